This design comes from an exercise in tuning for small area, a short achievable clock period and few clock cycles per item on the open sky130 flow, not from production work.
Only simulation tests tie the RTL to the original design; equivalence was not proved.
The runs stand in the order in which they began. Some may have run side by side, so a run need not build on the results above it, and the first need not be the original design.
Not every run is shown, and edits may drop behaviour that the tests do not exercise.
Power and IR drop assume default switching activity.

**flow/design.v**
```verilog
package tcq_pkg;
	localparam int TICKET_W  = 16;
	localparam int MINUTE_W  = 11;
	localparam int KIND_W    = 3;
	localparam int STATUS_W  = 2;
	localparam int RUN_W     = 4;
	localparam int TDATA_W   = 32;
	localparam int PAYLOAD_W = TICKET_W + MINUTE_W;
	localparam int PAD_W     = TDATA_W - PAYLOAD_W;
	localparam int OUSER_W   = STATUS_W + 1;
	localparam logic [RUN_W-1:0] RUN_MAX     = 4'd15;
	localparam logic [RUN_W-1:0] NPP_DEFAULT = 4'd2;
	localparam logic [KIND_W-1:0] KIND_ENQ_NORMAL   = 3'd0;
	localparam logic [KIND_W-1:0] KIND_ENQ_PRIORITY = 3'd1;
	localparam logic [KIND_W-1:0] KIND_SERVE        = 3'd2;
	localparam logic [KIND_W-1:0] KIND_SEARCH       = 3'd3;
	localparam logic [KIND_W-1:0] KIND_CANCEL       = 3'd4;
	localparam logic [STATUS_W-1:0] STATUS_DONE      = 2'd0;
	localparam logic [STATUS_W-1:0] STATUS_FULL      = 2'd1;
	localparam logic [STATUS_W-1:0] STATUS_EMPTY     = 2'd2;
	localparam logic [STATUS_W-1:0] STATUS_NOT_FOUND = 2'd3;
	localparam logic CLASS_NORMAL   = 1'b0;
	localparam logic CLASS_PRIORITY = 1'b1;
	typedef struct packed {
		logic [MINUTE_W-1:0] minute;
		logic [TICKET_W-1:0] ticket;
	} entry_t;
	typedef enum logic [3:0] {
		ST_IDLE,
		ST_DECODE,
		ST_SERVE_WB,
		ST_SCAN_RD,
		ST_SCAN_CMP,
		ST_SHIFT_RD,
		ST_SHIFT_WR,
		ST_RESP
	} state_t;
	typedef struct packed {
		logic capture;
		logic enq;
		logic res_empty;
		logic res_nop;
		logic serve_rd;
		logic serve_pop;
		logic scan_start;
		logic scan_rd;
		logic scan_next;
		logic scan_adv;
		logic res_found;
		logic res_miss;
		logic shift_rd;
		logic shift_wr;
		logic remove_done;
		logic out_load;
	} cmd_t;
	typedef struct packed {
		logic [KIND_W-1:0] op;
		logic              both_empty;
		logic              scan_end;
		logic              hit;
		logic              cls;
		logic              shift_end;
		logic              out_free;
	} stat_t;
endpackage
module tcq_ram #(
	parameter int DEPTH = 16
) (
	input  logic                     clk,
	input  logic                     we,
	input  logic [$clog2(DEPTH)-1:0] waddr,
	input  tcq_pkg::entry_t          wdata,
	input  logic [$clog2(DEPTH)-1:0] raddr,
	output tcq_pkg::entry_t          rdata
);
	logic [tcq_pkg::PAYLOAD_W-1:0] mem [0:DEPTH-1];
	always_ff @(posedge clk) begin
		if (we) begin
			mem[waddr] <= wdata;
		end
	end
	always_ff @(posedge clk) begin
		rdata <= mem[raddr];
	end
endmodule
module tcq_ctrl (
	input  logic           clk,
	input  logic           arst_n,
	input  logic           in_tvalid,
	output logic           in_tready,
	input  tcq_pkg::stat_t stat,
	output tcq_pkg::cmd_t  cmd
);
	tcq_pkg::state_t state_q, state_d;
	always_ff @(posedge clk or negedge arst_n) begin
		if (!arst_n) begin
			state_q <= tcq_pkg::ST_IDLE;
		end else begin
			state_q <= state_d;
		end
	end
	always_comb begin
		state_d   = state_q;
		cmd       = '0;
		in_tready = 1'b0;
		case (state_q)
			tcq_pkg::ST_IDLE: begin
				in_tready = 1'b1;
				if (in_tvalid) begin
					cmd.capture = 1'b1;
					state_d     = tcq_pkg::ST_DECODE;
				end
			end
			tcq_pkg::ST_DECODE: begin
				case (stat.op)
					tcq_pkg::KIND_ENQ_NORMAL, tcq_pkg::KIND_ENQ_PRIORITY: begin
						cmd.enq = 1'b1;
						state_d = tcq_pkg::ST_RESP;
					end
					tcq_pkg::KIND_SERVE: begin
						if (stat.both_empty) begin
							cmd.res_empty = 1'b1;
							state_d       = tcq_pkg::ST_RESP;
						end else begin
							cmd.serve_rd = 1'b1;
							state_d      = tcq_pkg::ST_SERVE_WB;
						end
					end
					tcq_pkg::KIND_SEARCH, tcq_pkg::KIND_CANCEL: begin
						cmd.scan_start = 1'b1;
						state_d        = tcq_pkg::ST_SCAN_RD;
					end
					default: begin
						cmd.res_nop = 1'b1;
						state_d     = tcq_pkg::ST_RESP;
					end
				endcase
			end
			tcq_pkg::ST_SERVE_WB: begin
				cmd.serve_pop = 1'b1;
				state_d       = tcq_pkg::ST_RESP;
			end
			tcq_pkg::ST_SCAN_RD: begin
				if (!stat.scan_end) begin
					cmd.scan_rd = 1'b1;
					state_d     = tcq_pkg::ST_SCAN_CMP;
				end else if (stat.cls == tcq_pkg::CLASS_NORMAL) begin
					cmd.scan_next = 1'b1;
				end else begin
					cmd.res_miss = 1'b1;
					state_d      = tcq_pkg::ST_RESP;
				end
			end
			tcq_pkg::ST_SCAN_CMP: begin
				if (stat.hit) begin
					cmd.res_found = 1'b1;
					state_d = (stat.op == tcq_pkg::KIND_CANCEL) ? tcq_pkg::ST_SHIFT_RD
						: tcq_pkg::ST_RESP;
				end else begin
					cmd.scan_adv = 1'b1;
					state_d      = tcq_pkg::ST_SCAN_RD;
				end
			end
			tcq_pkg::ST_SHIFT_RD: begin
				if (stat.shift_end) begin
					cmd.remove_done = 1'b1;
					state_d         = tcq_pkg::ST_RESP;
				end else begin
					cmd.shift_rd = 1'b1;
					state_d      = tcq_pkg::ST_SHIFT_WR;
				end
			end
			tcq_pkg::ST_SHIFT_WR: begin
				cmd.shift_wr = 1'b1;
				state_d      = tcq_pkg::ST_SHIFT_RD;
			end
			tcq_pkg::ST_RESP: begin
				if (stat.out_free) begin
					cmd.out_load = 1'b1;
					state_d      = tcq_pkg::ST_IDLE;
				end
			end
			default: begin
				state_d = tcq_pkg::ST_IDLE;
			end
		endcase
	end
endmodule
module tcq_datapath #(
	parameter int QUEUE_DEPTH = 16
) (
	input  logic                                   clk,
	input  logic                                   arst_n,
	input  tcq_pkg::cmd_t                          cmd,
	output tcq_pkg::stat_t                         stat,
	input  logic [tcq_pkg::TDATA_W-1:0]            in_tdata,
	input  logic [tcq_pkg::KIND_W-1:0]             in_tuser,
	input  logic                                   cfg_we,
	input  logic [tcq_pkg::RUN_W-1:0]              cfg_data,
	input  logic                                   out_tready,
	output logic                                   out_tvalid,
	output logic [tcq_pkg::TDATA_W-1:0]            out_tdata,
	output logic [tcq_pkg::OUSER_W-1:0]            out_tuser
);
	localparam int AW = $clog2(QUEUE_DEPTH);
	localparam int CW = $clog2(QUEUE_DEPTH + 1);
	localparam int SW = CW + 1;
	localparam logic [CW-1:0] DEPTH_C = CW'(QUEUE_DEPTH);
	localparam logic [SW-1:0] DEPTH_S = SW'(QUEUE_DEPTH);
	localparam logic [CW-1:0] ONE_C   = CW'(1);
	logic [AW-1:0] nhead_q, phead_q;
	logic [CW-1:0] ncount_q, pcount_q;
	logic          turn_q;
	logic [tcq_pkg::RUN_W-1:0] run_q, npp_q;
	logic [CW-1:0] k_q;
	logic          cls_q;
	logic [tcq_pkg::KIND_W-1:0]   op_q;
	logic [tcq_pkg::TICKET_W-1:0] tk_q;
	logic [tcq_pkg::MINUTE_W-1:0] mn_q;
	logic [tcq_pkg::STATUS_W-1:0] res_status_q, out_status_q;
	logic [tcq_pkg::TICKET_W-1:0] res_ticket_q, out_ticket_q;
	logic [tcq_pkg::MINUTE_W-1:0] res_arrival_q, out_arrival_q;
	logic                         res_class_q, out_class_q;
	logic                         out_valid_q;
	tcq_pkg::entry_t nrdata, prdata, rdata_sel, wdata;
	logic            we_n, we_p;
	logic [AW-1:0]   waddr, raddr;
	logic                 tgt_prio, tgt_full, pick_p;
	logic [AW-1:0]        tgt_head, cls_head;
	logic [CW-1:0]        tgt_count, cls_count, k_inc;
	logic [tcq_pkg::RUN_W-1:0] run_inc, run_pop;
	logic                 turn_pop, turn_norm;
	function automatic [AW-1:0] slot(input logic [AW-1:0] head,
		input logic [CW-1:0] idx);
		logic [SW-1:0] sum;
		sum = SW'(head) + SW'(idx);
		if (sum >= DEPTH_S) begin
			sum = sum - DEPTH_S;
		end
		slot = sum[AW-1:0];
	endfunction
	always_comb begin
		tgt_prio  = op_q[0];
		tgt_head  = tgt_prio ? phead_q : nhead_q;
		tgt_count = tgt_prio ? pcount_q : ncount_q;
		tgt_full  = (tgt_count == DEPTH_C);
		cls_head  = cls_q ? phead_q : nhead_q;
		cls_count = cls_q ? pcount_q : ncount_q;
		k_inc     = k_q + ONE_C;
		pick_p    = (turn_q && (pcount_q != '0)) || (ncount_q == '0);
		rdata_sel = cls_q ? prdata : nrdata;
		run_inc   = (run_q != tcq_pkg::RUN_MAX) ? run_q + 4'd1 : run_q;
		turn_norm = (run_inc >= npp_q) ? 1'b1 : turn_q;
		if (!turn_norm && (ncount_q == ONE_C)) begin
			turn_norm = 1'b1;
		end
		if (cls_q) begin
			turn_pop = (ncount_q == '0);
			run_pop  = '0;
		end else begin
			turn_pop = turn_norm;
			run_pop  = run_inc;
		end
	end
	always_comb begin
		if (cmd.enq) begin
			waddr = slot(tgt_head, tgt_count);
			wdata = {mn_q, tk_q};
		end else begin
			waddr = slot(cls_head, k_q);
			wdata = rdata_sel;
		end
		we_n = (cmd.enq && !tgt_full && !tgt_prio) || (cmd.shift_wr && !cls_q);
		we_p = (cmd.enq && !tgt_full && tgt_prio) || (cmd.shift_wr && cls_q);
		if (cmd.serve_rd) begin
			raddr = pick_p ? phead_q : nhead_q;
		end else if (cmd.shift_rd) begin
			raddr = slot(cls_head, k_inc);
		end else begin
			raddr = slot(cls_head, k_q);
		end
	end
	tcq_ram #(.DEPTH(QUEUE_DEPTH)) u_normal_ram (
		.clk   (clk),
		.we    (we_n),
		.waddr (waddr),
		.wdata (wdata),
		.raddr (raddr),
		.rdata (nrdata)
	);
	tcq_ram #(.DEPTH(QUEUE_DEPTH)) u_priority_ram (
		.clk   (clk),
		.we    (we_p),
		.waddr (waddr),
		.wdata (wdata),
		.raddr (raddr),
		.rdata (prdata)
	);
	always_ff @(posedge clk or negedge arst_n) begin
		if (!arst_n) begin
			nhead_q     <= '0;
			phead_q     <= '0;
			ncount_q    <= '0;
			pcount_q    <= '0;
			turn_q      <= 1'b1;
			run_q       <= '0;
			npp_q       <= tcq_pkg::NPP_DEFAULT;
			k_q         <= '0;
			cls_q       <= tcq_pkg::CLASS_NORMAL;
			out_valid_q <= 1'b0;
		end else begin
			if (cfg_we) begin
				npp_q <= cfg_data;
			end
			if (cmd.enq && !tgt_full) begin
				if (tgt_prio) begin
					pcount_q <= pcount_q + ONE_C;
				end else begin
					ncount_q <= ncount_q + ONE_C;
				end
			end
			if (cmd.serve_rd) begin
				cls_q <= pick_p;
			end
			if (cmd.serve_pop) begin
				turn_q <= turn_pop;
				run_q  <= run_pop;
				if (cls_q) begin
					phead_q  <= slot(phead_q, ONE_C);
					pcount_q <= pcount_q - ONE_C;
				end else begin
					nhead_q  <= slot(nhead_q, ONE_C);
					ncount_q <= ncount_q - ONE_C;
				end
			end
			if (cmd.scan_start) begin
				k_q   <= '0;
				cls_q <= tcq_pkg::CLASS_NORMAL;
			end
			if (cmd.scan_next) begin
				k_q   <= '0;
				cls_q <= tcq_pkg::CLASS_PRIORITY;
			end
			if (cmd.scan_adv || cmd.shift_wr) begin
				k_q <= k_inc;
			end
			if (cmd.remove_done) begin
				if (cls_q) begin
					pcount_q <= pcount_q - ONE_C;
				end else begin
					ncount_q <= ncount_q - ONE_C;
				end
			end
			if (cmd.out_load) begin
				out_valid_q <= 1'b1;
			end else if (out_tready) begin
				out_valid_q <= 1'b0;
			end
		end
	end
	always_ff @(posedge clk) begin
		if (cmd.capture) begin
			op_q <= in_tuser;
			tk_q <= in_tdata[tcq_pkg::TICKET_W-1:0];
			mn_q <= in_tdata[tcq_pkg::PAYLOAD_W-1:tcq_pkg::TICKET_W];
		end
	end
	always_ff @(posedge clk) begin
		if (cmd.enq) begin
			res_status_q  <= tgt_full ? tcq_pkg::STATUS_FULL : tcq_pkg::STATUS_DONE;
			res_ticket_q  <= '0;
			res_arrival_q <= '0;
			res_class_q   <= tgt_prio;
		end else if (cmd.serve_pop) begin
			res_status_q  <= tcq_pkg::STATUS_DONE;
			res_ticket_q  <= rdata_sel.ticket;
			res_arrival_q <= rdata_sel.minute;
			res_class_q   <= cls_q;
		end else if (cmd.res_found) begin
			res_status_q  <= tcq_pkg::STATUS_DONE;
			res_ticket_q  <= tk_q;
			res_arrival_q <= rdata_sel.minute;
			res_class_q   <= cls_q;
		end else if (cmd.res_empty || cmd.res_miss || cmd.res_nop) begin
			res_status_q  <= cmd.res_empty ? tcq_pkg::STATUS_EMPTY :
				(cmd.res_miss ? tcq_pkg::STATUS_NOT_FOUND : tcq_pkg::STATUS_DONE);
			res_ticket_q  <= '0;
			res_arrival_q <= '0;
			res_class_q   <= tcq_pkg::CLASS_NORMAL;
		end
	end
	always_ff @(posedge clk) begin
		if (cmd.out_load) begin
			out_status_q  <= res_status_q;
			out_ticket_q  <= res_ticket_q;
			out_arrival_q <= res_arrival_q;
			out_class_q   <= res_class_q;
		end
	end
	always_comb begin
		stat.op         = op_q;
		stat.both_empty = (ncount_q == '0) && (pcount_q == '0);
		stat.scan_end   = (k_q >= cls_count);
		stat.hit        = (rdata_sel.ticket == tk_q);
		stat.cls        = cls_q;
		stat.shift_end  = (k_inc >= cls_count);
		stat.out_free   = !out_valid_q || out_tready;
	end
	assign out_tvalid = out_valid_q;
	assign out_tdata  = {{tcq_pkg::PAD_W{1'b0}}, out_arrival_q, out_ticket_q};
	assign out_tuser  = {out_class_q, out_status_q};
endmodule
module two_class_ticket_queue_weighted_server #(
	parameter int QUEUE_DEPTH = 16
) (
	input  logic                              clk,
	input  logic                              arst_n,
	input  logic                              s_axis_tvalid,
	output logic                              s_axis_tready,
	input  logic [tcq_pkg::TDATA_W-1:0]       s_axis_tdata,
	input  logic [tcq_pkg::KIND_W-1:0]        s_axis_tuser,
	output logic                              m_axis_tvalid,
	input  logic                              m_axis_tready,
	output logic [tcq_pkg::TDATA_W-1:0]       m_axis_tdata,
	output logic [tcq_pkg::OUSER_W-1:0]       m_axis_tuser,
	input  logic                              cfg_we,
	input  logic [tcq_pkg::RUN_W-1:0]         cfg_data
);
	tcq_pkg::cmd_t  cmd;
	tcq_pkg::stat_t stat;
	tcq_ctrl u_ctrl (
		.clk       (clk),
		.arst_n    (arst_n),
		.in_tvalid (s_axis_tvalid),
		.in_tready (s_axis_tready),
		.stat      (stat),
		.cmd       (cmd)
	);
	tcq_datapath #(.QUEUE_DEPTH(QUEUE_DEPTH)) u_datapath (
		.clk        (clk),
		.arst_n     (arst_n),
		.cmd        (cmd),
		.stat       (stat),
		.in_tdata   (s_axis_tdata),
		.in_tuser   (s_axis_tuser),
		.cfg_we     (cfg_we),
		.cfg_data   (cfg_data),
		.out_tready (m_axis_tready),
		.out_tvalid (m_axis_tvalid),
		.out_tdata  (m_axis_tdata),
		.out_tuser  (m_axis_tuser)
	);
endmodule
```
**flow/run.sh**
```bash
#!/bin/bash
# synth_recipe.tcl (not shown) runs the flow's synth.tcl, then flattens the netlist and writes it again
# the make line also repeats each setting of config.mk as NAME=value (left out here)
make -C /OpenROAD-flow-scripts/flow DESIGN_CONFIG=/design/flow/config.mk WORK_HOME=/design/flow/orfs CLKGATE_MAP_FILE= SYNTH_SCRIPT=/design/flow/synth_recipe.tcl finish
```
**flow/config.mk**
```make
export PLATFORM = sky130hd
export DESIGN_NAME = two_class_ticket_queue_weighted_server
export DESIGN_NICKNAME = two_class_ticket_queue_weighted_server
export VERILOG_FILES = /design/flow/design.v
export SDC_FILE = /design/flow/constraint.sdc
export NUM_CORES = 4
export LEC_CHECK = 0
export CAP_MARGIN = 20
export CORE_MARGIN = 2
export CORE_UTILIZATION = 40
export SLEW_MARGIN = 20
```
**flow/constraint.sdc**
```tcl
create_clock -name core_clock -period 5.0 [get_ports {clk}]
set_input_delay 1.0000 -clock core_clock [delete_from_list [all_inputs] [get_ports {clk}]]
set_output_delay 1.0000 -clock core_clock [all_outputs]
set_load 0.01 [all_outputs]
```
==> results.py, run 1 <==
metrics = {
    "clock_network": {
        "cts_hold_buf": 0,
        "cts_buffer_depth": 3,
        "cts_tree": "built",
        "root_buffer": "clkbuf_16",
        "path_clk_slew_ps": 60,
        "clkLatencyLatePin_ps": 690,
        "postCtsSetupBuffers": 0,
        "cts_resized": 0,
        "cts_htree_levels": 3,
        "cts_inserted_buffers": 109,
        "clock_sinks": 1045,
    },
    "routing": {
        "num_vias": 26900,
        "vias_per_cell": 5.89,
        "first_pass_iters": 5,
        "postRouteAntennaNets": 0,
        "wl_per_cell_um": 26.0,
        "wl_um": 119000,
        "drt_iter0_drc": 3007,
        "drc_errors": 0,
    },
    "finish": {
        "layout_common_cells": "edfxtp_1 (927), nand2_1 (368), and3_1 (260)",
        "antenna_cells": 0,
        "mostFrequentLayoutCell": "edfxtp_1",
        "nNetsFinal": 3156,
        "multi_input_area_mm2": 0.0114,
        "regArea_mm2": 0.0304,
        "layout-drive-gt1-share": 0.135,
        "syn2layout_area_growth_pct": 16.8,
        "fillCellCount": 8911,
    },
    "global_route": {
        "grt_max_degree": 137,
        "grtUsageTotal": 0.215,
        "overflow": 0,
        "grt_antenna_before_repair": 1,
        "grt_pass1_wl_um": 173000,
        "grt_pass1_vias": 25900,
    },
    "setup_path": {
        "worst_r2r_startpoint": "u_ctrl.state_q[0]",
        "cp.required_ps": 5350,
        "critPathLaunch": "u_ctrl.state_q[0]",
        "cp-end-kind": "flop",
        "regToRegEndpoint": "u_datapath.u_normal_ram.mem[6][12]",
        "arrival_ps": 4810,
        "crit_end": "u_datapath.u_normal_ram.mem[6][12]",
        "worstRegToRegCells": 9,
        "rrSetupSlack_ps": 540,
        "worstPathMaxFanout": 31,
        "crit_path_start_kind": "flop",
        "crit_type": "reg2reg",
    },
    "logic_synthesis": {
        "async_reset_ff_frac": 0.0354,
        "synth_seq_cells": 1045,
        "avgSynthCellArea_um2": 14.3,
        "yosys_warnings": 3,
        "syn_area_mm2": 0.0425,
        "synthCells": 2979,
        "synth_flop_cell": "edfxtp_1",
        "synth.yosys.seq_area_share": 0.715,
        "synth.distinct_cells": 76,
        "synth_area_leaders": "edfxtp_1 (66%), and3_1 (3.8%), dfxtp_1 (3.8%)",
        "post-synth-top-area-cell": "edfxtp_1",
        "synth_edf_count": 927,
        "synth_top_area_frac": 0.655,
    },
    "die": {
        "rows": 119,
        "io_pins": 81,
        "dieArea_mm2": 0.109,
        "core_area_mm2": 0.105,
        "die_h_um": 330,
        "start_util": 0.404,
        "dieWidth_um": 330,
    },
    "place": {
        "portBuffers": 70,
        "dp_hpwl_um": 68500,
        "gp_congestion": 0.850,
    },
    "timing": {
        "period_share": 0.892,
        "rsz0062_at_grt": "no",
        "fin_worst_skew_ps": 29.2,
        "worst_slew_pin_slew_ps": 986,
        "setup_viol": 0,
        "slew_headroom": 0.324,
        "finalCriticalPeriod_ps": 4460,
        "finalHoldViolCount": 0,
        "fmax_ghz": 0.224,
        "maxSlewViolCount": 0,
        "setup_tns_ps": 0,
    },
    "flow_run": {
        "cap_violations": 0,
    },
    "run_status": {
        "outcome": "timing/DRC/antenna clean",
    },
    "worst_hold_path": {
        "hold_path_class": "reg2reg",
        "min-delay-start": "u_datapath.res_status_q[1]",
    },
}
[layout make-up]
type | instances | area share
inverters | 22 | 0.00166
flip-flops and latches | 1045 | 0.612
well taps | 1391 | 0.0351
multi-input cells | 1678 | 0.230
repair buffers | 219 | 0.0454
clock inverters | 51 | 0.0111
clock buffers | 155 | 0.0642
[how the worst min path moves through the flow]
stage	endpoint	slack, ps	cells after the start
2_1_floorplan	u_datapath.out_class_q	400	0
3_3_place_gp	u_datapath.out_class_q	400	0
3_5_place_dp	u_datapath.out_status_q[0]	420	0
4_1_cts	u_datapath.out_status_q[1]	430	0
5_1_grt	u_datapath.out_status_q[1]	440	0
6_report	u_datapath.out_status_q[1]	420	0
[sequential cells by signal (all words and copies together) (netlist names), 4 cells and up]
| name | count |
|---|---|
| u_datapath.phead_q | 4 |
| u_datapath.mn_q | 11 |
| u_datapath.u_priority_ram.mem | 432 |
| u_datapath.tk_q | 16 |
| u_datapath.nhead_q | 4 |
| u_datapath.out_arrival_q | 11 |
| u_datapath.res_ticket_q | 16 |
| u_datapath.ncount_q | 5 |
| u_datapath.run_q | 4 |
| u_datapath.u_normal_ram.mem | 432 |
| u_datapath.u_priority_ram.rdata | 27 |
| u_datapath.pcount_q | 5 |
| u_datapath.npp_q | 4 |
| u_datapath.k_q | 5 |
| u_datapath.res_arrival_q | 11 |
| u_datapath.out_ticket_q | 16 |
| u_datapath.u_normal_ram.rdata | 27 |
[logic make-up after synthesis]
family | Yosys count | share of synthesized area
AND/OR/NAND/NOR | 924 | 0.105
adder cells (fa/ha/maj) | 37 | 0.0114
multiplexers | 61 | 0.0175
XOR/XNOR | 43 | 0.00919
AO/OA/AOI/OAI | 608 | 0.114
buffers and inverters | 260 | 0.0281
flip-flops | 1045 | 0.715
other | 1 | 0.0000883
[cell usage after synthesis, drive strengths merged, types with 3 or more instances]
library cell,instances
o311ai,53
a21oi,44
nand2,371
fa,3
nand2b,4
a22o,8
xor2,9
a211oi,209
nand3,122
mux2,13
dfxtp,81
buf,97
ha,34
and3,260
nor3,6
a21boi,53
a221oi,16
nor4,6
a21o,5
o21ai,22
nor2,118
a311o,52
or3,3
inv,22
and2,10
o31ai,3
mux4,8
a22oi,5
a311oi,54
o2bb2ai,11
mux2i,40
nand4,6
clkbuf,141
xnor2,33
nor2b,6
nand3b,5
dfrtp,35
o32ai,52
o211ai,5
edfxtp,927
o21a,3
[worst max-delay path, stage by stage (launching register included)]
cell and delay, ps:
dfrtp_1 520, inv_1 190, or3_1 400, or3_4 550, a21oi_1 390, nor2b_1 430, o21bai_1 300, nand2_1 360
nor2_4 600, buf_4 390
[metal layers]
metal / routed length [um] / GRT usage / vias to the layer above
met1: 50000 / 0.302 / 13600
met4: 3390 / 0.0689 / 0
met3: 9890 / 0.0323 / 209
met2: 55400 / 0.343 / 1208
li1: - / - / 11800
met5: 0 / 0 / -
[metrics by stage]
step           worst slack [ps]  utilization  area, um^2  hold slack (ps)  cells
2_1_floorplan               215            -       42500              400   2983
3_3_place_gp                680        0.435       45800              401   4354
3_5_place_dp                639        0.436       45900              416   4355
4_1_cts                     614        0.471       49600              430   4561
5_1_grt                     312        0.472       49600              438   4561
6_report                    540        0.472       49600              425   4561
Testbench counts, summed over its fixed seeds: cycles 40,351, ops 4,800.
Power of run 1 is not shown: default switching activity piles up to over one toggle a cycle in this logic, so the estimate is an artifact.
==> inputs of run 2 (changes only) <==
==> flow/design.v (replaced) <==
package tcq_pkg;
	localparam int TICKET_W  = 16;
	localparam int MINUTE_W  = 11;
	localparam int KIND_W    = 3;
	localparam int STATUS_W  = 2;
	localparam int RUN_W     = 4;
	localparam int TDATA_W   = 32;
	localparam int PAYLOAD_W = TICKET_W + MINUTE_W;
	localparam int PAD_W     = TDATA_W - PAYLOAD_W;
	localparam int OUSER_W   = STATUS_W + 1;
	localparam logic [RUN_W-1:0] RUN_MAX     = 4'd15;
	localparam logic [RUN_W-1:0] NPP_DEFAULT = 4'd2;
	localparam logic [KIND_W-1:0] KIND_ENQ_NORMAL   = 3'd0;
	localparam logic [KIND_W-1:0] KIND_ENQ_PRIORITY = 3'd1;
	localparam logic [KIND_W-1:0] KIND_SERVE        = 3'd2;
	localparam logic [KIND_W-1:0] KIND_SEARCH       = 3'd3;
	localparam logic [KIND_W-1:0] KIND_CANCEL       = 3'd4;
	localparam logic [STATUS_W-1:0] STATUS_DONE      = 2'd0;
	localparam logic [STATUS_W-1:0] STATUS_FULL      = 2'd1;
	localparam logic [STATUS_W-1:0] STATUS_EMPTY     = 2'd2;
	localparam logic [STATUS_W-1:0] STATUS_NOT_FOUND = 2'd3;
	localparam logic CLASS_NORMAL   = 1'b0;
	localparam logic CLASS_PRIORITY = 1'b1;
	typedef struct packed {
		logic [MINUTE_W-1:0] minute;
		logic [TICKET_W-1:0] ticket;
	} entry_t;
	typedef enum logic [3:0] {
		ST_IDLE,
		ST_DECODE,
		ST_SERVE_WB,
		ST_SCAN_RD,
		ST_SCAN_CMP,
		ST_SHIFT_RD,
		ST_SHIFT_WR,
		ST_RESP
	} state_t;
	typedef struct packed {
		logic capture;
		logic enq;
		logic res_empty;
		logic res_nop;
		logic serve_rd;
		logic serve_pop;
		logic scan_start;
		logic scan_rd;
		logic scan_next;
		logic scan_adv;
		logic res_found;
		logic res_miss;
		logic shift_rd;
		logic shift_wr;
		logic remove_done;
		logic out_load;
	} cmd_t;
	typedef struct packed {
		logic [KIND_W-1:0] op;
		logic              both_empty;
		logic              scan_end;
		logic              hit;
		logic              cls;
		logic              shift_end;
		logic              out_free;
	} stat_t;
endpackage
module tcq_ram #(
	parameter int DEPTH = 16
) (
	input  logic                                clk,
	input  logic                                arst_n,
	input  logic                                enq,      
	input  logic [tcq_pkg::PAYLOAD_W-1:0]       wdata,
	input  logic [DEPTH-1:0]                    clr,      
	output logic [DEPTH-1:0]                    valid,
	output logic                                full,
	output logic [DEPTH-1:0]                    shift,    
	output logic [DEPTH*tcq_pkg::PAYLOAD_W-1:0] entries   
);
	localparam int PW = tcq_pkg::PAYLOAD_W;
	logic [PW-1:0]    mem [0:DEPTH-1];
	logic [DEPTH-1:0] valid_q;
	logic [DEPTH-1:0] below;   
	always_comb begin
		below[0] = 1'b1;
		for (int i = 1; i < DEPTH; i++) begin
			below[i] = below[i-1] & valid_q[i-1];
		end
		full  = below[DEPTH-1] & valid_q[DEPTH-1];
		shift = (enq && !full) ? below : '0;
	end
	always_ff @(posedge clk or negedge arst_n) begin
		if (!arst_n) begin
			valid_q <= '0;
		end else begin
			valid_q <= (valid_q & ~clr) | shift;
		end
	end
	always_ff @(posedge clk) begin
		if (shift[0]) begin
			mem[0] <= wdata;
		end
		for (int i = 1; i < DEPTH; i++) begin
			if (shift[i]) begin
				mem[i] <= mem[i-1];
			end
		end
	end
	always_comb begin
		for (int i = 0; i < DEPTH; i++) begin
			entries[i*PW +: PW] = mem[i];
		end
	end
	assign valid = valid_q;
endmodule
module two_class_ticket_queue_weighted_server #(
	parameter int QUEUE_DEPTH = 16
) (
	input  logic                              clk,
	input  logic                              arst_n,
	input  logic                              s_axis_tvalid,
	output logic                              s_axis_tready,
	input  logic [tcq_pkg::TDATA_W-1:0]       s_axis_tdata,
	input  logic [tcq_pkg::KIND_W-1:0]        s_axis_tuser,
	output logic                              m_axis_tvalid,
	input  logic                              m_axis_tready,
	output logic [tcq_pkg::TDATA_W-1:0]       m_axis_tdata,
	output logic [tcq_pkg::OUSER_W-1:0]       m_axis_tuser,
	input  logic                              cfg_we,
	input  logic [tcq_pkg::RUN_W-1:0]         cfg_data
);
	localparam int D  = QUEUE_DEPTH;
	localparam int PW = tcq_pkg::PAYLOAD_W;
	localparam int TW = tcq_pkg::TICKET_W;
	localparam int MW = tcq_pkg::MINUTE_W;
	localparam int RW = tcq_pkg::RUN_W;
	logic                       e_valid_q;
	logic [tcq_pkg::KIND_W-1:0] e_kind_q;
	logic [TW-1:0]              e_tk_q;
	logic [MW-1:0]              e_mn_q;
	logic [D-1:0]               e_nhit_q, e_phit_q;
	logic          turn_q;
	logic [RW-1:0] run_q, npp_q;
	logic                         r_valid_q;
	logic [tcq_pkg::STATUS_W-1:0] r_status_q;
	logic                         r_class_q;
	logic [D-1:0]                 r_nsel_q, r_psel_q;
	logic                         o_valid_q;
	logic [tcq_pkg::STATUS_W-1:0] o_status_q;
	logic                         o_class_q;
	logic [PW-1:0]                o_data_q;
	logic [D-1:0]    nv, pv, nclr, pclr, nshift, pshift;
	logic            nfull, pfull, nenq, penq;
	logic [D*PW-1:0] nent, pent;
	logic fire_o, fire_e, accept;
	assign fire_o        = r_valid_q && (!o_valid_q || m_axis_tready);
	assign fire_e        = e_valid_q && (!r_valid_q || fire_o);
	assign s_axis_tready = !e_valid_q || fire_e;
	assign accept        = s_axis_tvalid && s_axis_tready;
	function automatic [D-1:0] top1(input logic [D-1:0] x);
		logic above;
		above = 1'b0;
		for (int i = D - 1; i >= 0; i--) begin
			top1[i] = x[i] && !above;
			above   = above || x[i];
		end
	endfunction
	logic [TW-1:0] in_tk;
	logic [D-1:0]  in_neq, in_peq, in_nhit, in_phit;
	logic          in_eq_new;
	always_comb begin
		in_tk     = s_axis_tdata[TW-1:0];
		in_eq_new = (e_tk_q == in_tk);
		for (int i = 0; i < D; i++) begin
			in_neq[i] = (nent[i*PW +: TW] == in_tk);
			in_peq[i] = (pent[i*PW +: TW] == in_tk);
		end
		in_nhit[0] = nshift[0] ? in_eq_new : in_neq[0];
		in_phit[0] = pshift[0] ? in_eq_new : in_peq[0];
		for (int i = 1; i < D; i++) begin
			in_nhit[i] = nshift[i] ? in_neq[i-1] : in_neq[i];
			in_phit[i] = pshift[i] ? in_peq[i-1] : in_peq[i];
		end
	end
	logic          is_enq, is_serve, is_scan, is_cancel;
	logic [D-1:0]  nmatch, pmatch, nold, pold, nsel, psel;
	logic          nany, pany, nempty, pempty, pick_p;
	logic [RW-1:0] run_inc;
	logic          n_left_empty;
	logic [tcq_pkg::STATUS_W-1:0] x_status;
	logic          x_class;
	always_comb begin
		is_enq    = (e_kind_q == tcq_pkg::KIND_ENQ_NORMAL) || (e_kind_q == tcq_pkg::KIND_ENQ_PRIORITY);
		is_serve  = (e_kind_q == tcq_pkg::KIND_SERVE);
		is_scan   = (e_kind_q == tcq_pkg::KIND_SEARCH) || (e_kind_q == tcq_pkg::KIND_CANCEL);
		is_cancel = (e_kind_q == tcq_pkg::KIND_CANCEL);
		nmatch = e_nhit_q & nv;
		pmatch = e_phit_q & pv;
		nany   = |nmatch;
		pany   = |pmatch;
		nempty = !(|nv);
		pempty = !(|pv);
		nold   = top1(nv);
		pold   = top1(pv);
		pick_p = (turn_q && !pempty) || nempty;
		nsel = '0;
		psel = '0;
		if (is_serve) begin
			if (pick_p) psel = pold;
			else        nsel = nold;
		end else if (is_scan) begin
			if (nany) nsel = top1(nmatch);
			else      psel = top1(pmatch);
		end
		x_status = tcq_pkg::STATUS_DONE;
		x_class  = tcq_pkg::CLASS_NORMAL;
		if (is_enq) begin
			x_class  = e_kind_q[0];
			x_status = (e_kind_q[0] ? pfull : nfull) ? tcq_pkg::STATUS_FULL : tcq_pkg::STATUS_DONE;
		end else if (is_serve) begin
			if (nempty && pempty) x_status = tcq_pkg::STATUS_EMPTY;
			else                  x_class  = pick_p;
		end else if (is_scan) begin
			if (nany)      x_class  = tcq_pkg::CLASS_NORMAL;
			else if (pany) x_class  = tcq_pkg::CLASS_PRIORITY;
			else           x_status = tcq_pkg::STATUS_NOT_FOUND;
		end
		nenq = fire_e && is_enq && !e_kind_q[0];
		penq = fire_e && is_enq &&  e_kind_q[0];
		nclr = (fire_e && (is_serve || is_cancel)) ? nsel : '0;
		pclr = (fire_e && (is_serve || is_cancel)) ? psel : '0;
		run_inc      = (run_q != tcq_pkg::RUN_MAX) ? run_q + 1'b1 : run_q;
		n_left_empty = !(|(nv & ~nold));
	end
	tcq_ram #(.DEPTH(D)) u_normal (
		.clk     (clk),
		.arst_n  (arst_n),
		.enq     (nenq),
		.wdata   ({e_mn_q, e_tk_q}),
		.clr     (nclr),
		.valid   (nv),
		.full    (nfull),
		.shift   (nshift),
		.entries (nent)
	);
	tcq_ram #(.DEPTH(D)) u_priority (
		.clk     (clk),
		.arst_n  (arst_n),
		.enq     (penq),
		.wdata   ({e_mn_q, e_tk_q}),
		.clr     (pclr),
		.valid   (pv),
		.full    (pfull),
		.shift   (pshift),
		.entries (pent)
	);
	logic [PW-1:0] r_data;
	always_comb begin
		r_data = '0;
		for (int i = 0; i < D; i++) begin
			r_data = r_data | ({PW{r_nsel_q[i]}} & nent[i*PW +: PW])
				| ({PW{r_psel_q[i]}} & pent[i*PW +: PW]);
		end
	end
	always_ff @(posedge clk or negedge arst_n) begin
		if (!arst_n) begin
			e_valid_q <= 1'b0;
			r_valid_q <= 1'b0;
			o_valid_q <= 1'b0;
			turn_q    <= 1'b1;
			run_q     <= '0;
			npp_q     <= tcq_pkg::NPP_DEFAULT;
		end else begin
			if (cfg_we) begin
				npp_q <= cfg_data;
			end
			if (s_axis_tready) begin
				e_valid_q <= s_axis_tvalid;
			end
			if (fire_e) begin
				r_valid_q <= 1'b1;
			end else if (fire_o) begin
				r_valid_q <= 1'b0;
			end
			if (fire_o) begin
				o_valid_q <= 1'b1;
			end else if (m_axis_tready) begin
				o_valid_q <= 1'b0;
			end
			if (fire_e && is_serve && !(nempty && pempty)) begin
				if (pick_p) begin
					turn_q <= nempty;
					run_q  <= '0;
				end else begin
					turn_q <= turn_q || (run_inc >= npp_q) || n_left_empty;
					run_q  <= run_inc;
				end
			end
		end
	end
	always_ff @(posedge clk) begin
		if (accept) begin
			e_kind_q <= s_axis_tuser;
			e_tk_q   <= in_tk;
			e_mn_q   <= s_axis_tdata[PW-1:TW];
			e_nhit_q <= in_nhit;
			e_phit_q <= in_phit;
		end
		if (fire_e) begin
			r_status_q <= x_status;
			r_class_q  <= x_class;
			r_nsel_q   <= nsel;
			r_psel_q   <= psel;
		end
		if (fire_o) begin
			o_status_q <= r_status_q;
			o_class_q  <= r_class_q;
			o_data_q   <= r_data;
		end
	end
	assign m_axis_tvalid = o_valid_q;
	assign m_axis_tdata  = {{tcq_pkg::PAD_W{1'b0}}, o_data_q};
	assign m_axis_tuser  = {o_class_q, o_status_q};
endmodule
==> run 2 against run 1 <==
Effect of this change: largest cell class unchanged; routed wire length rose by 63%; synthesized cell count shrank 1.3%; final cell count is 1.5% higher; design area rose by 2.7%.
==> results.py, run 2 <==
metrics = {
    "clock_network": {
        "path_clk_slew_ps": 60,
        "clock_sinks": 1035,
        "postCtsSetupBuffers": 0,
        "cts_tree": "built",
        "cts_inserted_buffers": 110,
        "clkLatencyLatePin_ps": 720,
        "root_buffer": "clkbuf_16",
        "cts_resized": 0,
        "cts_buffer_depth": 3,
        "cts_hold_buf": 0,
        "cts_htree_levels": 3,
    },
    "routing": {
        "first_pass_iters": 7,
        "postRouteAntennaNets": 0,
        "drt_iter0_drc": 5898,
        "drc_errors": 0,
        "wl_per_cell_um": 41.9,
        "vias_per_cell": 6.83,
        "num_vias": 31600,
        "wl_um": 194000,
    },
    "setup_path": {
        "regToRegEndpoint": "u_normal.mem[15][12]",
        "critPathMaxStageDelay_ps": 820,
        "worstRegToRegCells": 7,
        "crit_path_top_delay_cell": "nor4_1",
        "cp_num_buf_inv": 2,
        "crit_type": "reg2reg",
        "crit_path_start_kind": "flop",
        "worstPathCellList": "nand4_1 > nor4_1 > nand2_1 > nor3b_4 > buf_4 > and3_2 > buf_12",
        "rrSetupSlack_ps": 1210,
        "cp.required_ps": 5390,
        "cp-end-kind": "flop",
        "critPathLaunch": "u_normal.valid_q[2]",
        "arrival_ps": 4170,
        "critPathTopFamily": "simple AND/OR/NAND/NOR gates",
        "worstPathMaxFanout": 17,
        "worst_r2r_startpoint": "u_normal.valid_q[2]",
    },
    "power_and_ir_drop": {
        "irDropWorstVdd_uv": 336,
        "power.static_leakage_nw": 16.7,
        "power.density_mw_per_mm2": 397,
    },
    "finish": {
        "layout_common_cells": "edfxtp_1 (991), xor2_1 (464), a22oi_1 (333)",
        "design_area_mm2": 0.0510,
        "regArea_mm2": 0.0309,
        "largestRegisters": "u_normal.mem: 432 flops, u_priority.mem: 432 flops, o_data_q: 27 flops",
        "mostFrequentLayoutCell": "edfxtp_1",
        "multi_input_area_mm2": 0.0128,
        "nNetsFinal": 3095,
        "syn2layout_area_growth_pct": 15.0,
        "fillCellCount": 9555,
        "layout-drive-gt1-share": 0.117,
    },
    "timing": {
        "fin_worst_skew_ps": 35.3,
        "slew_headroom": 0.182,
        "finalCriticalPeriod_ps": 3790,
        "finalHoldViolCount": 0,
        "fmax_ghz": 0.264,
        "worst_slew_pin_slew_ps": 1220,
        "setup_viol": 0,
        "maxSlewViolCount": 0,
        "period_share": 0.757,
        "setup_tns_ps": 0,
        "rsz0062_at_grt": "no",
    },
    "run_status": {
        "outcome": "timing/DRC/antenna clean",
    },
    "global_route": {
        "grt_antenna_before_repair": 8,
        "grtUsageTotal": 0.336,
        "grt_pass1_wl_um": 258000,
        "overflow": 0,
        "grt_max_degree": 52,
        "grt_pass1_vias": 30400,
    },
    "logic_synthesis": {
        "yosys-top-cells-count": "edfxtp_1 (991), xor2_1 (464), a22oi_1 (333)",
        "synth.yosys.seq_area_share": 0.696,
        "avgSynthCellArea_um2": 15.1,
        "synth.distinct_cells": 75,
        "synth_top_area_frac": 0.671,
        "synth_flop_cell": "edfxtp_1",
        "synth_edf_count": 991,
        "synthCells": 2940,
        "synth.most_common_cell": "edfxtp_1",
        "yosys_warnings": 3,
        "synth_area_leaders": "edfxtp_1 (67%), xor2_1 (9.2%), a22oi_1 (5.6%)",
        "syn_area_mm2": 0.0444,
        "synth_seq_cells": 1035,
        "post-synth-top-area-cell": "edfxtp_1",
        "async_reset_ff_frac": 0.0425,
    },
    "place": {
        "gp_congestion": 1.19,
        "placed_cell_area_mm2": 0.0473,
        "portBuffers": 70,
        "dp_hpwl_um": 126000,
    },
    "die": {
        "die_h_um": 337,
        "core_area_mm2": 0.110,
        "dieArea_mm2": 0.114,
        "rows": 122,
        "io_pins": 81,
        "start_util": 0.402,
        "dieWidth_um": 337,
    },
    "worst_hold_path": {
        "hold_path_class": "in2async",
    },
    "flow_run": {
        "cap_violations": 0,
    },
}
-- run 2: cell count changes in the layout (fill, tap and decap cells not counted), sizes merged, moves of 111 or more --
| cell | before | now |
|---|---|---|
| xor2 | 9 | 464 |
| a22oi | 5 | 333 |
| nand2 | 371 | 60 |
| and3 | 260 | 12 |
| a211oi | 209 | 3 |
| nor4 | 6 | 127 |
| nand4 | 6 | 117 |
-- run 2: layout make-up --
class	count	share of cell area
multi-input combinational	1679	0.250
clock buffer	140	0.0574
antenna	2	0.0000982
timing repair buffer	193	0.0341
sequential	1035	0.605
inverter	27	0.00199
tap	1488	0.0365
clock inverter	66	0.0145
-- run 2: report_power, final --
part | total [W] | switching (W) | internal, W | leakage [nW]
Clock | 0.00847 | 0.00364 | 0.00483 | 1.77
Combinational | 0.00190 | 0.00137 | 0.000524 | 5.42
Sequential | 0.00987 | 0.000242 | 0.00962 | 9.49
-- run 2: logic make-up (layout without fill, tap and decap cells) --
kind of cell | count (synthesis) | after routing | share of synthesized area
and+or+nand+nor | 537 | 537 | 0.0704
AOI/OAI and AO/OA | 565 | 565 | 0.0986
other | 1 | 7 | 0.0000845
buffers and inverters | 230 | 426 | 0.0206
adders and majority gates | 6 | 6 | 0.00164
DFF | 1035 | 1035 | 0.696
muxes | 36 | 36 | 0.00827
xor gates and xnor gates | 530 | 530 | 0.105
-- run 2: worst register-to-register path, cell delays in order (launching register included) --
cell and delay (ps):
dfrtp_1 550, nand4_1 320, nor4_1 820, nand2_1 360
nor3b_4 250, buf_4 290, and3_2 560, buf_12 310
-- run 2: worst max path at each step --
stage | cells after the start | end | slack (ps)
finish | 7 | u_normal.mem[15][12] | 1210
global route | 7 | u_normal.mem[15][12] | 980
CTS | 7 | u_normal.mem[15][13] | 1250
detailed placement | 8 | u_normal.mem[9][18] | 910
global placement | 8 | u_normal.mem[9][18] | 900
floorplan | 5 | u_normal.mem[9][0] | 390
-- run 2: per-stage QoR --
stage | power, W | hold WS [ps] | utilization | std cells | worst slack (ps)
after floorplan | 0.0109 | 400 | - | 2944 | 386
after global placement | 0.0118 | 413 | 0.429 | 4422 | 899
after detailed placement | 0.0118 | 416 | 0.429 | 4422 | 905
after CTS | 0.0201 | 417 | 0.462 | 4628 | 1250
after global routing | 0.0206 | 432 | 0.462 | 4628 | 981
final | 0.0202 | 407 | 0.462 | 4630 | 1210
-- run 2: layer usage --
metal	GRT usage	routed length [um]	up-vias	share of wire
li1	-	-	11900	-
met1	0.418	66900	15800	0.35
met2	0.495	82500	3135	0.43
met3	0.127	29300	798	0.15
met4	0.210	14900	10	0.077
met5	0.00170	166	-	0.00086
Testbench counts for the RTL of run 2, summed over its fixed seeds: cycles 4,824, ops 4,800.
==> inputs of run 3 (changes only) <==
--- a/flow/config.mk
+++ b/flow/config.mk
@@ -7,5 +7,7 @@
 export LEC_CHECK = 0
+export ABC_CLOCK_PERIOD_IN_PS = 2500
 export CAP_MARGIN = 20
 export CORE_MARGIN = 2
-export CORE_UTILIZATION = 40
+export CORE_UTILIZATION = 50
+export SETUP_SLACK_MARGIN = 2.0
 export SLEW_MARGIN = 20
==> run 3 against run 2 <==
Effect of this change: still clean; worst setup slack better by 620 ps; global-route usage up 6.2 points; combinational power about the same; maximum frequency up 20%.
==> results.py, run 3 <==
metrics = {
    "clock_network": {
        "cts_inserted_buffers": 107,
        "cts_htree_levels": 3,
        "path_clk_slew_ps": 60,
        "root_buffer": "clkbuf_16",
        "cts_hold_buf": 0,
        "clkLatencyLatePin_ps": 720,
        "cts_buffer_depth": 3,
        "cts_tree": "built",
        "clock_sinks": 1035,
    },
    "power_and_ir_drop": {
        "power_frac_comb": 0.095,
        "sequentialPowerShare": 0.502,
        "power.static_leakage_nw": 16.6,
        "power.density_mw_per_mm2": 391,
        "p_clk_frac": 0.403,
        "switchingPower_w": 0.00512,
        "power.total_w": 0.0198,
        "irDropWorstVdd_uv": 312,
        "power.internal_w": 0.0146,
        "swShare": 0.259,
    },
    "timing": {
        "worst_slew_pin_slew_ps": 1220,
        "maxSlewViolCount": 0,
        "setup_tns_ps": 0,
        "finalCriticalPeriod_ps": 3160,
        "setup_viol": 0,
        "finalHoldViolCount": 0,
        "holdWs_ps": 405,
        "slew_headroom": 0.177,
        "rsz0062_at_grt": "yes",
        "fmax_ghz": 0.316,
        "fin_worst_skew_ps": 31.4,
        "period_share": 0.632,
    },
    "logic_synthesis": {
        "synth_edf_count": 991,
        "synth_seq_cells": 1035,
        "synth.most_common_cell": "edfxtp_1",
        "yosys_warnings": 3,
        "syn_area_mm2": 0.0444,
        "synth_flop_cell": "edfxtp_1",
        "synth.distinct_cells": 75,
        "synthCells": 2940,
        "post-synth-top-area-cell": "edfxtp_1",
        "yosys-top-cells-count": "edfxtp_1 (991), xor2_1 (464), a22oi_1 (333)",
        "avgSynthCellArea_um2": 15.1,
        "synth_area_leaders": "edfxtp_1 (67%), xor2_1 (9.2%), a22oi_1 (5.6%)",
        "async_reset_ff_frac": 0.0425,
        "synth_top_area_frac": 0.671,
        "synth.yosys.seq_area_share": 0.696,
    },
    "die": {
        "io_pins": 81,
        "start_util": 0.503,
        "core_area_mm2": 0.0881,
        "dieArea_mm2": 0.0911,
        "rows": 109,
        "dieWidth_um": 302,
        "die_h_um": 302,
    },
    "finish": {
        "largestRegisters": "u_normal.mem: 432 flops, u_priority.mem: 432 flops, o_data_q: 27 flops",
        "mostFrequentLayoutCell": "edfxtp_1",
        "layout_common_cells": "edfxtp_1 (991), xor2_1 (464), a22oi_1 (333)",
        "nNetsFinal": 3102,
        "syn2layout_area_growth_pct": 14.1,
        "fin_util": 0.574,
        "layout-drive-gt1-share": 0.123,
        "design_area_mm2": 0.0506,
    },
    "run_status": {
        "outcome": "timing/DRC/antenna clean",
    },
    "setup_path": {
        "arrival_ps": 3510,
        "critPathMaxStageDelay_ps": 650,
        "critPathLaunch": "u_normal.valid_q[5]",
        "worst_r2r_startpoint": "u_normal.valid_q[5]",
        "cp-end-kind": "flop",
        "crit_type": "reg2reg",
        "crit_path_top_delay_cell": "dfrtp_1",
        "cp_num_buf_inv": 2,
        "worstPathMaxFanout": 27,
        "critPathTopFamily": "simple AND/OR/NAND/NOR gates",
        "crit_path_start_kind": "flop",
        "cp.required_ps": 5350,
        "worstPathCellList": "nand3_1 > nor4_4 > nand2_1 > nor3b_4 > nand2_2 > clkinvlp_4 > buf_6",
    },
    "routing": {
        "vias_per_cell": 7.26,
        "wl_um": 185000,
        "first_pass_iters": 6,
        "postRouteAntennaNets": 0,
        "num_vias": 31300,
        "wl_per_cell_um": 43.0,
        "drc_errors": 0,
        "drt_iter0_drc": 5558,
    },
    "place": {
        "dp_hpwl_um": 118000,
        "gp_congestion": 1.09,
        "placed_cell_area_mm2": 0.0467,
        "portBuffers": 70,
    },
    "global_route": {
        "overflow": 0,
        "grt_pass1_vias": 29800,
        "grt_max_degree": 63,
        "grt_antenna_before_repair": 6,
        "grt_pass1_wl_um": 244000,
        "grtUsageTotal": 0.398,
    },
    "flow_run": {
        "cap_violations": 0,
    },
    "worst_hold_path": {
        "hold_path_class": "in2async",
    },
}
run 3: power by group through the flow:
stage	Combinational, W	Clock [W]	Sequential (W)
6_report	0.00188	0.00797	0.00992
3_3_place_gp	0.00169	0	0.0101
2_1_floorplan	0.00104	0	0.00990
4_1_cts	0.00175	0.00799	0.00991
5_1_grt	0.00192	0.00831	0.00992
3_5_place_dp	0.00171	0	0.0101
run 3: final timing paths:
kind	end	slack, ps	depth (start not counted)
worst max-delay path	u_normal.mem[14][13]	1840	7
worst min-delay path	npp_q[2]	400	2
worst max register to register	u_normal.mem[14][13]	1840	7
worst min register to register	o_status_q[1]	430	0
max in group asynchronous	u_priority.valid_q[2]	4120	2
min in group core_clock	o_status_q[1]	430	0
run 3: repair_timing:
item                       in CTS  in global routing
setup endpoints to repair     465                301
pin swaps                       4                  6
gates cloned                    6                  6
setup buffers                   8                 15
gates resized for setup        17                 29
run 3: through the flow:
step                worst slack [ps]  std cells
floorplan                       1250       2944
global placement                 998       4073
detailed placement               902       4073
CTS                             1690       4285
global route                    1760       4307
finish                          1840       4312
run 3: cells by family (layout without fill, tap and decap cells):
family / count (synthesis) / after routing / share of synthesized area
AO/OA/AOI/OAI: 565 / 565 / 0.0986
XOR/XNOR: 530 / 530 / 0.105
adder cells (fa/ha/maj): 6 / 6 / 0.00164
buffers and inverters: 230 / 419 / 0.0206
flip-flops: 1035 / 1035 / 0.696
multiplexers: 36 / 36 / 0.00827
other: 1 / 10 / 0.0000845
AND/OR/NAND/NOR: 537 / 546 / 0.0704
run 3: per-layer routing:
metal,part of all wire,GRT usage,up-vias,wire [um]
li1,-,-,11900,-
met4,0.079,0.241,8,14600
met5,0.00022,0,-,40
met2,0.43,0.595,2962,79600
met3,0.15,0.131,743,27300
met1,0.34,0.509,15700,63700
run 3: cell type report:
type / count / area [um^2]
Fill cell: 6972 / 37500
Clock buffer: 126 / 2750
Antenna cell: 5 / 12.5
Multi-Input combinational cell: 1688 / 12900
Timing Repair inverter: 3 / 22.5
Timing Repair Buffer: 191 / 1780
Clock inverter: 72 / 673
Sequential cell: 1035 / 30900
Tap cell: 1165 / 1460
Inverter: 27 / 124
==> inputs of run 4 (changes only) <==
--- a/flow/design.v
+++ b/flow/design.v
@@ -146,6 +146,7 @@
 	logic [D-1:0]                 r_nsel_q, r_psel_q;
-	logic                         o_valid_q;
-	logic [tcq_pkg::STATUS_W-1:0] o_status_q;
-	logic                         o_class_q;
-	logic [PW-1:0]                o_data_q;
+	logic                         o0_valid_q, o1_valid_q;
+	logic [tcq_pkg::STATUS_W-1:0] o0_status_q, o1_status_q;
+	logic                         o0_class_q, o1_class_q;
+	logic [PW-1:0]                o0_data_q, o1_data_q;
+	logic                         s_ready_q;
 	logic [D-1:0]    nv, pv, nclr, pclr, nshift, pshift;
@@ -153,7 +154,16 @@
 	logic [D*PW-1:0] nent, pent;
-	logic fire_o, fire_e, accept;
-	assign fire_o        = r_valid_q && (!o_valid_q || m_axis_tready);
-	assign fire_e        = e_valid_q && (!r_valid_q || fire_o);
-	assign s_axis_tready = !e_valid_q || fire_e;
-	assign accept        = s_axis_tvalid && s_axis_tready;
+	logic fire_e, r_move, pop, head_free, accept;
+	logic e_valid_d, r_valid_d, o0_valid_d, o1_valid_d;
+	always_comb begin
+		fire_e     = e_valid_q && !(r_valid_q && o0_valid_q && o1_valid_q);
+		r_move     = r_valid_q && !(o0_valid_q && o1_valid_q);
+		pop        = o0_valid_q && m_axis_tready;
+		head_free  = !o0_valid_q || pop;
+		accept     = s_axis_tvalid && s_ready_q;
+		e_valid_d  = accept || (e_valid_q && !fire_e);
+		r_valid_d  = fire_e || (r_valid_q && !r_move);
+		o0_valid_d = head_free ? (o1_valid_q || r_move) : 1'b1;
+		o1_valid_d = head_free ? (o1_valid_q && r_move) : (o1_valid_q || r_move);
+	end
+	assign s_axis_tready = s_ready_q;
 	function automatic [D-1:0] top1(input logic [D-1:0] x);
@@ -265,5 +275,7 @@
 		if (!arst_n) begin
-			e_valid_q <= 1'b0;
-			r_valid_q <= 1'b0;
-			o_valid_q <= 1'b0;
+			e_valid_q  <= 1'b0;
+			r_valid_q  <= 1'b0;
+			o0_valid_q <= 1'b0;
+			o1_valid_q <= 1'b0;
+			s_ready_q  <= 1'b1;
 			turn_q    <= 1'b1;
@@ -275,15 +287,7 @@
 			end
-			if (s_axis_tready) begin
-				e_valid_q <= s_axis_tvalid;
-			end
-			if (fire_e) begin
-				r_valid_q <= 1'b1;
-			end else if (fire_o) begin
-				r_valid_q <= 1'b0;
-			end
-			if (fire_o) begin
-				o_valid_q <= 1'b1;
-			end else if (m_axis_tready) begin
-				o_valid_q <= 1'b0;
-			end
+			e_valid_q  <= e_valid_d;
+			r_valid_q  <= r_valid_d;
+			o0_valid_q <= o0_valid_d;
+			o1_valid_q <= o1_valid_d;
+			s_ready_q  <= !e_valid_d || !(r_valid_d && o0_valid_d && o1_valid_d);
 			if (fire_e && is_serve && !(nempty && pempty)) begin
@@ -313,11 +317,20 @@
 		end
-		if (fire_o) begin
-			o_status_q <= r_status_q;
-			o_class_q  <= r_class_q;
-			o_data_q   <= r_data;
+		if (head_free && o1_valid_q) begin
+			o0_status_q <= o1_status_q;
+			o0_class_q  <= o1_class_q;
+			o0_data_q   <= o1_data_q;
+		end else if (head_free && r_move) begin
+			o0_status_q <= r_status_q;
+			o0_class_q  <= r_class_q;
+			o0_data_q   <= r_data;
+		end
+		if (r_move && (head_free ? o1_valid_q : o0_valid_q)) begin
+			o1_status_q <= r_status_q;
+			o1_class_q  <= r_class_q;
+			o1_data_q   <= r_data;
 		end
 	end
-	assign m_axis_tvalid = o_valid_q;
-	assign m_axis_tdata  = {{tcq_pkg::PAD_W{1'b0}}, o_data_q};
-	assign m_axis_tuser  = {o_class_q, o_status_q};
+	assign m_axis_tvalid = o0_valid_q;
+	assign m_axis_tdata  = {{tcq_pkg::PAD_W{1'b0}}, o0_data_q};
+	assign m_axis_tuser  = {o0_class_q, o0_status_q};
 endmodule
--- a/flow/config.mk
+++ b/flow/config.mk
@@ -7,7 +7,5 @@
 export LEC_CHECK = 0
-export ABC_CLOCK_PERIOD_IN_PS = 2500
 export CAP_MARGIN = 20
 export CORE_MARGIN = 2
-export CORE_UTILIZATION = 50
-export SETUP_SLACK_MARGIN = 2.0
+export CORE_UTILIZATION = 40
 export SLEW_MARGIN = 20
==> run 4 against run 3 <==
Effect of this change: still clean on timing, DRC and antenna; via count is 1.3% lower; maximum frequency is 12% lower; combinational power up 69%; total power up 13%; die area is 28% higher; non-clock buffer count shrank 18; synthesized cell count grew 2.6%; sequential share of layout area grew 0.080 points; critical endpoint is now u_priority.mem[4][13].
==> results.py, run 4 <==
metrics = {
    "run_status": {
        "outcome": "timing/DRC/antenna clean",
    },
    "clock_network": {
        "cts_tree": "built",
        "root_buffer": "clkbuf_16",
        "cts_hold_buf": 0,
        "cts_resized": 0,
        "postCtsSetupBuffers": 0,
        "clkLatencyLatePin_ps": 710,
        "clock_sinks": 1067,
        "cts_inserted_buffers": 111,
        "cts_buffer_depth": 3,
        "path_clk_slew_ps": 60,
        "cts_htree_levels": 3,
    },
    "routing": {
        "first_pass_iters": 6,
        "num_vias": 30900,
        "wl_per_cell_um": 38.0,
        "wl_um": 178000,
        "drc_errors": 0,
        "drt_iter0_drc": 5189,
        "vias_per_cell": 6.57,
        "postRouteAntennaNets": 0,
    },
    "finish": {
        "layout-drive-gt1-share": 0.119,
        "design_area_mm2": 0.0521,
        "mostFrequentLayoutCell": "edfxtp_1",
        "nNetsFinal": 3151,
        "syn2layout_area_growth_pct": 14.0,
        "layout_common_cells": "edfxtp_1 (1021), xor2_1 (528), a22oi_1 (437)",
        "regArea_mm2": 0.0318,
        "instances_no_fill": 4699,
        "fillCellCount": 9936,
        "multi_input_area_mm2": 0.0131,
        "largestRegisters": "u_normal.mem: 432 flops, u_priority.mem: 432 flops",
    },
    "logic_synthesis": {
        "synth.most_common_cell": "edfxtp_1",
        "yosys_warnings": 3,
        "synth_flop_cell": "edfxtp_1",
        "synth_edf_count": 1021,
        "async_reset_ff_frac": 0.0431,
        "synth.yosys.seq_area_share": 0.696,
        "yosys-top-cells-count": "edfxtp_1 (1021), xor2_1 (528), a22oi_1 (437)",
        "synth_seq_cells": 1067,
        "avgSynthCellArea_um2": 15.2,
        "synthCells": 3015,
        "synth_area_leaders": "edfxtp_1 (67%), xor2_1 (10%), a22oi_1 (7.2%)",
        "synth_top_area_frac": 0.671,
        "synth.distinct_cells": 80,
        "syn_area_mm2": 0.0457,
        "post-synth-top-area-cell": "edfxtp_1",
    },
    "flow_run": {
        "cap_violations": 0,
    },
    "die": {
        "dieArea_mm2": 0.117,
        "io_pins": 81,
        "start_util": 0.404,
        "die_h_um": 342,
        "dieWidth_um": 342,
        "rows": 123,
        "core_area_mm2": 0.113,
    },
    "timing": {
        "setup_tns_ps": 0,
        "setup_viol": 0,
        "rsz0062_at_grt": "no",
        "finalHoldViolCount": 0,
        "finalCriticalPeriod_ps": 3610,
        "fin_ws_ps": 1390,
        "slew_headroom": 0.180,
        "fin_worst_skew_ps": 35.1,
        "holdWs_ps": 438,
        "maxSlewViolCount": 0,
        "period_share": 0.723,
        "worst_slew_pin_slew_ps": 1230,
        "fmax_ghz": 0.277,
    },
    "global_route": {
        "grt_pass1_wl_um": 239000,
        "grt_max_degree": 58,
        "grt_antenna_before_repair": 1,
        "grt_pass1_vias": 29400,
        "grtUsageTotal": 0.299,
        "overflow": 0,
    },
    "power_and_ir_drop": {
        "power.internal_w": 0.0160,
        "swShare": 0.284,
        "power_frac_comb": 0.143,
        "power.density_mw_per_mm2": 428,
        "irDropWorstVdd_uv": 307,
        "sequentialPowerShare": 0.467,
        "p_clk_frac": 0.390,
        "power.static_leakage_nw": 17.0,
        "switchingPower_w": 0.00633,
    },
    "setup_path": {
        "worst_r2r_startpoint": "e_kind_q[0]",
        "crit_path_start_kind": "flop",
        "cp-end-kind": "flop",
        "crit_type": "reg2reg",
        "critPathLaunch": "e_kind_q[0]",
        "arrival_ps": 3970,
        "cp.required_ps": 5360,
        "worstPathMaxFanout": 16,
    },
    "place": {
        "placed_cell_area_mm2": 0.0483,
        "pre_cts_ws_ps": 1430,
        "portBuffers": 70,
        "dp_hpwl_um": 119000,
        "gp_congestion": 1.02,
        "placed_cells": 4489,
    },
    "worst_hold_path": {
        "hold_path_class": "in2async",
    },
}
## run 4: cell count changes in the layout (fill, tap and decap cells not counted), sizes merged, moves of 9 or more
cell / change
xor2: +64
nor4: +17
edfxtp: +30
a221oi: -54
a22o: -49
xnor2: -64
nand4: +36
mux2: +27
clkinvlp: -9
nand3: -63
buf: -18
a22oi: +105
## run 4: cell families after synthesis
kind of cell / Yosys count / synth area share
buf+inv: 226 / 0.0199
simple gates: 550 / 0.0715
fa+ha+maj: 6 / 0.00159
flops: 1067 / 0.696
other cells: 1 / 0.0000821
xor+xnor: 530 / 0.102
mux: 65 / 0.0151
compound gates: 570 / 0.0939
## run 4: cell type report
type / count / area share
Sequential cell: 1067 / 0.611
Inverter: 23 / 0.00166
Clock inverter: 77 / 0.0162
Tap cell: 1500 / 0.0360
Multi-Input combinational cell: 1726 / 0.251
Clock buffer: 131 / 0.0562
Antenna cell: 2 / 0.0000961
Timing Repair Buffer: 173 / 0.0275
## run 4: metrics by stage
stage               total power [W]   util
finish                       0.0223  0.461
global route                 0.0227  0.461
CTS                          0.0222  0.461
detailed placement           0.0136  0.428
global placement             0.0136  0.427
floorplan                    0.0121      -
## run 4: critical path: stages (launching register included)
cell and delay [ps]:
edfxtp_1 810, nand4_1 500, a21oi_4 260, buf_4 310, and3_2 250, and3_2 660, buf_4 470
## run 4: worst paths after layout
path / end / slack [ps] / cells after the start
max: u_priority.mem[4][13] / 1390 / 6
min: o0_valid_q / 440 / 2
max reg2reg: u_priority.mem[4][13] / 1390 / 6
min reg2reg: o1_status_q[1] / 440 / 0
max in group asynchronous: u_normal.valid_q[11] / 4090 / 2
min in group core_clock: o1_status_q[1] / 440 / 0
## run 4: power groups by stage
stage	sequential [W]	combinational (W)	clock (W)
after global routing	0.0104	0.00321	0.00906
final	0.0104	0.00318	0.00870
after floorplan	0.0104	0.00168	0
after global placement	0.0106	0.00300	0
after CTS	0.0104	0.00303	0.00874
after detailed placement	0.0106	0.00302	0
## run 4: metal layers
metal	part of all wire	track usage	up-vias
met5	0	0	-
met2	0.43	0.442	2641
met1	0.37	0.397	15600
met4	0.067	0.169	0
met3	0.13	0.0817	525
li1	-	-	12200
Testbench counts for the RTL of run 4, summed over its fixed seeds: cycles 4,824, ops 4,800.
==> inputs of run 5 (changes only) <==
--- a/flow/design.v
+++ b/flow/design.v
@@ -69,9 +69,4 @@
 	input  logic                                clk,
-	input  logic                                arst_n,
-	input  logic                                enq,      
+	input  logic [DEPTH-1:0]                    shift,
 	input  logic [tcq_pkg::PAYLOAD_W-1:0]       wdata,
-	input  logic [DEPTH-1:0]                    clr,      
-	output logic [DEPTH-1:0]                    valid,
-	output logic                                full,
-	output logic [DEPTH-1:0]                    shift,    
 	output logic [DEPTH*tcq_pkg::PAYLOAD_W-1:0] entries   
@@ -79,20 +74,3 @@
 	localparam int PW = tcq_pkg::PAYLOAD_W;
-	logic [PW-1:0]    mem [0:DEPTH-1];
-	logic [DEPTH-1:0] valid_q;
-	logic [DEPTH-1:0] below;   
-	always_comb begin
-		below[0] = 1'b1;
-		for (int i = 1; i < DEPTH; i++) begin
-			below[i] = below[i-1] & valid_q[i-1];
-		end
-		full  = below[DEPTH-1] & valid_q[DEPTH-1];
-		shift = (enq && !full) ? below : '0;
-	end
-	always_ff @(posedge clk or negedge arst_n) begin
-		if (!arst_n) begin
-			valid_q <= '0;
-		end else begin
-			valid_q <= (valid_q & ~clr) | shift;
-		end
-	end
+	logic [PW-1:0] mem [0:DEPTH-1];
 	always_ff @(posedge clk) begin
@@ -112,3 +90,2 @@
 	end
-	assign valid = valid_q;
 endmodule
@@ -135,7 +112,8 @@
 	localparam int RW = tcq_pkg::RUN_W;
-	logic                       e_valid_q;
-	logic [tcq_pkg::KIND_W-1:0] e_kind_q;
-	logic [TW-1:0]              e_tk_q;
-	logic [MW-1:0]              e_mn_q;
-	logic [D-1:0]               e_nhit_q, e_phit_q;
+	logic          e_valid_q;
+	logic          e_enqn_q, e_enqp_q, e_serve_q, e_scan_q, e_cancel_q;
+	logic [TW-1:0] e_tk_q;
+	logic [MW-1:0] e_mn_q;
+	logic [D-1:0]  e_nhit_q, e_phit_q;
+	logic [D-1:0]  nv_q, pv_q, nmov_q, pmov_q;
 	logic          turn_q;
@@ -150,10 +128,7 @@
 	logic [PW-1:0]                o0_data_q, o1_data_q;
-	logic                         s_ready_q;
-	logic [D-1:0]    nv, pv, nclr, pclr, nshift, pshift;
-	logic            nfull, pfull, nenq, penq;
-	logic [D*PW-1:0] nent, pent;
+	logic                         s_ready_q, room_q;
 	logic fire_e, r_move, pop, head_free, accept;
-	logic e_valid_d, r_valid_d, o0_valid_d, o1_valid_d;
+	logic e_valid_d, r_valid_d, o0_valid_d, o1_valid_d, room_d;
 	always_comb begin
-		fire_e     = e_valid_q && !(r_valid_q && o0_valid_q && o1_valid_q);
+		fire_e     = e_valid_q && room_q;
 		r_move     = r_valid_q && !(o0_valid_q && o1_valid_q);
@@ -166,12 +141,23 @@
 		o1_valid_d = head_free ? (o1_valid_q && r_move) : (o1_valid_q || r_move);
+		room_d     = !(r_valid_d && o0_valid_d && o1_valid_d);
 	end
 	assign s_axis_tready = s_ready_q;
-	function automatic [D-1:0] top1(input logic [D-1:0] x);
-		logic above;
-		above = 1'b0;
-		for (int i = D - 1; i >= 0; i--) begin
-			top1[i] = x[i] && !above;
-			above   = above || x[i];
-		end
-	endfunction
+	logic [D-1:0]    nshift, pshift;
+	logic [D*PW-1:0] nent, pent;
+	always_comb begin
+		nshift = (fire_e && e_enqn_q) ? nmov_q : '0;
+		pshift = (fire_e && e_enqp_q) ? pmov_q : '0;
+	end
+	tcq_ram #(.DEPTH(D)) u_normal (
+		.clk     (clk),
+		.shift   (nshift),
+		.wdata   ({e_mn_q, e_tk_q}),
+		.entries (nent)
+	);
+	tcq_ram #(.DEPTH(D)) u_priority (
+		.clk     (clk),
+		.shift   (pshift),
+		.wdata   ({e_mn_q, e_tk_q}),
+		.entries (pent)
+	);
 	logic [TW-1:0] in_tk;
@@ -193,5 +179,22 @@
 	end
-	logic          is_enq, is_serve, is_scan, is_cancel;
-	logic [D-1:0]  nmatch, pmatch, nold, pold, nsel, psel;
-	logic          nany, pany, nempty, pempty, pick_p;
+	function automatic [D-1:0] suffix_or(input logic [D-1:0] x);
+		suffix_or[D-1] = x[D-1];
+		for (int i = D - 2; i >= 0; i--) begin
+			suffix_or[i] = suffix_or[i+1] | x[i];
+		end
+	endfunction
+	function automatic [D-1:0] mov_after_enq(input logic [D-1:0] v);
+		logic [D:0] none, one;
+		none[0] = 1'b1;
+		one[0]  = 1'b1;
+		for (int i = 0; i < D; i++) begin
+			none[i+1] = none[i] & v[i];
+			one[i+1]  = one[i] & (v[i] | none[i]);
+		end
+		mov_after_enq = one[D] ? '0 : one[D-1:0];
+	endfunction
+	logic [D-1:0]  nmatch, pmatch, nsrc, psrc, nsuf, psuf, nsel, psel;
+	logic [D-1:0]  nclr, pclr, nmov_clr, pmov_clr;
+	logic          nany, pany, nempty, pempty, pick_p, both_empty;
+	logic          use_n, use_p, clr_n, clr_p;
 	logic [RW-1:0] run_inc;
@@ -201,33 +204,38 @@
 	always_comb begin
-		is_enq    = (e_kind_q == tcq_pkg::KIND_ENQ_NORMAL) || (e_kind_q == tcq_pkg::KIND_ENQ_PRIORITY);
-		is_serve  = (e_kind_q == tcq_pkg::KIND_SERVE);
-		is_scan   = (e_kind_q == tcq_pkg::KIND_SEARCH) || (e_kind_q == tcq_pkg::KIND_CANCEL);
-		is_cancel = (e_kind_q == tcq_pkg::KIND_CANCEL);
-		nmatch = e_nhit_q & nv;
-		pmatch = e_phit_q & pv;
-		nany   = |nmatch;
-		pany   = |pmatch;
-		nempty = !(|nv);
-		pempty = !(|pv);
-		nold   = top1(nv);
-		pold   = top1(pv);
-		pick_p = (turn_q && !pempty) || nempty;
-		nsel = '0;
-		psel = '0;
-		if (is_serve) begin
-			if (pick_p) psel = pold;
-			else        nsel = nold;
-		end else if (is_scan) begin
-			if (nany) nsel = top1(nmatch);
-			else      psel = top1(pmatch);
-		end
+		nmatch     = e_nhit_q & nv_q;
+		pmatch     = e_phit_q & pv_q;
+		nany       = |nmatch;
+		pany       = |pmatch;
+		nempty     = !(|nv_q);
+		pempty     = !(|pv_q);
+		both_empty = nempty && pempty;
+		pick_p     = (turn_q && !pempty) || nempty;
+		nsrc = e_serve_q ? nv_q : nmatch;
+		psrc = e_serve_q ? pv_q : pmatch;
+		nsuf = suffix_or(nsrc);
+		psuf = suffix_or(psrc);
+		for (int i = 0; i < D - 1; i++) begin
+			nsel[i] = nsrc[i] && !nsuf[i+1];
+			psel[i] = psrc[i] && !psuf[i+1];
+		end
+		nsel[D-1] = nsrc[D-1];
+		psel[D-1] = psrc[D-1];
+		use_n = e_serve_q ? !pick_p : (e_scan_q && nany);
+		use_p = e_serve_q ?  pick_p : (e_scan_q && !nany);
+		clr_n = fire_e && ((e_serve_q && !pick_p) || (e_cancel_q && nany));
+		clr_p = fire_e && ((e_serve_q && pick_p && !pempty) || (e_cancel_q && !nany && pany));
+		nclr  = clr_n ? nsel : '0;
+		pclr  = clr_p ? psel : '0;
+		nmov_clr = (nmov_q | {D{!nmov_q[0]}}) & nsuf;
+		pmov_clr = (pmov_q | {D{!pmov_q[0]}}) & psuf;
 		x_status = tcq_pkg::STATUS_DONE;
 		x_class  = tcq_pkg::CLASS_NORMAL;
-		if (is_enq) begin
-			x_class  = e_kind_q[0];
-			x_status = (e_kind_q[0] ? pfull : nfull) ? tcq_pkg::STATUS_FULL : tcq_pkg::STATUS_DONE;
-		end else if (is_serve) begin
-			if (nempty && pempty) x_status = tcq_pkg::STATUS_EMPTY;
-			else                  x_class  = pick_p;
-		end else if (is_scan) begin
+		if (e_enqn_q || e_enqp_q) begin
+			x_class  = e_enqp_q;
+			x_status = (e_enqp_q ? !pmov_q[0] : !nmov_q[0]) ? tcq_pkg::STATUS_FULL
+				: tcq_pkg::STATUS_DONE;
+		end else if (e_serve_q) begin
+			if (both_empty) x_status = tcq_pkg::STATUS_EMPTY;
+			else            x_class  = pick_p;
+		end else if (e_scan_q) begin
 			if (nany)      x_class  = tcq_pkg::CLASS_NORMAL;
@@ -236,31 +244,5 @@
 		end
-		nenq = fire_e && is_enq && !e_kind_q[0];
-		penq = fire_e && is_enq &&  e_kind_q[0];
-		nclr = (fire_e && (is_serve || is_cancel)) ? nsel : '0;
-		pclr = (fire_e && (is_serve || is_cancel)) ? psel : '0;
 		run_inc      = (run_q != tcq_pkg::RUN_MAX) ? run_q + 1'b1 : run_q;
-		n_left_empty = !(|(nv & ~nold));
+		n_left_empty = !(|(nv_q & ~nsel));
 	end
-	tcq_ram #(.DEPTH(D)) u_normal (
-		.clk     (clk),
-		.arst_n  (arst_n),
-		.enq     (nenq),
-		.wdata   ({e_mn_q, e_tk_q}),
-		.clr     (nclr),
-		.valid   (nv),
-		.full    (nfull),
-		.shift   (nshift),
-		.entries (nent)
-	);
-	tcq_ram #(.DEPTH(D)) u_priority (
-		.clk     (clk),
-		.arst_n  (arst_n),
-		.enq     (penq),
-		.wdata   ({e_mn_q, e_tk_q}),
-		.clr     (pclr),
-		.valid   (pv),
-		.full    (pfull),
-		.shift   (pshift),
-		.entries (pent)
-	);
 	logic [PW-1:0] r_data;
@@ -280,9 +262,11 @@
 			s_ready_q  <= 1'b1;
-			turn_q    <= 1'b1;
-			run_q     <= '0;
-			npp_q     <= tcq_pkg::NPP_DEFAULT;
+			room_q     <= 1'b1;
+			nv_q       <= '0;
+			pv_q       <= '0;
+			nmov_q     <= {{(D-1){1'b0}}, 1'b1};
+			pmov_q     <= {{(D-1){1'b0}}, 1'b1};
+			turn_q     <= 1'b1;
+			run_q      <= '0;
+			npp_q      <= tcq_pkg::NPP_DEFAULT;
 		end else begin
-			if (cfg_we) begin
-				npp_q <= cfg_data;
-			end
 			e_valid_q  <= e_valid_d;
@@ -291,4 +275,20 @@
 			o1_valid_q <= o1_valid_d;
-			s_ready_q  <= !e_valid_d || !(r_valid_d && o0_valid_d && o1_valid_d);
-			if (fire_e && is_serve && !(nempty && pempty)) begin
+			room_q     <= room_d;
+			s_ready_q  <= !e_valid_d || room_d;
+			if (cfg_we) begin
+				npp_q <= cfg_data;
+			end
+			nv_q <= (nv_q & ~nclr) | nshift;
+			pv_q <= (pv_q & ~pclr) | pshift;
+			if (fire_e && e_enqn_q) begin
+				nmov_q <= mov_after_enq(nv_q);
+			end else if (clr_n) begin
+				nmov_q <= nmov_clr;
+			end
+			if (fire_e && e_enqp_q) begin
+				pmov_q <= mov_after_enq(pv_q);
+			end else if (clr_p) begin
+				pmov_q <= pmov_clr;
+			end
+			if (fire_e && e_serve_q && !both_empty) begin
 				if (pick_p) begin
@@ -305,7 +305,11 @@
 		if (accept) begin
-			e_kind_q <= s_axis_tuser;
-			e_tk_q   <= in_tk;
-			e_mn_q   <= s_axis_tdata[PW-1:TW];
-			e_nhit_q <= in_nhit;
-			e_phit_q <= in_phit;
+			e_enqn_q   <= (s_axis_tuser == tcq_pkg::KIND_ENQ_NORMAL);
+			e_enqp_q   <= (s_axis_tuser == tcq_pkg::KIND_ENQ_PRIORITY);
+			e_serve_q  <= (s_axis_tuser == tcq_pkg::KIND_SERVE);
+			e_scan_q   <= (s_axis_tuser == tcq_pkg::KIND_SEARCH) || (s_axis_tuser == tcq_pkg::KIND_CANCEL);
+			e_cancel_q <= (s_axis_tuser == tcq_pkg::KIND_CANCEL);
+			e_tk_q     <= in_tk;
+			e_mn_q     <= s_axis_tdata[PW-1:TW];
+			e_nhit_q   <= in_nhit;
+			e_phit_q   <= in_phit;
 		end
@@ -314,4 +318,4 @@
 			r_class_q  <= x_class;
-			r_nsel_q   <= nsel;
-			r_psel_q   <= psel;
+			r_nsel_q   <= use_n ? nsel : '0;
+			r_psel_q   <= use_p ? psel : '0;
 		end
--- a/flow/config.mk
+++ b/flow/config.mk
@@ -7,5 +7,7 @@
 export LEC_CHECK = 0
+export ABC_CLOCK_PERIOD_IN_PS = 2500
 export CAP_MARGIN = 20
 export CORE_MARGIN = 2
-export CORE_UTILIZATION = 40
+export CORE_UTILIZATION = 50
+export SETUP_SLACK_MARGIN = 2.5
 export SLEW_MARGIN = 20
==> run 5 against run 4 <==
Effect of this change: die area is 16% lower; clock-buffer cell count up 8; routed wire length is 20% higher; area after synthesis grew 4.5%; still clean on timing, DRC and antenna; non-clock buffer count increased by 121; largest cell class unchanged; highest routed layer is now met5; via count up 15%; final cell count rose by 3.3%; maximum frequency rose by 36%; total power up 29%; combinational power increased by 140%; hold slack got worse by 290 ps; sequential cell count increased by 35.
==> results.py, run 5 <==
metrics = {
    "timing": {
        "fmax_ghz": 0.377,
        "period_share": 0.530,
        "setup_tns_ps": 0,
        "finalCriticalPeriod_ps": 2650,
        "fin_worst_skew_ps": 31.4,
        "setup_viol": 0,
        "rsz0062_at_grt": "yes",
        "maxSlewViolCount": 0,
        "slew_headroom": 0.329,
        "worst_slew_pin_slew_ps": 998,
        "finalHoldViolCount": 0,
    },
    "setup_path": {
        "crit_end": "pv_q[7]",
        "cp.required_ps": 5610,
        "crit_type": "reg2reg",
        "critPathLaunch": "nv_q[8]",
        "worstPathMaxFanout": 6,
        "arrival_ps": 3260,
        "worstRegToRegCells": 7,
        "cp-end-kind": "flop",
        "regToRegEndpoint": "pv_q[7]",
        "worst_r2r_startpoint": "nv_q[8]",
        "crit_path_start_kind": "flop",
        "rrSetupSlack_ps": 2350,
    },
    "die": {
        "core_area_mm2": 0.0949,
        "dieWidth_um": 313,
        "die_h_um": 313,
        "dieArea_mm2": 0.0980,
        "start_util": 0.503,
        "rows": 113,
        "io_pins": 81,
    },
    "clock_network": {
        "cts_htree_levels": 3,
        "cts_hold_buf": 0,
        "clock_sinks": 1102,
        "cts_inserted_buffers": 115,
        "cts_buffer_depth": 3,
        "clkLatencyLatePin_ps": 750,
        "path_clk_slew_ps": 70,
        "cts_tree": "built",
        "root_buffer": "clkbuf_16",
    },
    "routing": {
        "drt_iter0_drc": 6961,
        "wl_met1_um": 75100,
        "dr_wl_met2_um": 86200,
        "wl_per_cell_um": 44.3,
        "topRoutingLayerUsed": "met5",
        "postRouteAntennaNets": 0,
        "met3WireLength_um": 33800,
        "first_pass_iters": 7,
        "drc_errors": 0,
        "vias_per_cell": 7.33,
        "num_vias": 35600,
        "wl_um": 215000,
    },
    "logic_synthesis": {
        "async_reset_ff_frac": 0.0717,
        "synth_top_area_frac": 0.643,
        "synth_seq_cells": 1102,
        "synth_area_leaders": "edfxtp_1 (64%), xor2_1 (9.1%), a22oi_1 (5.2%)",
        "synth_flop_cell": "edfxtp_1",
        "synth.distinct_cells": 75,
        "yosys-top-cells-count": "edfxtp_1 (1023), xor2_1 (497), a22oi_1 (333)",
        "synth_edf_count": 1023,
        "synthCells": 3301,
        "syn_area_mm2": 0.0477,
        "yosys_warnings": 3,
        "avgSynthCellArea_um2": 14.5,
        "synth.yosys.seq_area_share": 0.685,
        "post-synth-top-area-cell": "edfxtp_1",
        "synth.most_common_cell": "edfxtp_1",
    },
    "run_status": {
        "outcome": "timing/DRC/antenna clean",
    },
    "flow_run": {
        "cap_violations": 0,
    },
    "place": {
        "portBuffers": 70,
        "gp_congestion": 1.10,
        "dp_hpwl_um": 135000,
        "placed_cell_area_mm2": 0.0500,
    },
    "global_route": {
        "grt_antenna_before_repair": 9,
        "grt_max_degree": 60,
        "grt_pass1_vias": 33200,
        "grt_pass1_wl_um": 281000,
        "grtUsageTotal": 0.424,
        "overflow": 0,
    },
    "finish": {
        "design_area_mm2": 0.0561,
        "layout_common_cells": "edfxtp_1 (1023), xor2_1 (496), a22oi_1 (325)",
        "layout-drive-gt1-share": 0.187,
        "syn2layout_area_growth_pct": 17.5,
        "nNetsFinal": 3542,
        "largestRegisters": "u_normal.mem: 432 flops, u_priority.mem: 432 flops",
        "mostFrequentLayoutCell": "edfxtp_1",
    },
    "worst_hold_path": {
        "hold_path_class": "in2async",
    },
    "power_and_ir_drop": {
        "power.density_mw_per_mm2": 511,
        "power.total_w": 0.0287,
        "irDropWorstVdd_uv": 385,
        "power.static_leakage_nw": 19.0,
    },
}
-- run 5: changes by cell type after synthesis, sizes merged, moves of 33 or more --
cell / previous run / this run
a22oi: 438 / 333
a221oi: 1 / 59
o21ai: 16 / 92
a22o: 6 / 60
nand4: 153 / 104
nand3: 20 / 72
nand2: 67 / 128
nor2: 36 / 70
clkbuf: 156 / 189
-- run 5: cells by family after synthesis --
logic type	share of synthesized area
multiplexers	0.0140
other	0.0000785
adder cells (fa/ha/maj)	0.00341
AO/OA/AOI/OAI	0.104
AND/OR/NAND/NOR	0.0740
XOR/XNOR	0.0974
buffers and inverters	0.0224
flip-flops	0.685
-- run 5: per-layer routing --
metal,vias to the layer above,track usage
li1,13300,-
met4,12,0.292
met5,-,0
met1,17700,0.559
met2,3683,0.586
met3,906,0.153
-- run 5: power breakdown --
group	leakage (nW)	internal (W)	switching [W]	total (W)
sequential	10.2	0.0112	0.000931	0.0121
clock	1.85	0.00497	0.00387	0.00883
combinational	7.00	0.00225	0.00546	0.00771
-- run 5: worst max-delay path, stage by stage, from the launching register on --
cell	delay (ps)
dfrtp_2	460
a22oi_2	210
nand2_1	140
or4_4	570
o31a_4	430
or3_4	440
o31ai_2	200
nand2_1	70
-- run 5: per-stage QoR --
step / hold slack, ps / setup WS, ps / std cells / utilization
after global placement: 428 / 1340 / 4536 / 0.527
final: 146 / 2350 / 4856 / 0.591
after detailed placement: 433 / 1300 / 4536 / 0.527
after floorplan: 420 / 2500 / 3305 / -
after global routing: 158 / 2270 / 4854 / 0.591
after CTS: 130 / 2440 / 4796 / 0.579
-- run 5: worst min path at each step --
stage,start,endpoint,slack (ps),depth (start not counted)
2_1_floorplan,r_class_q,o1_class_q,420,0
3_3_place_gp,e_mn_q[0],u_priority.mem[0][16],430,0
3_5_place_dp,e_mn_q[5],u_normal.mem[0][21],430,0
4_1_cts,arst_n,nmov_q[8],130,1
5_1_grt,arst_n,nmov_q[5],160,1
6_report,arst_n,nmov_q[4],150,1
-- run 5: final cells by class --
type,count,area (um^2)
sequential,1102,32700
clock inverter,74,847
tap,1265,1580
fill,7395,38800
antenna,2,5.00
multi-input combinational,1931,14900
inverter,49,283
timing repair buffer,294,2760
clock buffer,139,2970
-- run 5: what timing repair did --
item                                    4_1_cts  5_1_grt
gates resized for setup                     232      145
endpoints found under the setup margin     1073      222
pin swaps                                    24       38
setup buffers                                46       50
cloned                                        1        7
Testbench counts for the RTL of run 5, summed over its fixed seeds: cycles 4,824, ops 4,800.
==> inputs of run 6 (changes only) <==
--- a/flow/design.v
+++ b/flow/design.v
@@ -118,2 +118,3 @@
 	logic [D-1:0]  nv_q, pv_q, nmov_q, pmov_q;
+	logic          nempty_q, pempty_q;   
 	logic          turn_q;
@@ -195,2 +196,12 @@
 	endfunction
+	function automatic at_most_one(input logic [D-1:0] v);
+		logic none, one;
+		none = 1'b1;
+		one  = 1'b1;
+		for (int i = 0; i < D; i++) begin
+			one  = one & (!v[i] | none);
+			none = none & !v[i];
+		end
+		at_most_one = one;
+	endfunction
 	logic [D-1:0]  nmatch, pmatch, nsrc, psrc, nsuf, psuf, nsel, psel;
@@ -208,4 +219,4 @@
 		pany       = |pmatch;
-		nempty     = !(|nv_q);
-		pempty     = !(|pv_q);
+		nempty     = nempty_q;
+		pempty     = pempty_q;
 		both_empty = nempty && pempty;
@@ -245,3 +256,3 @@
 		run_inc      = (run_q != tcq_pkg::RUN_MAX) ? run_q + 1'b1 : run_q;
-		n_left_empty = !(|(nv_q & ~nsel));
+		n_left_empty = at_most_one(nv_q);
 	end
@@ -265,2 +276,4 @@
 			pv_q       <= '0;
+			nempty_q   <= 1'b1;
+			pempty_q   <= 1'b1;
 			nmov_q     <= {{(D-1){1'b0}}, 1'b1};
@@ -282,2 +295,4 @@
 			pv_q <= (pv_q & ~pclr) | pshift;
+			nempty_q <= nempty_q ? !(fire_e && e_enqn_q) : (clr_n && at_most_one(nv_q));
+			pempty_q <= pempty_q ? !(fire_e && e_enqp_q) : (clr_p && at_most_one(pv_q));
 			if (fire_e && e_enqn_q) begin
--- a/flow/config.mk
+++ b/flow/config.mk
@@ -11,2 +11,4 @@
 export CORE_UTILIZATION = 50
+export CTS_CLUSTER_DIAMETER = 70
+export CTS_CLUSTER_SIZE = 22
 export SETUP_SLACK_MARGIN = 2.5
==> run 6 against run 5 <==
Effect of this change: still clean; clock power shrank about 30%; register-to-register slack gained 40 ps; routed wire length shrank 2.5%; global-route usage down 0.74 points; critical endpoint is now e_phit_q[1].
==> results.py, run 6 <==
metrics = {
    "clock_network": {
        "clkLatencyLatePin_ps": 690,
        "clock_sinks": 1104,
        "cts_htree_levels": 3,
        "root_buffer": "clkbuf_16",
        "cts_buffer_depth": 3,
        "cts_inserted_buffers": 69,
        "cts_tree": "built",
        "path_clk_slew_ps": 90,
        "cts_hold_buf": 0,
    },
    "logic_synthesis": {
        "synth.most_common_cell": "edfxtp_1",
        "yosys-top-cells-count": "edfxtp_1 (1023), xor2_1 (498), a22oi_1 (336)",
        "synth.yosys.seq_area_share": 0.683,
        "synth_seq_cells": 1104,
        "post-synth-top-area-cell": "edfxtp_1",
        "synthCells": 3358,
        "avgSynthCellArea_um2": 14.3,
        "syn_area_mm2": 0.0480,
        "synth_flop_cell": "edfxtp_1",
        "synth_edf_count": 1023,
        "async_reset_ff_frac": 0.0734,
        "yosys_warnings": 3,
        "synth_area_leaders": "edfxtp_1 (64%), xor2_1 (9.1%), a22oi_1 (5.3%)",
        "synth.distinct_cells": 70,
        "synth_top_area_frac": 0.640,
    },
    "setup_path": {
        "crit_path_start_kind": "primary input",
        "crit_type": "in2reg",
        "arrival_ps": 3290,
        "cp-end-kind": "flop",
        "worstPathMaxFanout": 20,
        "cp.required_ps": 5530,
    },
    "routing": {
        "num_vias": 35300,
        "first_pass_iters": 9,
        "drt_iter0_drc": 6817,
        "postRouteAntennaNets": 0,
        "wl_um": 209000,
        "drc_errors": 0,
        "vias_per_cell": 7.38,
        "wl_per_cell_um": 43.8,
    },
    "die": {
        "die_h_um": 314,
        "rows": 113,
        "dieArea_mm2": 0.0984,
        "io_pins": 81,
        "core_area_mm2": 0.0950,
        "start_util": 0.505,
        "dieWidth_um": 314,
    },
    "finish": {
        "layout_common_cells": "edfxtp_1 (1023), xor2_1 (493), a22oi_1 (328)",
        "fin_util": 0.574,
        "layout-drive-gt1-share": 0.165,
        "mostFrequentLayoutCell": "edfxtp_1",
        "fillCellCount": 7561,
        "syn2layout_area_growth_pct": 13.6,
        "nNetsFinal": 3518,
        "largestRegisters": "u_normal.mem: 432 flops, u_priority.mem: 432 flops",
    },
    "timing": {
        "rsz0062_at_grt": "yes",
        "finalHoldViolCount": 0,
        "finalCriticalPeriod_ps": 2760,
        "fin_worst_skew_ps": 46.6,
        "worst_slew_pin_slew_ps": 1250,
        "setup_tns_ps": 0,
        "fmax_ghz": 0.362,
        "maxSlewViolCount": 0,
        "setup_viol": 0,
        "period_share": 0.553,
        "slew_headroom": 0.167,
    },
    "worst_hold_path": {
        "hold_path_class": "in2async",
    },
    "flow_run": {
        "cap_violations": 0,
    },
    "power_and_ir_drop": {
        "power.static_leakage_nw": 18.2,
        "power.internal_w": 0.0169,
        "swShare": 0.390,
        "switchingPower_w": 0.0108,
        "sequentialPowerShare": 0.467,
        "power_frac_comb": 0.309,
        "power.density_mw_per_mm2": 509,
        "irDropWorstVdd_uv": 341,
        "p_clk_frac": 0.224,
    },
    "run_status": {
        "outcome": "timing/DRC/antenna clean",
    },
    "global_route": {
        "grt_pass1_wl_um": 279000,
        "grt_antenna_before_repair": 11,
        "grtUsageTotal": 0.417,
        "overflow": 0,
        "grt_max_degree": 51,
        "grt_pass1_vias": 33500,
    },
    "place": {
        "gp_congestion": 1.11,
        "portBuffers": 70,
        "dp_hpwl_um": 131000,
    },
}
-- run 6: cell count changes after synthesis, sizes merged, moves of 6 or more --
cell	change
nor2	-7
o21ai	+23
inv	+10
nand2	+25
o22ai	-8
o21a	-6
a21oi	+9
-- run 6: final timing paths --
check / start / to / depth (start not counted) / slack, ps
max in group asynchronous: arst_n / pv_q[7] / 2 / 3680
worst min register to register: u_priority.mem[12][16] / u_priority.mem[13][16] / 0 / 440
worst min-delay path: arst_n / nv_q[1] / 1 / 330
min in group core_clock: u_priority.mem[12][16] / u_priority.mem[13][16] / 0 / 440
worst max register to register: nv_q[3] / pmov_q[5] / 9 / 2390
worst max-delay path: s_axis_tdata[2] / e_phit_q[1] / 6 / 2240
-- run 6: final cells by class --
cell class	instances	area, um^2	area share
Sequential cell	1104	32800	0.602
Multi-Input combinational cell	1974	15200	0.278
Timing Repair Buffer	261	2430	0.0446
Clock buffer	80	1790	0.0328
Tap cell	1265	1580	0.0290
Clock inverter	34	392	0.00719
Inverter	59	329	0.00604
Antenna cell	5	12.5	0.000230
-- run 6: through the flow --
step                setup slack [ps]  cell area, um^2  instances  total power [W]  hold slack (ps)
global placement                1400            50200       4584           0.0200              429
floorplan                       2520            48000       3362           0.0164              420
finish                          2240            54500       4782           0.0278              334
detailed placement              1320            50200       4584           0.0201              433
CTS                             2320            53500       4747           0.0267              326
global route                    2310            54500       4777           0.0282              362
-- run 6: repair_timing --
item | in CTS | in global routing
setup buffers | 48 | 25
gates resized for setup | 241 | 179
pin swaps | 21 | 40
gates cloned | 1 | 4
endpoints found under the setup margin | 1043 | 264
-- run 6: kinds of logic (layout without fill, tap and decap cells) --
kind of cell | after synthesis | after routing | synth area share
AND/OR/NAND/NOR | 666 | 666 | 0.0748
adder cells (fa/ha/maj) | 13 | 13 | 0.00297
XOR/XNOR | 531 | 531 | 0.0970
flip-flops | 1104 | 1104 | 0.683
buffers and inverters | 284 | 434 | 0.0228
other | 1 | 10 | 0.0000782
AO/OA/AOI/OAI | 696 | 696 | 0.106
multiplexers | 63 | 63 | 0.0140
-- run 6: worst max-delay path, stage by stage --
cell and delay [ps]:
buf_4 350, buf_4 340, xor2_1 130, nor4_1 730
nand4_1 450, mux2i_1 270
-- run 6: power groups by stage --
stage | registers, W | clock network, W | logic [W]
2_1_floorplan | 0.0124 | 0 | 0.00401
3_3_place_gp | 0.0131 | 0 | 0.00689
3_5_place_dp | 0.0131 | 0 | 0.00696
4_1_cts | 0.0129 | 0.00621 | 0.00760
5_1_grt | 0.0130 | 0.00653 | 0.00864
6_report | 0.0130 | 0.00621 | 0.00858
-- run 6: metal layers --
layer | global-route usage | wire [um] | vias to the layer above
li1 | - | - | 13300
met1 | 0.539 | 72400 | 17500
met2 | 0.573 | 83900 | 3588
met3 | 0.172 | 34700 | 863
met4 | 0.282 | 18400 | 10
met5 | 0 | 72 | -
Testbench counts for the RTL of run 6, summed over its fixed seeds: cycles 4,824, ops 4,800.
==> inputs of run 7 (changes only) <==
--- a/flow/config.mk
+++ b/flow/config.mk
@@ -10,5 +10,3 @@
 export CORE_MARGIN = 2
-export CORE_UTILIZATION = 50
-export CTS_CLUSTER_DIAMETER = 70
-export CTS_CLUSTER_SIZE = 22
+export CORE_UTILIZATION = 62
 export SETUP_SLACK_MARGIN = 2.5
==> run 7 against run 6 <==
Effect of this change: still clean; total power grew 8.1%; non-clock buffer count shrank 9; sequential cell count is the same; final cell count shrank 3.3%; design area grew 1.9%; sequential power is essentially flat; sequential share of layout area shrank 1.1 points; hold slack lost 110 ps; critical path depth shrank 1; critical path type unchanged; critical endpoint is now e_nhit_q[14]; largest cell class unchanged; highest routed layer unchanged.
==> results.py, run 7 <==
metrics = {
    "die": {
        "dieWidth_um": 282,
        "io_pins": 81,
        "dieArea_mm2": 0.0796,
        "rows": 101,
        "die_h_um": 282,
        "core_area_mm2": 0.0763,
        "start_util": 0.628,
    },
    "setup_path": {
        "crit_path_start_kind": "primary input",
        "worstPathMaxFanout": 34,
        "cp.required_ps": 5500,
        "worstPathCellList": "buf_4 > xor2_1 > nor4_2 > nand4_1 > mux2i_1",
        "critPathMaxStageDelay_ps": 590,
        "cp-end-kind": "flop",
        "crit_type": "in2reg",
        "crit_path_top_delay_cell": "nor4_2",
        "critPathTopFamily": "simple AND/OR/NAND/NOR gates",
        "cp_num_buf_inv": 1,
        "arrival_ps": 3190,
    },
    "timing": {
        "period_share": 0.537,
        "finalHoldViolCount": 0,
        "fin_ws_ps": 2310,
        "rsz0062_at_grt": "yes",
        "finalCriticalPeriod_ps": 2690,
        "slew_headroom": 0.160,
        "fmax_ghz": 0.372,
        "fin_worst_skew_ps": 34.6,
        "setup_viol": 0,
        "maxSlewViolCount": 0,
        "setup_tns_ps": 0,
        "worst_slew_pin_slew_ps": 1260,
    },
    "finish": {
        "layout_common_cells": "edfxtp_1 (1023), xor2_1 (497), a22oi_1 (330)",
        "instances_no_fill": 4625,
        "largestRegisters": "u_normal.mem: 432 flops, u_priority.mem: 432 flops",
        "layout-drive-gt1-share": 0.171,
        "mostFrequentLayoutCell": "edfxtp_1",
        "fin_util": 0.728,
        "nNetsFinal": 3550,
        "syn2layout_area_growth_pct": 15.8,
    },
    "logic_synthesis": {
        "avgSynthCellArea_um2": 14.3,
        "synthCells": 3358,
        "synth_flop_cell": "edfxtp_1",
        "synth_top_area_frac": 0.640,
        "synth.distinct_cells": 70,
        "yosys-top-cells-count": "edfxtp_1 (1023), xor2_1 (498), a22oi_1 (336)",
        "syn_area_mm2": 0.0480,
        "synth_comb_area_leader": "compound AO/OA/AOI/OAI gates",
        "post-synth-top-area-cell": "edfxtp_1",
        "synth_area_leaders": "edfxtp_1 (64%), xor2_1 (9.1%), a22oi_1 (5.3%)",
        "synthSimpleGateAreaFrac": 0.0748,
        "synth-compound-area-share": 0.106,
        "synth.most_common_cell": "edfxtp_1",
        "async_reset_ff_frac": 0.0734,
        "yosys_warnings": 3,
        "yosys.area_share.adder": 0.00297,
        "synth.mux.area_fraction": 0.0140,
        "synth_seq_cells": 1104,
        "synth_xor_area_frac": 0.0970,
        "synth.yosys.seq_area_share": 0.683,
        "synth_edf_count": 1023,
    },
    "clock_network": {
        "cts_htree_levels": 3,
        "cts_tree": "built",
        "cts_inserted_buffers": 109,
        "root_buffer": "clkbuf_16",
        "cts_buffer_depth": 3,
        "path_clk_slew_ps": 60,
        "clkLatencyLatePin_ps": 710,
        "clock_sinks": 1104,
    },
    "place": {
        "placed_cells": 4341,
        "gp_congestion": 1.16,
        "dp_hpwl_um": 124000,
        "pre_cts_ws_ps": 1460,
        "portBuffers": 70,
    },
    "routing": {
        "vias_per_cell": 7.77,
        "wl_per_cell_um": 43.0,
        "wl_um": 199000,
        "drt_iter0_drc": 7368,
        "num_vias": 36000,
        "first_pass_iters": 7,
        "drc_errors": 0,
        "postRouteAntennaNets": 0,
    },
    "global_route": {
        "grt_antenna_before_repair": 12,
        "overflow": 0,
        "grt_max_degree": 59,
        "grt_pass1_wl_um": 267000,
        "grt_pass1_vias": 33800,
        "grtUsageTotal": 0.497,
    },
    "power_and_ir_drop": {
        "switchingPower_w": 0.0110,
        "power.static_leakage_nw": 18.8,
        "power_frac_comb": 0.283,
        "sequentialPowerShare": 0.435,
        "power.density_mw_per_mm2": 540,
        "p_clk_frac": 0.281,
        "swShare": 0.366,
        "power.internal_w": 0.0190,
        "power.total_w": 0.0300,
        "irDropWorstVdd_uv": 374,
    },
    "flow_run": {
        "cap_violations": 0,
    },
    "worst_hold_path": {
        "hold_path_class": "in2async",
    },
    "run_status": {
        "outcome": "timing/DRC/antenna clean",
    },
}
[run 7: cell count changes in the layout (fill, tap and decap cells not counted), moves of 8 or more]
cell       delta
clkbuf_16    +41
clkinv_2     +15
buf_4         -9
inv_6        -15
buf_12        +8
clkbuf_1      +8
buf_6         -9
bufinv_16    +11
clkinv_1     +28
[run 7: cells by family after synthesis]
| kind of cell | Yosys count |
|---|---|
| multiplexers | 63 |
| XOR/XNOR | 531 |
| other | 1 |
| flip-flops | 1104 |
| AO/OA/AOI/OAI | 696 |
| buffers and inverters | 284 |
| AND/OR/NAND/NOR | 666 |
| adder cells (fa/ha/maj) | 13 |
[run 7: metal layers]
| metal | wire length, um | track usage |
|---|---|---|
| met1 | 64600 | 0.632 |
| met2 | 78300 | 0.666 |
| met3 | 36300 | 0.235 |
| met4 | 19300 | 0.354 |
| met5 | 185 | 0.0122 |
[run 7: stage by stage]
stage / hold slack [ps] / cell area (um^2)
finish: 226 / 55500
CTS: 221 / 54300
global route: 238 / 55500
floorplan: 420 / 48000
global placement: 428 / 49800
detailed placement: 435 / 49900
[run 7: cell type report]
| class | instances | area (um^2) |
|---|---|---|
| Clock inverter | 65 | 716 |
| Fill cell | 4968 | 20800 |
| Antenna cell | 9 | 22.5 |
| Multi-Input combinational cell | 1975 | 15100 |
| Timing Repair Buffer | 252 | 2450 |
| Tap cell | 1030 | 1290 |
| Sequential cell | 1104 | 32800 |
| Inverter | 59 | 303 |
| Clock buffer | 131 | 2870 |
[run 7: worst reg2reg max path, stage by stage, from the launching register on]
cell and delay (ps):
edfxtp_1 410, buf_4 390, a221oi_2 480, nand3_1 140, or4_4 660, mux2_2 310
[run 7: worst paths after layout]
path,from,end,slack (ps),depth (start not counted)
setup / recovery,s_axis_tdata[15],e_nhit_q[14],2310,5
hold / removal,arst_n,nmov_q[4],230,1
setup reg to reg,r_nsel_q[7],o0_data_q[6],2360,5
hold reg to reg,u_priority.mem[12][16],u_priority.mem[13][16],450,0
max in group asynchronous,arst_n,o0_valid_q,3590,2
min in group core_clock,u_priority.mem[12][16],u_priority.mem[13][16],450,0
[run 7: power by group through the flow]
stage / combinational, W / clock [W] / sequential (W)
6_report: 0.00850 / 0.00844 / 0.0131
5_1_grt: 0.00849 / 0.00874 / 0.0131
4_1_cts: 0.00723 / 0.00841 / 0.0129
3_5_place_dp: 0.00670 / 0 / 0.0132
3_3_place_gp: 0.00655 / 0 / 0.0131
2_1_floorplan: 0.00401 / 0 / 0.0124
[run 7: what timing repair did]
action / in CTS / in global routing
endpoints found under the hold margin: 0 / 0
resized for setup: 209 / 205
setup endpoints to repair: 840 / 237
hold buffers: 0 / 0
cloned: 0 / 4
pin swaps: 19 / 41
setup buffers: 40 / 35
==> inputs of run 8 (changes only) <==
--- a/flow/config.mk
+++ b/flow/config.mk
@@ -10,4 +10,7 @@
 export CORE_MARGIN = 2
-export CORE_UTILIZATION = 62
+export CORE_UTILIZATION = 50
+export CTS_CLUSTER_DIAMETER = 70
+export CTS_CLUSTER_SIZE = 22
 export SETUP_SLACK_MARGIN = 2.5
 export SLEW_MARGIN = 20
+export TNS_END_PERCENT = 10
==> run 8 against run 7 <==
Effect of this change: design area shrank 3.4%; clock skew up 14 ps; final cell count grew 3.1%; clock-buffer cell count is 54 lower; first-iteration DRC count decreased by 2.0%; maximum frequency decreased by 4.6%; die area grew 24%; combinational power shrank 3.2%; sequential share of layout area is 2.0 points higher.
==> results.py, run 8 <==
metrics = {
    "power_and_ir_drop": {
        "power_frac_comb": 0.303,
        "sequentialPowerShare": 0.476,
        "power.internal_w": 0.0166,
        "swShare": 0.389,
        "irDropWorstVdd_uv": 311,
        "switchingPower_w": 0.0106,
        "p_clk_frac": 0.221,
        "power.static_leakage_nw": 17.9,
        "power.density_mw_per_mm2": 506,
    },
    "routing": {
        "wl_um": 209000,
        "drt_iter0_drc": 7224,
        "vias_per_cell": 7.35,
        "num_vias": 35100,
        "first_pass_iters": 7,
        "drc_errors": 0,
        "postRouteAntennaNets": 0,
        "wl_per_cell_um": 43.7,
    },
    "logic_synthesis": {
        "synthCells": 3358,
        "post-synth-top-area-cell": "edfxtp_1",
        "synthSimpleGateAreaFrac": 0.0748,
        "avgSynthCellArea_um2": 14.3,
        "synth.mux.area_fraction": 0.0140,
        "yosys-top-cells-count": "edfxtp_1 (1023), xor2_1 (498), a22oi_1 (336)",
        "synth_area_leaders": "edfxtp_1 (64%), xor2_1 (9.1%), a22oi_1 (5.3%)",
        "synth_edf_count": 1023,
        "synth_top_area_frac": 0.640,
        "synth_flop_cell": "edfxtp_1",
        "synth.most_common_cell": "edfxtp_1",
        "yosys.area_share.adder": 0.00297,
        "synth_comb_area_leader": "compound AO/OA/AOI/OAI gates",
        "synth-compound-area-share": 0.106,
        "synth.distinct_cells": 70,
        "synth_seq_cells": 1104,
        "synth_xor_area_frac": 0.0970,
        "async_reset_ff_frac": 0.0734,
        "synth.yosys.seq_area_share": 0.683,
        "yosys_warnings": 3,
        "syn_area_mm2": 0.0480,
    },
    "finish": {
        "syn2layout_area_growth_pct": 11.9,
        "fillCellCount": 7711,
        "mostFrequentLayoutCell": "edfxtp_1",
        "design_area_mm2": 0.0537,
        "multi_input_area_mm2": 0.0148,
        "largestRegisters": "u_normal.mem: 432 flops, u_priority.mem: 432 flops",
        "layout_common_cells": "edfxtp_1 (1023), xor2_1 (496), a22oi_1 (331)",
        "regArea_mm2": 0.0328,
        "layout-drive-gt1-share": 0.146,
        "nNetsFinal": 3508,
    },
    "global_route": {
        "grtUsageTotal": 0.418,
        "overflow": 0,
        "grt_pass1_wl_um": 278000,
        "grt_max_degree": 52,
        "grt_pass1_vias": 32900,
        "grt_antenna_before_repair": 7,
    },
    "place": {
        "dp_hpwl_um": 136000,
        "placed_cell_area_mm2": 0.0502,
        "gp_congestion": 1.13,
        "portBuffers": 70,
    },
    "setup_path": {
        "cp.required_ps": 5430,
        "arrival_ps": 3250,
        "worstPathMaxFanout": 27,
        "cp-end-kind": "flop",
        "crit_path_start_kind": "flop",
        "crit_type": "reg2reg",
    },
    "die": {
        "core_area_mm2": 0.0950,
        "dieArea_mm2": 0.0984,
        "rows": 113,
        "start_util": 0.505,
        "io_pins": 81,
        "dieWidth_um": 314,
        "die_h_um": 314,
    },
    "clock_network": {
        "cts_htree_levels": 3,
        "cts_tree": "built",
        "path_clk_slew_ps": 90,
        "cts_inserted_buffers": 68,
        "clkLatencyLatePin_ps": 690,
        "cts_hold_buf": 0,
        "clock_sinks": 1104,
        "root_buffer": "clkbuf_16",
        "cts_buffer_depth": 3,
    },
    "timing": {
        "fmax_ghz": 0.355,
        "slew_headroom": 0.301,
        "worst_slew_pin_slew_ps": 1050,
        "setup_viol": 0,
        "setup_tns_ps": 0,
        "finalHoldViolCount": 0,
        "finalCriticalPeriod_ps": 2820,
        "fin_worst_skew_ps": 48.9,
        "maxSlewViolCount": 0,
        "rsz0062_at_grt": "yes",
        "period_share": 0.563,
    },
    "run_status": {
        "outcome": "timing/DRC/antenna clean",
    },
    "worst_hold_path": {
        "hold_path_class": "in2async",
    },
    "flow_run": {
        "cap_violations": 0,
    },
}
-- run 8: cell counts after synthesis --
No cell type changed its count.
-- run 8: cell families (layout without fill, tap and decap cells) --
| logic type | after synthesis | in the layout |
|---|---|---|
| adders and majority gates | 13 | 13 |
| buffers and inverters | 284 | 421 |
| muxes | 63 | 63 |
| DFF | 1104 | 1104 |
| and+or+nand+nor | 666 | 668 |
| other | 1 | 9 |
| xor gates and xnor gates | 531 | 531 |
| AOI/OAI and AO/OA | 696 | 696 |
-- run 8: repair_timing --
action,in CTS,in global routing
gates resized for setup,100,121
setup endpoints to repair,1059,494
pin swaps,7,19
hold endpoints to repair,0,0
gates cloned,1,5
setup buffers,26,33
-- run 8: final timing paths --
kind | startpoint | endpoint | slack (ps) | cells past startpoint
setup / recovery | r_psel_q[7] | o0_data_q[8] | 2180 | 6
hold reg to reg | u_normal.mem[12][26] | u_normal.mem[13][26] | 440 | 0
hold / removal | arst_n | nv_q[10] | 280 | 1
max in group asynchronous | arst_n | pv_q[9] | 3650 | 2
setup reg to reg | r_psel_q[7] | o0_data_q[8] | 2180 | 6
min in group core_clock | u_normal.mem[12][26] | u_normal.mem[13][26] | 440 | 0
-- run 8: routing by layer --
metal	part of all wire	track usage	vias to the layer above
met3	0.15	0.152	790
met4	0.085	0.262	10
met5	0.00095	0.0106	-
li1	-	-	13300
met2	0.41	0.591	3359
met1	0.35	0.547	17600
-- run 8: metrics by stage --
stage / power (W) / hold WS [ps] / cells / setup WS (ps) / util
4_1_cts: 0.0263 / 264 / 4728 / 2250 / 0.556
2_1_floorplan: 0.0164 / 420 / 3362 / 2430 / -
5_1_grt: 0.0276 / 290 / 4767 / 2210 / 0.565
3_5_place_dp: 0.0202 / 433 / 4589 / 1460 / 0.529
3_3_place_gp: 0.0201 / 431 / 4589 / 1430 / 0.528
6_report: 0.0272 / 282 / 4770 / 2180 / 0.565
-- run 8: power groups by stage --
stage	sequential, W	clock, W	combinational (W)
2_1_floorplan	0.0124	0	0.00401
3_3_place_gp	0.0131	0	0.00696
3_5_place_dp	0.0132	0	0.00700
4_1_cts	0.0129	0.00603	0.00739
5_1_grt	0.0130	0.00633	0.00831
6_report	0.0129	0.00601	0.00823
-- run 8: area by class of cell --
class / instances / share of cell area
repair inverters: 1 / 0.0000932
multi-input cells: 1976 / 0.276
repair buffers: 249 / 0.0392
well taps: 1265 / 0.0295
diodes: 4 / 0.000186
inverters: 59 / 0.00543
clock buffers: 77 / 0.0335
clock inverters: 35 / 0.00569
flip-flops and latches: 1104 / 0.611
-- run 8: critical path, cell delays in order (launching register included) --
cell	delay (ps)
edfxtp_1	380
buf_4	390
a22o_1	310
a221oi_1	200
nand3_1	130
or4_1	760
mux2_2	370
==> inputs of run 9 (changes only) <==
--- a/flow/config.mk
+++ b/flow/config.mk
@@ -7,3 +7,3 @@
 export LEC_CHECK = 0
-export ABC_CLOCK_PERIOD_IN_PS = 2500
+export ABC_CLOCK_PERIOD_IN_PS = 1800
 export CAP_MARGIN = 20
@@ -13,3 +13,3 @@
 export CTS_CLUSTER_SIZE = 22
-export SETUP_SLACK_MARGIN = 2.5
+export SETUP_SLACK_MARGIN = 2.7
 export SLEW_MARGIN = 20
==> run 9 against run 8 <==
Effect of this change: clock power about the same; via count up 3.4%; critical path type is now in2reg; clock skew increased by 2.5 ps; sequential share of layout area is 2.0 points lower; routed wire length up 5.6%; worst setup slack better by 160 ps; sequential cell count unchanged; final cell count grew 2.3%; still clean on timing, DRC and antenna; global-route usage is 0.30 points higher; register-to-register slack improved by 170 ps.
==> results.py, run 9 <==
metrics = {
    "logic_synthesis": {
        "synth-compound-area-share": 0.106,
        "post-synth-top-area-cell": "edfxtp_1",
        "synth_flop_cell": "edfxtp_1",
        "synthSimpleGateAreaFrac": 0.0748,
        "async_reset_ff_frac": 0.0734,
        "synthCells": 3358,
        "synth_top_area_frac": 0.640,
        "yosys.area_share.adder": 0.00297,
        "synth.mux.area_fraction": 0.0140,
        "synth.most_common_cell": "edfxtp_1",
        "synth_comb_area_leader": "compound AO/OA/AOI/OAI gates",
        "yosys_warnings": 3,
        "yosys-top-cells-count": "edfxtp_1 (1023), xor2_1 (498), a22oi_1 (336)",
        "syn_area_mm2": 0.0480,
        "synth_area_leaders": "edfxtp_1 (64%), xor2_1 (9.1%), a22oi_1 (5.3%)",
        "synth_xor_area_frac": 0.0970,
        "synth_seq_cells": 1104,
        "synth.yosys.seq_area_share": 0.683,
        "avgSynthCellArea_um2": 14.3,
        "synth_edf_count": 1023,
        "synth.distinct_cells": 70,
    },
    "clock_network": {
        "clock_sinks": 1104,
        "path_clk_slew_ps": 90,
        "cts_buffer_depth": 3,
        "root_buffer": "clkbuf_16",
        "cts_inserted_buffers": 68,
        "cts_hold_buf": 0,
        "cts_htree_levels": 3,
        "clkLatencyLatePin_ps": 700,
        "cts_tree": "built",
    },
    "timing": {
        "setup_viol": 0,
        "period_share": 0.531,
        "finalCriticalPeriod_ps": 2660,
        "rsz0062_at_grt": "yes",
        "worst_slew_pin_slew_ps": 1080,
        "maxSlewViolCount": 0,
        "finalHoldViolCount": 0,
        "slew_headroom": 0.272,
        "fin_worst_skew_ps": 51.5,
        "fin_ws_ps": 2340,
        "fmax_ghz": 0.377,
        "setup_tns_ps": 0,
    },
    "power_and_ir_drop": {
        "power.density_mw_per_mm2": 515,
        "power.static_leakage_nw": 18.8,
        "power.total_w": 0.0286,
        "irDropWorstVdd_uv": 282,
    },
    "setup_path": {
        "crit_type": "in2reg",
        "worstPathMaxFanout": 20,
        "cp-end-kind": "flop",
        "arrival_ps": 3150,
        "crit_path_start_kind": "primary input",
        "cp.required_ps": 5500,
    },
    "routing": {
        "wl_per_cell_um": 45.1,
        "drc_errors": 0,
        "drt_iter0_drc": 7452,
        "first_pass_iters": 8,
        "wl_um": 220000,
        "num_vias": 36200,
        "vias_per_cell": 7.42,
        "postRouteAntennaNets": 0,
    },
    "worst_hold_path": {
        "hold_path_class": "in2async",
    },
    "finish": {
        "fin_util": 0.584,
        "nNetsFinal": 3608,
        "largestRegisters": "u_normal.mem: 432 flops, u_priority.mem: 432 flops",
        "layout_common_cells": "edfxtp_1 (1023), xor2_1 (498), a22oi_1 (326)",
        "syn2layout_area_growth_pct": 15.7,
        "mostFrequentLayoutCell": "edfxtp_1",
        "layout-drive-gt1-share": 0.181,
    },
    "global_route": {
        "grt_max_degree": 52,
        "overflow": 0,
        "grtUsageTotal": 0.421,
        "grt_pass1_vias": 33200,
        "grt_antenna_before_repair": 10,
        "grt_pass1_wl_um": 280000,
    },
    "die": {
        "dieWidth_um": 314,
        "rows": 113,
        "io_pins": 81,
        "dieArea_mm2": 0.0984,
        "start_util": 0.505,
        "die_h_um": 314,
        "core_area_mm2": 0.0950,
    },
    "place": {
        "dp_hpwl_um": 136000,
        "gp_congestion": 1.13,
        "pre_cts_ws_ps": 1460,
        "portBuffers": 70,
    },
    "run_status": {
        "outcome": "timing/DRC/antenna clean",
    },
    "flow_run": {
        "cap_violations": 0,
    },
}
-- run 9: cell types whose count changed in the layout (fill, tap and decap cells not counted), moves of 9 or more --
| cell | change |
|---|---|
| buf_12 | +23 |
| clkbuf_16 | +14 |
| diode_2 | +12 |
| buf_6 | +25 |
| a221oi_1 | -9 |
| a221oi_2 | +9 |
| buf_4 | +40 |
-- run 9: repair_timing --
action	4_1_cts	5_1_grt
gates cloned	3	19
endpoints found under the setup margin	1095	599
setup buffers	62	81
gates resized for setup	214	201
pin swaps	23	42
-- run 9: final timing paths --
| check | from | to | slack [ps] | cells past startpoint |
|---|---|---|---|---|
| worst max-delay path | s_axis_tdata[9] | e_phit_q[1] | 2340 | 7 |
| worst min-delay path | arst_n | nv_q[10] | 280 | 1 |
| worst max register to register | r_psel_q[14] | o0_data_q[5] | 2350 | 6 |
| worst min register to register | u_priority.mem[13][22] | u_priority.mem[14][22] | 450 | 0 |
| max in group asynchronous | arst_n | pv_q[9] | 3650 | 2 |
| min in group core_clock | u_priority.mem[13][22] | u_priority.mem[14][22] | 450 | 0 |
-- run 9: power by group --
part / switching [W] / internal [W] / total (W)
logic: 0.00666 / 0.00290 / 0.00956
clock network: 0.00336 / 0.00268 / 0.00604
registers: 0.00128 / 0.0117 / 0.0130
total: 0.0113 / 0.0173 / 0.0286
-- run 9: layer usage --
metal | track usage | vias to the layer above | routed length [um]
met2 | 0.593 | 3865 | 89100
met4 | 0.270 | 8 | 19300
met3 | 0.152 | 845 | 36600
li1 | - | 13500 | -
met1 | 0.553 | 18000 | 75200
met5 | 0 | - | 57
-- run 9: final cells by class --
class	instances	area [um^2]
fill	7545	39500
sequential	1104	32800
multi-input combinational	1976	15100
timing repair buffer	349	3540
clock buffer	77	1800
tap	1265	1580
inverter	59	332
clock inverter	35	305
antenna	16	40.0
timing repair inverter	1	5.00
-- run 9: per-stage QoR --
stage	hold WS (ps)	std cells	area [um^2]
detailed placement	433	4589	50200
global placement	431	4589	50200
CTS	264	4766	53600
finish	280	4882	55500
floorplan	420	3362	48000
global route	294	4868	55500
-- run 9: logic make-up (layout without fill, tap and decap cells) --
family / after synthesis / in the layout
buffers and inverters: 284 / 521
AND/OR/NAND/NOR: 666 / 668
flip-flops: 1104 / 1104
multiplexers: 63 / 63
other: 1 / 21
XOR/XNOR: 531 / 531
AO/OA/AOI/OAI: 696 / 696
adder cells (fa/ha/maj): 13 / 13
-- run 9: worst max-delay path: stages --
cell	delay, ps
buf_4	300
buf_4	330
xor2_1	120
nor4_1	530
buf_4	260
nand4_1	300
mux2i_1	290
==> inputs of run 10 (changes only) <==
--- a/flow/design.v
+++ b/flow/design.v
@@ -112,2 +112,6 @@
 	localparam int RW = tcq_pkg::RUN_W;
+	logic          a_valid_q;
+	logic          a_enqn_q, a_enqp_q, a_serve_q, a_scan_q, a_cancel_q;
+	logic [TW-1:0] a_tk_q;
+	logic [MW-1:0] a_mn_q;
 	logic          e_valid_q;
@@ -130,4 +134,4 @@
 	logic                         s_ready_q, room_q;
-	logic fire_e, r_move, pop, head_free, accept;
-	logic e_valid_d, r_valid_d, o0_valid_d, o1_valid_d, room_d;
+	logic fire_e, a_move, r_move, pop, head_free, accept;
+	logic a_valid_d, e_valid_d, r_valid_d, o0_valid_d, o1_valid_d, room_d;
 	always_comb begin
@@ -138,3 +142,5 @@
 		accept     = s_axis_tvalid && s_ready_q;
-		e_valid_d  = accept || (e_valid_q && !fire_e);
+		a_move     = a_valid_q && (!e_valid_q || room_q);
+		a_valid_d  = accept || (a_valid_q && !a_move);
+		e_valid_d  = a_move || (e_valid_q && !fire_e);
 		r_valid_d  = fire_e || (r_valid_q && !r_move);
@@ -167,3 +173,3 @@
 	always_comb begin
-		in_tk     = s_axis_tdata[TW-1:0];
+		in_tk     = a_tk_q;
 		in_eq_new = (e_tk_q == in_tk);
@@ -268,2 +274,3 @@
 		if (!arst_n) begin
+			a_valid_q  <= 1'b0;
 			e_valid_q  <= 1'b0;
@@ -284,2 +291,3 @@
 		end else begin
+			a_valid_q  <= a_valid_d;
 			e_valid_q  <= e_valid_d;
@@ -289,3 +297,3 @@
 			room_q     <= room_d;
-			s_ready_q  <= !e_valid_d || room_d;
+			s_ready_q  <= !a_valid_d || !e_valid_d || room_d;
 			if (cfg_we) begin
@@ -320,9 +328,18 @@
 		if (accept) begin
-			e_enqn_q   <= (s_axis_tuser == tcq_pkg::KIND_ENQ_NORMAL);
-			e_enqp_q   <= (s_axis_tuser == tcq_pkg::KIND_ENQ_PRIORITY);
-			e_serve_q  <= (s_axis_tuser == tcq_pkg::KIND_SERVE);
-			e_scan_q   <= (s_axis_tuser == tcq_pkg::KIND_SEARCH) || (s_axis_tuser == tcq_pkg::KIND_CANCEL);
-			e_cancel_q <= (s_axis_tuser == tcq_pkg::KIND_CANCEL);
-			e_tk_q     <= in_tk;
-			e_mn_q     <= s_axis_tdata[PW-1:TW];
+			a_enqn_q   <= (s_axis_tuser == tcq_pkg::KIND_ENQ_NORMAL);
+			a_enqp_q   <= (s_axis_tuser == tcq_pkg::KIND_ENQ_PRIORITY);
+			a_serve_q  <= (s_axis_tuser == tcq_pkg::KIND_SERVE);
+			a_scan_q   <= (s_axis_tuser == tcq_pkg::KIND_SEARCH) || (s_axis_tuser == tcq_pkg::KIND_CANCEL);
+			a_cancel_q <= (s_axis_tuser == tcq_pkg::KIND_CANCEL);
+			a_tk_q     <= s_axis_tdata[TW-1:0];
+			a_mn_q     <= s_axis_tdata[PW-1:TW];
+		end
+		if (a_move) begin
+			e_enqn_q   <= a_enqn_q;
+			e_enqp_q   <= a_enqp_q;
+			e_serve_q  <= a_serve_q;
+			e_scan_q   <= a_scan_q;
+			e_cancel_q <= a_cancel_q;
+			e_tk_q     <= a_tk_q;
+			e_mn_q     <= a_mn_q;
 			e_nhit_q   <= in_nhit;
--- a/flow/config.mk
+++ b/flow/config.mk
@@ -7,3 +7,3 @@
 export LEC_CHECK = 0
-export ABC_CLOCK_PERIOD_IN_PS = 1800
+export ABC_CLOCK_PERIOD_IN_PS = 2500
 export CAP_MARGIN = 20
@@ -11,6 +11,3 @@
 export CORE_UTILIZATION = 50
-export CTS_CLUSTER_DIAMETER = 70
-export CTS_CLUSTER_SIZE = 22
-export SETUP_SLACK_MARGIN = 2.7
+export SETUP_SLACK_MARGIN = 2.5
 export SLEW_MARGIN = 20
-export TNS_END_PERCENT = 10
==> run 10 against run 9 <==
Effect of this change: register-to-register slack got worse by 100 ps; maximum frequency is 3.5% lower; via count rose by 1.2%; critical path depth decreased by 2; utilization up 1.9 points; routed wire length decreased by 4.3%; clock power increased by 53%; largest power group unchanged; highest routed layer unchanged.
==> results.py, run 10 <==
metrics = {
    "run_status": {
        "outcome": "timing/DRC/antenna clean",
    },
    "setup_path": {
        "cp-end-kind": "flop",
        "crit_path_start_kind": "flop",
        "crit_type": "reg2reg",
        "arrival_ps": 3300,
        "regToRegEndpoint": "e_phit_q[8]",
        "rrSetupSlack_ps": 2250,
        "worst_r2r_startpoint": "a_tk_q[5]",
        "worstPathMaxFanout": 9,
        "cp.required_ps": 5550,
        "worstRegToRegCells": 5,
    },
    "power_and_ir_drop": {
        "power.static_leakage_nw": 19.9,
        "irDropWorstVdd_uv": 461,
        "power.density_mw_per_mm2": 577,
        "power.total_w": 0.0336,
    },
    "logic_synthesis": {
        "syn_area_mm2": 0.0489,
        "yosys-top-cells-count": "edfxtp_1 (1055), xor2_1 (497), a22oi_1 (334)",
        "post-synth-top-area-cell": "edfxtp_1",
        "synth.most_common_cell": "edfxtp_1",
        "synthCells": 3352,
        "avgSynthCellArea_um2": 14.6,
        "synth_top_area_frac": 0.648,
        "async_reset_ff_frac": 0.0721,
        "synth_edf_count": 1055,
        "synth_area_leaders": "edfxtp_1 (65%), xor2_1 (8.9%), a22oi_1 (5.1%)",
        "synth.distinct_cells": 72,
        "synth_seq_cells": 1137,
        "synth_flop_cell": "edfxtp_1",
        "yosys_warnings": 3,
        "synth.yosys.seq_area_share": 0.691,
    },
    "die": {
        "start_util": 0.505,
        "core_area_mm2": 0.0967,
        "io_pins": 81,
        "die_h_um": 317,
        "rows": 114,
        "dieWidth_um": 317,
        "dieArea_mm2": 0.100,
    },
    "timing": {
        "setup_viol": 0,
        "fmax_ghz": 0.363,
        "holdWs_ps": 351,
        "period_share": 0.550,
        "finalHoldViolCount": 0,
        "finalCriticalPeriod_ps": 2750,
        "setup_tns_ps": 0,
        "fin_worst_skew_ps": 35.4,
        "maxSlewViolCount": 0,
        "rsz0062_at_grt": "yes",
        "fin_ws_ps": 2250,
        "worst_slew_pin_slew_ps": 1070,
        "slew_headroom": 0.282,
    },
    "global_route": {
        "grtUsageTotal": 0.408,
        "grt_max_degree": 83,
        "overflow": 0,
        "grt_pass1_wl_um": 278000,
        "grt_pass1_vias": 33900,
        "grt_antenna_before_repair": 14,
    },
    "finish": {
        "nNetsFinal": 3658,
        "multi_input_area_mm2": 0.0151,
        "largestRegisters": "u_normal.mem: 432 flops, u_priority.mem: 432 flops",
        "layout-drive-gt1-share": 0.192,
        "regArea_mm2": 0.0338,
        "fillCellCount": 7451,
        "instances_no_fill": 4998,
        "syn2layout_area_growth_pct": 19.3,
        "layout_common_cells": "edfxtp_1 (1055), xor2_1 (497), a22oi_1 (328)",
        "mostFrequentLayoutCell": "edfxtp_1",
    },
    "clock_network": {
        "cts_inserted_buffers": 118,
        "cts_tree": "built",
        "cts_htree_levels": 3,
        "cts_hold_buf": 0,
        "path_clk_slew_ps": 60,
        "cts_buffer_depth": 3,
        "root_buffer": "clkbuf_16",
        "clkLatencyLatePin_ps": 760,
        "clock_sinks": 1137,
    },
    "routing": {
        "wl_per_cell_um": 42.2,
        "drt_iter0_drc": 7857,
        "postRouteAntennaNets": 0,
        "num_vias": 36700,
        "vias_per_cell": 7.34,
        "wl_um": 211000,
        "first_pass_iters": 9,
        "drc_errors": 0,
    },
    "place": {
        "dp_hpwl_um": 130000,
        "pre_cts_ws_ps": 1720,
        "portBuffers": 70,
        "placed_cells": 4590,
        "gp_congestion": 1.17,
    },
    "flow_run": {
        "cap_violations": 0,
    },
    "worst_hold_path": {
        "hold_path_class": "in2async",
    },
}
-- run 10: layer usage --
layer | share of wire | up-vias | wire length [um] | global-route usage
li1 | - | 13700 | - | -
met1 | 0.34 | 18100 | 72000 | 0.526
met2 | 0.41 | 3883 | 85400 | 0.570
met3 | 0.17 | 1010 | 36000 | 0.184
met4 | 0.081 | 24 | 17000 | 0.231
met5 | 0.0018 | - | 387 | 0.0109
-- run 10: timing repair --
action                                  in CTS  in global routing
setup buffers                               95                 72
hold endpoints to repair                     0                  0
cloned                                       1                  7
resized for setup                          202                170
endpoints found under the setup margin     998                199
pin swaps                                   24                 54
-- run 10: per-stage QoR --
step	area, um^2	utilization
4_1_cts	56700	0.587
3_3_place_gp	51200	0.529
5_1_grt	58300	0.602
2_1_floorplan	48900	-
3_5_place_dp	51200	0.529
6_report	58300	0.603
-- run 10: cells by family (layout without fill, tap and decap cells) --
group                    count (synthesis)  after routing  synth area share
AO/OA/AOI/OAI                          687            687             0.103
XOR/XNOR                               531            531            0.0952
adder cells (fa/ha/maj)                 13             13           0.00292
buffers and inverters                  266            622            0.0216
flip-flops                            1137           1137             0.691
multiplexers                            63             63            0.0137
other                                    1             15         0.0000768
AND/OR/NAND/NOR                        654            654            0.0732
-- run 10: layout make-up --
class / instances / share of cell area
antenna: 10 / 0.000429
clock buffer: 141 / 0.0528
clock inverter: 82 / 0.0165
inverter: 44 / 0.00328
multi-input combinational: 1953 / 0.260
sequential: 1137 / 0.579
tap: 1276 / 0.0274
timing repair buffer: 354 / 0.0605
timing repair inverter: 1 / 0.0000859
-- run 10: critical path, cell delays in order, from the launching register on --
cell and delay (ps):
edfxtp_1 550, buf_4 270, xor2_1 200, nor4_1 710
nand4_1 510, mux2i_1 330
-- run 10: how the worst max path moves through the flow --
stage	to	from	slack (ps)	cells past startpoint
finish	e_phit_q[8]	a_tk_q[5]	2250	5
detailed placement	o0_data_q[16]	m_axis_tready	1720	5
global placement	e_nhit_q[15]	a_tk_q[5]	1710	6
floorplan	pv_q[1]	room_q	2530	7
global route	r_nsel_q[0]	e_serve_q	2400	10
CTS	e_nhit_q[11]	a_tk_q[4]	2480	6
-- run 10: report_power, final --
part / switching, W / internal, W
logic: 0.00744 / 0.00323
clock network: 0.00400 / 0.00526
registers: 0.00142 / 0.0123
total: 0.0129 / 0.0208
Testbench counts for the RTL of run 10, summed over its fixed seeds: cycles 4,832, ops 4,800.
==> inputs of run 11 (changes only) <==
--- a/flow/config.mk
+++ b/flow/config.mk
@@ -7,3 +7,3 @@
 export LEC_CHECK = 0
-export ABC_CLOCK_PERIOD_IN_PS = 2500
+export ABC_CLOCK_PERIOD_IN_PS = 2000
 export CAP_MARGIN = 20
@@ -11,3 +11,3 @@
 export CORE_UTILIZATION = 50
-export SETUP_SLACK_MARGIN = 2.5
+export SETUP_SLACK_MARGIN = 2.8
 export SLEW_MARGIN = 20
==> run 11 against run 10 <==
Effect of this change: critical path depth rose by 2; clock-buffer cell count rose by 5; maximum frequency rose by 6.0%; critical path type unchanged; largest cell class unchanged.
==> results.py, run 11 <==
metrics = {
    "run_status": {
        "outcome": "timing/DRC/antenna clean",
    },
    "die": {
        "dieWidth_um": 317,
        "die_h_um": 317,
        "rows": 114,
        "dieArea_mm2": 0.100,
        "core_area_mm2": 0.0967,
        "start_util": 0.505,
        "io_pins": 81,
    },
    "timing": {
        "slew_headroom": 0.350,
        "period_share": 0.519,
        "setup_tns_ps": 0,
        "setup_viol": 0,
        "finalHoldViolCount": 0,
        "finalCriticalPeriod_ps": 2600,
        "fmax_ghz": 0.385,
        "fin_worst_skew_ps": 58.9,
        "maxSlewViolCount": 0,
        "worst_slew_pin_slew_ps": 975,
        "rsz0062_at_grt": "yes",
    },
    "logic_synthesis": {
        "async_reset_ff_frac": 0.0721,
        "avgSynthCellArea_um2": 14.6,
        "synth_area_leaders": "edfxtp_1 (65%), xor2_1 (8.9%), a22oi_1 (5.1%)",
        "syn_area_mm2": 0.0489,
        "synthCells": 3352,
        "synth.most_common_cell": "edfxtp_1",
        "synth_edf_count": 1055,
        "synth.yosys.seq_area_share": 0.691,
        "yosys_warnings": 3,
        "synth_top_area_frac": 0.648,
        "yosys-top-cells-count": "edfxtp_1 (1055), xor2_1 (497), a22oi_1 (334)",
        "post-synth-top-area-cell": "edfxtp_1",
        "synth_flop_cell": "edfxtp_1",
        "synth_seq_cells": 1137,
        "synth.distinct_cells": 72,
    },
    "setup_path": {
        "cp-end-kind": "flop",
        "worstPathMaxFanout": 8,
        "arrival_ps": 3080,
        "crit_type": "reg2reg",
        "crit_path_start_kind": "flop",
        "cp.required_ps": 5490,
        "rrSetupSlack_ps": 2400,
    },
    "global_route": {
        "grt_pass1_wl_um": 319000,
        "grt_util_met3": 0.254,
        "overflow": 0,
        "grt_pass1_vias": 35600,
        "grtUsageTotal": 0.485,
        "grt_antenna_before_repair": 24,
        "grt-busiest-layer": "met2",
        "use_met1": 0.599,
        "grt.met2_usage": 0.650,
        "grt_max_degree": 46,
    },
    "flow_run": {
        "cap_violations": 0,
    },
    "power_and_ir_drop": {
        "power.density_mw_per_mm2": 590,
        "switchingPower_w": 0.0154,
        "swShare": 0.405,
        "power_frac_comb": 0.404,
        "power.static_leakage_nw": 22.4,
        "irDropWorstVdd_uv": 344,
        "power.internal_w": 0.0227,
        "power.total_w": 0.0380,
        "sequentialPowerShare": 0.362,
        "p_clk_frac": 0.234,
    },
    "clock_network": {
        "root_buffer": "clkbuf_16",
        "path_clk_slew_ps": 60,
        "cts_buffer_depth": 3,
        "cts_htree_levels": 3,
        "clkLatencyLatePin_ps": 760,
        "cts_tree": "built",
        "cts_hold_buf": 0,
        "clock_sinks": 1137,
        "cts_inserted_buffers": 117,
    },
    "finish": {
        "layout-drive-gt1-share": 0.336,
        "syn2layout_area_growth_pct": 32.0,
        "nNetsFinal": 3955,
        "fin_util": 0.667,
        "largestRegisters": "u_normal.mem: 432 flops, u_priority.mem: 432 flops",
        "layout_common_cells": "edfxtp_1 (1055), xor2_1 (460), buf_4 (305)",
        "instances_no_fill": 5292,
        "mostFrequentLayoutCell": "edfxtp_1",
        "design_area_mm2": 0.0645,
    },
    "place": {
        "gp_congestion": 1.07,
        "placed_cell_area_mm2": 0.0513,
        "portBuffers": 70,
        "dp_hpwl_um": 137000,
        "placed_cells": 4592,
    },
    "routing": {
        "num_vias": 39700,
        "drt_iter0_drc": 8165,
        "first_pass_iters": 7,
        "postRouteAntennaNets": 0,
        "wl_um": 250000,
        "drc_errors": 0,
        "vias_per_cell": 7.50,
        "wl_per_cell_um": 47.3,
    },
    "worst_hold_path": {
        "hold_path_class": "in2async",
    },
}
## run 11: cell counts after synthesis
Identical to the previous run, type by type.
## run 11: cells by family (layout without fill, tap and decap cells)
| group | after synthesis | count (layout) | share of synthesized area |
|---|---|---|---|
| flops | 1137 | 1137 | 0.691 |
| xor+xnor | 531 | 531 | 0.0952 |
| buf+inv | 266 | 905 | 0.0216 |
| mux | 63 | 63 | 0.0137 |
| other cells | 1 | 18 | 0.0000768 |
| compound gates | 687 | 689 | 0.103 |
| fa+ha+maj | 13 | 13 | 0.00292 |
| simple gates | 654 | 660 | 0.0732 |
## run 11: power groups by stage
| stage | sequential, W | clock (W) | combinational (W) |
|---|---|---|---|
| floorplan | 0.0130 | 0 | 0.00474 |
| global placement | 0.0139 | 0 | 0.00841 |
| detailed placement | 0.0139 | 0 | 0.00850 |
| CTS | 0.0136 | 0.00885 | 0.0130 |
| global route | 0.0138 | 0.00921 | 0.0151 |
| finish | 0.0138 | 0.00891 | 0.0154 |
## run 11: timing repair
| action | in CTS | in global routing |
|---|---|---|
| pin swaps | 215 | 198 |
| resized for setup | 860 | 293 |
| setup buffers | 289 | 134 |
| gates cloned | 36 | 11 |
| endpoints found under the setup margin | 979 | 595 |
## run 11: path summary, 6_finish.rpt
check,start,endpoint,cells after the start
hold reg to reg,a_mn_q[7],e_mn_q[7],0
setup reg to reg,r_psel_q[14],o0_data_q[2],7
min in group core_clock,a_mn_q[7],e_mn_q[7],0
setup / recovery,r_psel_q[14],o0_data_q[2],7
max in group asynchronous,arst_n,pv_q[0],2
hold / removal,arst_n,run_q[3],1
## run 11: metrics by stage
step / hold slack, ps / setup slack (ps)
CTS: 270 / 2420
global placement: 401 / 1650
global route: 311 / 2340
floorplan: 400 / 2710
finish: 277 / 2400
detailed placement: 405 / 1750
## run 11: cell type report
cell class,instances,area [um^2]
Sequential cell,1137,33800
Clock buffer,146,3090
Clock inverter,70,714
Timing Repair Buffer,644,7540
Tap cell,1276,1600
Antenna cell,13,32.5
Multi-Input combinational cell,1961,17500
Timing Repair inverter,1,5.00
Fill cell,6778,32200
Inverter,44,228
## run 11: worst max-delay path, cell delays in order (launching register included)
cell	delay [ps]
edfxtp_1	420
buf_6	150
buf_16	170
buf_16	200
a22oi_1	290
nand3_1	130
or4_4	650
mux2_4	310
## run 11: routing by layer
metal	vias up	wire length [um]
met1	19700	82200
met3	1221	45600
li1	14300	-
met5	-	282
met4	18	24700
met2	4516	97400
==> inputs of run 12 (changes only) <==
==> flow/design.v: back to that of run 6 <==
--- a/flow/config.mk
+++ b/flow/config.mk
@@ -7,3 +7,3 @@
 export LEC_CHECK = 0
-export ABC_CLOCK_PERIOD_IN_PS = 2000
+export ABC_AREA = 1
 export CAP_MARGIN = 20
@@ -11,3 +11,3 @@
 export CORE_UTILIZATION = 50
-export SETUP_SLACK_MARGIN = 2.8
+export SETUP_SLACK_MARGIN = 2.5
 export SLEW_MARGIN = 20
==> run 12 against run 11 <==
Effect of this change: hold slack improved by 88 ps; design area shrank 10%; combinational power down 47%; via count decreased by 14%; register-to-register slack is essentially flat; largest power group is now sequential cells; synthesized cell count increased by 23%; still clean; critical path depth is 5 higher.
==> results.py, run 12 <==
metrics = {
    "run_status": {
        "outcome": "timing/DRC/antenna clean",
    },
    "timing": {
        "setup_viol": 0,
        "finalCriticalPeriod_ps": 2590,
        "period_share": 0.518,
        "fin_worst_skew_ps": 56.5,
        "rsz0062_at_grt": "yes",
        "finalHoldViolCount": 0,
        "worst_slew_pin_slew_ps": 1060,
        "slew_headroom": 0.273,
        "maxSlewViolCount": 0,
        "setup_tns_ps": 0,
        "fmax_ghz": 0.386,
    },
    "clock_network": {
        "root_buffer": "clkbuf_16",
        "cts_htree_levels": 3,
        "clkLatencyLatePin_ps": 740,
        "path_clk_slew_ps": 60,
        "clock_sinks": 1104,
        "cts_buffer_depth": 3,
        "cts_tree": "built",
        "cts_hold_buf": 0,
        "cts_inserted_buffers": 117,
    },
    "setup_path": {
        "crit_end": "o0_data_q[9]",
        "critPathLaunch": "r_nsel_q[1]",
        "crit_type": "reg2reg",
        "crit_path_start_kind": "flop",
        "worstPathMaxFanout": 8,
        "arrival_ps": 3060,
        "crit_path_top_delay_cell": "edfxtp_1",
        "critPathTopFamily": "simple AND/OR/NAND/NOR gates",
        "worst_r2r_startpoint": "r_nsel_q[1]",
        "worstPathCellList": "buf_6 > buf_12 > buf_4 > nand2_1 > nand3_1 > a221oi_2 > nand4_1 > nor3_2 > nand4_1 > buf_4 > nand2_1 > nand2_1",
        "cp_num_buf_inv": 4,
        "crit_top_cell": "nand2_1",
        "critPathMaxStageDelay_ps": 420,
        "cp-end-kind": "flop",
        "rrSetupSlack_ps": 2410,
        "regToRegEndpoint": "o0_data_q[9]",
        "worstRegToRegCells": 12,
        "cp.depth": 12,
        "cp.required_ps": 5460,
    },
    "power_and_ir_drop": {
        "power_frac_comb": 0.274,
        "power.density_mw_per_mm2": 516,
        "switchingPower_w": 0.0104,
        "p_clk_frac": 0.283,
        "swShare": 0.351,
        "power.static_leakage_nw": 20.7,
        "sequentialPowerShare": 0.444,
        "power.total_w": 0.0298,
        "power.internal_w": 0.0194,
        "irDropWorstVdd_uv": 343,
    },
    "die": {
        "io_pins": 81,
        "start_util": 0.503,
        "dieArea_mm2": 0.101,
        "die_h_um": 318,
        "dieWidth_um": 318,
        "core_area_mm2": 0.0980,
        "rows": 115,
    },
    "place": {
        "portBuffers": 70,
        "placed_cell_area_mm2": 0.0515,
        "gp_congestion": 0.936,
        "dp_hpwl_um": 106000,
    },
    "logic_synthesis": {
        "post-synth-top-area-cell": "edfxtp_1",
        "synth_edf_count": 1023,
        "synth_flop_cell": "edfxtp_1",
        "yosys-top-cells-count": "edfxtp_1 (1023), nand2_1 (909), inv_1 (248)",
        "synth.distinct_cells": 58,
        "synth_top_area_frac": 0.624,
        "synth_seq_cells": 1104,
        "synthCells": 4137,
        "syn_area_mm2": 0.0493,
        "synth.most_common_cell": "edfxtp_1",
        "avgSynthCellArea_um2": 11.9,
        "synth_area_leaders": "edfxtp_1 (62%), nand2_1 (6.9%), xor2_1 (4.1%)",
        "yosys_warnings": 3,
        "synth.yosys.seq_area_share": 0.665,
        "async_reset_ff_frac": 0.0734,
    },
    "global_route": {
        "grt_max_degree": 52,
        "overflow": 0,
        "grt_pass1_vias": 31800,
        "grt_antenna_before_repair": 3,
        "grt_pass1_wl_um": 217000,
        "grtUsageTotal": 0.293,
    },
    "worst_hold_path": {
        "hold_path_class": "in2async",
    },
    "flow_run": {
        "cap_violations": 0,
    },
    "finish": {
        "design_area_mm2": 0.0578,
        "layout_common_cells": "edfxtp_1 (1023), nand2_1 (893), inv_1 (230)",
        "layout-drive-gt1-share": 0.148,
        "fillCellCount": 8058,
        "nNetsFinal": 4413,
        "largestRegisters": "u_normal.mem: 432 flops, u_priority.mem: 432 flops",
        "syn2layout_area_growth_pct": 17.3,
        "mostFrequentLayoutCell": "edfxtp_1",
    },
    "routing": {
        "num_vias": 34000,
        "first_pass_iters": 5,
        "drt_iter0_drc": 4053,
        "postRouteAntennaNets": 0,
        "wl_per_cell_um": 27.5,
        "wl_um": 158000,
        "drc_errors": 0,
        "vias_per_cell": 5.91,
    },
}
[run 12: changes by cell type after synthesis, moves of 36 or more]
cell	before	now
nor4_1	142	78
nand4_1	107	179
nor2_1	74	201
a22oi_1	334	0
a21oi_1	26	88
inv_1	44	248
nand2_1	119	909
clkbuf_1	166	130
o21ai_0	98	135
nand3_1	86	143
xnor2_1	34	179
xor2_1	497	229
[run 12: power by group through the flow]
| stage | registers (W) | logic [W] | clock network (W) |
|---|---|---|---|
| after detailed placement | 0.0134 | 0.00662 | 0 |
| final | 0.0132 | 0.00816 | 0.00842 |
| after global routing | 0.0134 | 0.00868 | 0.00889 |
| after floorplan | 0.0130 | 0.00422 | 0 |
| after global placement | 0.0134 | 0.00657 | 0 |
| after CTS | 0.0132 | 0.00724 | 0.00854 |
[run 12: worst min path at each step]
stage | slack, ps | end | cells past startpoint | start
floorplan | 420 | u_normal.mem[0][16] | 0 | e_mn_q[0]
global placement | 430 | u_priority.mem[15][16] | 0 | u_priority.mem[14][16]
detailed placement | 430 | u_priority.mem[15][25] | 0 | u_priority.mem[14][25]
CTS | 370 | npp_q[0] | 1 | arst_n
global route | 410 | pmov_q[9] | 1 | arst_n
finish | 360 | run_q[1] | 1 | arst_n
[run 12: final cells by class]
class                           instances  area (um^2)  area share
Sequential cell                      1104        32800       0.567
Timing Repair inverter                  7         50.0    0.000866
Multi-Input combinational cell       2595        15800       0.273
Antenna cell                            1         2.50   0.0000433
Inverter                              260         1040      0.0180
Tap cell                             1287         1610      0.0279
Clock inverter                         65          581      0.0100
Timing Repair Buffer                  279         2870      0.0497
Clock buffer                          149         3100      0.0536
[run 12: layer usage]
metal  share of wire  vias to the layer above  wire length [um]  global-route usage
li1                -                    15300                 -                   -
met1            0.42                    16800             66500               0.433
met2            0.44                     1658             69500               0.434
met3            0.10                      232             16500              0.0622
met4           0.034                        4              5300              0.0921
met5         0.00014                        -                22                   0
[run 12: what timing repair did]
action / 4_1_cts / 5_1_grt
setup buffers: 55 / 61
resized for setup: 146 / 132
setup endpoints to repair: 531 / 381
endpoints found under the hold margin: 0 / 0
pin swaps: 24 / 59
gates cloned: 12 / 18
[run 12: per-stage QoR]
step	instances	utilization	hold WS [ps]	setup slack, ps
2_1_floorplan	4141	-	421	2020
3_3_place_gp	5385	0.526	428	1270
3_5_place_dp	5385	0.526	431	1250
5_1_grt	5746	0.590	407	2300
4_1_cts	5666	0.575	368	2240
6_report	5747	0.590	364	2410
[run 12: logic make-up (layout without fill, tap and decap cells)]
logic type	Yosys count	in the layout	share of synthesized area
compound gates	483	483	0.0649
xor+xnor	408	408	0.0725
fa+ha+maj	5	5	0.00127
buf+inv	455	760	0.0368
flops	1104	1104	0.665
mux	22	22	0.00450
other cells	1	6	0.0000761
simple gates	1659	1672	0.155
Testbench counts for the RTL of run 12, summed over its fixed seeds: cycles 4,824, ops 4,800.
==> inputs of run 13 (changes only) <==
--- a/flow/config.mk
+++ b/flow/config.mk
@@ -7,3 +7,3 @@
 export LEC_CHECK = 0
-export ABC_AREA = 1
+export ABC_CLOCK_PERIOD_IN_PS = 2500
 export CAP_MARGIN = 20
@@ -11,3 +11,3 @@
 export CORE_UTILIZATION = 50
-export SETUP_SLACK_MARGIN = 2.5
+export SETUP_SLACK_MARGIN = 2.3
 export SLEW_MARGIN = 20
==> run 13 against run 12 <==
Effect of this change: highest routed layer unchanged; final cell count shrank 15%; die area is 2.6% lower; via count increased by 4.5%; sequential cell count did not move; sequential share of layout area increased by 2.9 points; non-clock buffer count is 25 lower; critical path type is now in2reg; synthesized cell count down 19%; register-to-register slack got worse by 200 ps; total power fell by 0.25%; hold slack worse by 130 ps; still clean; utilization shrank 1.1 points; global-route usage is 13 points higher.
==> results.py, run 13 <==
metrics = {
    "run_status": {
        "outcome": "timing/DRC/antenna clean",
    },
    "logic_synthesis": {
        "synth_seq_cells": 1104,
        "avgSynthCellArea_um2": 14.3,
        "synthCells": 3358,
        "yosys-top-cells-count": "edfxtp_1 (1023), xor2_1 (498), a22oi_1 (336)",
        "synth_flop_cell": "edfxtp_1",
        "synth.yosys.seq_area_share": 0.683,
        "synth.most_common_cell": "edfxtp_1",
        "synth.distinct_cells": 70,
        "synth_area_leaders": "edfxtp_1 (64%), xor2_1 (9.1%), a22oi_1 (5.3%)",
        "synth_top_area_frac": 0.640,
        "yosys_warnings": 3,
        "syn_area_mm2": 0.0480,
        "async_reset_ff_frac": 0.0734,
        "synth_edf_count": 1023,
        "post-synth-top-area-cell": "edfxtp_1",
    },
    "clock_network": {
        "root_buffer": "clkbuf_16",
        "cts_tree": "built",
        "cts_buffer_depth": 3,
        "clkLatencyLatePin_ps": 750,
        "cts_inserted_buffers": 113,
        "clock_sinks": 1104,
        "cts_htree_levels": 3,
        "path_clk_slew_ps": 60,
    },
    "timing": {
        "holdWs_ps": 238,
        "setup_tns_ps": 0,
        "setup_viol": 0,
        "finalCriticalPeriod_ps": 2850,
        "slew_headroom": 0.283,
        "worst_slew_pin_slew_ps": 1070,
        "fin_worst_skew_ps": 41.1,
        "fmax_ghz": 0.351,
        "maxSlewViolCount": 0,
        "rsz0062_at_grt": "yes",
        "finalHoldViolCount": 0,
        "period_share": 0.569,
    },
    "place": {
        "portBuffers": 70,
        "gp_congestion": 1.13,
        "placed_cells": 4589,
        "dp_hpwl_um": 136000,
    },
    "finish": {
        "layout_common_cells": "edfxtp_1 (1023), xor2_1 (498), a22oi_1 (332)",
        "nNetsFinal": 3556,
        "mostFrequentLayoutCell": "edfxtp_1",
        "largestRegisters": "u_normal.mem: 432 flops, u_priority.mem: 432 flops",
        "fin_util": 0.579,
        "syn2layout_area_growth_pct": 14.7,
        "layout-drive-gt1-share": 0.149,
        "instances_no_fill": 4875,
    },
    "setup_path": {
        "crit_type": "in2reg",
        "cp.required_ps": 5540,
        "critPathTopFamily": "simple AND/OR/NAND/NOR gates",
        "cp-end-kind": "flop",
        "cp_num_buf_inv": 2,
        "worstPathCellList": "clkbuf_4 > buf_4 > xor2_1 > nor4_1 > nand4_1 > mux2i_1",
        "worstPathMaxFanout": 20,
        "critPathMaxStageDelay_ps": 830,
        "arrival_ps": 3390,
        "crit_path_start_kind": "primary input",
        "crit_path_top_delay_cell": "nor4_1",
    },
    "power_and_ir_drop": {
        "irDropWorstVdd_uv": 354,
        "power.static_leakage_nw": 18.7,
        "power.density_mw_per_mm2": 541,
    },
    "die": {
        "die_h_um": 314,
        "dieWidth_um": 314,
        "start_util": 0.505,
        "io_pins": 81,
        "rows": 113,
        "dieArea_mm2": 0.0984,
        "core_area_mm2": 0.0950,
    },
    "routing": {
        "vias_per_cell": 7.28,
        "first_pass_iters": 7,
        "num_vias": 35500,
        "wl_um": 210000,
        "drt_iter0_drc": 7193,
        "wl_per_cell_um": 43.1,
        "postRouteAntennaNets": 0,
        "drc_errors": 0,
    },
    "global_route": {
        "grt_pass1_vias": 33300,
        "overflow": 0,
        "grt_util_met3": 0.153,
        "grt_pass1_wl_um": 281000,
        "grt-busiest-layer": "met2",
        "use_met1": 0.552,
        "grt_max_degree": 52,
        "grtUsageTotal": 0.421,
        "grt_antenna_before_repair": 7,
        "grt.met2_usage": 0.587,
    },
    "flow_run": {
        "cap_violations": 0,
    },
    "worst_hold_path": {
        "hold_path_class": "in2async",
    },
}
==> run 13: final cells by class <==
class	instances	area [um^2]
Clock inverter	68	716
Timing Repair inverter	1	5.00
Fill cell	7599	40000
Tap cell	1265	1580
Antenna cell	6	15.0
Multi-Input combinational cell	1974	14600
Clock buffer	144	2970
Timing Repair Buffer	254	2080
Inverter	59	284
Sequential cell	1104	32800
==> run 13: final timing paths <==
kind / from / to / slack [ps] / cells past startpoint
min: arst_n / nmov_q[7] / 240 / 1
min in group core_clock: u_priority.mem[13][16] / u_priority.mem[14][16] / 450 / 0
max: s_axis_tdata[9] / e_nhit_q[14] / 2150 / 6
max in group asynchronous: arst_n / pv_q[7] / 3710 / 2
min reg2reg: u_priority.mem[13][16] / u_priority.mem[14][16] / 450 / 0
max reg2reg: e_serve_q / nv_q[0] / 2210 / 9
==> run 13: cell families after synthesis <==
logic type | Yosys count | share of synthesized area
AOI/OAI and AO/OA | 696 | 0.106
xor gates and xnor gates | 531 | 0.0970
adders and majority gates | 13 | 0.00297
buffers and inverters | 284 | 0.0228
DFF | 1104 | 0.683
muxes | 63 | 0.0140
other | 1 | 0.0000782
and+or+nand+nor | 666 | 0.0748
==> run 13: repair_timing <==
action	in CTS	in global routing
gates cloned	1	1
setup buffers	24	42
hold endpoints to repair	0	0
endpoints found under the setup margin	880	110
resized for setup	71	79
hold buffers	0	0
pin swaps	7	10
==> run 13: worst reg2reg max path, cell delays in order (launching register included) <==
cell      delay [ps]
edfxtp_1         430
buf_4            200
buf_4            160
o21ai_0          410
nand3_1          210
nor3_4           220
and3_1           260
nand2_1          200
o41ai_1          450
nand2_1          120
==> run 13: routing by layer <==
layer	vias to the layer above	part of all wire
met1	17800	0.35
li1	13400	-
met5	-	0.00025
met4	3	0.087
met3	803	0.15
met2	3466	0.41
==> run 13: power by group <==
group	switching (W)	internal [W]	leakage, nW
clock	0.00379	0.00483	1.80
combinational	0.00598	0.00219	6.70
sequential	0.00122	0.0117	10.2
total	0.0110	0.0187	18.7
==> run 13: metrics by stage <==
step / instance area, um^2 / power, W / setup WS, ps
finish: 55000 / 0.0297 / 2150
detailed placement: 50200 / 0.0202 / 1460
floorplan: 48000 / 0.0164 / 2430
CTS: 54300 / 0.0289 / 2200
global route: 55000 / 0.0302 / 2110
global placement: 50200 / 0.0201 / 1430
==> inputs of run 14 (changes only) <==
--- a/flow/config.mk
+++ b/flow/config.mk
@@ -11,3 +11,4 @@
 export CORE_UTILIZATION = 50
-export SETUP_SLACK_MARGIN = 2.3
+export PLACE_DENSITY = 0.75
+export SETUP_SLACK_MARGIN = 2.5
 export SLEW_MARGIN = 20
==> run 14 against run 13 <==
Effect of this change: still clean on timing, DRC and antenna; hold slack improved by 31 ps; clock skew grew 22 ps; via count is 3.2% higher; combinational power up 11%; synthesized cell count is the same; maximum frequency is 6.8% higher; die area did not move; non-clock buffer count grew 31; highest routed layer unchanged.
==> results.py, run 14 <==
metrics = {
    "flow_run": {
        "cap_violations": 0,
    },
    "logic_synthesis": {
        "synthCells": 3358,
        "synth.distinct_cells": 70,
        "synth.yosys.seq_area_share": 0.683,
        "synth_flop_cell": "edfxtp_1",
        "yosys_warnings": 3,
        "synth_edf_count": 1023,
        "synth.most_common_cell": "edfxtp_1",
        "yosys-top-cells-count": "edfxtp_1 (1023), xor2_1 (498), a22oi_1 (336)",
        "synth_area_leaders": "edfxtp_1 (64%), xor2_1 (9.1%), a22oi_1 (5.3%)",
        "post-synth-top-area-cell": "edfxtp_1",
        "avgSynthCellArea_um2": 14.3,
        "async_reset_ff_frac": 0.0734,
        "syn_area_mm2": 0.0480,
        "synth_seq_cells": 1104,
        "synth_top_area_frac": 0.640,
    },
    "timing": {
        "setup_tns_ps": 0,
        "maxSlewViolCount": 0,
        "holdWs_ps": 270,
        "fmax_ghz": 0.375,
        "slew_headroom": 0.198,
        "worst_slew_pin_slew_ps": 1200,
        "finalHoldViolCount": 0,
        "finalCriticalPeriod_ps": 2670,
        "period_share": 0.533,
        "rsz0062_at_grt": "yes",
        "fin_worst_skew_ps": 63.4,
        "setup_viol": 0,
    },
    "setup_path": {
        "worstPathCellList": "buf_4 > buf_4 > xor2_1 > nor4_2 > nand4_1 > mux2i_1",
        "worst_r2r_startpoint": "r_nsel_q[1]",
        "crit_top_cell": "buf_4",
        "regToRegEndpoint": "o0_data_q[9]",
        "crit_path_start_kind": "primary input",
        "critPathLaunch": "s_axis_tdata[8]",
        "crit_end": "e_nhit_q[14]",
        "worstPathMaxFanout": 23,
        "cp-end-kind": "flop",
        "critPathMaxStageDelay_ps": 640,
        "cp.required_ps": 5490,
        "rrSetupSlack_ps": 2430,
        "worstRegToRegCells": 6,
        "arrival_ps": 3150,
        "crit_path_top_delay_cell": "nor4_2",
        "crit_type": "in2reg",
    },
    "die": {
        "die_h_um": 314,
        "core_area_mm2": 0.0950,
        "io_pins": 81,
        "start_util": 0.505,
        "dieArea_mm2": 0.0984,
        "dieWidth_um": 314,
        "rows": 113,
    },
    "global_route": {
        "grt_pass1_wl_um": 278000,
        "overflow": 0,
        "grt_pass1_vias": 33500,
        "grt_antenna_before_repair": 26,
        "grtUsageTotal": 0.419,
        "grt_max_degree": 52,
    },
    "finish": {
        "syn2layout_area_growth_pct": 17.8,
        "nNetsFinal": 3584,
        "layout_common_cells": "edfxtp_1 (1023), xor2_1 (489), a22oi_1 (329)",
        "layout-drive-gt1-share": 0.184,
        "mostFrequentLayoutCell": "edfxtp_1",
        "largestRegisters": "u_normal.mem: 432 flops, u_priority.mem: 432 flops",
    },
    "routing": {
        "postRouteAntennaNets": 0,
        "drt_iter0_drc": 7973,
        "drc_errors": 0,
        "vias_per_cell": 7.46,
        "wl_um": 213000,
        "num_vias": 36600,
        "wl_per_cell_um": 43.4,
        "first_pass_iters": 10,
    },
    "power_and_ir_drop": {
        "power.static_leakage_nw": 19.1,
        "power.density_mw_per_mm2": 546,
        "irDropWorstVdd_uv": 329,
        "power.total_w": 0.0308,
    },
    "clock_network": {
        "cts_tree": "built",
        "cts_htree_levels": 3,
        "cts_inserted_buffers": 108,
        "clock_sinks": 1104,
        "root_buffer": "clkbuf_16",
        "path_clk_slew_ps": 70,
        "cts_buffer_depth": 3,
        "cts_hold_buf": 0,
        "clkLatencyLatePin_ps": 720,
    },
    "worst_hold_path": {
        "hold_path_class": "in2async",
    },
    "place": {
        "portBuffers": 70,
        "gp_congestion": 1.15,
        "dp_hpwl_um": 127000,
    },
    "run_status": {
        "outcome": "timing/DRC/antenna clean",
    },
}
==> run 14: timing repair <==
item,CTS,global route
gates resized for setup,225,192
gates cloned,2,8
pin swaps,18,45
setup buffers,46,52
endpoints found under the setup margin,1071,197
==> run 14: critical path, delay by kind of cell <==
kind / cells / cell delay, ps
and+or+nand+nor: 2 / 1040
muxes: 1 / 310
xor gates and xnor gates: 1 / 140
buffers and inverters: 2 / 650
==> run 14: cells by family after synthesis <==
group / count (synthesis) / synth area share
flops: 1104 / 0.683
compound gates: 696 / 0.106
simple gates: 666 / 0.0748
xor+xnor: 531 / 0.0970
buf+inv: 284 / 0.0228
mux: 63 / 0.0140
fa+ha+maj: 13 / 0.00297
other cells: 1 / 0.0000782
==> run 14: how the worst min path moves through the flow <==
stage / endpoint / slack (ps)
6_report: npp_q[2] / 270
5_1_grt: npp_q[2] / 310
4_1_cts: npp_q[2] / 260
3_5_place_dp: u_priority.mem[4][26] / 430
3_3_place_gp: u_priority.mem[5][23] / 430
2_1_floorplan: o1_class_q / 420
==> run 14: per-stage QoR <==
stage               cell area [um^2]  cells  setup WS, ps  utilization
finish                         56500   4905          2330        0.595
global route                   56500   4891          2380        0.594
CTS                            55000   4831          2260        0.579
detailed placement             50200   4582          1330        0.528
global placement               50200   4581          1390        0.528
floorplan                      48000   3362          2520            -
==> run 14: layout make-up <==
type | instances | area [um^2]
Inverter | 59 | 264
Sequential cell | 1104 | 32800
Tap cell | 1265 | 1580
Timing Repair inverter | 1 | 5.00
Multi-Input combinational cell | 1976 | 15300
Timing Repair Buffer | 285 | 2770
Antenna cell | 14 | 35.0
Clock inverter | 74 | 927
Fill cell | 7242 | 38500
Clock buffer | 127 | 2860
==> run 14: report_power, final <==
group | total (W) | internal (W) | leakage [nW] | switching (W)
Combinational | 0.00905 | 0.00260 | 7.08 | 0.00645
Sequential | 0.0130 | 0.0117 | 10.2 | 0.00126
Clock | 0.00881 | 0.00508 | 1.84 | 0.00373
==> run 14: per-layer routing <==
metal / global-route usage / share of wire
met1: 0.510 / 0.32
met2: 0.561 / 0.39
met3: 0.214 / 0.18
met4: 0.324 / 0.10
met5: 0.00532 / 0.0025
==> inputs of run 15 (changes only) <==
--- a/flow/config.mk
+++ b/flow/config.mk
@@ -11,4 +11,3 @@
 export CORE_UTILIZATION = 50
-export PLACE_DENSITY = 0.75
-export SETUP_SLACK_MARGIN = 2.5
+export SETUP_SLACK_MARGIN = 2.7
 export SLEW_MARGIN = 20
==> run 15 against run 14 <==
Effect of this change: synthesized cell count did not move; non-clock buffer count grew 218; sequential cell count unchanged; maximum frequency is 4.9% lower; clock-buffer cell count increased by 24; design area rose by 8.4%; utilization up 5.0 points; critical path depth increased by 7; global-route usage up 7.1 points; final cell count up 4.9%; hold slack got worse by 30 ps; first-iteration DRC count is 1.8% lower.
==> results.py, run 15 <==
metrics = {
    "finish": {
        "mostFrequentLayoutCell": "edfxtp_1",
        "nNetsFinal": 3807,
        "largestRegisters": "u_normal.mem: 432 flops, u_priority.mem: 432 flops",
        "syn2layout_area_growth_pct": 27.6,
        "layout_common_cells": "edfxtp_1 (1023), xor2_1 (493), a22oi_1 (271)",
        "layout-drive-gt1-share": 0.292,
        "instances_no_fill": 5147,
        "fillCellCount": 6787,
    },
    "logic_synthesis": {
        "avgSynthCellArea_um2": 14.3,
        "synth.most_common_cell": "edfxtp_1",
        "yosys-top-cells-count": "edfxtp_1 (1023), xor2_1 (498), a22oi_1 (336)",
        "synth_seq_cells": 1104,
        "synth.distinct_cells": 70,
        "syn_area_mm2": 0.0480,
        "synth_flop_cell": "edfxtp_1",
        "synth_top_area_frac": 0.640,
        "synthCells": 3358,
        "synth.yosys.seq_area_share": 0.683,
        "synth_edf_count": 1023,
        "post-synth-top-area-cell": "edfxtp_1",
        "yosys_warnings": 3,
        "synth_area_leaders": "edfxtp_1 (64%), xor2_1 (9.1%), a22oi_1 (5.3%)",
        "async_reset_ff_frac": 0.0734,
    },
    "timing": {
        "worst_slew_pin_slew_ps": 1180,
        "slew_headroom": 0.211,
        "fin_worst_skew_ps": 32.7,
        "setup_viol": 0,
        "fmax_ghz": 0.356,
        "rsz0062_at_grt": "yes",
        "period_share": 0.561,
        "maxSlewViolCount": 0,
        "fin_ws_ps": 2190,
        "finalCriticalPeriod_ps": 2810,
        "finalHoldViolCount": 0,
        "setup_tns_ps": 0,
    },
    "setup_path": {
        "crit_top_cell": "buf_6",
        "cp_num_buf_inv": 6,
        "crit_path_top_delay_cell": "or4_4",
        "cp-end-kind": "flop",
        "cp.required_ps": 5630,
        "crit_type": "reg2reg",
        "worstPathMaxFanout": 6,
        "worstPathCellList": "buf_6 > buf_6 > buf_6 > a22oi_2 > nand2_2 > or4_4 > o31ai_4 > buf_12 > buf_12 > buf_6 > nand2b_4 > o31ai_4 > nand2_1",
        "critPathMaxStageDelay_ps": 600,
        "crit_path_start_kind": "flop",
        "critPathTopFamily": "simple AND/OR/NAND/NOR gates",
        "arrival_ps": 3440,
    },
    "routing": {
        "vias_per_cell": 7.61,
        "first_pass_iters": 10,
        "drc_errors": 0,
        "num_vias": 39200,
        "wl_per_cell_um": 48.0,
        "wl_um": 247000,
        "drt_iter0_drc": 7833,
        "postRouteAntennaNets": 0,
    },
    "place": {
        "pre_cts_ws_ps": 1340,
        "gp_congestion": 1.14,
        "dp_hpwl_um": 141000,
        "portBuffers": 70,
        "placed_cells": 4606,
    },
    "power_and_ir_drop": {
        "power.internal_w": 0.0212,
        "power.density_mw_per_mm2": 564,
        "power_frac_comb": 0.359,
        "power.static_leakage_nw": 21.3,
        "swShare": 0.387,
        "p_clk_frac": 0.262,
        "switchingPower_w": 0.0134,
        "irDropWorstVdd_uv": 385,
        "sequentialPowerShare": 0.379,
    },
    "clock_network": {
        "root_buffer": "clkbuf_16",
        "cts_htree_levels": 3,
        "cts_buffer_depth": 3,
        "cts_inserted_buffers": 114,
        "clkLatencyLatePin_ps": 770,
        "cts_hold_buf": 0,
        "cts_tree": "built",
        "path_clk_slew_ps": 60,
        "clock_sinks": 1104,
    },
    "global_route": {
        "use_met1": 0.593,
        "overflow": 0,
        "grt_pass1_vias": 35500,
        "grtUsageTotal": 0.490,
        "grt.met2_usage": 0.655,
        "grt_pass1_wl_um": 318000,
        "grt-busiest-layer": "met2",
        "grt_max_degree": 49,
        "grt_antenna_before_repair": 27,
        "grt_util_met3": 0.254,
    },
    "die": {
        "dieWidth_um": 314,
        "start_util": 0.505,
        "rows": 113,
        "die_h_um": 314,
        "dieArea_mm2": 0.0984,
        "io_pins": 81,
        "core_area_mm2": 0.0950,
    },
    "run_status": {
        "outcome": "timing/DRC/antenna clean",
    },
    "worst_hold_path": {
        "hold_path_class": "in2async",
    },
    "flow_run": {
        "cap_violations": 0,
    },
}
run 15: cell counts after synthesis:
Identical to the previous run, type by type.
run 15: worst paths after layout:
| kind | startpoint | to | slack [ps] | cells after the start |
|---|---|---|---|---|
| setup / recovery | nv_q[5] | pv_q[6] | 2190 | 13 |
| hold / removal | arst_n | nmov_q[4] | 240 | 1 |
| setup reg to reg | nv_q[5] | pv_q[6] | 2190 | 13 |
| hold reg to reg | u_priority.mem[11][17] | u_priority.mem[12][17] | 450 | 0 |
| max in group asynchronous | arst_n | s_ready_q | 3760 | 2 |
| min in group core_clock | u_priority.mem[11][17] | u_priority.mem[12][17] | 450 | 0 |
run 15: final cells by class:
cell class | count | area, um^2 | share of cell area
antenna | 27 | 67.6 | 0.00110
clock inverter | 62 | 694 | 0.0113
inverter | 59 | 393 | 0.00642
timing repair inverter | 1 | 5.00 | 0.0000817
clock buffer | 151 | 3170 | 0.0517
multi-input combinational | 1975 | 16700 | 0.272
timing repair buffer | 503 | 5880 | 0.0961
sequential | 1104 | 32800 | 0.535
tap | 1265 | 1580 | 0.0258
run 15: stage by stage:
stage,utilization,hold WS (ps),power (W),area (um^2)
CTS,0.624,288,0.0324,59300
global route,0.644,308,0.0346,61200
global placement,0.530,428,0.0204,50400
detailed placement,0.531,434,0.0205,50400
finish,0.644,239,0.0345,61200
floorplan,-,420,0.0164,48100
run 15: repair_timing:
item                        CTS  global route
setup endpoints to repair  1065           466
pin swaps                   123           126
setup buffers               198            66
gates cloned                 31             6
gates resized for setup     750           257
run 15: cell families (layout without fill, tap and decap cells):
family | count (synthesis) | in the layout | synth area share
flip-flops | 1104 | 1104 | 0.683
adder cells (fa/ha/maj) | 13 | 13 | 0.00297
XOR/XNOR | 531 | 531 | 0.0970
multiplexers | 63 | 63 | 0.0140
AND/OR/NAND/NOR | 666 | 667 | 0.0748
AO/OA/AOI/OAI | 696 | 696 | 0.106
buffers and inverters | 284 | 776 | 0.0228
other | 1 | 32 | 0.0000782
run 15: layer usage:
layer / vias up / routed length, um
met5: - / 668
met4: 28 / 26400
met3: 1401 / 44200
met2: 4521 / 96200
met1: 19200 / 79400
li1: 14000 / -
run 15: power groups by stage:
stage	registers, W	logic (W)	clock network (W)
3_3_place_gp	0.0131	0.00727	0
3_5_place_dp	0.0131	0.00735	0
2_1_floorplan	0.0124	0.00404	0
5_1_grt	0.0131	0.0121	0.00933
4_1_cts	0.0129	0.0105	0.00895
6_report	0.0131	0.0124	0.00905
==> inputs of run 16 (changes only) <==
--- a/flow/design.v
+++ b/flow/design.v
@@ -118,3 +118,2 @@
 	logic [D-1:0]  nv_q, pv_q, nmov_q, pmov_q;
-	logic          nempty_q, pempty_q;   
 	logic          turn_q;
@@ -196,12 +195,2 @@
 	endfunction
-	function automatic at_most_one(input logic [D-1:0] v);
-		logic none, one;
-		none = 1'b1;
-		one  = 1'b1;
-		for (int i = 0; i < D; i++) begin
-			one  = one & (!v[i] | none);
-			none = none & !v[i];
-		end
-		at_most_one = one;
-	endfunction
 	logic [D-1:0]  nmatch, pmatch, nsrc, psrc, nsuf, psuf, nsel, psel;
@@ -219,4 +208,4 @@
 		pany       = |pmatch;
-		nempty     = nempty_q;
-		pempty     = pempty_q;
+		nempty     = !(|nv_q);
+		pempty     = !(|pv_q);
 		both_empty = nempty && pempty;
@@ -256,3 +245,3 @@
 		run_inc      = (run_q != tcq_pkg::RUN_MAX) ? run_q + 1'b1 : run_q;
-		n_left_empty = at_most_one(nv_q);
+		n_left_empty = !(|(nv_q & ~nsel));
 	end
@@ -276,4 +265,2 @@
 			pv_q       <= '0;
-			nempty_q   <= 1'b1;
-			pempty_q   <= 1'b1;
 			nmov_q     <= {{(D-1){1'b0}}, 1'b1};
@@ -295,4 +282,2 @@
 			pv_q <= (pv_q & ~pclr) | pshift;
-			nempty_q <= nempty_q ? !(fire_e && e_enqn_q) : (clr_n && at_most_one(nv_q));
-			pempty_q <= pempty_q ? !(fire_e && e_enqp_q) : (clr_p && at_most_one(pv_q));
 			if (fire_e && e_enqn_q) begin
--- a/flow/config.mk
+++ b/flow/config.mk
@@ -8,6 +8,6 @@
 export ABC_CLOCK_PERIOD_IN_PS = 2500
-export CAP_MARGIN = 20
+export CAP_MARGIN = 10
 export CORE_MARGIN = 2
 export CORE_UTILIZATION = 50
-export SETUP_SLACK_MARGIN = 2.7
-export SLEW_MARGIN = 20
+export SETUP_SLACK_MARGIN = 2.5
+export SLEW_MARGIN = 10
==> run 16 against run 15 <==
Effect of this change: still clean on timing, DRC and antenna; via count shrank 8.6%; maximum frequency rose by 5.9%; clock-buffer cell count down 12; sequential share of layout area is 4.8 points higher; routed wire length decreased by 13%; non-clock buffer count fell by 210; register-to-register slack gained 160 ps; first-iteration DRC count is 12% lower; largest cell class unchanged.
==> results.py, run 16 <==
metrics = {
    "run_status": {
        "outcome": "timing/DRC/antenna clean",
    },
    "global_route": {
        "grtUsageTotal": 0.424,
        "grt_max_degree": 60,
        "grt_pass1_wl_um": 281000,
        "grt_pass1_vias": 33200,
        "grt_antenna_before_repair": 9,
        "overflow": 0,
    },
    "routing": {
        "postRouteAntennaNets": 0,
        "first_pass_iters": 8,
        "drc_errors": 0,
        "num_vias": 35800,
        "drt_iter0_drc": 6914,
        "vias_per_cell": 7.37,
        "wl_per_cell_um": 44.2,
        "wl_um": 215000,
    },
    "place": {
        "placed_cell_area_mm2": 0.0500,
        "portBuffers": 70,
        "dp_hpwl_um": 135000,
        "gp_congestion": 1.10,
    },
    "setup_path": {
        "arrival_ps": 3260,
        "worstPathMaxFanout": 6,
        "worstRegToRegCells": 7,
        "critPathTopFamily": "simple AND/OR/NAND/NOR gates",
        "cp_num_buf_inv": 0,
        "cp-end-kind": "flop",
        "crit_path_start_kind": "flop",
        "crit_top_cell": "nand2_1",
        "critPathMaxStageDelay_ps": 570,
        "cp.required_ps": 5610,
        "regToRegEndpoint": "pv_q[7]",
        "rrSetupSlack_ps": 2350,
        "worstPathCellList": "a22oi_2 > nand2_1 > or4_4 > o31a_4 > or3_4 > o31ai_2 > nand2_1",
        "crit_path_top_delay_cell": "or4_4",
        "worst_r2r_startpoint": "nv_q[8]",
        "crit_type": "reg2reg",
    },
    "timing": {
        "fmax_ghz": 0.377,
        "finalCriticalPeriod_ps": 2650,
        "maxSlewViolCount": 0,
        "rsz0062_at_grt": "yes",
        "finalHoldViolCount": 0,
        "slew_headroom": 0.138,
        "period_share": 0.530,
        "setup_viol": 0,
        "setup_tns_ps": 0,
        "worst_slew_pin_slew_ps": 1290,
        "fin_worst_skew_ps": 33.7,
    },
    "clock_network": {
        "cts_buffer_depth": 3,
        "root_buffer": "clkbuf_16",
        "cts_tree": "built",
        "cts_inserted_buffers": 115,
        "cts_htree_levels": 3,
        "clock_sinks": 1102,
        "clkLatencyLatePin_ps": 760,
        "path_clk_slew_ps": 60,
        "cts_hold_buf": 0,
    },
    "logic_synthesis": {
        "post-synth-top-area-cell": "edfxtp_1",
        "synth.most_common_cell": "edfxtp_1",
        "avgSynthCellArea_um2": 14.5,
        "synth.distinct_cells": 75,
        "synth_top_area_frac": 0.643,
        "synth.yosys.seq_area_share": 0.685,
        "async_reset_ff_frac": 0.0717,
        "synthCells": 3301,
        "synth_seq_cells": 1102,
        "synth_area_leaders": "edfxtp_1 (64%), xor2_1 (9.1%), a22oi_1 (5.2%)",
        "syn_area_mm2": 0.0477,
        "synth_edf_count": 1023,
        "synth_flop_cell": "edfxtp_1",
        "yosys_warnings": 3,
        "yosys-top-cells-count": "edfxtp_1 (1023), xor2_1 (497), a22oi_1 (333)",
    },
    "die": {
        "dieWidth_um": 313,
        "die_h_um": 313,
        "dieArea_mm2": 0.0980,
        "io_pins": 81,
        "rows": 113,
        "start_util": 0.503,
        "core_area_mm2": 0.0949,
    },
    "finish": {
        "design_area_mm2": 0.0561,
        "syn2layout_area_growth_pct": 17.5,
        "layout_common_cells": "edfxtp_1 (1023), xor2_1 (496), a22oi_1 (325)",
        "nNetsFinal": 3541,
        "largestRegisters": "u_normal.mem: 432 flops, u_priority.mem: 432 flops",
        "layout-drive-gt1-share": 0.186,
        "mostFrequentLayoutCell": "edfxtp_1",
    },
    "flow_run": {
        "cap_violations": 0,
    },
    "power_and_ir_drop": {
        "power.density_mw_per_mm2": 511,
        "power.static_leakage_nw": 19.0,
        "irDropWorstVdd_uv": 385,
    },
    "worst_hold_path": {
        "hold_path_class": "in2async",
    },
}
[run 16: logic make-up (layout without fill, tap and decap cells)]
group,Yosys count,count (layout),synth area share
simple gates,646,646,0.0740
compound gates,671,671,0.104
fa+ha+maj,15,15,0.00341
flops,1102,1102,0.685
mux,63,63,0.0140
xor+xnor,531,531,0.0974
buf+inv,272,555,0.0224
other cells,1,11,0.0000785
[run 16: timing repair]
| item | in CTS | in global routing |
|---|---|---|
| endpoints found under the setup margin | 1073 | 221 |
| hold endpoints to repair | 0 | 0 |
| cloned | 1 | 7 |
| gates resized for setup | 232 | 145 |
| pin swaps | 24 | 38 |
| setup buffers | 46 | 50 |
[run 16: layout make-up]
cell class | instances | area [um^2]
antenna | 6 | 15.0
tap | 1265 | 1580
clock buffer | 139 | 2970
multi-input combinational | 1931 | 14900
sequential | 1102 | 32700
inverter | 49 | 283
fill | 7394 | 38800
timing repair buffer | 293 | 2760
clock inverter | 74 | 847
[run 16: worst reg2reg max path: stages (launching register included)]
cell and delay [ps]:
dfrtp_2 460, a22oi_2 220, nand2_1 140, or4_4 570, o31a_4 420, or3_4 440, o31ai_2 200, nand2_1 70
[run 16: stage by stage]
step / std cells / setup slack (ps) / utilization / hold slack [ps] / power (W)
detailed placement: 4536 / 1300 / 0.527 / 433 / 0.0184
global placement: 4536 / 1340 / 0.527 / 428 / 0.0183
finish: 4859 / 2350 / 0.591 / 145 / 0.0286
CTS: 4796 / 2440 / 0.579 / 130 / 0.0275
global route: 4853 / 2270 / 0.591 / 158 / 0.0290
floorplan: 3305 / 2500 / - / 420 / 0.0152
[run 16: routing by layer]
| layer | part of all wire | GRT usage |
|---|---|---|
| met5 | 0.00054 | 0 |
| met4 | 0.090 | 0.292 |
| met3 | 0.15 | 0.153 |
| met2 | 0.40 | 0.586 |
| met1 | 0.35 | 0.559 |
[run 16: worst max-delay path by stage]
stage	from	end	slack [ps]	depth (start not counted)
after global routing	nv_q[8]	pv_q[7]	2270	7
after detailed placement	s_axis_tdata[11]	e_phit_q[0]	1300	5
after global placement	s_axis_tdata[11]	e_phit_q[15]	1340	5
final	nv_q[8]	pv_q[7]	2350	7
after CTS	e_nhit_q[13]	pv_q[7]	2440	7
after floorplan	e_serve_q	turn_q	2500	9
[run 16: report_power, final]
group | switching, W | leakage [nW] | internal (W)
Sequential | 0.000932 | 10.2 | 0.0112
Clock | 0.00387 | 1.85 | 0.00497
Combinational | 0.00545 | 7.00 | 0.00225
Total | 0.0103 | 19.0 | 0.0184
Testbench counts for the RTL of run 16, summed over its fixed seeds: cycles 4,824, ops 4,800.
==> inputs of run 17 (changes only) <==
--- a/flow/design.v
+++ b/flow/design.v
@@ -118,2 +118,3 @@
 	logic [D-1:0]  nv_q, pv_q, nmov_q, pmov_q;
+	logic          nempty_q, pempty_q;   
 	logic          turn_q;
@@ -124,22 +125,19 @@
 	logic [D-1:0]                 r_nsel_q, r_psel_q;
-	logic                         o0_valid_q, o1_valid_q;
-	logic [tcq_pkg::STATUS_W-1:0] o0_status_q, o1_status_q;
-	logic                         o0_class_q, o1_class_q;
-	logic [PW-1:0]                o0_data_q, o1_data_q;
-	logic                         s_ready_q, room_q;
-	logic fire_e, r_move, pop, head_free, accept;
-	logic e_valid_d, r_valid_d, o0_valid_d, o1_valid_d, room_d;
+	logic                         o_valid_q;
+	logic [tcq_pkg::STATUS_W-1:0] o_status_q;
+	logic                         o_class_q;
+	logic [PW-1:0]                o_data_q;
+	logic r_room_q, e_room_q;
+	logic fire_e, r_move, accept, s_ready;
+	logic e_valid_d, r_valid_d, o_valid_d;
 	always_comb begin
-		fire_e     = e_valid_q && room_q;
-		r_move     = r_valid_q && !(o0_valid_q && o1_valid_q);
-		pop        = o0_valid_q && m_axis_tready;
-		head_free  = !o0_valid_q || pop;
-		accept     = s_axis_tvalid && s_ready_q;
-		e_valid_d  = accept || (e_valid_q && !fire_e);
-		r_valid_d  = fire_e || (r_valid_q && !r_move);
-		o0_valid_d = head_free ? (o1_valid_q || r_move) : 1'b1;
-		o1_valid_d = head_free ? (o1_valid_q && r_move) : (o1_valid_q || r_move);
-		room_d     = !(r_valid_d && o0_valid_d && o1_valid_d);
+		r_move    = r_valid_q && (!o_valid_q || m_axis_tready);
+		fire_e    = e_valid_q && (r_room_q || m_axis_tready);
+		s_ready   = e_room_q || m_axis_tready;
+		accept    = s_axis_tvalid && s_ready;
+		e_valid_d = accept || (e_valid_q && !fire_e);
+		r_valid_d = fire_e || (r_valid_q && !r_move);
+		o_valid_d = r_move || (o_valid_q && !m_axis_tready);
 	end
-	assign s_axis_tready = s_ready_q;
+	assign s_axis_tready = s_ready;
 	logic [D-1:0]    nshift, pshift;
@@ -195,2 +193,12 @@
 	endfunction
+	function automatic at_most_one(input logic [D-1:0] v);
+		logic none, one;
+		none = 1'b1;
+		one  = 1'b1;
+		for (int i = 0; i < D; i++) begin
+			one  = one & (!v[i] | none);
+			none = none & !v[i];
+		end
+		at_most_one = one;
+	endfunction
 	logic [D-1:0]  nmatch, pmatch, nsrc, psrc, nsuf, psuf, nsel, psel;
@@ -208,4 +216,4 @@
 		pany       = |pmatch;
-		nempty     = !(|nv_q);
-		pempty     = !(|pv_q);
+		nempty     = nempty_q;
+		pempty     = pempty_q;
 		both_empty = nempty && pempty;
@@ -245,3 +253,3 @@
 		run_inc      = (run_q != tcq_pkg::RUN_MAX) ? run_q + 1'b1 : run_q;
-		n_left_empty = !(|(nv_q & ~nsel));
+		n_left_empty = at_most_one(nv_q);
 	end
@@ -259,8 +267,9 @@
 			r_valid_q  <= 1'b0;
-			o0_valid_q <= 1'b0;
-			o1_valid_q <= 1'b0;
-			s_ready_q  <= 1'b1;
-			room_q     <= 1'b1;
+			o_valid_q  <= 1'b0;
+			r_room_q   <= 1'b1;
+			e_room_q   <= 1'b1;
 			nv_q       <= '0;
 			pv_q       <= '0;
+			nempty_q   <= 1'b1;
+			pempty_q   <= 1'b1;
 			nmov_q     <= {{(D-1){1'b0}}, 1'b1};
@@ -273,6 +282,5 @@
 			r_valid_q  <= r_valid_d;
-			o0_valid_q <= o0_valid_d;
-			o1_valid_q <= o1_valid_d;
-			room_q     <= room_d;
-			s_ready_q  <= !e_valid_d || room_d;
+			o_valid_q  <= o_valid_d;
+			r_room_q   <= !(r_valid_d && o_valid_d);
+			e_room_q   <= !(e_valid_d && r_valid_d && o_valid_d);
 			if (cfg_we) begin
@@ -282,2 +290,4 @@
 			pv_q <= (pv_q & ~pclr) | pshift;
+			nempty_q <= nempty_q ? !(fire_e && e_enqn_q) : (clr_n && at_most_one(nv_q));
+			pempty_q <= pempty_q ? !(fire_e && e_enqp_q) : (clr_p && at_most_one(pv_q));
 			if (fire_e && e_enqn_q) begin
@@ -321,20 +331,11 @@
 		end
-		if (head_free && o1_valid_q) begin
-			o0_status_q <= o1_status_q;
-			o0_class_q  <= o1_class_q;
-			o0_data_q   <= o1_data_q;
-		end else if (head_free && r_move) begin
-			o0_status_q <= r_status_q;
-			o0_class_q  <= r_class_q;
-			o0_data_q   <= r_data;
-		end
-		if (r_move && (head_free ? o1_valid_q : o0_valid_q)) begin
-			o1_status_q <= r_status_q;
-			o1_class_q  <= r_class_q;
-			o1_data_q   <= r_data;
-		end
-	end
-	assign m_axis_tvalid = o0_valid_q;
-	assign m_axis_tdata  = {{tcq_pkg::PAD_W{1'b0}}, o0_data_q};
-	assign m_axis_tuser  = {o0_class_q, o0_status_q};
+		if (r_move) begin
+			o_status_q <= r_status_q;
+			o_class_q  <= r_class_q;
+			o_data_q   <= r_data;
+		end
+	end
+	assign m_axis_tvalid = o_valid_q;
+	assign m_axis_tdata  = {{tcq_pkg::PAD_W{1'b0}}, o_data_q};
+	assign m_axis_tuser  = {o_class_q, o_status_q};
 endmodule
--- a/flow/config.mk
+++ b/flow/config.mk
@@ -8,3 +8,3 @@
 export ABC_CLOCK_PERIOD_IN_PS = 2500
-export CAP_MARGIN = 10
+export CAP_MARGIN = 20
 export CORE_MARGIN = 2
@@ -12,2 +12,2 @@
 export SETUP_SLACK_MARGIN = 2.5
-export SLEW_MARGIN = 10
+export SLEW_MARGIN = 20
==> run 17 against run 16 <==
Effect of this change: sequential cell count down 29; via count decreased by 2.6%; die area is 2.4% lower.
==> results.py, run 17 <==
metrics = {
    "global_route": {
        "grtUsageTotal": 0.440,
        "overflow": 0,
        "grt_pass1_vias": 32400,
        "grt_max_degree": 67,
        "grt_pass1_wl_um": 281000,
        "grt_antenna_before_repair": 10,
    },
    "clock_network": {
        "cts_htree_levels": 3,
        "root_buffer": "clkbuf_16",
        "cts_tree": "built",
        "cts_inserted_buffers": 110,
        "clock_sinks": 1073,
        "clkLatencyLatePin_ps": 720,
        "path_clk_slew_ps": 60,
        "cts_buffer_depth": 3,
    },
    "routing": {
        "first_pass_iters": 8,
        "num_vias": 34800,
        "wl_um": 212000,
        "vias_per_cell": 7.35,
        "drc_errors": 0,
        "wl_per_cell_um": 44.6,
        "postRouteAntennaNets": 0,
        "drt_iter0_drc": 6493,
    },
    "logic_synthesis": {
        "yosys.area_share.adder": 0.00328,
        "synth.yosys.seq_area_share": 0.683,
        "synth_top_area_frac": 0.640,
        "synth_seq_cells": 1073,
        "post-synth-top-area-cell": "edfxtp_1",
        "synth_edf_count": 993,
        "syn_area_mm2": 0.0466,
        "synth_xor_area_frac": 0.0998,
        "avgSynthCellArea_um2": 14.4,
        "synthCells": 3231,
        "yosys_warnings": 3,
        "synth.mux.area_fraction": 0.00693,
        "synth_flop_cell": "edfxtp_1",
        "synth_comb_area_leader": "compound AO/OA/AOI/OAI gates",
        "synth_area_leaders": "edfxtp_1 (64%), xor2_1 (9.3%), a22oi_1 (5.2%)",
        "yosys-top-cells-count": "edfxtp_1 (993), xor2_1 (497), a22oi_1 (325)",
        "synth.most_common_cell": "edfxtp_1",
        "synth.distinct_cells": 79,
        "async_reset_ff_frac": 0.0746,
        "synth-compound-area-share": 0.110,
        "synthSimpleGateAreaFrac": 0.0745,
    },
    "finish": {
        "fillCellCount": 7258,
        "layout-drive-gt1-share": 0.159,
        "syn2layout_area_growth_pct": 15.9,
        "layout_common_cells": "edfxtp_1 (993), xor2_1 (494), a22oi_1 (325)",
        "multi_input_area_mm2": 0.0145,
        "nNetsFinal": 3445,
        "mostFrequentLayoutCell": "edfxtp_1",
        "regArea_mm2": 0.0319,
        "largestRegisters": "u_normal.mem: 432 flops, u_priority.mem: 432 flops, o_data_q: 27 flops",
    },
    "power_and_ir_drop": {
        "irDropWorstVdd_uv": 304,
        "p_clk_frac": 0.311,
        "swShare": 0.344,
        "power.density_mw_per_mm2": 483,
        "power.internal_w": 0.0171,
        "power.static_leakage_nw": 18.2,
        "switchingPower_w": 0.00895,
        "sequentialPowerShare": 0.464,
        "power.total_w": 0.0260,
        "power_frac_comb": 0.224,
    },
    "die": {
        "rows": 111,
        "io_pins": 81,
        "start_util": 0.507,
        "dieWidth_um": 309,
        "dieArea_mm2": 0.0956,
        "die_h_um": 309,
        "core_area_mm2": 0.0919,
    },
    "run_status": {
        "outcome": "timing/DRC/antenna clean",
    },
    "flow_run": {
        "cap_violations": 0,
    },
    "timing": {
        "fin_worst_skew_ps": 38.6,
        "period_share": 0.528,
        "slew_headroom": 0.285,
        "rsz0062_at_grt": "yes",
        "worst_slew_pin_slew_ps": 1070,
        "fin_ws_ps": 2360,
        "finalHoldViolCount": 0,
        "setup_tns_ps": 0,
        "fmax_ghz": 0.379,
        "setup_viol": 0,
        "finalCriticalPeriod_ps": 2640,
        "maxSlewViolCount": 0,
    },
    "setup_path": {
        "rrSetupSlack_ps": 2470,
        "cp_num_buf_inv": 2,
        "crit_path_start_kind": "primary input",
        "worstRegToRegCells": 6,
        "crit_top_cell": "buf_4",
        "worst_r2r_startpoint": "r_nsel_q[5]",
        "critPathLaunch": "s_axis_tdata[5]",
        "cp-end-kind": "flop",
        "crit_path_top_delay_cell": "nor4_2",
        "critPathTopFamily": "simple AND/OR/NAND/NOR gates",
        "crit_end": "e_nhit_q[15]",
        "worstPathCellList": "buf_4 > buf_4 > xnor2_1 > nand4_1 > nor4_2 > nand2_1 > o21ai_0",
        "crit_type": "in2reg",
        "arrival_ps": 3210,
        "regToRegEndpoint": "o_data_q[5]",
        "critPathMaxStageDelay_ps": 630,
        "worstPathMaxFanout": 19,
        "cp.required_ps": 5570,
        "cp.depth": 7,
    },
    "place": {
        "portBuffers": 70,
        "pre_cts_ws_ps": 720,
        "dp_hpwl_um": 129000,
        "gp_congestion": 1.07,
    },
    "worst_hold_path": {
        "hold_path_class": "in2async",
    },
}
run 17: how the worst min path moves through the flow:
| stage | endpoint | cells after the start |
|---|---|---|
| detailed placement | o_status_q[1] | 0 |
| global placement | o_status_q[1] | 0 |
| floorplan | o_class_q | 0 |
| global route | pmov_q[4] | 1 |
| CTS | pmov_q[3] | 1 |
| finish | pmov_q[4] | 1 |
run 17: cell families after synthesis:
group           after synthesis
flops                      1073
compound gates              697
simple gates                622
xor+xnor                    531
buf+inv                     261
mux                          32
fa+ha+maj                    14
other cells                   1
run 17: layout make-up:
cell class	instances	share of cell area
Inverter	41	0.00438
Multi-Input combinational cell	1903	0.269
Clock inverter	61	0.00929
Sequential cell	1073	0.590
Clock buffer	143	0.0548
Antenna cell	11	0.000510
Timing Repair Buffer	267	0.0435
Tap cell	1243	0.0288
run 17: power by group through the flow:
stage               clock (W)  sequential [W]  combinational, W
finish                0.00810          0.0121           0.00585
global route          0.00842          0.0122           0.00588
CTS                   0.00809          0.0120           0.00527
detailed placement          0          0.0122           0.00507
global placement            0          0.0122           0.00504
floorplan                   0          0.0116           0.00300
run 17: repair_timing:
| item | 4_1_cts | 5_1_grt |
|---|---|---|
| pin swaps | 6 | 11 |
| hold endpoints to repair | 0 | 0 |
| setup buffers | 27 | 40 |
| hold buffers | 0 | 0 |
| cloned | 2 | 0 |
| endpoints found under the setup margin | 1030 | 138 |
| gates resized for setup | 147 | 59 |
run 17: layer usage:
metal / wire, um / vias to the layer above / GRT usage
met5: 156 / - / 0.0101
met4: 17200 / 4 / 0.301
met3: 29900 / 849 / 0.141
met2: 89700 / 3584 / 0.632
met1: 74700 / 17400 / 0.568
li1: - / 13000 / -
run 17: stage by stage:
step	hold slack, ps	area [um^2]	util	std cells
after detailed placement	406	49200	0.536	4457
final	292	54000	0.587	4742
after floorplan	400	46900	-	3235
after global routing	334	54000	0.587	4731
after CTS	305	53400	0.581	4690
after global placement	405	49200	0.536	4457
Testbench counts for the RTL of run 17, summed over its fixed seeds: cycles 4,824, ops 4,800.
==> inputs of run 18 (changes only) <==
--- a/flow/config.mk
+++ b/flow/config.mk
@@ -11,2 +11,4 @@
 export CORE_UTILIZATION = 50
+export CTS_CLUSTER_DIAMETER = 70
+export CTS_CLUSTER_SIZE = 22
 export SETUP_SLACK_MARGIN = 2.5
==> run 18 against run 17 <==
Effect of this change: still clean; sequential cell count stayed put; routed wire length is 0.52% lower; global-route usage fell by 0.25 points; area after synthesis stayed put; critical path depth down 1; total power down 7.9%; worst setup slack improved by 73 ps; die area stayed put; non-clock buffer count increased by 6; sequential share of layout area grew 1.5 points; critical path type unchanged; largest cell class unchanged; largest power group unchanged.
==> results.py, run 18 <==
metrics = {
    "run_status": {
        "outcome": "timing/DRC/antenna clean",
    },
    "timing": {
        "fin_worst_skew_ps": 35.7,
        "finalHoldViolCount": 0,
        "setup_viol": 0,
        "worst_slew_pin_slew_ps": 1040,
        "fin_ws_ps": 2440,
        "setup_tns_ps": 0,
        "slew_headroom": 0.306,
        "fmax_ghz": 0.390,
        "period_share": 0.513,
        "rsz0062_at_grt": "yes",
        "maxSlewViolCount": 0,
        "finalCriticalPeriod_ps": 2560,
    },
    "routing": {
        "dr_wl_met2_um": 88400,
        "wl_met1_um": 73400,
        "drt_iter0_drc": 6819,
        "wl_per_cell_um": 45.4,
        "met3WireLength_um": 30200,
        "first_pass_iters": 9,
        "num_vias": 34300,
        "drc_errors": 0,
        "postRouteAntennaNets": 0,
        "topRoutingLayerUsed": "met5",
        "wl_um": 210000,
        "vias_per_cell": 7.39,
    },
    "die": {
        "start_util": 0.507,
        "dieWidth_um": 309,
        "core_area_mm2": 0.0919,
        "rows": 111,
        "dieArea_mm2": 0.0956,
        "die_h_um": 309,
        "io_pins": 81,
    },
    "power_and_ir_drop": {
        "power.static_leakage_nw": 17.6,
        "switchingPower_w": 0.00857,
        "irDropWorstVdd_uv": 324,
        "power.internal_w": 0.0154,
        "power_frac_comb": 0.244,
        "power.density_mw_per_mm2": 456,
        "sequentialPowerShare": 0.503,
        "p_clk_frac": 0.253,
        "swShare": 0.357,
    },
    "place": {
        "gp_congestion": 1.07,
        "portBuffers": 70,
        "pre_cts_ws_ps": 720,
        "dp_hpwl_um": 129000,
        "placed_cells": 4457,
        "placed_cell_area_mm2": 0.0492,
    },
    "clock_network": {
        "cts_inserted_buffers": 68,
        "root_buffer": "clkbuf_16",
        "clock_sinks": 1073,
        "cts_tree": "built",
        "cts_buffer_depth": 3,
        "cts_htree_levels": 3,
        "path_clk_slew_ps": 90,
        "clkLatencyLatePin_ps": 700,
    },
    "setup_path": {
        "cp-end-kind": "flop",
        "worstPathCellList": "buf_4 > buf_4 > xor2_1 > nor4_2 > nand4_1 > mux2i_1",
        "worst_r2r_startpoint": "r_nsel_q[5]",
        "critPathMaxStageDelay_ps": 550,
        "crit_top_cell": "buf_4",
        "critPathTopFamily": "simple AND/OR/NAND/NOR gates",
        "worstPathMaxFanout": 22,
        "arrival_ps": 3080,
        "cp.required_ps": 5520,
        "regToRegEndpoint": "o_data_q[5]",
        "rrSetupSlack_ps": 2490,
        "crit_path_start_kind": "primary input",
        "cp_num_buf_inv": 2,
        "critPathLaunch": "s_axis_tdata[14]",
        "worstRegToRegCells": 6,
        "crit_type": "in2reg",
        "crit_path_top_delay_cell": "nor4_2",
    },
    "logic_synthesis": {
        "yosys_warnings": 3,
        "synth_seq_cells": 1073,
        "synth_edf_count": 993,
        "synth_flop_cell": "edfxtp_1",
        "async_reset_ff_frac": 0.0746,
        "synth.yosys.seq_area_share": 0.683,
        "synthCells": 3231,
        "yosys-top-cells-count": "edfxtp_1 (993), xor2_1 (497), a22oi_1 (325)",
        "post-synth-top-area-cell": "edfxtp_1",
        "avgSynthCellArea_um2": 14.4,
        "synth_top_area_frac": 0.640,
        "synth_area_leaders": "edfxtp_1 (64%), xor2_1 (9.3%), a22oi_1 (5.2%)",
        "syn_area_mm2": 0.0466,
        "synth.most_common_cell": "edfxtp_1",
        "synth.distinct_cells": 79,
    },
    "global_route": {
        "grt_pass1_vias": 31900,
        "grt_pass1_wl_um": 278000,
        "grt_antenna_before_repair": 8,
        "grt_max_degree": 67,
        "overflow": 0,
        "grtUsageTotal": 0.437,
    },
    "finish": {
        "largestRegisters": "u_normal.mem: 432 flops, u_priority.mem: 432 flops, o_data_q: 27 flops",
        "mostFrequentLayoutCell": "edfxtp_1",
        "layout-drive-gt1-share": 0.148,
        "syn2layout_area_growth_pct": 13.0,
        "nNetsFinal": 3408,
        "design_area_mm2": 0.0526,
        "layout_common_cells": "edfxtp_1 (993), xor2_1 (493), a22oi_1 (325)",
        "instances_no_fill": 4637,
    },
    "flow_run": {
        "cap_violations": 0,
    },
    "worst_hold_path": {
        "hold_path_class": "in2async",
    },
}
==> run 18: cell counts after synthesis <==
No cell type changed its count.
==> run 18: worst max path at each step <==
stage	to	cells past startpoint
floorplan	u_priority.mem[11][0]	6
global placement	pv_q[8]	9
detailed placement	nv_q[1]	8
CTS	nv_q[1]	8
global route	nv_q[1]	8
finish	e_nhit_q[11]	6
==> run 18: timing repair <==
action,CTS,global route
setup buffers,27,46
gates resized for setup,139,62
gates cloned,1,0
hold endpoints to repair,0,0
pin swaps,5,11
setup endpoints to repair,1037,93
hold buffers,0,0
==> run 18: layout make-up <==
class                           count  area, um^2
Clock inverter                     30         350
Fill cell                        7356       39300
Inverter                           41         236
Antenna cell                        2        5.00
Tap cell                         1243        1560
Timing Repair Buffer              273        2390
Sequential cell                  1073       31900
Multi-Input combinational cell   1902       14500
Clock buffer                       73        1780
==> run 18: layer usage <==
layer / up-vias / global-route usage
met5: - / 0.00708
met4: 12 / 0.288
met3: 865 / 0.143
met2: 3359 / 0.631
met1: 17200 / 0.566
li1: 12800 / -
==> run 18: worst register-to-register path, cell delays in order, from the launching register on <==
cell and delay [ps]:
edfxtp_1 370, buf_4 240, buf_4 360, a22o_1 310, a221oi_1 240, nand3_1 140, or4_1 580
==> run 18: per-stage QoR <==
stage	utilization	total power, W	hold slack, ps
after global placement	0.536	0.0172	405
after CTS	0.566	0.0234	330
after floorplan	-	0.0146	400
final	0.573	0.0240	323
after detailed placement	0.536	0.0173	406
after global routing	0.572	0.0244	352
==> run 18: kinds of logic (layout without fill, tap and decap cells) <==
group | Yosys count | in the layout | synth area share
buf+inv | 261 | 417 | 0.0220
xor+xnor | 531 | 531 | 0.0998
simple gates | 622 | 623 | 0.0745
mux | 32 | 32 | 0.00693
flops | 1073 | 1073 | 0.683
compound gates | 697 | 697 | 0.110
fa+ha+maj | 14 | 14 | 0.00328
other cells | 1 | 7 | 0.0000805
==> run 18: power by group through the flow <==
| stage | clock, W | combinational, W | sequential, W |
|---|---|---|---|
| 2_1_floorplan | 0 | 0.00300 | 0.0116 |
| 6_report | 0.00607 | 0.00586 | 0.0121 |
| 5_1_grt | 0.00634 | 0.00591 | 0.0121 |
| 4_1_cts | 0.00607 | 0.00526 | 0.0120 |
| 3_3_place_gp | 0 | 0.00504 | 0.0122 |
| 3_5_place_dp | 0 | 0.00507 | 0.0122 |
==> inputs of run 19 (changes only) <==
--- a/flow/config.mk
+++ b/flow/config.mk
@@ -11,4 +11,4 @@
 export CORE_UTILIZATION = 50
-export CTS_CLUSTER_DIAMETER = 70
-export CTS_CLUSTER_SIZE = 22
+export CTS_CLUSTER_DIAMETER = 60
+export CTS_CLUSTER_SIZE = 18
 export SETUP_SLACK_MARGIN = 2.5
==> run 19 against run 18 <==
Effect of this change: hold slack worse by 16 ps; register-to-register slack better by 30 ps; routed wire length hardly changed; global-route usage is 0.12 points higher; still clean on timing, DRC and antenna; maximum frequency is 0.19% lower; sequential cell count stayed put; design area is 1.7% higher; first-iteration DRC count is 3.7% lower.
==> results.py, run 19 <==
metrics = {
    "global_route": {
        "grt_pass1_wl_um": 280000,
        "grt_max_degree": 67,
        "grt_pass1_vias": 32200,
        "grt_antenna_before_repair": 11,
        "grtUsageTotal": 0.438,
        "overflow": 0,
    },
    "place": {
        "placed_cell_area_mm2": 0.0492,
        "pre_cts_ws_ps": 720,
        "dp_hpwl_um": 129000,
        "portBuffers": 70,
        "gp_congestion": 1.07,
    },
    "setup_path": {
        "critPathMaxStageDelay_ps": 930,
        "critPathTopFamily": "simple AND/OR/NAND/NOR gates",
        "cp-end-kind": "flop",
        "cp.required_ps": 5540,
        "crit_type": "in2reg",
        "worstPathCellList": "clkbuf_4 > buf_12 > xor2_1 > nor4_1 > nand4_1 > mux2i_1",
        "arrival_ps": 3110,
        "crit_path_start_kind": "primary input",
        "worstPathMaxFanout": 20,
        "cp_num_buf_inv": 2,
        "crit_path_top_delay_cell": "nor4_1",
    },
    "finish": {
        "syn2layout_area_growth_pct": 15.0,
        "layout_common_cells": "edfxtp_1 (993), xor2_1 (493), a22oi_1 (325)",
        "design_area_mm2": 0.0535,
        "nNetsFinal": 3431,
        "layout-drive-gt1-share": 0.160,
        "largestRegisters": "u_normal.mem: 432 flops, u_priority.mem: 432 flops, o_data_q: 27 flops",
        "mostFrequentLayoutCell": "edfxtp_1",
    },
    "logic_synthesis": {
        "synth_top_area_frac": 0.640,
        "synth_edf_count": 993,
        "yosys-top-cells-count": "edfxtp_1 (993), xor2_1 (497), a22oi_1 (325)",
        "avgSynthCellArea_um2": 14.4,
        "synth_seq_cells": 1073,
        "synth_flop_cell": "edfxtp_1",
        "async_reset_ff_frac": 0.0746,
        "synth.distinct_cells": 79,
        "post-synth-top-area-cell": "edfxtp_1",
        "synth.most_common_cell": "edfxtp_1",
        "synth.yosys.seq_area_share": 0.683,
        "synth_area_leaders": "edfxtp_1 (64%), xor2_1 (9.3%), a22oi_1 (5.2%)",
        "yosys_warnings": 3,
        "synthCells": 3231,
        "syn_area_mm2": 0.0466,
    },
    "power_and_ir_drop": {
        "sequentialPowerShare": 0.477,
        "switchingPower_w": 0.00892,
        "irDropWorstVdd_uv": 400,
        "power.density_mw_per_mm2": 473,
        "swShare": 0.352,
        "power_frac_comb": 0.229,
        "power.static_leakage_nw": 18.0,
        "power.internal_w": 0.0164,
        "p_clk_frac": 0.294,
    },
    "timing": {
        "rsz0062_at_grt": "no",
        "setup_viol": 0,
        "maxSlewViolCount": 0,
        "fin_ws_ps": 2430,
        "period_share": 0.514,
        "slew_headroom": 0.264,
        "worst_slew_pin_slew_ps": 1090,
        "setup_tns_ps": 0,
        "finalHoldViolCount": 0,
        "fin_worst_skew_ps": 32.6,
        "fmax_ghz": 0.389,
        "finalCriticalPeriod_ps": 2570,
    },
    "clock_network": {
        "cts_inserted_buffers": 90,
        "cts_htree_levels": 3,
        "cts_buffer_depth": 3,
        "clkLatencyLatePin_ps": 710,
        "clock_sinks": 1073,
        "root_buffer": "clkbuf_16",
        "cts_hold_buf": 0,
        "cts_tree": "built",
        "path_clk_slew_ps": 80,
    },
    "die": {
        "dieWidth_um": 309,
        "dieArea_mm2": 0.0956,
        "start_util": 0.507,
        "rows": 111,
        "core_area_mm2": 0.0919,
        "io_pins": 81,
        "die_h_um": 309,
    },
    "routing": {
        "drt_iter0_drc": 6567,
        "wl_per_cell_um": 44.8,
        "postRouteAntennaNets": 0,
        "drc_errors": 0,
        "wl_um": 210000,
        "vias_per_cell": 7.37,
        "first_pass_iters": 6,
        "num_vias": 34600,
    },
    "run_status": {
        "outcome": "timing/DRC/antenna clean",
    },
    "worst_hold_path": {
        "hold_path_class": "in2async",
    },
    "flow_run": {
        "cap_violations": 0,
    },
}
[run 19: cell counts after synthesis]
No cell type changed its count.
[run 19: path summary, 6_finish.rpt]
kind | cells past startpoint | slack, ps | from | endpoint
min | 1 | 310 | arst_n | pv_q[15]
min in group core_clock | 0 | 420 | r_status_q[1] | o_status_q[1]
min reg2reg | 0 | 420 | r_status_q[1] | o_status_q[1]
max reg2reg | 4 | 2520 | r_room_q | u_normal.mem[7][18]
max in group asynchronous | 2 | 3700 | arst_n | nv_q[0]
max | 6 | 2430 | s_axis_tdata[0] | e_nhit_q[10]
[run 19: metal layers]
layer  track usage  share of wire
met5        0.0101        0.00096
met2         0.633           0.42
met4         0.299          0.086
met1         0.565           0.35
met3         0.140           0.14
[run 19: logic make-up (layout without fill, tap and decap cells)]
family,after synthesis,in the layout,share of synthesized area
AOI/OAI and AO/OA,697,698,0.110
xor gates and xnor gates,531,531,0.0998
adders and majority gates,14,14,0.00328
muxes,32,32,0.00693
and+or+nand+nor,622,623,0.0745
DFF,1073,1073,0.683
other,1,12,0.0000805
buffers and inverters,261,472,0.0220
[run 19: timing repair]
action                                  in CTS  in global routing
endpoints found under the setup margin    1037                 75
setup buffers                               28                 45
gates cloned                                 2                  0
gates resized for setup                    151                 51
pin swaps                                    8                 10
[run 19: power by group through the flow]
stage	clock network, W	logic, W	registers (W)
final	0.00745	0.00579	0.0121
after global routing	0.00774	0.00584	0.0121
after CTS	0.00746	0.00529	0.0120
after detailed placement	0	0.00507	0.0122
after global placement	0	0.00504	0.0122
after floorplan	0	0.00300	0.0116
[run 19: metrics by stage]
step                       util  hold slack, ps  cells  power, W
after floorplan               -             400   3235    0.0146
after detailed placement  0.536             406   4457    0.0173
after global placement    0.536             405   4457    0.0172
final                     0.582             306   4698    0.0253
after CTS                 0.576             303   4645    0.0248
after global routing      0.582             348   4692    0.0257
[run 19: final cells by class]
class                   instances  area [um^2]
fillers                      7296        38400
flip-flops and latches       1073        31900
multi-input cells            1903        14500
repair buffers                273         2430
clock buffers                  97         2320
well taps                    1243         1560
clock inverters                61          674
inverters                      41          236
diodes                          7         17.5
==> inputs of run 20 (changes only) <==
--- a/flow/config.mk
+++ b/flow/config.mk
@@ -11,4 +11,4 @@
 export CORE_UTILIZATION = 50
-export CTS_CLUSTER_DIAMETER = 60
-export CTS_CLUSTER_SIZE = 18
+export CTS_CLUSTER_DIAMETER = 85
+export CTS_CLUSTER_SIZE = 26
 export SETUP_SLACK_MARGIN = 2.5
==> run 20 against run 19 <==
Effect of this change: still clean on timing, DRC and antenna; non-clock buffer count decreased by 2; register-to-register slack got worse by 90 ps; clock-buffer cell count decreased by 42; total power decreased by 9.0%; sequential share of layout area increased by 1.6 points; critical endpoint is now e_nhit_q[6]; largest cell class unchanged.
==> results.py, run 20 <==
metrics = {
    "logic_synthesis": {
        "synthCells": 3231,
        "synth.yosys.seq_area_share": 0.683,
        "synth_top_area_frac": 0.640,
        "synth_flop_cell": "edfxtp_1",
        "synth-compound-area-share": 0.110,
        "synth.distinct_cells": 79,
        "synth.most_common_cell": "edfxtp_1",
        "synthSimpleGateAreaFrac": 0.0745,
        "synth_area_leaders": "edfxtp_1 (64%), xor2_1 (9.3%), a22oi_1 (5.2%)",
        "async_reset_ff_frac": 0.0746,
        "synth_seq_cells": 1073,
        "yosys_warnings": 3,
        "synth_comb_area_leader": "compound AO/OA/AOI/OAI gates",
        "syn_area_mm2": 0.0466,
        "synth_edf_count": 993,
        "avgSynthCellArea_um2": 14.4,
        "yosys-top-cells-count": "edfxtp_1 (993), xor2_1 (497), a22oi_1 (325)",
        "synth_xor_area_frac": 0.0998,
        "yosys.area_share.adder": 0.00328,
        "synth.mux.area_fraction": 0.00693,
        "post-synth-top-area-cell": "edfxtp_1",
    },
    "timing": {
        "fin_worst_skew_ps": 26.5,
        "holdWs_ps": 298,
        "rsz0062_at_grt": "no",
        "setup_viol": 0,
        "slew_headroom": 0.274,
        "fmax_ghz": 0.386,
        "period_share": 0.519,
        "finalCriticalPeriod_ps": 2590,
        "fin_ws_ps": 2410,
        "finalHoldViolCount": 0,
        "setup_tns_ps": 0,
        "maxSlewViolCount": 0,
        "worst_slew_pin_slew_ps": 1090,
    },
    "routing": {
        "first_pass_iters": 6,
        "wl_um": 209000,
        "wl_per_cell_um": 45.2,
        "drt_iter0_drc": 6402,
        "drc_errors": 0,
        "num_vias": 34200,
        "vias_per_cell": 7.42,
        "postRouteAntennaNets": 0,
    },
    "die": {
        "core_area_mm2": 0.0919,
        "rows": 111,
        "dieWidth_um": 309,
        "io_pins": 81,
        "dieArea_mm2": 0.0956,
        "die_h_um": 309,
        "start_util": 0.507,
    },
    "global_route": {
        "grtUsageTotal": 0.434,
        "grt_max_degree": 67,
        "grt_pass1_vias": 31800,
        "grt_antenna_before_repair": 12,
        "grt_pass1_wl_um": 277000,
        "overflow": 0,
    },
    "place": {
        "placed_cell_area_mm2": 0.0492,
        "gp_congestion": 1.07,
        "placed_cells": 4457,
        "pre_cts_ws_ps": 720,
        "dp_hpwl_um": 129000,
        "portBuffers": 70,
    },
    "run_status": {
        "outcome": "timing/DRC/antenna clean",
    },
    "finish": {
        "instances_no_fill": 4616,
        "design_area_mm2": 0.0521,
        "layout-drive-gt1-share": 0.141,
        "nNetsFinal": 3389,
        "syn2layout_area_growth_pct": 11.9,
        "fillCellCount": 7431,
        "layout_common_cells": "edfxtp_1 (993), xor2_1 (492), a22oi_1 (325)",
        "mostFrequentLayoutCell": "edfxtp_1",
        "largestRegisters": "u_normal.mem: 432 flops, u_priority.mem: 432 flops, o_data_q: 27 flops",
    },
    "clock_network": {
        "cts_buffer_depth": 3,
        "path_clk_slew_ps": 110,
        "cts_tree": "built",
        "cts_htree_levels": 2,
        "cts_inserted_buffers": 51,
        "clkLatencyLatePin_ps": 700,
        "root_buffer": "clkbuf_16",
        "clock_sinks": 1073,
    },
    "setup_path": {
        "worst_r2r_startpoint": "r_nsel_q[5]",
        "crit_type": "in2reg",
        "cp-end-kind": "flop",
        "crit_path_start_kind": "primary input",
        "rrSetupSlack_ps": 2430,
        "cp.required_ps": 5530,
        "arrival_ps": 3120,
        "worstRegToRegCells": 6,
        "regToRegEndpoint": "o_data_q[5]",
        "worstPathMaxFanout": 22,
    },
    "flow_run": {
        "cap_violations": 0,
    },
    "power_and_ir_drop": {
        "power.density_mw_per_mm2": 442,
        "irDropWorstVdd_uv": 317,
        "power.static_leakage_nw": 17.3,
    },
    "worst_hold_path": {
        "hold_path_class": "in2async",
    },
}
run 20: cell counts after synthesis:
Identical to the previous run, type by type.
run 20: through the flow:
step / power [W] / utilization
6_report: 0.0230 / 0.567
4_1_cts: 0.0225 / 0.562
3_5_place_dp: 0.0173 / 0.536
2_1_floorplan: 0.0146 / -
3_3_place_gp: 0.0172 / 0.536
5_1_grt: 0.0234 / 0.567
run 20: logic make-up (layout without fill, tap and decap cells):
logic type	after synthesis	in the layout
compound gates	697	697
xor+xnor	531	531
fa+ha+maj	14	14
buf+inv	261	385
flops	1073	1073
mux	32	32
other cells	1	18
simple gates	622	623
run 20: where the power goes:
group	total, W	leakage [nW]	switching (W)	internal (W)
combinational	0.00591	6.62	0.00421	0.00170
clock	0.00511	0.763	0.00301	0.00210
sequential	0.0120	9.94	0.00105	0.0110
run 20: worst max path at each step:
stage,depth (start not counted),start,slack (ps),end
2_1_floorplan,6,m_axis_tready,2470,u_priority.mem[11][0]
3_3_place_gp,9,m_axis_tready,810,pv_q[8]
3_5_place_dp,8,m_axis_tready,720,nv_q[1]
4_1_cts,7,s_axis_tdata[2],2500,e_nhit_q[0]
5_1_grt,7,pv_q[5],2450,pmov_q[4]
6_report,6,s_axis_tdata[14],2410,e_nhit_q[6]
run 20: final cells by class:
| type | count | area [um^2] | share of cell area |
|---|---|---|---|
| multi-input combinational | 1902 | 14500 | 0.277 |
| clock inverter | 18 | 256 | 0.00492 |
| timing repair buffer | 271 | 2410 | 0.0463 |
| tap | 1243 | 1560 | 0.0298 |
| clock buffer | 55 | 1310 | 0.0252 |
| sequential | 1073 | 31900 | 0.611 |
| inverter | 41 | 236 | 0.00454 |
| antenna | 13 | 32.5 | 0.000624 |
run 20: per-layer routing:
| metal | up-vias | GRT usage | wire, um |
|---|---|---|---|
| met5 | - | 0.00152 | 49 |
| met4 | 8 | 0.285 | 16900 |
| met3 | 753 | 0.141 | 29100 |
| met2 | 3430 | 0.628 | 89000 |
| met1 | 17200 | 0.562 | 73800 |
| li1 | 12800 | - | - |
run 20: timing repair:
action / 4_1_cts / 5_1_grt
endpoints found under the hold margin: 0 / 0
resized for setup: 150 / 53
setup endpoints to repair: 1038 / 145
hold buffers: 0 / 0
setup buffers: 41 / 30
pin swaps: 7 / 13
cloned: 1 / 0
run 20: critical path, cell delays in order:
cell	delay [ps]
buf_4	320
buf_4	330
xor2_1	130
nor4_2	580
nand4_1	470
mux2i_1	270
==> inputs of run 21 (changes only) <==
--- a/flow/config.mk
+++ b/flow/config.mk
@@ -10,5 +10,5 @@
 export CORE_MARGIN = 2
-export CORE_UTILIZATION = 50
-export CTS_CLUSTER_DIAMETER = 85
-export CTS_CLUSTER_SIZE = 26
+export CORE_UTILIZATION = 56
+export CTS_CLUSTER_DIAMETER = 70
+export CTS_CLUSTER_SIZE = 22
 export SETUP_SLACK_MARGIN = 2.5
==> run 21 against run 20 <==
Effect of this change: design area decreased by 0.22%; sequential cell count unchanged; critical path type unchanged; final cell count is 4.1% lower; critical path depth shrank 1; die area decreased by 11%; sequential share of layout area up 0.13 points; largest cell class unchanged; maximum frequency shrank 1.0%.
==> results.py, run 21 <==
metrics = {
    "run_status": {
        "outcome": "timing/DRC/antenna clean",
    },
    "place": {
        "placed_cells": 4280,
        "portBuffers": 70,
        "pre_cts_ws_ps": 1110,
        "gp_congestion": 1.06,
        "dp_hpwl_um": 123000,
    },
    "power_and_ir_drop": {
        "irDropWorstVdd_uv": 294,
        "power.internal_w": 0.0149,
        "swShare": 0.357,
        "power.static_leakage_nw": 17.3,
        "sequentialPowerShare": 0.519,
        "p_clk_frac": 0.230,
        "power_frac_comb": 0.251,
        "power.total_w": 0.0232,
        "power.density_mw_per_mm2": 446,
        "switchingPower_w": 0.00829,
    },
    "timing": {
        "rsz0062_at_grt": "yes",
        "finalHoldViolCount": 0,
        "setup_viol": 0,
        "worst_slew_pin_slew_ps": 1090,
        "period_share": 0.524,
        "fin_ws_ps": 2380,
        "fmax_ghz": 0.382,
        "maxSlewViolCount": 0,
        "slew_headroom": 0.274,
        "finalCriticalPeriod_ps": 2620,
        "fin_worst_skew_ps": 57.0,
        "setup_tns_ps": 0,
    },
    "clock_network": {
        "cts_tree": "built",
        "clock_sinks": 1073,
        "cts_buffer_depth": 3,
        "clkLatencyLatePin_ps": 710,
        "cts_inserted_buffers": 59,
        "root_buffer": "clkbuf_16",
        "path_clk_slew_ps": 90,
        "cts_htree_levels": 2,
    },
    "setup_path": {
        "crit_path_start_kind": "primary input",
        "crit_type": "in2reg",
        "cp.required_ps": 5500,
        "arrival_ps": 3120,
        "cp-end-kind": "flop",
        "worstPathMaxFanout": 29,
    },
    "routing": {
        "wl_um": 202000,
        "drc_errors": 0,
        "num_vias": 34400,
        "drt_iter0_drc": 6664,
        "postRouteAntennaNets": 0,
        "wl_per_cell_um": 45.7,
        "vias_per_cell": 7.77,
        "first_pass_iters": 7,
    },
    "logic_synthesis": {
        "synth.distinct_cells": 79,
        "synth_flop_cell": "edfxtp_1",
        "synth_edf_count": 993,
        "synthCells": 3231,
        "synth_area_leaders": "edfxtp_1 (64%), xor2_1 (9.3%), a22oi_1 (5.2%)",
        "yosys_warnings": 3,
        "synth.most_common_cell": "edfxtp_1",
        "synth.yosys.seq_area_share": 0.683,
        "post-synth-top-area-cell": "edfxtp_1",
        "yosys-top-cells-count": "edfxtp_1 (993), xor2_1 (497), a22oi_1 (325)",
        "async_reset_ff_frac": 0.0746,
        "synth_top_area_frac": 0.640,
        "synth_seq_cells": 1073,
        "syn_area_mm2": 0.0466,
        "avgSynthCellArea_um2": 14.4,
    },
    "global_route": {
        "grt_antenna_before_repair": 16,
        "grt_pass1_wl_um": 271000,
        "overflow": 0,
        "grt_pass1_vias": 32000,
        "grtUsageTotal": 0.469,
        "grt_max_degree": 67,
    },
    "finish": {
        "layout-drive-gt1-share": 0.135,
        "fin_util": 0.632,
        "largestRegisters": "u_normal.mem: 432 flops, u_priority.mem: 432 flops, o_data_q: 27 flops",
        "layout_common_cells": "edfxtp_1 (993), xor2_1 (491), a22oi_1 (325)",
        "instances_no_fill": 4429,
        "nNetsFinal": 3377,
        "mostFrequentLayoutCell": "edfxtp_1",
        "syn2layout_area_growth_pct": 11.7,
    },
    "die": {
        "die_h_um": 292,
        "core_area_mm2": 0.0822,
        "start_util": 0.566,
        "io_pins": 81,
        "dieWidth_um": 292,
        "dieArea_mm2": 0.0855,
        "rows": 105,
    },
    "flow_run": {
        "cap_violations": 0,
    },
    "worst_hold_path": {
        "hold_path_class": "in2async",
    },
}
## run 21: metrics by stage
step                      area [um^2]  hold slack (ps)
final                           52000              232
after global routing            52000              253
after CTS                       51500              229
after detailed placement        49000              408
after global placement          49000              404
after floorplan                 46900              400
## run 21: worst paths after layout
kind | slack, ps | endpoint | cells past startpoint | start
hold reg to reg | 430 | o_class_q | 0 | r_class_q
max in group asynchronous | 3640 | nv_q[0] | 2 | arst_n
min in group core_clock | 430 | o_class_q | 0 | r_class_q
setup / recovery | 2380 | e_phit_q[10] | 5 | s_axis_tdata[4]
setup reg to reg | 2440 | o_data_q[4] | 5 | r_nsel_q[9]
hold / removal | 230 | pmov_q[1] | 1 | arst_n
## run 21: power groups by stage
stage	registers (W)	clock network [W]	logic (W)
3_3_place_gp	0.0121	0	0.00498
6_report	0.0120	0.00534	0.00583
3_5_place_dp	0.0122	0	0.00503
5_1_grt	0.0121	0.00560	0.00583
2_1_floorplan	0.0116	0	0.00300
4_1_cts	0.0120	0.00531	0.00526
## run 21: per-layer routing
| metal | global-route usage | up-vias | routed length (um) |
|---|---|---|---|
| met5 | 0.00624 | - | 135 |
| met3 | 0.185 | 1018 | 33300 |
| met1 | 0.600 | 16900 | 67000 |
| li1 | - | 12800 | - |
| met2 | 0.651 | 3743 | 82000 |
| met4 | 0.338 | 20 | 20000 |
## run 21: layout make-up
class | instances | area [um^2]
tap | 1070 | 1340
clock inverter | 24 | 240
antenna | 7 | 17.5
fill | 6159 | 30200
sequential | 1073 | 31900
timing repair buffer | 252 | 2370
inverter | 41 | 236
multi-input combinational | 1901 | 14500
clock buffer | 61 | 1480
## run 21: timing repair
item | CTS | global route
setup buffers | 29 | 28
hold buffers | 0 | 0
gates resized for setup | 133 | 71
pin swaps | 3 | 12
endpoints found under the setup margin | 969 | 108
## run 21: cell families after synthesis
group,Yosys count,share of synthesized area
buf+inv,261,0.0220
xor+xnor,531,0.0998
compound gates,697,0.110
simple gates,622,0.0745
fa+ha+maj,14,0.00328
flops,1073,0.683
mux,32,0.00693
other cells,1,0.0000805
## run 21: critical path, cell delays in order
cell and delay (ps):
buf_4 430, xor2_1 160, nor4_1 720, nand4_1 520
mux2i_1 270
==> inputs of run 22 (changes only) <==
--- a/flow/config.mk
+++ b/flow/config.mk
@@ -10,5 +10,5 @@
 export CORE_MARGIN = 2
-export CORE_UTILIZATION = 56
-export CTS_CLUSTER_DIAMETER = 70
-export CTS_CLUSTER_SIZE = 22
+export CORE_UTILIZATION = 50
+export CTS_CLUSTER_DIAMETER = 90
+export CTS_CLUSTER_SIZE = 28
 export SETUP_SLACK_MARGIN = 2.5
==> run 22 against run 21 <==
Effect of this change: highest routed layer unchanged; die area up 12%; clock power decreased by 6.2%; critical path depth up 1; critical path type unchanged; via count down 0.73%; clock skew down 2.5 ps.
==> results.py, run 22 <==
metrics = {
    "run_status": {
        "outcome": "timing/DRC/antenna clean",
    },
    "global_route": {
        "grt_pass1_vias": 31800,
        "grt_max_degree": 67,
        "grt_antenna_before_repair": 11,
        "overflow": 0,
        "grtUsageTotal": 0.435,
        "grt_pass1_wl_um": 278000,
    },
    "setup_path": {
        "critPathMaxStageDelay_ps": 660,
        "worstRegToRegCells": 6,
        "crit_top_cell": "buf_4",
        "worstPathCellList": "buf_4 > buf_4 > xor2_1 > nor4_1 > nand4_1 > mux2i_1",
        "cp_num_buf_inv": 2,
        "rrSetupSlack_ps": 2470,
        "crit_type": "in2reg",
        "arrival_ps": 3140,
        "cp-end-kind": "flop",
        "critPathTopFamily": "simple AND/OR/NAND/NOR gates",
        "crit_path_top_delay_cell": "nor4_1",
        "crit_path_start_kind": "primary input",
        "critPathLaunch": "s_axis_tdata[15]",
        "worst_r2r_startpoint": "r_nsel_q[5]",
        "worstPathMaxFanout": 24,
        "crit_end": "e_phit_q[12]",
        "cp.depth": 6,
        "cp.required_ps": 5530,
        "regToRegEndpoint": "o_data_q[5]",
    },
    "place": {
        "dp_hpwl_um": 129000,
        "portBuffers": 70,
        "placed_cell_area_mm2": 0.0492,
        "gp_congestion": 1.07,
        "placed_cells": 4457,
    },
    "die": {
        "dieWidth_um": 309,
        "start_util": 0.507,
        "dieArea_mm2": 0.0956,
        "io_pins": 81,
        "core_area_mm2": 0.0919,
        "rows": 111,
        "die_h_um": 309,
    },
    "timing": {
        "rsz0062_at_grt": "yes",
        "finalCriticalPeriod_ps": 2610,
        "fmax_ghz": 0.383,
        "maxSlewViolCount": 0,
        "setup_tns_ps": 0,
        "setup_viol": 0,
        "finalHoldViolCount": 0,
        "period_share": 0.522,
        "fin_worst_skew_ps": 54.5,
        "holdWs_ps": 313,
        "worst_slew_pin_slew_ps": 1070,
        "slew_headroom": 0.287,
    },
    "routing": {
        "first_pass_iters": 8,
        "postRouteAntennaNets": 0,
        "drt_iter0_drc": 6706,
        "wl_per_cell_um": 45.5,
        "drc_errors": 0,
        "num_vias": 34200,
        "wl_um": 209000,
        "vias_per_cell": 7.41,
    },
    "clock_network": {
        "cts_inserted_buffers": 49,
        "cts_htree_levels": 2,
        "root_buffer": "clkbuf_16",
        "cts_buffer_depth": 3,
        "path_clk_slew_ps": 110,
        "cts_hold_buf": 0,
        "cts_tree": "built",
        "clock_sinks": 1073,
        "clkLatencyLatePin_ps": 690,
    },
    "finish": {
        "instances_no_fill": 4608,
        "syn2layout_area_growth_pct": 11.8,
        "layout_common_cells": "edfxtp_1 (993), xor2_1 (492), a22oi_1 (325)",
        "layout-drive-gt1-share": 0.142,
        "nNetsFinal": 3381,
        "mostFrequentLayoutCell": "edfxtp_1",
        "design_area_mm2": 0.0521,
        "fillCellCount": 7404,
        "largestRegisters": "u_normal.mem: 432 flops, u_priority.mem: 432 flops, o_data_q: 27 flops",
    },
    "logic_synthesis": {
        "synth_edf_count": 993,
        "syn_area_mm2": 0.0466,
        "synth_seq_cells": 1073,
        "yosys_warnings": 3,
        "post-synth-top-area-cell": "edfxtp_1",
        "synth.distinct_cells": 79,
        "synth.yosys.seq_area_share": 0.683,
        "avgSynthCellArea_um2": 14.4,
        "synth_flop_cell": "edfxtp_1",
        "async_reset_ff_frac": 0.0746,
        "yosys-top-cells-count": "edfxtp_1 (993), xor2_1 (497), a22oi_1 (325)",
        "synth_area_leaders": "edfxtp_1 (64%), xor2_1 (9.3%), a22oi_1 (5.2%)",
        "synth.most_common_cell": "edfxtp_1",
        "synth_top_area_frac": 0.640,
        "synthCells": 3231,
    },
    "flow_run": {
        "cap_violations": 0,
    },
    "power_and_ir_drop": {
        "power.density_mw_per_mm2": 441,
        "irDropWorstVdd_uv": 422,
        "power.static_leakage_nw": 17.3,
        "power.total_w": 0.0230,
    },
    "worst_hold_path": {
        "hold_path_class": "in2async",
    },
}
==> run 22: per-layer routing <==
layer | vias up | share of wire | wire length (um) | track usage
met5 | - | 0.00021 | 45 | 0.000506
met4 | 8 | 0.086 | 17900 | 0.289
met3 | 800 | 0.14 | 29700 | 0.135
met2 | 3412 | 0.42 | 88400 | 0.629
met1 | 17100 | 0.35 | 73400 | 0.566
li1 | 12800 | - | - | -
==> run 22: cells by family after synthesis <==
group                      count (synthesis)  share of synthesized area
other                                      1                  0.0000805
muxes                                     32                    0.00693
AOI/OAI and AO/OA                        697                      0.110
buffers and inverters                    261                     0.0220
xor gates and xnor gates                 531                     0.0998
and+or+nand+nor                          622                     0.0745
adders and majority gates                 14                    0.00328
DFF                                     1073                      0.683
==> run 22: through the flow <==
stage                     utilization  worst slack (ps)
after global routing            0.566              2430
after global placement          0.536               809
after CTS                       0.561              2500
final                           0.566              2390
after floorplan                     -              2470
after detailed placement        0.536               720
==> run 22: area by class of cell <==
type / count / area [um^2] / area share
multi-input cells: 1903 / 14500 / 0.279
clock inverters: 23 / 297 / 0.00569
well taps: 1243 / 1560 / 0.0299
diodes: 11 / 27.5 / 0.000529
flip-flops and latches: 1073 / 31900 / 0.612
inverters: 41 / 236 / 0.00454
repair buffers: 264 / 2350 / 0.0451
clock buffers: 50 / 1230 / 0.0236
==> run 22: worst min-delay path by stage <==
stage | depth (start not counted) | to
2_1_floorplan | 0 | o_class_q
3_3_place_gp | 0 | o_status_q[1]
3_5_place_dp | 0 | o_status_q[1]
4_1_cts | 1 | pv_q[15]
5_1_grt | 1 | pmov_q[4]
6_report | 1 | pmov_q[3]
==> run 22: power breakdown <==
part           total [W]  leakage (nW)  switching [W]  internal (W)
Clock            0.00501         0.742        0.00303       0.00198
Combinational    0.00589          6.58        0.00421       0.00168
Sequential        0.0121          9.94        0.00108        0.0110
==> run 22: what timing repair did <==
item | in CTS | in global routing
setup endpoints to repair | 1038 | 76
gates cloned | 2 | 0
setup buffers | 34 | 30
pin swaps | 7 | 12
endpoints found under the hold margin | 0 | 0
resized for setup | 157 | 57

[re-timing with driven ports]
Ports are ideal in the flow. The routed layouts listed here were re-timed in OpenROAD.
Step 1, drivers: a clkbuf_16 drives clk and a buf_2 each remaining input, both assumed.
Step 2 also shifts input and output timing later by t, the mid clock arrival at the registers, as if the neighbouring blocks saw the same clock.
a / b / c = ideal / step 1 / step 2; a / b = the first two.
run	t (ns)	setup slack, ns	worst hold slack (ns)	clock arrival spread, ns	pins driven straight from the clock port
run 1	0.742	0.540 / 0.540 / 0.540	0.425 / 0.425 / 0.425	0.029 / 0.029	1
run 2	0.786	1.214 / 1.214 / 0.749	0.407 / 0.351 / 0.427	0.036 / 0.035	1
run 3	0.774	1.838 / 1.838 / 1.131	0.405 / 0.358 / 0.431	0.034 / 0.034	1
run 4	0.766	1.386 / 1.386 / 1.158	0.438 / 0.390 / 0.443	0.036 / 0.036	1
run 5	0.806	2.349 / 2.349 / 1.616	0.146 / 0.101 / 0.446	0.032 / 0.032	1
run 6	0.740	2.236 / 2.246 / 1.506	0.334 / 0.289 / 0.439	0.047 / 0.047	1
run 7	0.760	2.314 / 2.277 / 1.517	0.226 / 0.177 / 0.449	0.036 / 0.036	1
run 8	0.734	2.184 / 2.184 / 1.527	0.282 / 0.240 / 0.440	0.049 / 0.049	1
run 9	0.742	2.345 / 2.341 / 1.640	0.280 / 0.236 / 0.455	0.052 / 0.051	1
run 10	0.807	2.248 / 2.248 / 1.974	0.351 / 0.319 / 0.410	0.039 / 0.040	1
run 11	0.801	2.404 / 2.404 / 2.128	0.277 / 0.230 / 0.414	0.060 / 0.059	1
run 12	0.776	2.408 / 2.408 / 1.718	0.364 / 0.317 / 0.441	0.057 / 0.057	1
run 13	0.796	2.153 / 2.184 / 1.388	0.238 / 0.195 / 0.446	0.043 / 0.043	1
run 14	0.762	2.333 / 2.343 / 1.580	0.270 / 0.225 / 0.433	0.064 / 0.065	1
run 15	0.826	2.194 / 2.194 / 1.739	0.239 / 0.191 / 0.447	0.038 / 0.038	1
run 16	0.808	2.350 / 2.350 / 1.579	0.145 / 0.100 / 0.445	0.036 / 0.036	1
run 17	0.780	2.362 / 2.415 / 1.635	0.292 / 0.241 / 0.418	0.041 / 0.041	1
run 18	0.749	2.435 / 2.451 / 1.702	0.323 / 0.276 / 0.426	0.036 / 0.036	1
run 19	0.768	2.430 / 2.473 / 1.705	0.306 / 0.258 / 0.422	0.038 / 0.037	1
run 20	0.756	2.406 / 2.432 / 1.693	0.298 / 0.251 / 0.430	0.030 / 0.031	1
run 21	0.760	2.379 / 2.355 / 1.595	0.232 / 0.183 / 0.428	0.057 / 0.058	1
run 22	0.738	2.388 / 2.434 / 1.696	0.313 / 0.267 / 0.432	0.054 / 0.054	1
After both steps every run listed still meets setup and hold. The setup slack of run 7, which loses most, moves by -0.037 ns with the drivers and by -0.797 ns with both steps.
